Context: an optimization exercise on an open-source flow, tuned for small area. The choices shown serve that exercise and are no tape-out recipe.
Where RTL was checked, it was by simulation tests only, not by an equivalence proof against the original.
The runs stand in the order in which they began. Some may have run side by side, so a run need not build on the results above it, and the first need not be the original design.
Some runs may be left out. An edit can pass the tests and still lose a function that they never use.
For runs 2 to 4, only the layout was checked, not whether the RTL still works.
No activity file was given, so power comes from the tool's default toggle rates.

--- flow/design.v ---
package systolic_pkg;
    localparam int ACT_W    = 9;
    localparam int WEIGHT_W = 9;
    localparam int PSUM_W   = 20;
    localparam int SLOT_W   = 4;
    typedef logic signed [ACT_W-1:0] act_t;
    typedef logic signed [WEIGHT_W-1:0] weight_t;
    typedef logic signed [PSUM_W-1:0] psum_t;
    typedef logic [SLOT_W-1:0] slot_t;
    typedef struct packed {
        logic    en;
        slot_t   slot;
        weight_t value;
    } weight_wr_t;
endpackage
module row_mac (
    input  logic [8:0]  a0, a1, a2, a3,
    input  logic [8:0]  w0, w1, w2, w3,
    input  logic [19:0] p,
    output logic [5:0]  lo,
    output logic [19:6] cx,
    output logic [18:6] cy
);
    logic [19:0] pn;
    assign pn = ~p;
    logic t0, t1;
    fa u_t0 (.a(~(a0[0] & w0[0])), .b(~(a1[0] & w1[0])), .c(~(a2[0] & w2[0])), .s(t0), .co(t1));
    logic t2, t3;
    fa u_t2 (.a(~(a3[0] & w3[0])), .b(t0), .c(pn[0]), .s(t2), .co(t3));
    logic t4, t5;
    fa u_t4 (.a(~(a0[0] & w0[1])), .b(~(a0[1] & w0[0])), .c(~(a1[0] & w1[1])), .s(t4), .co(t5));
    logic t6, t7;
    fa u_t6 (.a(~(a1[1] & w1[0])), .b(~(a2[0] & w2[1])), .c(~(a2[1] & w2[0])), .s(t6), .co(t7));
    logic t8, t9;
    fa u_t8 (.a(~(a3[0] & w3[1])), .b(~(a3[1] & w3[0])), .c(t1), .s(t8), .co(t9));
    logic t10, t11;
    fa u_t10 (.a(t4), .b(t6), .c(pn[1]), .s(t10), .co(t11));
    logic t12, t13;
    fa u_t12 (.a(t8), .b(t3), .c(t10), .s(t12), .co(t13));
    logic t14, t15;
    fa u_t14 (.a(~(a0[0] & w0[2])), .b(~(a0[1] & w0[1])), .c(~(a0[2] & w0[0])), .s(t14), .co(t15));
    logic t16, t17;
    fa u_t16 (.a(~(a1[0] & w1[2])), .b(~(a1[1] & w1[1])), .c(~(a1[2] & w1[0])), .s(t16), .co(t17));
    logic t18, t19;
    fa u_t18 (.a(~(a2[0] & w2[2])), .b(~(a2[1] & w2[1])), .c(~(a2[2] & w2[0])), .s(t18), .co(t19));
    logic t20, t21;
    fa u_t20 (.a(~(a3[0] & w3[2])), .b(~(a3[1] & w3[1])), .c(~(a3[2] & w3[0])), .s(t20), .co(t21));
    logic t22, t23;
    fa u_t22 (.a(t5), .b(t7), .c(t14), .s(t22), .co(t23));
    logic t24, t25;
    fa u_t24 (.a(t16), .b(t18), .c(t20), .s(t24), .co(t25));
    logic t26, t27;
    fa u_t26 (.a(pn[2]), .b(t9), .c(t22), .s(t26), .co(t27));
    logic t28, t29;
    fa u_t28 (.a(t24), .b(t11), .c(t26), .s(t28), .co(t29));
    logic t30, t31;
    han u_t30 (.a(t13), .b(t28), .s(t30), .co(t31));
    logic t32, t33;
    fa u_t32 (.a(~(a0[0] & w0[3])), .b(~(a0[1] & w0[2])), .c(~(a0[2] & w0[1])), .s(t32), .co(t33));
    logic t34, t35;
    fa u_t34 (.a(~(a0[3] & w0[0])), .b(~(a1[0] & w1[3])), .c(~(a1[1] & w1[2])), .s(t34), .co(t35));
    logic t36, t37;
    fa u_t36 (.a(~(a1[2] & w1[1])), .b(~(a1[3] & w1[0])), .c(~(a2[0] & w2[3])), .s(t36), .co(t37));
    logic t38, t39;
    fa u_t38 (.a(~(a2[1] & w2[2])), .b(~(a2[2] & w2[1])), .c(~(a2[3] & w2[0])), .s(t38), .co(t39));
    logic t40, t41;
    fa u_t40 (.a(~(a3[0] & w3[3])), .b(~(a3[1] & w3[2])), .c(~(a3[2] & w3[1])), .s(t40), .co(t41));
    logic t42, t43;
    fa u_t42 (.a(~(a3[3] & w3[0])), .b(t15), .c(t17), .s(t42), .co(t43));
    logic t44, t45;
    fa u_t44 (.a(t19), .b(t21), .c(t32), .s(t44), .co(t45));
    logic t46, t47;
    fa u_t46 (.a(t34), .b(t36), .c(t38), .s(t46), .co(t47));
    logic t48, t49;
    fa u_t48 (.a(t40), .b(pn[3]), .c(t23), .s(t48), .co(t49));
    logic t50, t51;
    fa u_t50 (.a(t25), .b(t42), .c(t44), .s(t50), .co(t51));
    logic t52, t53;
    fa u_t52 (.a(t46), .b(t27), .c(t48), .s(t52), .co(t53));
    logic t54, t55;
    fa u_t54 (.a(t50), .b(t29), .c(t52), .s(t54), .co(t55));
    logic t56, t57;
    han u_t56 (.a(t31), .b(t54), .s(t56), .co(t57));
    logic t58, t59;
    fa u_t58 (.a(~(a0[0] & w0[4])), .b(~(a0[1] & w0[3])), .c(~(a0[2] & w0[2])), .s(t58), .co(t59));
    logic t60, t61;
    fa u_t60 (.a(~(a0[3] & w0[1])), .b(~(a0[4] & w0[0])), .c(~(a1[0] & w1[4])), .s(t60), .co(t61));
    logic t62, t63;
    fa u_t62 (.a(~(a1[1] & w1[3])), .b(~(a1[2] & w1[2])), .c(~(a1[3] & w1[1])), .s(t62), .co(t63));
    logic t64, t65;
    fa u_t64 (.a(~(a1[4] & w1[0])), .b(~(a2[0] & w2[4])), .c(~(a2[1] & w2[3])), .s(t64), .co(t65));
    logic t66, t67;
    fa u_t66 (.a(~(a2[2] & w2[2])), .b(~(a2[3] & w2[1])), .c(~(a2[4] & w2[0])), .s(t66), .co(t67));
    logic t68, t69;
    fa u_t68 (.a(~(a3[0] & w3[4])), .b(~(a3[1] & w3[3])), .c(~(a3[2] & w3[2])), .s(t68), .co(t69));
    logic t70, t71;
    fa u_t70 (.a(~(a3[3] & w3[1])), .b(~(a3[4] & w3[0])), .c(t33), .s(t70), .co(t71));
    logic t72, t73;
    fa u_t72 (.a(t35), .b(t37), .c(t39), .s(t72), .co(t73));
    logic t74, t75;
    fa u_t74 (.a(t41), .b(t58), .c(t60), .s(t74), .co(t75));
    logic t76, t77;
    fa u_t76 (.a(t62), .b(t64), .c(t66), .s(t76), .co(t77));
    logic t78, t79;
    fa u_t78 (.a(t68), .b(pn[4]), .c(t43), .s(t78), .co(t79));
    logic t80, t81;
    fa u_t80 (.a(t45), .b(t47), .c(t70), .s(t80), .co(t81));
    logic t82, t83;
    fa u_t82 (.a(t72), .b(t74), .c(t76), .s(t82), .co(t83));
    logic t84, t85;
    fa u_t84 (.a(t49), .b(t78), .c(t51), .s(t84), .co(t85));
    logic t86, t87;
    fa u_t86 (.a(t80), .b(t82), .c(t53), .s(t86), .co(t87));
    logic t88, t89;
    fa u_t88 (.a(t84), .b(t55), .c(t86), .s(t88), .co(t89));
    logic t90, t91;
    han u_t90 (.a(t57), .b(t88), .s(t90), .co(t91));
    logic t92, t93;
    fa u_t92 (.a(~(a0[0] & w0[5])), .b(~(a0[1] & w0[4])), .c(~(a0[2] & w0[3])), .s(t92), .co(t93));
    logic t94, t95;
    fa u_t94 (.a(~(a0[3] & w0[2])), .b(~(a0[4] & w0[1])), .c(~(a0[5] & w0[0])), .s(t94), .co(t95));
    logic t96, t97;
    fa u_t96 (.a(~(a1[0] & w1[5])), .b(~(a1[1] & w1[4])), .c(~(a1[2] & w1[3])), .s(t96), .co(t97));
    logic t98, t99;
    fa u_t98 (.a(~(a1[3] & w1[2])), .b(~(a1[4] & w1[1])), .c(~(a1[5] & w1[0])), .s(t98), .co(t99));
    logic t100, t101;
    fa u_t100 (.a(~(a2[0] & w2[5])), .b(~(a2[1] & w2[4])), .c(~(a2[2] & w2[3])), .s(t100), .co(t101));
    logic t102, t103;
    fa u_t102 (.a(~(a2[3] & w2[2])), .b(~(a2[4] & w2[1])), .c(~(a2[5] & w2[0])), .s(t102), .co(t103));
    logic t104, t105;
    fa u_t104 (.a(~(a3[0] & w3[5])), .b(~(a3[1] & w3[4])), .c(~(a3[2] & w3[3])), .s(t104), .co(t105));
    logic t106, t107;
    fa u_t106 (.a(~(a3[3] & w3[2])), .b(~(a3[4] & w3[1])), .c(~(a3[5] & w3[0])), .s(t106), .co(t107));
    logic t108, t109;
    fa u_t108 (.a(t59), .b(t61), .c(t63), .s(t108), .co(t109));
    logic t110, t111;
    fa u_t110 (.a(t65), .b(t67), .c(t69), .s(t110), .co(t111));
    logic t112, t113;
    fa u_t112 (.a(t92), .b(t94), .c(t96), .s(t112), .co(t113));
    logic t114, t115;
    fa u_t114 (.a(t98), .b(t100), .c(t102), .s(t114), .co(t115));
    logic t116, t117;
    fa u_t116 (.a(t104), .b(t106), .c(pn[5]), .s(t116), .co(t117));
    logic t118, t119;
    fa u_t118 (.a(t71), .b(t73), .c(t75), .s(t118), .co(t119));
    logic t120, t121;
    fa u_t120 (.a(t77), .b(t108), .c(t110), .s(t120), .co(t121));
    logic t122, t123;
    fa u_t122 (.a(t112), .b(t114), .c(t79), .s(t122), .co(t123));
    logic t124, t125;
    fa u_t124 (.a(t116), .b(t81), .c(t83), .s(t124), .co(t125));
    logic t126, t127;
    fa u_t126 (.a(t118), .b(t120), .c(t122), .s(t126), .co(t127));
    logic t128, t129;
    fa u_t128 (.a(t85), .b(t124), .c(t87), .s(t128), .co(t129));
    logic t130, t131;
    fa u_t130 (.a(t126), .b(t89), .c(t128), .s(t130), .co(t131));
    logic t132, t133;
    han u_t132 (.a(t91), .b(t130), .s(t132), .co(t133));
    logic t134, t135;
    fa u_t134 (.a(~(a0[0] & w0[6])), .b(~(a0[1] & w0[5])), .c(~(a0[2] & w0[4])), .s(t134), .co(t135));
    logic t136, t137;
    fa u_t136 (.a(~(a0[3] & w0[3])), .b(~(a0[4] & w0[2])), .c(~(a0[5] & w0[1])), .s(t136), .co(t137));
    logic t138, t139;
    fa u_t138 (.a(~(a0[6] & w0[0])), .b(~(a1[0] & w1[6])), .c(~(a1[1] & w1[5])), .s(t138), .co(t139));
    logic t140, t141;
    fa u_t140 (.a(~(a1[2] & w1[4])), .b(~(a1[3] & w1[3])), .c(~(a1[4] & w1[2])), .s(t140), .co(t141));
    logic t142, t143;
    fa u_t142 (.a(~(a1[5] & w1[1])), .b(~(a1[6] & w1[0])), .c(~(a2[0] & w2[6])), .s(t142), .co(t143));
    logic t144, t145;
    fa u_t144 (.a(~(a2[1] & w2[5])), .b(~(a2[2] & w2[4])), .c(~(a2[3] & w2[3])), .s(t144), .co(t145));
    logic t146, t147;
    fa u_t146 (.a(~(a2[4] & w2[2])), .b(~(a2[5] & w2[1])), .c(~(a2[6] & w2[0])), .s(t146), .co(t147));
    logic t148, t149;
    fa u_t148 (.a(~(a3[0] & w3[6])), .b(~(a3[1] & w3[5])), .c(~(a3[2] & w3[4])), .s(t148), .co(t149));
    logic t150, t151;
    fa u_t150 (.a(~(a3[3] & w3[3])), .b(~(a3[4] & w3[2])), .c(~(a3[5] & w3[1])), .s(t150), .co(t151));
    logic t152, t153;
    fa u_t152 (.a(~(a3[6] & w3[0])), .b(t93), .c(t95), .s(t152), .co(t153));
    logic t154, t155;
    fa u_t154 (.a(t97), .b(t99), .c(t101), .s(t154), .co(t155));
    logic t156, t157;
    fa u_t156 (.a(t103), .b(t105), .c(t107), .s(t156), .co(t157));
    logic t158, t159;
    fa u_t158 (.a(t134), .b(t136), .c(t138), .s(t158), .co(t159));
    logic t160, t161;
    fa u_t160 (.a(t140), .b(t142), .c(t144), .s(t160), .co(t161));
    logic t162, t163;
    fa u_t162 (.a(t146), .b(t148), .c(t150), .s(t162), .co(t163));
    logic t164, t165;
    fa u_t164 (.a(pn[6]), .b(t109), .c(t111), .s(t164), .co(t165));
    logic t166, t167;
    fa u_t166 (.a(t113), .b(t115), .c(t152), .s(t166), .co(t167));
    logic t168, t169;
    fa u_t168 (.a(t154), .b(t156), .c(t158), .s(t168), .co(t169));
    logic t170, t171;
    fa u_t170 (.a(t160), .b(t162), .c(t117), .s(t170), .co(t171));
    logic t172, t173;
    fa u_t172 (.a(t119), .b(t121), .c(t164), .s(t172), .co(t173));
    logic t174, t175;
    fa u_t174 (.a(t166), .b(t168), .c(t123), .s(t174), .co(t175));
    logic t176, t177;
    fa u_t176 (.a(t170), .b(t125), .c(t172), .s(t176), .co(t177));
    logic t178, t179;
    fa u_t178 (.a(t127), .b(t174), .c(t176), .s(t178), .co(t179));
    logic t180, t181;
    fa u_t180 (.a(t129), .b(t178), .c(t131), .s(t180), .co(t181));
    logic t182, t183;
    fa u_t182 (.a(~(a0[0] & w0[7])), .b(~(a0[1] & w0[6])), .c(~(a0[2] & w0[5])), .s(t182), .co(t183));
    logic t184, t185;
    fa u_t184 (.a(~(a0[3] & w0[4])), .b(~(a0[4] & w0[3])), .c(~(a0[5] & w0[2])), .s(t184), .co(t185));
    logic t186, t187;
    fa u_t186 (.a(~(a0[6] & w0[1])), .b(~(a0[7] & w0[0])), .c(~(a1[0] & w1[7])), .s(t186), .co(t187));
    logic t188, t189;
    fa u_t188 (.a(~(a1[1] & w1[6])), .b(~(a1[2] & w1[5])), .c(~(a1[3] & w1[4])), .s(t188), .co(t189));
    logic t190, t191;
    fa u_t190 (.a(~(a1[4] & w1[3])), .b(~(a1[5] & w1[2])), .c(~(a1[6] & w1[1])), .s(t190), .co(t191));
    logic t192, t193;
    fa u_t192 (.a(~(a1[7] & w1[0])), .b(~(a2[0] & w2[7])), .c(~(a2[1] & w2[6])), .s(t192), .co(t193));
    logic t194, t195;
    fa u_t194 (.a(~(a2[2] & w2[5])), .b(~(a2[3] & w2[4])), .c(~(a2[4] & w2[3])), .s(t194), .co(t195));
    logic t196, t197;
    fa u_t196 (.a(~(a2[5] & w2[2])), .b(~(a2[6] & w2[1])), .c(~(a2[7] & w2[0])), .s(t196), .co(t197));
    logic t198, t199;
    fa u_t198 (.a(~(a3[0] & w3[7])), .b(~(a3[1] & w3[6])), .c(~(a3[2] & w3[5])), .s(t198), .co(t199));
    logic t200, t201;
    fa u_t200 (.a(~(a3[3] & w3[4])), .b(~(a3[4] & w3[3])), .c(~(a3[5] & w3[2])), .s(t200), .co(t201));
    logic t202, t203;
    fa u_t202 (.a(~(a3[6] & w3[1])), .b(~(a3[7] & w3[0])), .c(t135), .s(t202), .co(t203));
    logic t204, t205;
    fa u_t204 (.a(t137), .b(t139), .c(t141), .s(t204), .co(t205));
    logic t206, t207;
    fa u_t206 (.a(t143), .b(t145), .c(t147), .s(t206), .co(t207));
    logic t208, t209;
    fa u_t208 (.a(t149), .b(t151), .c(t182), .s(t208), .co(t209));
    logic t210, t211;
    fa u_t210 (.a(t184), .b(t186), .c(t188), .s(t210), .co(t211));
    logic t212, t213;
    fa u_t212 (.a(t190), .b(t192), .c(t194), .s(t212), .co(t213));
    logic t214, t215;
    fa u_t214 (.a(t196), .b(t198), .c(t200), .s(t214), .co(t215));
    logic t216, t217;
    fa u_t216 (.a(pn[7]), .b(t153), .c(t155), .s(t216), .co(t217));
    logic t218, t219;
    fa u_t218 (.a(t157), .b(t159), .c(t161), .s(t218), .co(t219));
    logic t220, t221;
    fa u_t220 (.a(t163), .b(t202), .c(t204), .s(t220), .co(t221));
    logic t222, t223;
    fa u_t222 (.a(t206), .b(t208), .c(t210), .s(t222), .co(t223));
    logic t224, t225;
    fa u_t224 (.a(t212), .b(t214), .c(t165), .s(t224), .co(t225));
    logic t226, t227;
    fa u_t226 (.a(t167), .b(t216), .c(t169), .s(t226), .co(t227));
    logic t228, t229;
    fa u_t228 (.a(t218), .b(t220), .c(t222), .s(t228), .co(t229));
    logic t230, t231;
    fa u_t230 (.a(t171), .b(t173), .c(t224), .s(t230), .co(t231));
    logic t232, t233;
    fa u_t232 (.a(t226), .b(t228), .c(t175), .s(t232), .co(t233));
    logic t234, t235;
    fa u_t234 (.a(t177), .b(t230), .c(t232), .s(t234), .co(t235));
    logic t236, t237;
    han u_t236 (.a(t179), .b(t234), .s(t236), .co(t237));
    logic t238, t239;
    fa u_t238 (.a((a0[0] & w0[8])), .b(~(a0[1] & w0[7])), .c(~(a0[2] & w0[6])), .s(t238), .co(t239));
    logic t240, t241;
    fa u_t240 (.a(~(a0[3] & w0[5])), .b(~(a0[4] & w0[4])), .c(~(a0[5] & w0[3])), .s(t240), .co(t241));
    logic t242, t243;
    fa u_t242 (.a(~(a0[6] & w0[2])), .b(~(a0[7] & w0[1])), .c((a0[8] & w0[0])), .s(t242), .co(t243));
    logic t244, t245;
    fa u_t244 (.a((a1[0] & w1[8])), .b(~(a1[1] & w1[7])), .c(~(a1[2] & w1[6])), .s(t244), .co(t245));
    logic t246, t247;
    fa u_t246 (.a(~(a1[3] & w1[5])), .b(~(a1[4] & w1[4])), .c(~(a1[5] & w1[3])), .s(t246), .co(t247));
    logic t248, t249;
    fa u_t248 (.a(~(a1[6] & w1[2])), .b(~(a1[7] & w1[1])), .c((a1[8] & w1[0])), .s(t248), .co(t249));
    logic t250, t251;
    fa u_t250 (.a((a2[0] & w2[8])), .b(~(a2[1] & w2[7])), .c(~(a2[2] & w2[6])), .s(t250), .co(t251));
    logic t252, t253;
    fa u_t252 (.a(~(a2[3] & w2[5])), .b(~(a2[4] & w2[4])), .c(~(a2[5] & w2[3])), .s(t252), .co(t253));
    logic t254, t255;
    fa u_t254 (.a(~(a2[6] & w2[2])), .b(~(a2[7] & w2[1])), .c((a2[8] & w2[0])), .s(t254), .co(t255));
    logic t256, t257;
    fa u_t256 (.a((a3[0] & w3[8])), .b(~(a3[1] & w3[7])), .c(~(a3[2] & w3[6])), .s(t256), .co(t257));
    logic t258, t259;
    fa u_t258 (.a(~(a3[3] & w3[5])), .b(~(a3[4] & w3[4])), .c(~(a3[5] & w3[3])), .s(t258), .co(t259));
    logic t260, t261;
    fa u_t260 (.a(~(a3[6] & w3[2])), .b(~(a3[7] & w3[1])), .c((a3[8] & w3[0])), .s(t260), .co(t261));
    logic t262, t263;
    fa u_t262 (.a(t183), .b(t185), .c(t187), .s(t262), .co(t263));
    logic t264, t265;
    fa u_t264 (.a(t189), .b(t191), .c(t193), .s(t264), .co(t265));
    logic t266, t267;
    fa u_t266 (.a(t195), .b(t197), .c(t199), .s(t266), .co(t267));
    logic t268, t269;
    fa u_t268 (.a(t201), .b(t238), .c(t240), .s(t268), .co(t269));
    logic t270, t271;
    fa u_t270 (.a(t242), .b(t244), .c(t246), .s(t270), .co(t271));
    logic t272, t273;
    fa u_t272 (.a(t248), .b(t250), .c(t252), .s(t272), .co(t273));
    logic t274, t275;
    fa u_t274 (.a(t254), .b(t256), .c(t258), .s(t274), .co(t275));
    logic t276, t277;
    fa u_t276 (.a(t260), .b(pn[8]), .c(t203), .s(t276), .co(t277));
    logic t278, t279;
    fa u_t278 (.a(t205), .b(t207), .c(t209), .s(t278), .co(t279));
    logic t280, t281;
    fa u_t280 (.a(t211), .b(t213), .c(t215), .s(t280), .co(t281));
    logic t282, t283;
    fa u_t282 (.a(t262), .b(t264), .c(t266), .s(t282), .co(t283));
    logic t284, t285;
    fa u_t284 (.a(t268), .b(t270), .c(t272), .s(t284), .co(t285));
    logic t286, t287;
    fa u_t286 (.a(t274), .b(t217), .c(t219), .s(t286), .co(t287));
    logic t288, t289;
    fa u_t288 (.a(t221), .b(t276), .c(t223), .s(t288), .co(t289));
    logic t290, t291;
    fa u_t290 (.a(t278), .b(t280), .c(t282), .s(t290), .co(t291));
    logic t292, t293;
    fa u_t292 (.a(t284), .b(t225), .c(t227), .s(t292), .co(t293));
    logic t294, t295;
    fa u_t294 (.a(t286), .b(t229), .c(t288), .s(t294), .co(t295));
    logic t296, t297;
    fa u_t296 (.a(t290), .b(t231), .c(t292), .s(t296), .co(t297));
    logic t298, t299;
    fa u_t298 (.a(t294), .b(t233), .c(t296), .s(t298), .co(t299));
    logic t300, t301;
    han u_t300 (.a(t235), .b(t298), .s(t300), .co(t301));
    logic t302, t303;
    fa u_t302 (.a((a0[1] & w0[8])), .b(~(a0[2] & w0[7])), .c(~(a0[3] & w0[6])), .s(t302), .co(t303));
    logic t304, t305;
    fa u_t304 (.a(~(a0[4] & w0[5])), .b(~(a0[5] & w0[4])), .c(~(a0[6] & w0[3])), .s(t304), .co(t305));
    logic t306, t307;
    fa u_t306 (.a(~(a0[7] & w0[2])), .b((a0[8] & w0[1])), .c((a1[1] & w1[8])), .s(t306), .co(t307));
    logic t308, t309;
    fa u_t308 (.a(~(a1[2] & w1[7])), .b(~(a1[3] & w1[6])), .c(~(a1[4] & w1[5])), .s(t308), .co(t309));
    logic t310, t311;
    fa u_t310 (.a(~(a1[5] & w1[4])), .b(~(a1[6] & w1[3])), .c(~(a1[7] & w1[2])), .s(t310), .co(t311));
    logic t312, t313;
    fa u_t312 (.a((a1[8] & w1[1])), .b((a2[1] & w2[8])), .c(~(a2[2] & w2[7])), .s(t312), .co(t313));
    logic t314, t315;
    fa u_t314 (.a(~(a2[3] & w2[6])), .b(~(a2[4] & w2[5])), .c(~(a2[5] & w2[4])), .s(t314), .co(t315));
    logic t316, t317;
    fa u_t316 (.a(~(a2[6] & w2[3])), .b(~(a2[7] & w2[2])), .c((a2[8] & w2[1])), .s(t316), .co(t317));
    logic t318, t319;
    fa u_t318 (.a((a3[1] & w3[8])), .b(~(a3[2] & w3[7])), .c(~(a3[3] & w3[6])), .s(t318), .co(t319));
    logic t320, t321;
    fa u_t320 (.a(~(a3[4] & w3[5])), .b(~(a3[5] & w3[4])), .c(~(a3[6] & w3[3])), .s(t320), .co(t321));
    logic t322, t323;
    fa u_t322 (.a(~(a3[7] & w3[2])), .b((a3[8] & w3[1])), .c(t239), .s(t322), .co(t323));
    logic t324, t325;
    fa u_t324 (.a(t241), .b(t243), .c(t245), .s(t324), .co(t325));
    logic t326, t327;
    fa u_t326 (.a(t247), .b(t249), .c(t251), .s(t326), .co(t327));
    logic t328, t329;
    fa u_t328 (.a(t253), .b(t255), .c(t257), .s(t328), .co(t329));
    logic t330, t331;
    fa u_t330 (.a(t259), .b(t261), .c(t302), .s(t330), .co(t331));
    logic t332, t333;
    fa u_t332 (.a(t304), .b(t306), .c(t308), .s(t332), .co(t333));
    logic t334, t335;
    fa u_t334 (.a(t310), .b(t312), .c(t314), .s(t334), .co(t335));
    logic t336, t337;
    fa u_t336 (.a(t316), .b(t318), .c(t320), .s(t336), .co(t337));
    logic t338, t339;
    fa u_t338 (.a(pn[9]), .b(t263), .c(t265), .s(t338), .co(t339));
    logic t340, t341;
    fa u_t340 (.a(t267), .b(t269), .c(t271), .s(t340), .co(t341));
    logic t342, t343;
    fa u_t342 (.a(t273), .b(t275), .c(t322), .s(t342), .co(t343));
    logic t344, t345;
    fa u_t344 (.a(t324), .b(t326), .c(t328), .s(t344), .co(t345));
    logic t346, t347;
    fa u_t346 (.a(t330), .b(t332), .c(t334), .s(t346), .co(t347));
    logic t348, t349;
    fa u_t348 (.a(t336), .b(t277), .c(t279), .s(t348), .co(t349));
    logic t350, t351;
    fa u_t350 (.a(t281), .b(t283), .c(t338), .s(t350), .co(t351));
    logic t352, t353;
    fa u_t352 (.a(t285), .b(t340), .c(t342), .s(t352), .co(t353));
    logic t354, t355;
    fa u_t354 (.a(t344), .b(t346), .c(t287), .s(t354), .co(t355));
    logic t356, t357;
    fa u_t356 (.a(t289), .b(t291), .c(t348), .s(t356), .co(t357));
    logic t358, t359;
    fa u_t358 (.a(t350), .b(t352), .c(t293), .s(t358), .co(t359));
    logic t360, t361;
    fa u_t360 (.a(t354), .b(t295), .c(t356), .s(t360), .co(t361));
    logic t362, t363;
    fa u_t362 (.a(t297), .b(t358), .c(t360), .s(t362), .co(t363));
    logic t364, t365;
    han u_t364 (.a(t299), .b(t362), .s(t364), .co(t365));
    logic t366, t367;
    fa u_t366 (.a((a0[2] & w0[8])), .b(~(a0[3] & w0[7])), .c(~(a0[4] & w0[6])), .s(t366), .co(t367));
    logic t368, t369;
    fa u_t368 (.a(~(a0[5] & w0[5])), .b(~(a0[6] & w0[4])), .c(~(a0[7] & w0[3])), .s(t368), .co(t369));
    logic t370, t371;
    fa u_t370 (.a((a0[8] & w0[2])), .b((a1[2] & w1[8])), .c(~(a1[3] & w1[7])), .s(t370), .co(t371));
    logic t372, t373;
    fa u_t372 (.a(~(a1[4] & w1[6])), .b(~(a1[5] & w1[5])), .c(~(a1[6] & w1[4])), .s(t372), .co(t373));
    logic t374, t375;
    fa u_t374 (.a(~(a1[7] & w1[3])), .b((a1[8] & w1[2])), .c((a2[2] & w2[8])), .s(t374), .co(t375));
    logic t376, t377;
    fa u_t376 (.a(~(a2[3] & w2[7])), .b(~(a2[4] & w2[6])), .c(~(a2[5] & w2[5])), .s(t376), .co(t377));
    logic t378, t379;
    fa u_t378 (.a(~(a2[6] & w2[4])), .b(~(a2[7] & w2[3])), .c((a2[8] & w2[2])), .s(t378), .co(t379));
    logic t380, t381;
    fa u_t380 (.a((a3[2] & w3[8])), .b(~(a3[3] & w3[7])), .c(~(a3[4] & w3[6])), .s(t380), .co(t381));
    logic t382, t383;
    fa u_t382 (.a(~(a3[5] & w3[5])), .b(~(a3[6] & w3[4])), .c(~(a3[7] & w3[3])), .s(t382), .co(t383));
    logic t384, t385;
    fa u_t384 (.a((a3[8] & w3[2])), .b(t303), .c(t305), .s(t384), .co(t385));
    logic t386, t387;
    fa u_t386 (.a(t307), .b(t309), .c(t311), .s(t386), .co(t387));
    logic t388, t389;
    fa u_t388 (.a(t313), .b(t315), .c(t317), .s(t388), .co(t389));
    logic t390, t391;
    fa u_t390 (.a(t319), .b(t321), .c(t366), .s(t390), .co(t391));
    logic t392, t393;
    fa u_t392 (.a(t368), .b(t370), .c(t372), .s(t392), .co(t393));
    logic t394, t395;
    fa u_t394 (.a(t374), .b(t376), .c(t378), .s(t394), .co(t395));
    logic t396, t397;
    fa u_t396 (.a(t380), .b(t382), .c(pn[10]), .s(t396), .co(t397));
    logic t398, t399;
    fa u_t398 (.a(t323), .b(t325), .c(t327), .s(t398), .co(t399));
    logic t400, t401;
    fa u_t400 (.a(t329), .b(t331), .c(t333), .s(t400), .co(t401));
    logic t402, t403;
    fa u_t402 (.a(t335), .b(t337), .c(t384), .s(t402), .co(t403));
    logic t404, t405;
    fa u_t404 (.a(t386), .b(t388), .c(t390), .s(t404), .co(t405));
    logic t406, t407;
    fa u_t406 (.a(t392), .b(t394), .c(t339), .s(t406), .co(t407));
    logic t408, t409;
    fa u_t408 (.a(t396), .b(t341), .c(t343), .s(t408), .co(t409));
    logic t410, t411;
    fa u_t410 (.a(t345), .b(t398), .c(t347), .s(t410), .co(t411));
    logic t412, t413;
    fa u_t412 (.a(t400), .b(t402), .c(t404), .s(t412), .co(t413));
    logic t414, t415;
    fa u_t414 (.a(t349), .b(t351), .c(t406), .s(t414), .co(t415));
    logic t416, t417;
    fa u_t416 (.a(t353), .b(t408), .c(t410), .s(t416), .co(t417));
    logic t418, t419;
    fa u_t418 (.a(t412), .b(t355), .c(t357), .s(t418), .co(t419));
    logic t420, t421;
    fa u_t420 (.a(t414), .b(t416), .c(t359), .s(t420), .co(t421));
    logic t422, t423;
    fa u_t422 (.a(t361), .b(t418), .c(t420), .s(t422), .co(t423));
    logic t424, t425;
    han u_t424 (.a(t363), .b(t365), .s(t424), .co(t425));
    logic t426, t427;
    ha u_t426 (.a((a0[3] & w0[8])), .b(~(a0[4] & w0[7])), .s(t426), .co(t427));
    logic t428, t429;
    fa u_t428 (.a(~(a0[5] & w0[6])), .b(~(a0[6] & w0[5])), .c(~(a0[7] & w0[4])), .s(t428), .co(t429));
    logic t430, t431;
    fa u_t430 (.a((a0[8] & w0[3])), .b((a1[3] & w1[8])), .c(~(a1[4] & w1[7])), .s(t430), .co(t431));
    logic t432, t433;
    fa u_t432 (.a(~(a1[5] & w1[6])), .b(~(a1[6] & w1[5])), .c(~(a1[7] & w1[4])), .s(t432), .co(t433));
    logic t434, t435;
    fa u_t434 (.a((a1[8] & w1[3])), .b((a2[3] & w2[8])), .c(~(a2[4] & w2[7])), .s(t434), .co(t435));
    logic t436, t437;
    fa u_t436 (.a(~(a2[5] & w2[6])), .b(~(a2[6] & w2[5])), .c(~(a2[7] & w2[4])), .s(t436), .co(t437));
    logic t438, t439;
    fa u_t438 (.a((a2[8] & w2[3])), .b((a3[3] & w3[8])), .c(~(a3[4] & w3[7])), .s(t438), .co(t439));
    logic t440, t441;
    fa u_t440 (.a(~(a3[5] & w3[6])), .b(~(a3[6] & w3[5])), .c(~(a3[7] & w3[4])), .s(t440), .co(t441));
    logic t442, t443;
    fa u_t442 (.a((a3[8] & w3[3])), .b(t367), .c(t369), .s(t442), .co(t443));
    logic t444, t445;
    fa u_t444 (.a(t371), .b(t373), .c(t375), .s(t444), .co(t445));
    logic t446, t447;
    fa u_t446 (.a(t377), .b(t379), .c(t381), .s(t446), .co(t447));
    logic t448, t449;
    fa u_t448 (.a(t383), .b(t426), .c(t428), .s(t448), .co(t449));
    logic t450, t451;
    fa u_t450 (.a(t430), .b(t432), .c(t434), .s(t450), .co(t451));
    logic t452, t453;
    fa u_t452 (.a(t436), .b(t438), .c(t440), .s(t452), .co(t453));
    logic t454, t455;
    fa u_t454 (.a(pn[11]), .b(t385), .c(t387), .s(t454), .co(t455));
    logic t456, t457;
    fa u_t456 (.a(t389), .b(t391), .c(t393), .s(t456), .co(t457));
    logic t458, t459;
    fa u_t458 (.a(t395), .b(t442), .c(t444), .s(t458), .co(t459));
    logic t460, t461;
    fa u_t460 (.a(t446), .b(t448), .c(t450), .s(t460), .co(t461));
    logic t462, t463;
    fa u_t462 (.a(t452), .b(t397), .c(t399), .s(t462), .co(t463));
    logic t464, t465;
    fa u_t464 (.a(t401), .b(t403), .c(t454), .s(t464), .co(t465));
    logic t466, t467;
    fa u_t466 (.a(t405), .b(t456), .c(t458), .s(t466), .co(t467));
    logic t468, t469;
    fa u_t468 (.a(t460), .b(t407), .c(t409), .s(t468), .co(t469));
    logic t470, t471;
    fa u_t470 (.a(t462), .b(t411), .c(t464), .s(t470), .co(t471));
    logic t472, t473;
    fa u_t472 (.a(t413), .b(t466), .c(t415), .s(t472), .co(t473));
    logic t474, t475;
    fa u_t474 (.a(t468), .b(t417), .c(t470), .s(t474), .co(t475));
    logic t476, t477;
    fa u_t476 (.a(t419), .b(t472), .c(t474), .s(t476), .co(t477));
    logic t478, t479;
    fa u_t478 (.a(t421), .b(t476), .c(t423), .s(t478), .co(t479));
    logic t480, t481;
    fa u_t480 (.a((a0[4] & w0[8])), .b(~(a0[5] & w0[7])), .c(~(a0[6] & w0[6])), .s(t480), .co(t481));
    logic t482, t483;
    fa u_t482 (.a(~(a0[7] & w0[5])), .b((a0[8] & w0[4])), .c((a1[4] & w1[8])), .s(t482), .co(t483));
    logic t484, t485;
    fa u_t484 (.a(~(a1[5] & w1[7])), .b(~(a1[6] & w1[6])), .c(~(a1[7] & w1[5])), .s(t484), .co(t485));
    logic t486, t487;
    fa u_t486 (.a((a1[8] & w1[4])), .b((a2[4] & w2[8])), .c(~(a2[5] & w2[7])), .s(t486), .co(t487));
    logic t488, t489;
    fa u_t488 (.a(~(a2[6] & w2[6])), .b(~(a2[7] & w2[5])), .c((a2[8] & w2[4])), .s(t488), .co(t489));
    logic t490, t491;
    fa u_t490 (.a((a3[4] & w3[8])), .b(~(a3[5] & w3[7])), .c(~(a3[6] & w3[6])), .s(t490), .co(t491));
    logic t492, t493;
    fa u_t492 (.a(~(a3[7] & w3[5])), .b((a3[8] & w3[4])), .c(t427), .s(t492), .co(t493));
    logic t494, t495;
    fa u_t494 (.a(t429), .b(t431), .c(t433), .s(t494), .co(t495));
    logic t496, t497;
    fa u_t496 (.a(t435), .b(t437), .c(t439), .s(t496), .co(t497));
    logic t498, t499;
    fa u_t498 (.a(t441), .b(t480), .c(t482), .s(t498), .co(t499));
    logic t500, t501;
    fa u_t500 (.a(t484), .b(t486), .c(t488), .s(t500), .co(t501));
    logic t502, t503;
    fa u_t502 (.a(t490), .b(pn[12]), .c(t443), .s(t502), .co(t503));
    logic t504, t505;
    fa u_t504 (.a(t445), .b(t447), .c(t449), .s(t504), .co(t505));
    logic t506, t507;
    fa u_t506 (.a(t451), .b(t453), .c(t492), .s(t506), .co(t507));
    logic t508, t509;
    fa u_t508 (.a(t494), .b(t496), .c(t498), .s(t508), .co(t509));
    logic t510, t511;
    fa u_t510 (.a(t500), .b(t455), .c(t457), .s(t510), .co(t511));
    logic t512, t513;
    fa u_t512 (.a(t459), .b(t502), .c(t461), .s(t512), .co(t513));
    logic t514, t515;
    fa u_t514 (.a(t504), .b(t506), .c(t508), .s(t514), .co(t515));
    logic t516, t517;
    fa u_t516 (.a(t463), .b(t465), .c(t467), .s(t516), .co(t517));
    logic t518, t519;
    fa u_t518 (.a(t510), .b(t512), .c(t514), .s(t518), .co(t519));
    logic t520, t521;
    fa u_t520 (.a(t469), .b(t471), .c(t516), .s(t520), .co(t521));
    logic t522, t523;
    fa u_t522 (.a(t518), .b(t473), .c(t475), .s(t522), .co(t523));
    logic t524, t525;
    fa u_t524 (.a(t520), .b(t477), .c(t522), .s(t524), .co(t525));
    logic t526, t527;
    fa u_t526 (.a((a0[5] & w0[8])), .b(~(a0[6] & w0[7])), .c(~(a0[7] & w0[6])), .s(t526), .co(t527));
    logic t528, t529;
    fa u_t528 (.a((a0[8] & w0[5])), .b((a1[5] & w1[8])), .c(~(a1[6] & w1[7])), .s(t528), .co(t529));
    logic t530, t531;
    fa u_t530 (.a(~(a1[7] & w1[6])), .b((a1[8] & w1[5])), .c((a2[5] & w2[8])), .s(t530), .co(t531));
    logic t532, t533;
    fa u_t532 (.a(~(a2[6] & w2[7])), .b(~(a2[7] & w2[6])), .c((a2[8] & w2[5])), .s(t532), .co(t533));
    logic t534, t535;
    fa u_t534 (.a((a3[5] & w3[8])), .b(~(a3[6] & w3[7])), .c(~(a3[7] & w3[6])), .s(t534), .co(t535));
    logic t536, t537;
    fa u_t536 (.a((a3[8] & w3[5])), .b(t481), .c(t483), .s(t536), .co(t537));
    logic t538, t539;
    fa u_t538 (.a(t485), .b(t487), .c(t489), .s(t538), .co(t539));
    logic t540, t541;
    fa u_t540 (.a(t491), .b(t526), .c(t528), .s(t540), .co(t541));
    logic t542, t543;
    fa u_t542 (.a(t530), .b(t532), .c(t534), .s(t542), .co(t543));
    logic t544, t545;
    fa u_t544 (.a(pn[13]), .b(t493), .c(t495), .s(t544), .co(t545));
    logic t546, t547;
    fa u_t546 (.a(t497), .b(t499), .c(t501), .s(t546), .co(t547));
    logic t548, t549;
    fa u_t548 (.a(t536), .b(t538), .c(t540), .s(t548), .co(t549));
    logic t550, t551;
    fa u_t550 (.a(t542), .b(t503), .c(t505), .s(t550), .co(t551));
    logic t552, t553;
    fa u_t552 (.a(t507), .b(t544), .c(t509), .s(t552), .co(t553));
    logic t554, t555;
    fa u_t554 (.a(t546), .b(t548), .c(t511), .s(t554), .co(t555));
    logic t556, t557;
    fa u_t556 (.a(t513), .b(t550), .c(t515), .s(t556), .co(t557));
    logic t558, t559;
    fa u_t558 (.a(t552), .b(t517), .c(t554), .s(t558), .co(t559));
    logic t560, t561;
    fa u_t560 (.a(t519), .b(t556), .c(t521), .s(t560), .co(t561));
    logic t562, t563;
    fa u_t562 (.a(t558), .b(t523), .c(t560), .s(t562), .co(t563));
    logic t564, t565;
    fa u_t564 (.a((a0[6] & w0[8])), .b(~(a0[7] & w0[7])), .c((a0[8] & w0[6])), .s(t564), .co(t565));
    logic t566, t567;
    fa u_t566 (.a((a1[6] & w1[8])), .b(~(a1[7] & w1[7])), .c((a1[8] & w1[6])), .s(t566), .co(t567));
    logic t568, t569;
    fa u_t568 (.a((a2[6] & w2[8])), .b(~(a2[7] & w2[7])), .c((a2[8] & w2[6])), .s(t568), .co(t569));
    logic t570, t571;
    fa u_t570 (.a((a3[6] & w3[8])), .b(~(a3[7] & w3[7])), .c((a3[8] & w3[6])), .s(t570), .co(t571));
    logic t572, t573;
    fa u_t572 (.a(t527), .b(t529), .c(t531), .s(t572), .co(t573));
    logic t574, t575;
    fa u_t574 (.a(t533), .b(t535), .c(t564), .s(t574), .co(t575));
    logic t576, t577;
    fa u_t576 (.a(t566), .b(t568), .c(t570), .s(t576), .co(t577));
    logic t578, t579;
    fa u_t578 (.a(pn[14]), .b(t537), .c(t539), .s(t578), .co(t579));
    logic t580, t581;
    fa u_t580 (.a(t541), .b(t543), .c(t572), .s(t580), .co(t581));
    logic t582, t583;
    fa u_t582 (.a(t574), .b(t576), .c(t545), .s(t582), .co(t583));
    logic t584, t585;
    fa u_t584 (.a(t547), .b(t578), .c(t549), .s(t584), .co(t585));
    logic t586, t587;
    fa u_t586 (.a(t580), .b(t551), .c(t582), .s(t586), .co(t587));
    logic t588, t589;
    fa u_t588 (.a(t553), .b(t584), .c(t555), .s(t588), .co(t589));
    logic t590, t591;
    fa u_t590 (.a(t586), .b(t557), .c(t559), .s(t590), .co(t591));
    logic t592, t593;
    fa u_t592 (.a(t588), .b(t561), .c(t590), .s(t592), .co(t593));
    logic t594, t595;
    fa u_t594 (.a((a0[7] & w0[8])), .b((a0[8] & w0[7])), .c((a1[7] & w1[8])), .s(t594), .co(t595));
    logic t596, t597;
    fa u_t596 (.a((a1[8] & w1[7])), .b((a2[7] & w2[8])), .c((a2[8] & w2[7])), .s(t596), .co(t597));
    logic t598, t599;
    fa u_t598 (.a((a3[7] & w3[8])), .b((a3[8] & w3[7])), .c(t565), .s(t598), .co(t599));
    logic t600, t601;
    fa u_t600 (.a(t567), .b(t569), .c(t571), .s(t600), .co(t601));
    logic t602, t603;
    fa u_t602 (.a(t594), .b(t596), .c(pn[15]), .s(t602), .co(t603));
    logic t604, t605;
    fa u_t604 (.a(t573), .b(t575), .c(t577), .s(t604), .co(t605));
    logic t606, t607;
    fa u_t606 (.a(t598), .b(t600), .c(t579), .s(t606), .co(t607));
    logic t608, t609;
    fa u_t608 (.a(t602), .b(t581), .c(t604), .s(t608), .co(t609));
    logic t610, t611;
    fa u_t610 (.a(t583), .b(t606), .c(t585), .s(t610), .co(t611));
    logic t612, t613;
    fa u_t612 (.a(t608), .b(t587), .c(t610), .s(t612), .co(t613));
    logic t614, t615;
    fa u_t614 (.a(t589), .b(t612), .c(t591), .s(t614), .co(t615));
    logic t616, t617;
    fa u_t616 (.a(~(a0[8] & w0[8])), .b(~(a1[8] & w1[8])), .c(~(a2[8] & w2[8])), .s(t616), .co(t617));
    logic t618, t619;
    fa u_t618 (.a(~(a3[8] & w3[8])), .b(t595), .c(t597), .s(t618), .co(t619));
    logic t620, t621;
    fa u_t620 (.a(t616), .b(pn[16]), .c(t599), .s(t620), .co(t621));
    logic t622, t623;
    fa u_t622 (.a(t601), .b(t618), .c(t603), .s(t622), .co(t623));
    logic t624, t625;
    fa u_t624 (.a(t605), .b(t620), .c(t607), .s(t624), .co(t625));
    logic t626, t627;
    fa u_t626 (.a(t622), .b(t609), .c(t624), .s(t626), .co(t627));
    logic t628, t629;
    fa u_t628 (.a(t611), .b(t626), .c(t613), .s(t628), .co(t629));
    logic t630, t631;
    fa u_t630 (.a(t617), .b(pn[17]), .c(t619), .s(t630), .co(t631));
    logic t632, t633;
    fa u_t632 (.a(t621), .b(t630), .c(t623), .s(t632), .co(t633));
    logic t634, t635;
    fa u_t634 (.a(t625), .b(t632), .c(t627), .s(t634), .co(t635));
    logic t636, t637;
    fa u_t636 (.a(pn[18]), .b(t631), .c(t633), .s(t636), .co(t637));
    assign lo[0] = ~t2;
    assign lo[1] = ~t12;
    assign lo[2] = ~t30;
    assign lo[3] = ~t56;
    assign lo[4] = ~t90;
    assign lo[5] = ~t132;
    assign cx[6] = ~t133;
    assign cy[6] = ~t180;
    assign cx[7] = ~t236;
    assign cy[7] = ~t181;
    assign cx[8] = ~t237;
    assign cy[8] = ~t300;
    assign cx[9] = ~t301;
    assign cy[9] = ~t364;
    assign cx[10] = ~t422;
    assign cy[10] = ~t424;
    assign cx[11] = ~t425;
    assign cy[11] = ~t478;
    assign cx[12] = ~t524;
    assign cy[12] = ~t479;
    assign cx[13] = ~t525;
    assign cy[13] = ~t562;
    assign cx[14] = ~t563;
    assign cy[14] = ~t592;
    assign cx[15] = ~t593;
    assign cy[15] = ~t614;
    assign cx[16] = ~t628;
    assign cy[16] = ~t615;
    assign cx[17] = ~t634;
    assign cy[17] = ~t629;
    assign cx[18] = ~t636;
    assign cy[18] = ~t635;
    assign cx[19] = ~(1'b0 ^ pn[19] ^ t637);
endmodule
module fa (
    input  logic a, b, c,
    output logic s, co
);
    assign s  = a ^ b ^ c;
    assign co = (a & b) | (a & c) | (b & c);
endmodule
module ha (
    input  logic a, b,
    output logic s, co
);
    assign s  = a ^ b;
    assign co = a & b;
endmodule
module han (
    input  logic a, b,
    output logic s, co
);
    assign s  = ~(a ^ b);
    assign co = a | b;
endmodule
module systolic_array
(
    input  logic                      clk_in,
    input  logic                      rst_in,
    input  logic                      load_weight_in,
    input  systolic_pkg::weight_t     weight_in,
    input  systolic_pkg::act_t  [3:0] act_col_in,
    input  systolic_pkg::psum_t [3:0] psum_row_in,
    output systolic_pkg::psum_t [3:0] psum_row_out,
    output systolic_pkg::act_t  [3:0] act_col_out
);
    localparam int SPLIT = 6;
    logic [3:0] slot_cnt;
    always_ff @(posedge clk_in or negedge rst_in) begin
        if (!rst_in)              slot_cnt <= '0;
        else if (!load_weight_in) slot_cnt <= '0;
        else                      slot_cnt <= slot_cnt + 4'd1;
    end
    logic       wen   [4];
    logic [3:0] wslot [4];
    systolic_pkg::weight_t wval [4];
    assign wen[0]   = load_weight_in;
    assign wslot[0] = slot_cnt;
    assign wval[0]  = weight_in;
    always_ff @(posedge clk_in or negedge rst_in) begin
        if (!rst_in) begin
            wen[1] <= 1'b0;
            wen[2] <= 1'b0;
            wen[3] <= 1'b0;
        end else begin
            wen[1] <= wen[0] & (wslot[0][1:0] != 2'd3);
            wen[2] <= wen[1] & (wslot[1][1:0] != 2'd2);
            wen[3] <= wen[2] & (wslot[2][1:0] == 2'd0);
        end
    end
    always_ff @(posedge clk_in) begin
        wslot[1] <= wslot[0];
        wslot[2] <= wslot[1];
        wslot[3] <= wslot[2];
        wval[1]  <= wval[0];
        wval[2]  <= wval[1];
        wval[3]  <= wval[2];
    end
    systolic_pkg::weight_t wbank [4][4];
    for (genvar r = 0; r < 4; r++) begin : g_wr
        for (genvar c = 0; c < 4; c++) begin : g_wc
            always_ff @(posedge clk_in or negedge rst_in) begin
                if (!rst_in)
                    wbank[r][c] <= '0;
                else if (wen[3-c] && wslot[3-c] == 4'(4*r+c))
                    wbank[r][c] <= wval[3-c];
            end
        end
    end
    systolic_pkg::act_t act_d [7][4];
    for (genvar c = 0; c < 4; c++) begin : g_act
        localparam int DEPTH = (c == 0) ? 7 : (c == 1) ? 6 : 5;
        always_ff @(posedge clk_in or negedge rst_in) begin
            if (!rst_in) begin
                for (int d = 0; d < DEPTH; d++) act_d[d][c] <= '0;
            end else begin
                act_d[0][c] <= act_col_in[c];
                for (int d = 1; d < DEPTH; d++) act_d[d][c] <= act_d[d-1][c];
            end
        end
        assign act_col_out[c] = act_d[4][c];
    end
    for (genvar r = 0; r < 4; r++) begin : g_row
        logic [SPLIT-1:0]  lo, lo_q;
        logic [19:SPLIT]   cx, cx_q;
        logic [18:SPLIT]   cy, cy_q;
        row_mac u_mac (
            .a0 (act_d[3+r][0]), .a1 (act_d[2+r][1]), .a2 (act_d[1+r][2]), .a3 (act_d[r][3]),
            .w0 (wbank[r][0]),   .w1 (wbank[r][1]),   .w2 (wbank[r][2]),   .w3 (wbank[r][3]),
            .p  (psum_row_in[r]),
            .lo (lo), .cx (cx), .cy (cy)
        );
        always_ff @(posedge clk_in or negedge rst_in) begin
            if (!rst_in) begin
                lo_q <= '0;
                cx_q <= '0;
                cy_q <= '0;
            end else begin
                lo_q <= lo;
                cx_q <= cx;
                cy_q <= cy;
            end
        end
        assign psum_row_out[r] = {cx_q + {1'b0, cy_q}, lo_q};
    end
endmodule
--- flow/run.sh ---
#!/bin/bash
# synth_recipe.tcl (not shown) runs the flow's synth.tcl, then flattens the netlist and writes it again
# the make line also repeats each setting of config.mk as NAME=value (left out here)
make -C /OpenROAD-flow-scripts/flow DESIGN_CONFIG=/design/flow/config.mk WORK_HOME=/design/flow/orfs CLKGATE_MAP_FILE= SYNTH_SCRIPT=/design/flow/synth_recipe.tcl finish
--- flow/config.mk ---
export PLATFORM = sky130hd
export DESIGN_NAME = systolic_array
export DESIGN_NICKNAME = systolic_array
export VERILOG_FILES = /design/flow/design.v
export SDC_FILE = /design/flow/constraint.sdc
export NUM_CORES = 4
export LEC_CHECK = 0
export CAP_MARGIN = 20
export CORE_MARGIN = 2
export CORE_UTILIZATION = 40
export SLEW_MARGIN = 20
export SYNTH_HIERARCHICAL = 1
--- flow/constraint.sdc ---
create_clock -name core_clock -period 5.4 [get_ports {clk_in}]
set_input_delay 1.0800 -clock core_clock [delete_from_list [all_inputs] [get_ports {clk_in}]]
set_output_delay 1.0800 -clock core_clock [all_outputs]
set_load 0.01 [all_outputs]
==> flow_summary.json, run 1 <==
{
  "outcome": "complete, no violations",
  "drt_pass1_iterations": 6,
  "clockBufferDepth": 3,
  "startpoint_type": "flop",
  "crit_fanout": 10,
  "drive_gt1_frac": 0.0943,
  "ir_worst_vdd_mv": 1.66,
  "fp.dieH_um": 367,
  "finalHoldViolations": 0,
  "ios": 244,
  "final_cells": 6243,
  "synthTopCellsByArea": "fa_1 47%, dfrtp_1 23%, nand2_1 7.7%",
  "routed_wl_um": 154000,
  "clk_latency_ns": 0.68,
  "synthArstFlopShare": 0.926,
  "grt_pass1_wl_um": 234000,
  "grt_pass1_vias": 36000,
  "synth_compound_area_frac": 0.0151,
  "syn-mean-instance-area_um2": 12.4,
  "maxCapViolations": 0,
  "drt_iter0_drc": 2692,
  "synth_mux_area_frac": 0.0316,
  "vias": 32300,
  "finalMaxSlewViolations": 0,
  "syn_area_um2": 52600,
  "grt_max_degree": 137,
  "critPathKind": "flop to flop",
  "ys.flop_type": "dfrtp_1",
  "end_kind": "flop",
  "antenna_found_initial": 8,
  "total_power_mw": 39.5,
  "clk_pin_slew_ns": 0.07,
  "synth_fa_ha_area_frac": 0.495,
  "portBuffers": 243,
  "ys_warn_count": 17,
  "synth_comb_area_leader": "adder cells",
  "die_w_um": 367,
  "arrival_ns": 5.70,
  "via_per_inst": 5.18,
  "wl_per_cell_um": 24.6,
  "grt_overflow_total": 0,
  "relSlewSlack": 0.340,
  "ant_nets": 0,
  "syn_inst": 4248,
  "cts_tree": "built",
  "die-area_um2": 134000,
  "final_nets": 5901,
  "grt.total_usage": 0.237,
  "synth_top_area_cell": "fa_1",
  "hpwl_um": 127000,
  "cts_hold_repair.buffers": 0,
  "cts_num_sinks": 529,
  "synth-simple-area-share": 0.122,
  "fin_crit_sh": 0.957,
  "worst-endpoint-required_ns": 5.94,
  "synth_seq_area_share": 0.248,
  "skew_ns": 0.0376,
  "holdPathStages": 0,
  "core_area_um2": 131000,
  "tns_ns": 0,
  "reg2reg_depth": 11,
  "yosysUniqueCellTypes": 66,
  "synth_top_area_share": 0.474,
  "htree_levels": 2,
  "drcViolationCount": 0,
  "setup_viol": 0,
  "synth_edf_count": 0,
  "fmax_mhz": 194,
  "ys_ff_latch": 529,
  "rsz0062_at_grt": "false",
  "min_period_ns": 5.17,
  "cts_buffers": 55,
  "p_leak_nw": 21.1,
  "cts_setup_buffers": 0,
  "hold_class": "flop to flop",
  "synthXorXnorAreaFrac": 0.00699,
  "syn2layout_area_growth_pct": 9.25,
  "rows": 133,
  "place_congestion": 0.958,
  "dp_cells": 6138,
  "start_util": 0.402,
  "cts_root_buf": "clkbuf_16",
  "tightest_slew_ns": 0.987,
  "p_per_area_nw_per_um2": 688
}
==> timing repair <==
action                                  in CTS  in global routing
endpoints found under the setup margin       0                  4
resized for setup                            0                  1
endpoints found under the hold margin        0                  0
==> cell families (layout without fill, tap and decap cells) <==
logic type | count (synthesis) | in the layout
simple gates | 1453 | 1453
fa+ha+maj | 1333 | 1333
buf+inv | 630 | 868
flops | 529 | 529
mux | 148 | 148
compound gates | 113 | 113
xor+xnor | 42 | 42
other cells | 0 | 2
==> per-layer routing <==
layer  global-route usage  wire length (um)  vias to the layer above
met4               0.0846              6590                        2
met2                0.388             74900                     1574
met5                    0                13                        -
met1                0.309             57900                    17300
li1                     -                 -                    13100
met3               0.0538             14400                      327
==> power breakdown <==
| part | internal (mW) | switching (mW) |
|---|---|---|
| Clock | 2.31 | 1.78 |
| Sequential | 5.44 | 1.01 |
| Combinational | 13.6 | 15.4 |
==> cells in the mapped netlist, drive strengths merged, types with 2 or more instances <==
cell     number
nor3b         3
o211ai        9
nor2         32
or4           6
nand2b        5
fa         1244
a21o          5
nor2b        18
nand4         8
o41ai         4
nand3        15
dfrtp       490
and4          2
o21a          3
and2        261
ha           89
inv         362
a2bb2oi       2
and3          9
o21bai        2
nand4b        2
mux2i         3
a221oi        4
o21ai        24
o2111a        4
o2111ai       2
xor2         14
a21boi        4
nand2      1072
nor3         12
a31oi         4
a211oi        3
clkbuf        3
dfxtp        39
xnor2        28
mux2        145
a21oi        37
buf         265
==> flip-flops by register name, indices dropped and copies added (netlist names) <==
| signal | count |
|---|---|
| wen | 3 |
| g_row.cx_q | 56 |
| wslot | 12 |
| act_d | 207 |
| slot_cnt | 4 |
| wval | 27 |
| g_row.lo_q | 24 |
| g_row.cy_q | 52 |
| wbank | 144 |
==> modules after synthesis, one instance, submodules excluded <==
module / times used / cell area (um^2) / flip-flops and latches / cells
fa: 1240 / 20.0 / 0 / 1
ha: 4 / 12.5 / 0 / 1
han: 32 / 27.5 / 0 / 5
row_mac: 4 / 2300 / 0 / 440
systolic_array: 1 / 17600 / 529 / 1084
==> stage by stage <==
stage | instance area, um^2 | worst slack [ns] | utilization | hold slack, ns
after floorplan | 52600 | 0.726 | - | 0.324
after CTS | 57400 | 0.0118 | 0.439 | 0.328
after detailed placement | 55500 | 0.0671 | 0.424 | 0.335
after global placement | 55500 | 0.0920 | 0.424 | 0.329
after global routing | 57500 | 0.0457 | 0.439 | 0.347
final | 57500 | 0.233 | 0.439 | 0.332
==> worst max-delay path, cell delays in order, from the launching register on <==
cell and delay, ns:
dfrtp_1 0.82, nand2_1 0.18, fa_1 0.54, fa_1 0.42, fa_1 0.45, fa_1 0.46, fa_1 0.39, fa_1 0.40
fa_1 0.45, fa_1 0.38, fa_1 0.49, inv_1 0.04
==> cells in the final DEF (no fill, tap or decap), drive strengths merged, types with 6 or more instances in the layout <==
master,count
nand2,1072
dfxtp,39
xnor2,28
xor2,14
clkinv,11
or4,6
inv,368
o211ai,9
ha,89
mux2,145
clkdlybuf4s50,242
buf,161
nand4,8
a21oi,37
o21ai,24
dfrtp,490
fa,1244
nor3,12
nor2b,18
and3,9
nor2,32
clkbuf,76
nand3,15
and2,261
==> path summary, 6_finish.rpt <==
check | from | to | slack, ns
worst max-delay path | act_d[10][3] | g_row[1].cy_q[11] | 0.23
worst min-delay path | wslot[1][1] | wslot[2][1] | 0.33
worst max register to register | act_d[10][3] | g_row[1].cy_q[11] | 0.23
worst min register to register | wslot[1][1] | wslot[2][1] | 0.33
max in group asynchronous | rst_in | act_d[9][7] | 3.77
min in group asynchronous | rst_in | act_d[20][1] | 0.35
==> layout make-up <==
| type | count | area [um^2] |
|---|---|---|
| multi-input cells | 3089 | 35200 |
| inverters | 362 | 1360 |
| well taps | 1755 | 2200 |
| diodes | 2 | 5.00 |
| clock buffers | 76 | 1580 |
| fillers | 12200 | 73500 |
| flip-flops and latches | 529 | 13000 |
| clock inverters | 27 | 353 |
| repair buffers | 403 | 3680 |
==> inputs of run 2 (changes only) <==
--- a/flow/design.v
+++ b/flow/design.v
@@ -714,6 +714,58 @@
     output logic s, co
 );
-    assign s  = ~(a ^ b);
-    assign co = a | b;
+    xnor_g u_s  (.a(a), .b(b), .y(s));
+    or_g   u_co (.a(a), .b(b), .y(co));
+endmodule
+module xnor_g (
+    input  logic a, b,
+    output logic y
+);
+    assign y = ~(a ^ b);
+endmodule
+module or_g (
+    input  logic a, b,
+    output logic y
+);
+    assign y = a | b;
+endmodule
+module out_add (
+    input  logic [19:6] x,
+    input  logic [18:6] y,
+    output logic [19:6] s
+);
+    logic [18:6] g, p;
+    logic [19:6] c;
+    out_pg    u_pg  (.x (x[18:6]), .y (y), .g (g), .p (p));
+    out_carry u_cy  (.g (g), .p (p), .c (c));
+    out_sum   u_sum (.x (x), .p (p), .c (c), .s (s));
+endmodule
+module out_pg (
+    input  logic [18:6] x, y,
+    output logic [18:6] g, p
+);
+    assign g = x & y;
+    assign p = x ^ y;
+endmodule
+module out_carry (
+    input  logic [18:6] g, p,
+    output logic [19:6] c
+);
+    assign c[6] = 1'b0;
+    for (genvar i = 6; i < 19; i++) begin : g_c
+        if ((i - 6) % 2 == 1 && i > 6) begin : g_skip
+            assign c[i+1] = g[i] | (p[i] & g[i-1]) | (p[i] & p[i-1] & c[i-1]);
+        end else begin : g_one
+            assign c[i+1] = g[i] | (p[i] & c[i]);
+        end
+    end
+endmodule
+module out_sum (
+    input  logic [19:6] x,
+    input  logic [18:6] p,
+    input  logic [19:6] c,
+    output logic [19:6] s
+);
+    assign s[18:6] = p ^ c[18:6];
+    assign s[19] = x[19] ^ c[19];
 endmodule
 module systolic_array
@@ -805,5 +857,6 @@
             end
         end
-        assign psum_row_out[r] = {cx_q + {1'b0, cy_q}, lo_q};
+        out_add u_add (.x (cx_q), .y (cy_q), .s (psum_row_out[r][19:SPLIT]));
+        assign psum_row_out[r][SPLIT-1:0] = lo_q;
     end
 endmodule
--- a/flow/config.mk
+++ b/flow/config.mk
@@ -6,7 +6,8 @@
 export NUM_CORES = 4
 export LEC_CHECK = 0
-export CAP_MARGIN = 20
+export CAP_MARGIN = 0
 export CORE_MARGIN = 2
-export CORE_UTILIZATION = 40
-export SLEW_MARGIN = 20
+export CORE_UTILIZATION = 60
+export CTS_BUF_LIST = sky130_fd_sc_hd__clkbuf_4 sky130_fd_sc_hd__clkbuf_8
+export SLEW_MARGIN = 0
 export SYNTH_HIERARCHICAL = 1
==> run 2 against run 1 <==
Against the previous run: still clean on timing, DRC and antenna; clock skew up 0.019 ns; count of clock-buffer cells in the layout up 67; die area decreased by 34%; register-to-register slack got worse by 0.11 ns; synthesized area is 1.7% lower; sequential power about the same; setup slack lost 0.11 ns; core utilization up 21 points; power increased by 0.72%; synthesized cell count shrank 5.1%; final cell count fell by 13%; largest power group unchanged.
==> flow_summary.json, run 2 <==
{
  "largest_reg_flops": 207,
  "vias": 32100,
  "place_congestion": 0.988,
  "setup_viol": 0,
  "final_common_cell": "fa_1",
  "rsz0062_at_grt": "false",
  "total_power_mw": 39.8,
  "startpoint_type": "flop",
  "fp.dieH_um": 298,
  "arrival_ns": 5.88,
  "yosysUniqueCellTypes": 45,
  "final_cells": 5445,
  "grt_overflow_total": 0,
  "grt_max_degree": 134,
  "multiInputGateArea_um2": 34800,
  "synthTopCellsByCount": "1240 x fa_1, 1048 x nand2_1, 490 x dfrtp_1",
  "syn2layout_area_growth_pct": 7.50,
  "cts_buffers": 91,
  "ant_nets": 0,
  "synth_top_area_share": 0.480,
  "wl_per_cell_um": 28.4,
  "antenna_found_initial": 5,
  "start_util": 0.606,
  "seqCellArea_um2": 13000,
  "cp-endpoint": "g_row[2].cy_q[11]",
  "clk_pin_slew_ns": 0.07,
  "fmax_mhz": 190,
  "outcome": "complete, no violations",
  "critPathLaunch": "act_d[17][2]",
  "critPathKind": "flop to flop",
  "ys_warn_count": 17,
  "synth_top_area_cell": "fa_1",
  "clk_latency_ns": 0.75,
  "rows": 107,
  "finalHoldViolations": 0,
  "rrSetupSlack_ns": 0.13,
  "end_kind": "flop",
  "tightest_slew_ns": 1.01,
  "ir_worst_vdd_mv": 2.05,
  "synth_seq_area_share": 0.252,
  "syn_area_um2": 51700,
  "syn_inst": 4032,
  "tns_ns": 0,
  "synthArstFlopShare": 0.926,
  "crit_fanout": 11,
  "synth_edf_count": 0,
  "synthTopCellsByArea": "fa_1 48%, dfrtp_1 24%, nand2_1 7.6%",
  "p_per_area_nw_per_um2": 716,
  "holdPathStages": 0,
  "routed_wl_um": 154000,
  "cts_setup_buffers": 0,
  "fin_crit_sh": 0.976,
  "reg2reg_depth": 10,
  "via_per_inst": 5.90,
  "reg2reg_from": "act_d[17][2]",
  "cts_root_buf": "clkbuf_8",
  "grt_pass1_vias": 37400,
  "r2r-end": "g_row[2].cy_q[11]",
  "ys_ff_latch": 529,
  "grt_pass1_wl_um": 235000,
  "cts_tree": "built",
  "ys.flop_type": "dfrtp_1",
  "min_period_ns": 5.27,
  "finalMaxSlewViolations": 0,
  "final_cell_mix": "1240 x fa_1, 1048 x nand2_1, 489 x dfrtp_1",
  "die-area_um2": 88500,
  "relSlewSlack": 0.326,
  "drt_iter0_drc": 2885,
  "dp_cells": 5276,
  "drcViolationCount": 0,
  "drive_gt1_frac": 0.114,
  "htree_levels": 3,
  "synth_most_common_cell": "fa_1",
  "portBuffers": 243,
  "hpwl_um": 125000,
  "largest_register": "act_d",
  "maxCapViolations": 0,
  "drt_pass1_iterations": 8,
  "core_area_um2": 85300,
  "clockBufferDepth": 3,
  "fill_cells": 6602,
  "largestRegisters": "act_d (207), wbank (144), g_row.cx_q (56)",
  "grt.total_usage": 0.367,
  "cts_num_sinks": 529,
  "syn-mean-instance-area_um2": 12.8,
  "ios": 244,
  "skew_ns": 0.0562,
  "worst-endpoint-required_ns": 6.00,
  "p_leak_nw": 20.3,
  "die_w_um": 298,
  "final_nets": 5650,
  "hold_class": "flop to flop"
}
==> run 2: cell count changes after synthesis, moves of 16 or more <==
cell	before	now
mux2_2	145	126
a21oi_1	30	8
nor2_1	32	9
inv_1	362	223
nand2_1	1072	1048
mux2_4	0	18
ha_1	89	57
or2_1	0	34
xor2_1	14	61
a21o_1	4	20
==> run 2: layer usage <==
metal,track usage,vias to the layer above,part of all wire
li1,-,12400,-
met4,0.198,4,0.068
met3,0.0789,577,0.088
met2,0.607,1941,0.49
met1,0.456,17200,0.35
met5,0.00162,-,0.00016
==> run 2: critical path, stage by stage, from the launching register on <==
cell	delay [ns]
dfrtp_1	0.91
nand2_1	0.30
fa_1	0.61
fa_1	0.43
fa_1	0.47
fa_1	0.47
fa_1	0.51
fa_1	0.52
fa_1	0.40
fa_1	0.48
inv_1	0.04
==> run 2: timing repair <==
action,in CTS,in global routing
hold buffers,0,0
gates resized for setup,0,1
setup endpoints to repair,0,5
==> run 2: worst min path at each step <==
stage / slack, ns / startpoint / endpoint
6_report: 0.31 / act_d[4][0] / act_d[8][0]
5_1_grt: 0.31 / act_d[4][0] / act_d[8][0]
3_3_place_gp: 0.33 / act_d[4][3] / act_d[8][3]
2_1_floorplan: 0.33 / act_d[8][0] / act_d[12][0]
4_1_cts: 0.30 / act_d[4][0] / act_d[8][0]
3_5_place_dp: 0.33 / act_d[0][8] / act_d[4][8]
==> run 2: cells by family after synthesis <==
| kind of cell | count (synthesis) | share of synthesized area |
|---|---|---|
| xor gates and xnor gates | 94 | 0.0159 |
| adders and majority gates | 1297 | 0.494 |
| buffers and inverters | 497 | 0.0749 |
| DFF | 529 | 0.252 |
| AOI/OAI and AO/OA | 73 | 0.0106 |
| muxes | 144 | 0.0327 |
| other | 4 | 0.000290 |
| and+or+nand+nor | 1394 | 0.119 |
==> run 2: stage by stage <==
step | setup slack (ns) | area, um^2 | hold slack, ns | util
2_1_floorplan | 0.726 | 51700 | 0.331 | -
3_3_place_gp | 0.0738 | 53600 | 0.333 | 0.628
3_5_place_dp | 0.0554 | 53600 | 0.335 | 0.628
4_1_cts | 0.0587 | 55600 | 0.302 | 0.652
5_1_grt | 0.0427 | 55600 | 0.313 | 0.652
6_report | 0.127 | 55600 | 0.309 | 0.652
==> run 2: final cells by class <==
| cell class | count | area share |
|---|---|---|
| antenna | 4 | 0.000180 |
| clock buffer | 143 | 0.0320 |
| clock inverter | 22 | 0.00396 |
| inverter | 223 | 0.0151 |
| multi-input combinational | 3006 | 0.626 |
| sequential | 529 | 0.235 |
| tap | 1144 | 0.0258 |
| timing repair buffer | 374 | 0.0624 |
==> run 2: per-module statistics from Yosys (local to each module, per instance), a selection <==
module,flip-flops and latches,times used
fa,0,1240
or_g,0,32
out_sum,0,4
row_mac,0,4
systolic_array,529,1
xnor_g,0,32
==> run 2: power breakdown <==
group,internal (mW),switching [mW]
Sequential,5.43,1.05
Combinational,14.3,15.0
Clock,2.21,1.83
Total,21.9,17.9
==> inputs of run 3 (changes only) <==
--- a/flow/design.v
+++ b/flow/design.v
@@ -19,6 +19,6 @@
     input  logic [19:0] p,
     output logic [5:0]  lo,
-    output logic [19:6] cx,
-    output logic [18:6] cy
+    output logic [19:6] cxn,
+    output logic [18:6] cyn
 );
     logic [19:0] pn;
@@ -668,31 +668,31 @@
     assign lo[4] = ~t90;
     assign lo[5] = ~t132;
-    assign cx[6] = ~t133;
-    assign cy[6] = ~t180;
-    assign cx[7] = ~t236;
-    assign cy[7] = ~t181;
-    assign cx[8] = ~t237;
-    assign cy[8] = ~t300;
-    assign cx[9] = ~t301;
-    assign cy[9] = ~t364;
-    assign cx[10] = ~t422;
-    assign cy[10] = ~t424;
-    assign cx[11] = ~t425;
-    assign cy[11] = ~t478;
-    assign cx[12] = ~t524;
-    assign cy[12] = ~t479;
-    assign cx[13] = ~t525;
-    assign cy[13] = ~t562;
-    assign cx[14] = ~t563;
-    assign cy[14] = ~t592;
-    assign cx[15] = ~t593;
-    assign cy[15] = ~t614;
-    assign cx[16] = ~t628;
-    assign cy[16] = ~t615;
-    assign cx[17] = ~t634;
-    assign cy[17] = ~t629;
-    assign cx[18] = ~t636;
-    assign cy[18] = ~t635;
-    assign cx[19] = ~(1'b0 ^ pn[19] ^ t637);
+    assign cxn[6] = t133;
+    assign cyn[6] = t180;
+    assign cxn[7] = t236;
+    assign cyn[7] = t181;
+    assign cxn[8] = t237;
+    assign cyn[8] = t300;
+    assign cxn[9] = t301;
+    assign cyn[9] = t364;
+    assign cxn[10] = t422;
+    assign cyn[10] = t424;
+    assign cxn[11] = t425;
+    assign cyn[11] = t478;
+    assign cxn[12] = t524;
+    assign cyn[12] = t479;
+    assign cxn[13] = t525;
+    assign cyn[13] = t562;
+    assign cxn[14] = t563;
+    assign cyn[14] = t592;
+    assign cxn[15] = t593;
+    assign cyn[15] = t614;
+    assign cxn[16] = t628;
+    assign cyn[16] = t615;
+    assign cxn[17] = t634;
+    assign cyn[17] = t629;
+    assign cxn[18] = t636;
+    assign cyn[18] = t635;
+    assign cxn[19] = (1'b0 ^ pn[19] ^ t637);
 endmodule
 module fa (
@@ -730,13 +730,13 @@
 endmodule
 module out_add (
-    input  logic [19:6] x,
-    input  logic [18:6] y,
+    input  logic [19:6] xn,
+    input  logic [18:6] yn,
     output logic [19:6] s
 );
     logic [18:6] g, p;
     logic [19:6] c;
-    out_pg    u_pg  (.x (x[18:6]), .y (y), .g (g), .p (p));
+    out_pg    u_pg  (.x (xn[18:6]), .y (yn), .g (g), .p (p));
     out_carry u_cy  (.g (g), .p (p), .c (c));
-    out_sum   u_sum (.x (x), .p (p), .c (c), .s (s));
+    out_sum   u_sum (.x (xn), .p (p), .c (c), .s (s));
 endmodule
 module out_pg (
@@ -751,7 +751,7 @@
     output logic [19:6] c
 );
-    assign c[6] = 1'b0;
+    assign c[6] = 1'b1;
     for (genvar i = 6; i < 19; i++) begin : g_c
-        if ((i - 6) % 2 == 1 && i > 6) begin : g_skip
+        if (1 && (i - 6) % 2 == 1) begin : g_skip
             assign c[i+1] = g[i] | (p[i] & g[i-1]) | (p[i] & p[i-1] & c[i-1]);
         end else begin : g_one
@@ -766,5 +766,5 @@
     output logic [19:6] s
 );
-    assign s[18:6] = p ^ c[18:6];
+    assign s[18:6] = ~(p ^ c[18:6]);
     assign s[19] = x[19] ^ c[19];
 endmodule
@@ -787,37 +787,40 @@
         else                      slot_cnt <= slot_cnt + 4'd1;
     end
-    logic       wen   [4];
-    logic [3:0] wslot [4];
-    systolic_pkg::weight_t wval [4];
-    assign wen[0]   = load_weight_in;
-    assign wslot[0] = slot_cnt;
-    assign wval[0]  = weight_in;
+    logic                  wen1, wen2, wen3;
+    logic [3:0]            wslot1;      
+    logic [1:0]            wrow2, wrow3;
+    logic                  wcol2;       
+    systolic_pkg::weight_t wval1, wval2, wval3;
     always_ff @(posedge clk_in or negedge rst_in) begin
         if (!rst_in) begin
-            wen[1] <= 1'b0;
-            wen[2] <= 1'b0;
-            wen[3] <= 1'b0;
+            wen1 <= 1'b0;
+            wen2 <= 1'b0;
+            wen3 <= 1'b0;
         end else begin
-            wen[1] <= wen[0] & (wslot[0][1:0] != 2'd3);
-            wen[2] <= wen[1] & (wslot[1][1:0] != 2'd2);
-            wen[3] <= wen[2] & (wslot[2][1:0] == 2'd0);
+            wen1 <= load_weight_in & (slot_cnt[1:0] != 2'd3);
+            wen2 <= wen1 & (wslot1[1:0] != 2'd2);
+            wen3 <= wen2 & ~wcol2;
         end
     end
     always_ff @(posedge clk_in) begin
-        wslot[1] <= wslot[0];
-        wslot[2] <= wslot[1];
-        wslot[3] <= wslot[2];
-        wval[1]  <= wval[0];
-        wval[2]  <= wval[1];
-        wval[3]  <= wval[2];
+        wslot1 <= slot_cnt;
+        wrow2  <= wslot1[3:2];
+        wcol2  <= wslot1[0];
+        wrow3  <= wrow2;
+        wval1  <= weight_in;
+        wval2  <= wval1;
+        wval3  <= wval2;
     end
     systolic_pkg::weight_t wbank [4][4];
     for (genvar r = 0; r < 4; r++) begin : g_wr
-        for (genvar c = 0; c < 4; c++) begin : g_wc
-            always_ff @(posedge clk_in or negedge rst_in) begin
-                if (!rst_in)
-                    wbank[r][c] <= '0;
-                else if (wen[3-c] && wslot[3-c] == 4'(4*r+c))
-                    wbank[r][c] <= wval[3-c];
+        localparam logic [1:0] ROW = r;
+        always_ff @(posedge clk_in or negedge rst_in) begin
+            if (!rst_in) begin
+                for (int c = 0; c < 4; c++) wbank[r][c] <= '0;
+            end else begin
+                if (load_weight_in && slot_cnt == {ROW, 2'd3}) wbank[r][3] <= weight_in;
+                if (wen1 && wslot1 == {ROW, 2'd2})             wbank[r][2] <= wval1;
+                if (wen2 && wcol2 && wrow2 == ROW)         wbank[r][1] <= wval2;
+                if (wen3 && wrow3 == ROW)                  wbank[r][0] <= wval3;
             end
         end
@@ -838,24 +841,24 @@
     for (genvar r = 0; r < 4; r++) begin : g_row
         logic [SPLIT-1:0]  lo, lo_q;
-        logic [19:SPLIT]   cx, cx_q;
-        logic [18:SPLIT]   cy, cy_q;
+        logic [19:SPLIT]   cxn, cxn_q;
+        logic [18:SPLIT]   cyn, cyn_q;
         row_mac u_mac (
             .a0 (act_d[3+r][0]), .a1 (act_d[2+r][1]), .a2 (act_d[1+r][2]), .a3 (act_d[r][3]),
             .w0 (wbank[r][0]),   .w1 (wbank[r][1]),   .w2 (wbank[r][2]),   .w3 (wbank[r][3]),
             .p  (psum_row_in[r]),
-            .lo (lo), .cx (cx), .cy (cy)
+            .lo (lo), .cxn (cxn), .cyn (cyn)
         );
         always_ff @(posedge clk_in or negedge rst_in) begin
             if (!rst_in) begin
-                lo_q <= '0;
-                cx_q <= '0;
-                cy_q <= '0;
+                lo_q  <= '0;
+                cxn_q <= '1;
+                cyn_q <= '1;
             end else begin
-                lo_q <= lo;
-                cx_q <= cx;
-                cy_q <= cy;
+                lo_q  <= lo;
+                cxn_q <= cxn;
+                cyn_q <= cyn;
             end
         end
-        out_add u_add (.x (cx_q), .y (cy_q), .s (psum_row_out[r][19:SPLIT]));
+        out_add u_add (.xn (cxn_q), .yn (cyn_q), .s (psum_row_out[r][19:SPLIT]));
         assign psum_row_out[r][SPLIT-1:0] = lo_q;
     end
==> flow/flow/run.sh (new file) <==
#!/bin/bash
# Layout flow: the standard ORFS flow (standard.sh, standard synthesis
# unchanged) with two layout-only changes:
#  - the port buffers that placement inserts use the smallest buffer cell
#    (every input and output port still gets its own buffer);
#  - clock tree synthesis inserts no dummy loads.
# make's full output goes to standard.log in the work folder; ORFS keeps each
# tool's own log under orfs/logs/.
set -euo pipefail
bash standard.sh \
    "BUFFER_PORTS_ARGS=-buffer_cell sky130_fd_sc_hd__buf_1" \
    "CTS_ARGS=-sink_clustering_enable -repair_clock_nets -dont_use_dummy_load" \
    finish > standard.log 2>&1
==> flow/standard.sh (new file) <==
#!/bin/bash
# synth_recipe.tcl (not shown) runs the flow's synth.tcl, then flattens the netlist and writes it again
# the make line also repeats each setting of config.mk as NAME=value (left out here)
make -C /OpenROAD-flow-scripts/flow DESIGN_CONFIG=/design/flow/config.mk WORK_HOME=/design/flow/orfs CLKGATE_MAP_FILE= SYNTH_SCRIPT=/design/flow/synth_recipe.tcl "${@:-finish}"
--- a/flow/config.mk
+++ b/flow/config.mk
@@ -9,5 +9,4 @@
 export CORE_MARGIN = 2
 export CORE_UTILIZATION = 60
-export CTS_BUF_LIST = sky130_fd_sc_hd__clkbuf_4 sky130_fd_sc_hd__clkbuf_8
 export SLEW_MARGIN = 0
 export SYNTH_HIERARCHICAL = 1
removed: flow/run.sh
==> run 3 against run 2 <==
Against the previous run: clock power decreased by 17%; power decreased by 7.5%; setup slack improved by 0.16 ns.
==> flow_summary.json, run 3 <==
{
  "fp.dieH_um": 299,
  "synth_seq_area_share": 0.252,
  "fill_cells": 7024,
  "dpl-instance-area_um2": 51800,
  "p_leak_nw": 18.3,
  "die-area_um2": 89300,
  "clk_latency_ns": 0.67,
  "cts_buffers": 57,
  "ys_ff_latch": 526,
  "final_cell_mix": "1240 x fa_1, 1050 x nand2_1, 382 x dfrtp_1",
  "routed_wl_um": 147000,
  "critPathKind": "flop to flop",
  "startpoint_type": "flop",
  "syn-mean-instance-area_um2": 13.0,
  "rows": 108,
  "hpwl_um": 121000,
  "crit_fanout": 11,
  "clk_pin_slew_ns": 0.06,
  "via_per_inst": 5.85,
  "cts_hold_repair.buffers": 0,
  "place_congestion": 0.970,
  "syn2layout_area_growth_pct": 2.14,
  "portBuffers": 243,
  "grt_pass1_vias": 34500,
  "drcViolationCount": 0,
  "fmax_mhz": 196,
  "final_common_cell": "fa_1",
  "worst-endpoint-required_ns": 5.97,
  "grt_max_degree": 110,
  "outcome": "complete, no violations",
  "fin_area_um2": 53300,
  "ys_warn_count": 11,
  "synth_edf_count": 0,
  "start_util": 0.603,
  "cts_num_sinks": 526,
  "final_nets": 5512,
  "synthTopCellsByCount": "1240 x fa_1, 1050 x nand2_1, 382 x dfrtp_1",
  "synthArstFlopShare": 0.932,
  "arrival_ns": 5.68,
  "maxCapViolations": 0,
  "relSlewSlack": 0.378,
  "cts_setup_buffers": 0,
  "largestRegisters": "act_d (207), wbank (144), g_row.cxn_q (56)",
  "grt_overflow_total": 0,
  "largest_register": "act_d",
  "place_ws_ns": 0.327,
  "dp_cells": 5183,
  "core_area_um2": 86500,
  "skew_ns": 0.0394,
  "grt_pass1_wl_um": 224000,
  "yosysUniqueCellTypes": 45,
  "finalHoldViolations": 0,
  "antenna_found_initial": 19,
  "drt_pass1_iterations": 8,
  "fin_crit_sh": 0.946,
  "tns_ns": 0,
  "htree_levels": 2,
  "cts-resized-gates": 0,
  "ant_nets": 0,
  "synth_most_common_cell": "fa_1",
  "ir_worst_vdd_mv": 1.93,
  "synth_top_area_cell": "fa_1",
  "finalMaxSlewViolations": 0,
  "vias": 30700,
  "total_power_mw": 36.8,
  "tightest_slew_ns": 0.933,
  "die_w_um": 299,
  "setup_ws_ns": 0.289,
  "hold_class": "flop to flop",
  "clockBufferDepth": 3,
  "drive_gt1_frac": 0.117,
  "grt.total_usage": 0.348,
  "cts_tree": "built",
  "rsz0062_at_grt": "false",
  "setup_viol": 0,
  "hold_slack_ns": 0.337,
  "cts_root_buf": "clkbuf_16",
  "largest_reg_flops": 207,
  "syn_inst": 4020,
  "ios": 244,
  "synthTopCellsByArea": "fa_1 48%, dfrtp_1 18%, nand2_1 7.6%",
  "min_period_ns": 5.11,
  "synth_top_area_share": 0.476,
  "end_kind": "flop",
  "drt_iter0_drc": 2711,
  "p_per_area_nw_per_um2": 691,
  "syn_area_um2": 52100,
  "final_cells": 5242,
  "wl_per_cell_um": 28.0,
  "ys.flop_type": "dfrtp_1",
  "fin_util": 0.616
}
## run 3: cell count changes in the layout (fill, tap and decap cells not counted), sizes merged, moves of 10 or more
cell,previous run,this run
buf,132,378
clkdlybuf4s50,242,0
inv,227,108
dfrtp,490,382
dfstp,0,108
clkbuf,143,58
xnor2,33,89
xor2,61,5
a21oi,20,8
clkinv,12,0
nor2,11,0
or2,34,44
## run 3: logic make-up (layout without fill, tap and decap cells)
kind of cell    Yosys count  count (layout)  synth area share
other cells               4               6          0.000288
simple gates           1396            1396             0.119
xor+xnor                 94              94            0.0158
flops                   526             526             0.252
buf+inv                 479             544            0.0795
fa+ha+maj              1297            1297             0.490
compound gates           80              80            0.0127
mux                     144             144            0.0317
## run 3: layout make-up
cell class                      instances  area (um^2)  area share
Timing Repair Buffer                  379         1970      0.0371
Tap cell                             1155         1450      0.0271
Inverter                              108          405     0.00761
Sequential cell                       526        13100       0.246
Clock buffer                           57         1430      0.0268
Antenna cell                            2         5.00   0.0000940
Multi-Input combinational cell       3015        34900       0.655
## run 3: per-layer routing
metal | wire [um] | vias to the layer above | GRT usage
met1 | 56000 | 16500 | 0.478
met4 | 6560 | 6 | 0.126
li1 | - | 12100 | -
met5 | 32 | - | 0
met2 | 71600 | 1619 | 0.565
met3 | 12400 | 376 | 0.0649
## run 3: path summary, 6_finish.rpt
kind                       slack (ns)            endpoint    startpoint  depth (start not counted)
max in group asynchronous        3.60         wbank[6][8]        rst_in                          2
setup reg to reg                 0.29  g_row[1].cyn_q[11]  act_d[16][0]                         10
hold reg to reg                  0.34         act_d[5][4]   act_d[1][4]                          0
setup / recovery                 0.29  g_row[1].cyn_q[11]  act_d[16][0]                         10
hold / removal                   0.34         act_d[5][4]   act_d[1][4]                          0
min in group asynchronous        0.60         wbank[7][2]        rst_in                          1
## run 3: report_power, final
group	internal, mW	total (mW)	switching [mW]
combinational	13.0	26.7	13.6
clock	1.83	3.37	1.54
sequential	5.82	6.76	0.940
## run 3: worst max-delay path, stage by stage, from the launching register on
cell,delay [ns]
dfrtp_1,0.69
nand2_1,0.16
fa_1,0.53
fa_1,0.48
fa_1,0.49
fa_1,0.50
fa_1,0.41
fa_1,0.41
fa_1,0.46
fa_1,0.39
fa_1,0.49
## run 3: modules after synthesis (local to each module, per instance), excerpt
module | cells | area (um^2) | flops+latches
out_carry | 34 | 239 | 0
or_g | 1 | 6.26 | 0
out_pg | 13 | 163 | 0
xnor_g | 1 | 8.76 | 0
systolic_array | 708 | 15100 | 526
ha | 1 | 12.5 | 0
out_sum | 14 | 123 | 0
==> inputs of run 4 (changes only) <==
==> flow/run.sh (new file) <==
#!/bin/bash
# synth_recipe.tcl (not shown) runs the flow's synth.tcl, then flattens the netlist and writes it again
# the make line also repeats each setting of config.mk as NAME=value (left out here)
make -C /OpenROAD-flow-scripts/flow DESIGN_CONFIG=/design/flow/config.mk WORK_HOME=/design/flow/orfs CLKGATE_MAP_FILE= SYNTH_SCRIPT=/design/flow/synth_recipe.tcl finish
removed: flow/flow/run.sh
removed: flow/standard.sh
==> run 4 against run 3 <==
Against the previous run: critical endpoint unchanged; sequential cell count stayed put; sequential share of layout area down 0.92 points; fmax is 3.3% lower; critical path depth unchanged; synthesized cell count unchanged; first-iteration DRC count is 19% higher; die area unchanged; non-clock buffer count decreased by 16; core utilization up 2.4 points; final cell count up 0.74%; sequential power up 1%.
==> flow_summary.json, run 4 <==
{
  "fill_cells": 6571,
  "startpoint_type": "flop",
  "skew_ns": 0.0229,
  "drt_pass1_iterations": 7,
  "wl_per_cell_um": 29.5,
  "place_congestion": 0.995,
  "p_leak_nw": 19.2,
  "core_area_um2": 86500,
  "hold_class": "flop to flop",
  "clockBufferDepth": 3,
  "drcViolationCount": 0,
  "rsz0062_at_grt": "false",
  "drive_gt1_frac": 0.122,
  "fp.dieH_um": 299,
  "vias": 31500,
  "critPathLaunch": "act_d[16][4]",
  "antenna_found_initial": 19,
  "fin_crit_sh": 0.979,
  "grt_pass1_wl_um": 235000,
  "holdPathStages": 0,
  "cts_setup_buffers": 0,
  "whs_endpoint": "act_d[4][4]",
  "die-area_um2": 89300,
  "synthArstFlopShare": 0.932,
  "end_kind": "flop",
  "dpl-instance-area_um2": 53200,
  "tns_ns": 0,
  "worst-endpoint-required_ns": 5.99,
  "ir_worst_vdd_mv": 1.96,
  "htree_levels": 2,
  "final_common_cell": "fa_1",
  "reg2reg_depth": 10,
  "setup_viol": 0,
  "wl_met3_um": 14700,
  "grt_max_degree": 128,
  "syn-mean-instance-area_um2": 13.0,
  "syn2layout_area_growth_pct": 6.10,
  "hpwl_um": 125000,
  "die_w_um": 299,
  "final_nets": 5498,
  "start_util": 0.603,
  "ant_nets": 0,
  "relSlewSlack": 0.394,
  "finalHoldViolations": 0,
  "r2r-end": "g_row[1].cyn_q[11]",
  "clk_pin_slew_ns": 0.07,
  "p_per_area_nw_per_um2": 711,
  "synth_most_common_cell": "fa_1",
  "synthTopCellsByArea": "fa_1 48%, dfrtp_1 18%, nand2_1 7.6%",
  "clk_latency_ns": 0.66,
  "synthTopCellsByCount": "1240 x fa_1, 1050 x nand2_1, 382 x dfrtp_1",
  "min_period_ns": 5.28,
  "critPathKind": "flop to flop",
  "ys_warn_count": 11,
  "crit_fanout": 11,
  "synth_top_area_share": 0.476,
  "ios": 244,
  "cts_tree": "built",
  "maxCapViolations": 0,
  "total_power_mw": 39.4,
  "wl_met2_um": 73900,
  "top_layer": "met5",
  "syn_inst": 4020,
  "portBuffers": 243,
  "finalMaxSlewViolations": 0,
  "cts_root_buf": "clkbuf_16",
  "cts_buffers": 59,
  "yosysUniqueCellTypes": 45,
  "largestRegisters": "act_d (207), wbank (144), g_row.cxn_q (56)",
  "drt_iter0_drc": 3215,
  "grt_overflow_total": 0,
  "cts_hold_repair.buffers": 0,
  "ys.flop_type": "dfrtp_1",
  "synth_edf_count": 0,
  "fin_util": 0.640,
  "grt_pass1_vias": 36100,
  "fmax_mhz": 189,
  "largest_register": "act_d",
  "rows": 108,
  "routed_wl_um": 156000,
  "arrival_ns": 5.87,
  "ys_ff_latch": 526,
  "hp-start": "act_d[0][4]",
  "reg2reg_from": "act_d[16][4]",
  "wl_met1_um": 58500,
  "cts_num_sinks": 526,
  "rrSetupSlack_ns": 0.12,
  "outcome": "complete, no violations",
  "syn_area_um2": 52100,
  "via_per_inst": 5.97,
  "fin_area_um2": 55300,
  "synth_top_area_cell": "fa_1",
  "synth_seq_area_share": 0.252,
  "largest_reg_flops": 207,
  "hold_slack_ns": 0.344,
  "cts-resized-gates": 0,
  "final_cell_mix": "1240 x fa_1, 1050 x nand2_1, 382 x dfrtp_1",
  "tightest_slew_ns": 0.909,
  "grt.total_usage": 0.367
}
[run 4: cell counts after synthesis]
Identical to the previous run, type by type.
[run 4: cell families after synthesis]
group / Yosys count / synth area share
AO/OA/AOI/OAI: 80 / 0.0127
XOR/XNOR: 94 / 0.0158
adder cells (fa/ha/maj): 1297 / 0.490
buffers and inverters: 479 / 0.0795
flip-flops: 526 / 0.252
multiplexers: 144 / 0.0317
other: 4 / 0.000288
AND/OR/NAND/NOR: 1396 / 0.119
[run 4: worst max-delay path by stage]
stage	endpoint	slack (ns)	cells past startpoint
finish	g_row[1].cyn_q[11]	0.12	10
global route	g_row[1].cyn_q[11]	0.01	10
CTS	g_row[1].cyn_q[11]	0.14	10
detailed placement	g_row[1].cyn_q[11]	0.16	10
global placement	g_row[1].cyn_q[11]	0.14	10
floorplan	g_row[1].cyn_q[11]	0.72	11
[run 4: metal layers]
layer  track usage  vias to the layer above
met3        0.0748                      446
met5             0                        -
li1              -                    12200
met4         0.165                        6
met1         0.498                    17000
met2         0.580                     1967
[run 4: layout make-up]
type                       instances  area [um^2]  share of cell area
multi-input combinational       3015        34900               0.630
sequential                       526        13100               0.237
timing repair buffer             363         3360              0.0608
clock buffer                      76         1630              0.0295
tap                             1155         1450              0.0261
clock inverter                    35          475             0.00859
inverter                         108          405             0.00733
antenna                            3         7.51            0.000136
[run 4: modules after synthesis, one instance, submodules excluded, excerpt]
module,area [um^2],flops+latches
fa,20.0,0
xnor_g,8.76,0
row_mac,2390,0
out_sum,123,0
out_carry,239,0
or_g,6.26,0
ha,12.5,0
out_pg,163,0
systolic_array,15100,526
[run 4: per-stage QoR]
step | setup WS [ns] | std cells
2_1_floorplan | 0.718 | 4020
3_3_place_gp | 0.139 | 5167
3_5_place_dp | 0.158 | 5167
4_1_cts | 0.141 | 5278
5_1_grt | 0.00979 | 5278
6_report | 0.116 | 5281
[run 4: worst max-delay path, stage by stage (launching register included)]
cell and delay (ns):
dfrtp_1 0.88, nand2_1 0.18, fa_1 0.56, fa_1 0.45, fa_1 0.48, fa_1 0.51
fa_1 0.44, fa_1 0.39, fa_1 0.45, fa_1 0.39, fa_1 0.49
[run 4: report_power, final]
group / switching (mW) / leakage [nW] / internal, mW
clock network: 1.79 / 1.02 / 2.62
registers: 1.02 / 6.14 / 5.82
logic: 14.0 / 12.0 / 14.1
==> inputs of run 5 (changes only) <==
--- a/flow/design.v
+++ b/flow/design.v
@@ -754,10 +754,25 @@
     for (genvar i = 6; i < 19; i++) begin : g_c
         if (1 && (i - 6) % 2 == 1) begin : g_skip
-            assign c[i+1] = g[i] | (p[i] & g[i-1]) | (p[i] & p[i-1] & c[i-1]);
+            logic gg, pp;
+            ao21_g u_g (.a (p[i]), .b (g[i-1]), .c (g[i]), .y (gg));
+            and_g  u_p (.a (p[i]), .b (p[i-1]), .y (pp));
+            ao21_g u_c (.a (pp), .b (c[i-1]), .c (gg), .y (c[i+1]));
         end else begin : g_one
-            assign c[i+1] = g[i] | (p[i] & c[i]);
+            ao21_g u_c (.a (p[i]), .b (c[i]), .c (g[i]), .y (c[i+1]));
         end
     end
 endmodule
+module ao21_g (
+    input  logic a, b, c,
+    output logic y
+);
+    assign y = (a & b) | c;
+endmodule
+module and_g (
+    input  logic a, b,
+    output logic y
+);
+    assign y = a & b;
+endmodule
 module out_sum (
     input  logic [19:6] x,
==> flow/flow/run.sh (new file) <==
#!/bin/bash
# Layout flow: the standard ORFS flow (standard.sh, standard synthesis
# unchanged) with two layout-only changes:
#  - the port buffers that placement inserts use the smallest buffer cell
#    (every input and output port still gets its own buffer);
#  - clock tree synthesis inserts no dummy loads.
# make's full output goes to standard.log in the work folder; ORFS keeps each
# tool's own log under orfs/logs/.
set -euo pipefail
bash standard.sh \
    "BUFFER_PORTS_ARGS=-buffer_cell sky130_fd_sc_hd__buf_1" \
    "CTS_ARGS=-sink_clustering_enable -repair_clock_nets -dont_use_dummy_load" \
    finish > standard.log 2>&1
==> flow/standard.sh (new file) <==
#!/bin/bash
# synth_recipe.tcl (not shown) runs the flow's synth.tcl, then flattens the netlist and writes it again
# the make line also repeats each setting of config.mk as NAME=value (left out here)
make -C /OpenROAD-flow-scripts/flow DESIGN_CONFIG=/design/flow/config.mk WORK_HOME=/design/flow/orfs CLKGATE_MAP_FILE= SYNTH_SCRIPT=/design/flow/synth_recipe.tcl "${@:-finish}"
removed: flow/run.sh
==> run 5 against run 4 <==
Against the previous run: routed wire length shrank 2.4%; global-route usage shrank 0.44 points; count of clock-buffer cells in the layout shrank 19; via count shrank 3.4%; largest power group unchanged; highest routed layer unchanged.
==> flow_summary.json, run 5 <==
{
  "clk_pin_slew_ns": 0.06,
  "synth_seq_area_share": 0.252,
  "hpwl_um": 126000,
  "hold_slack_ns": 0.339,
  "grt.total_usage": 0.362,
  "holdPathStages": 0,
  "synth_top_area_share": 0.478,
  "fin_util": 0.618,
  "outcome": "complete, no violations",
  "synth-simple-area-share": 0.118,
  "largest_register": "act_d",
  "cts_tree": "built",
  "synth_edf_count": 0,
  "synthXorXnorAreaFrac": 0.0158,
  "cpPeakStageDelay_ns": 0.90,
  "ant_nets": 0,
  "synth_comb_area_leader": "adder cells",
  "clockBufferDepth": 3,
  "place_congestion": 0.998,
  "cts_num_sinks": 526,
  "syn_inst": 3992,
  "whs_endpoint": "act_d[5][2]",
  "dp_cells": 5122,
  "die_w_um": 298,
  "htree_levels": 2,
  "skew_ns": 0.0598,
  "p_per_area_nw_per_um2": 725,
  "finalHoldViolations": 0,
  "ys_ff_latch": 526,
  "largestRegisters": "act_d (207), wbank (144), g_row.cxn_q (56)",
  "grt_pass1_vias": 35700,
  "via_per_inst": 5.88,
  "fp.dieH_um": 298,
  "cts_hold_repair.buffers": 0,
  "startpoint_type": "flop",
  "p_leak_nw": 18.3,
  "cp_top_family": "adder cells",
  "yosysUniqueCellTypes": 30,
  "setup_viol": 0,
  "grt_max_degree": 139,
  "ys.flop_type": "dfrtp_1",
  "ios": 244,
  "maxCapViolations": 0,
  "crit_fanout": 10,
  "hold_class": "flop to flop",
  "syn2layout_area_growth_pct": 1.79,
  "critPathKind": "flop to flop",
  "synth_most_common_cell": "fa_1",
  "cp_slowest_cell": "dfrtp_1",
  "drcViolationCount": 0,
  "grt_overflow_total": 0,
  "synth_compound_area_frac": 0.0110,
  "final_common_cell": "fa_1",
  "worstPathCellList": "nand2_1 > fa_1 > fa_1 > fa_1 > fa_1 > fa_1 > fa_1 > fa_1 > fa_1 > fa_1",
  "vias": 30500,
  "rows": 107,
  "crit_buf_inv": 0,
  "synth_fa_ha_area_frac": 0.492,
  "cts_setup_buffers": 0,
  "rsz0062_at_grt": "false",
  "cts_root_buf": "clkbuf_16",
  "synth_top_area_cell": "fa_1",
  "synth_mux_area_frac": 0.0319,
  "drt_iter0_drc": 2663,
  "antenna_found_initial": 8,
  "die-area_um2": 89000,
  "grt_pass1_wl_um": 232000,
  "cts_buffers": 57,
  "tns_ns": 0,
  "relSlewSlack": 0.0883,
  "r2r-end": "g_row[1].cyn_q[11]",
  "start_util": 0.607,
  "final_cells": 5186,
  "final_cell_mix": "1240 x fa_1, 1042 x nand2_1, 382 x dfrtp_1",
  "core_area_um2": 85500,
  "ys_warn_count": 11,
  "wl_per_cell_um": 29.3,
  "rrSetupSlack_ns": 0.25,
  "critical_path.most_common_cell": "fa_1",
  "largest_reg_flops": 207,
  "syn-mean-instance-area_um2": 13.0,
  "synthArstFlopShare": 0.932,
  "hp-start": "act_d[1][2]",
  "syn_area_um2": 52000,
  "worst-endpoint-required_ns": 5.97,
  "end_kind": "flop",
  "min_period_ns": 5.15,
  "routed_wl_um": 152000,
  "fin_crit_sh": 0.954,
  "drt_pass1_iterations": 6,
  "reg2reg_depth": 10,
  "synthTopCellsByArea": "fa_1 48%, dfrtp_1 18%, nand2_1 7.5%",
  "ir_worst_vdd_mv": 2.11,
  "clk_latency_ns": 0.67,
  "drive_gt1_frac": 0.106,
  "tightest_slew_ns": 1.37,
  "arrival_ns": 5.72,
  "reg2reg_from": "act_d[10][4]",
  "portBuffers": 243,
  "fmax_mhz": 194,
  "cts-resized-gates": 0,
  "finalMaxSlewViolations": 0,
  "final_nets": 5462,
  "synthTopCellsByCount": "1240 x fa_1, 1042 x nand2_1, 382 x dfrtp_1"
}
## run 5: area by class of cell
| type | instances | area [um^2] |
|---|---|---|
| antenna | 7 | 17.5 |
| clock buffer | 57 | 1430 |
| fill | 6674 | 32700 |
| inverter | 100 | 375 |
| multi-input combinational | 3003 | 34800 |
| sequential | 526 | 13100 |
| tap | 1144 | 1430 |
| timing repair buffer | 349 | 1760 |
## run 5: worst max path at each step
stage            startpoint            endpoint  slack [ns]  depth (start not counted)
6_report       act_d[10][4]  g_row[1].cyn_q[11]        0.25                         10
2_1_floorplan  act_d[16][0]  g_row[1].cyn_q[11]        0.72                         11
4_1_cts        act_d[18][3]  g_row[3].cyn_q[11]        0.26                         10
3_3_place_gp   act_d[10][4]  g_row[1].cyn_q[11]        0.32                         10
3_5_place_dp   act_d[17][0]  g_row[2].cyn_q[11]        0.29                         10
5_1_grt        act_d[18][3]  g_row[3].cyn_q[11]        0.12                         10
## run 5: kinds of logic after synthesis
logic type	after synthesis
other	4
buffers and inverters	471
and+or+nand+nor	1380
adders and majority gates	1297
DFF	526
AOI/OAI and AO/OA	76
xor gates and xnor gates	94
muxes	144
## run 5: where the power goes
part | switching [mW] | internal [mW]
logic | 14.7 | 13.4
clock network | 1.55 | 1.83
registers | 1.01 | 5.79
total | 17.3 | 21.0
## run 5: per-stage QoR
stage | setup slack [ns] | total power [mW] | cell area, um^2
after floorplan | 0.718 | 36.5 | 52000
after global placement | 0.324 | 34.4 | 51400
after detailed placement | 0.292 | 35.0 | 51400
after CTS | 0.263 | 39.0 | 52900
after global routing | 0.118 | 42.2 | 52900
final | 0.248 | 38.3 | 52900
## run 5: Yosys stat by module, one instance, submodules excluded, excerpt
module / flip-flops and latches / area, um^2 / cells / copies in the design
systolic_array: 526 / 15100 / 708 / 1
out_pg: 0 / 163 / 13 / 4
out_sum: 0 / 123 / 14 / 4
fa: 0 / 20.0 / 1 / 1240
ha: 0 / 12.5 / 1 / 4
out_carry: 0 / 11.3 / 2 / 4
xnor_g: 0 / 8.76 / 1 / 32
and_g: 0 / 6.26 / 1 / 24
## run 5: routing by layer
metal / part of all wire / wire length (um) / GRT usage / vias up
met3: 0.084 / 12700 / 0.0776 / 369
met4: 0.045 / 6890 / 0.138 / 4
met5: 0.00018 / 27 / 0 / -
met1: 0.39 / 58700 / 0.489 / 16600
li1: - / - / - / 11900
met2: 0.48 / 73700 / 0.583 / 1614
==> inputs of run 6 (changes only) <==
==> flow/flow/run.sh (replaced) <==
#!/bin/bash
# Layout flow: the standard ORFS flow (standard.sh, standard synthesis
# unchanged) with layout-only changes:
#  - the buffers synthesis left are removed at floorplan (REMOVE_ABC_BUFFERS),
#    and global placement is not timing-driven; timing is repaired after CTS
#    as in the standard flow;
#  - the port buffers that placement inserts use the smallest buffer cell
#    (every input and output port still gets its own buffer);
#  - clock tree synthesis inserts no dummy loads and clusters up to 20 sinks.
# make's full output goes to standard.log in the work folder; ORFS keeps each
# tool's own log under orfs/logs/.
set -euo pipefail
bash standard.sh \
    "REMOVE_ABC_BUFFERS=1" \
    "BUFFER_PORTS_ARGS=-buffer_cell sky130_fd_sc_hd__buf_1" \
    "CTS_ARGS=-sink_clustering_enable -repair_clock_nets -dont_use_dummy_load -sink_clustering_size 20 -sink_clustering_max_diameter 100" \
    finish > standard.log 2>&1
--- a/flow/config.mk
+++ b/flow/config.mk
@@ -9,4 +9,5 @@
 export CORE_MARGIN = 2
 export CORE_UTILIZATION = 60
+export GPL_TIMING_DRIVEN = 0
 export SLEW_MARGIN = 0
 export SYNTH_HIERARCHICAL = 1
==> run 6 against run 5 <==
Against the previous run: clock power decreased by 25%; setup slack got worse by 0.092 ns; critical path depth unchanged; synthesized cell count unchanged; count of clock-buffer cells in the layout decreased by 21; sequential power increased by 3.7%; critical endpoint unchanged.
==> flow_summary.json, run 6 <==
{
  "r2r-end": "g_row[1].cyn_q[11]",
  "grt_overflow_total": 0,
  "rsz0062_at_grt": "false",
  "maxCapViolations": 0,
  "crit_buf_inv": 0,
  "rrSetupSlack_ns": 0.16,
  "syn_area_um2": 52000,
  "power_frac_comb": 0.739,
  "critPathKind": "flop to flop",
  "fin_crit_sh": 0.971,
  "dp_cells": 5029,
  "portBuffers": 243,
  "fin_area_um2": 51800,
  "fp.dieH_um": 298,
  "switchingPower_mw": 16.7,
  "grt_pass1_vias": 35500,
  "core_area_um2": 85500,
  "largestRegisters": "act_d (207), wbank (144), g_row.cxn_q (56)",
  "ios": 244,
  "synthArstFlopShare": 0.932,
  "fill_cells": 6751,
  "wl_per_cell_um": 29.3,
  "critPathLaunch": "act_d[16][4]",
  "hold_slack_ns": 0.316,
  "clk_pin_slew_ns": 0.08,
  "grt_pass1_wl_um": 227000,
  "ir_worst_vdd_mv": 1.58,
  "routed_wl_um": 148000,
  "rows": 107,
  "start_util": 0.607,
  "crit_fanout": 11,
  "p_leak_nw": 17.6,
  "cts_hold_repair.buffers": 0,
  "synthTopCellsByArea": "fa_1 48%, dfrtp_1 18%, nand2_1 7.5%",
  "htree_levels": 2,
  "die-area_um2": 89000,
  "tightest_slew_ns": 0.874,
  "ant_nets": 0,
  "syn-mean-instance-area_um2": 13.0,
  "hp-start": "act_d[2][1]",
  "hold_class": "flop to flop",
  "drt_iter0_drc": 2692,
  "ys_warn_count": 11,
  "cts_root_buf": "clkbuf_16",
  "worst-endpoint-required_ns": 5.92,
  "synth_top_area_share": 0.478,
  "synthTopCellsByCount": "1240 x fa_1, 1042 x nand2_1, 382 x dfrtp_1",
  "critical_path.most_common_cell": "fa_1",
  "whs_endpoint": "act_d[6][1]",
  "tns_ns": 0,
  "syn2layout_area_growth_pct": -0.373,
  "startpoint_type": "flop",
  "drive_gt1_frac": 0.0806,
  "dpl-instance-area_um2": 50800,
  "p_per_area_nw_per_um2": 711,
  "drt_pass1_iterations": 6,
  "ys_ff_latch": 526,
  "clockPowerShare": 0.069,
  "cp_top_family": "adder cells",
  "cts_buffers": 36,
  "ys.flop_type": "dfrtp_1",
  "finalMaxSlewViolations": 0,
  "finalHoldViolations": 0,
  "fmax_mhz": 191,
  "arrival_ns": 5.76,
  "worstPathCellList": "nand2_1 > fa_1 > fa_1 > fa_1 > fa_1 > fa_1 > fa_1 > fa_1 > fa_1 > fa_1",
  "cts_num_sinks": 526,
  "relSlewSlack": 0.415,
  "synth_edf_count": 0,
  "reg2reg_depth": 10,
  "grt.total_usage": 0.353,
  "antenna_found_initial": 8,
  "outcome": "complete, no violations",
  "drcViolationCount": 0,
  "setup_viol": 0,
  "reg2reg_from": "act_d[16][4]",
  "clockBufferDepth": 3,
  "swShare": 0.453,
  "final_nets": 5348,
  "synth_seq_area_share": 0.252,
  "via_per_inst": 6.00,
  "total_power_mw": 36.8,
  "final_cell_mix": "1240 x fa_1, 1042 x nand2_1, 380 x dfrtp_1",
  "cts_tree": "built",
  "vias": 30400,
  "power_frac_seq": 0.192,
  "final_common_cell": "fa_1",
  "internal_power_mw": 20.1,
  "holdPathStages": 0,
  "yosysUniqueCellTypes": 30,
  "final_cells": 5067,
  "synth_top_area_cell": "fa_1",
  "skew_ns": 0.0785,
  "clk_latency_ns": 0.63,
  "min_period_ns": 5.24,
  "place_congestion": 0.934,
  "cpPeakStageDelay_ns": 0.90,
  "syn_inst": 3992,
  "cp_slowest_cell": "dfrtp_1",
  "largest_register": "act_d",
  "die_w_um": 298,
  "end_kind": "flop",
  "grt_max_degree": 46,
  "hpwl_um": 116000,
  "largest_reg_flops": 207,
  "synth_most_common_cell": "fa_1"
}
run 6: cell counts after synthesis:
Identical to the previous run, type by type.
run 6: power by group through the flow:
stage	Sequential, mW	Combinational [mW]	Clock, mW
after global placement	7.04	27.2	0
after floorplan	6.41	20.4	0
final	7.05	27.2	2.55
after global routing	7.06	31.4	2.77
after detailed placement	7.05	27.3	0
after CTS	6.97	27.9	2.63
run 6: logic make-up after synthesis:
group | Yosys count | share of synthesized area
AND/OR/NAND/NOR | 1380 | 0.118
adder cells (fa/ha/maj) | 1297 | 0.492
flip-flops | 526 | 0.252
buffers and inverters | 471 | 0.0793
multiplexers | 144 | 0.0319
XOR/XNOR | 94 | 0.0158
AO/OA/AOI/OAI | 76 | 0.0110
other | 4 | 0.000289
run 6: modules after synthesis (local to each module, per instance), excerpt:
module / times used / flip-flops and latches
xnor_g: 32 / 0
or_g: 32 / 0
ha: 4 / 0
out_carry: 4 / 0
systolic_array: 1 / 526
ao21_g: 76 / 0
and_g: 24 / 0
fa: 1240 / 0
out_pg: 4 / 0
out_sum: 4 / 0
run 6: worst max path at each step:
stage / to / depth (start not counted)
final: g_row[1].cyn_q[11] / 10
after global routing: g_row[1].cyn_q[11] / 10
after CTS: g_row[1].cyn_q[11] / 10
after detailed placement: g_row[1].cyn_q[11] / 10
after global placement: act_d[9][3] / 1
after floorplan: g_row[1].cyn_q[11] / 10
run 6: worst reg2reg max path, cell delays in order (launching register included):
cell     delay, ns
dfrtp_1       0.90
nand2_1       0.18
fa_1          0.51
fa_1          0.44
fa_1          0.47
fa_1          0.48
fa_1          0.40
fa_1          0.41
fa_1          0.46
fa_1          0.40
fa_1          0.50
run 6: layout make-up:
class / count / area [um^2] / area share
flip-flops and latches: 526 / 13100 / 0.253
inverters: 100 / 375 / 0.00725
well taps: 1144 / 1430 / 0.0277
diodes: 2 / 5.00 / 0.0000967
repair buffers: 256 / 1170 / 0.0227
multi-input cells: 3003 / 34800 / 0.671
clock buffers: 36 / 901 / 0.0174
run 6: repair_timing:
item | CTS | global route
setup buffers | 0 | 0
endpoints found under the setup margin | 0 | 1
resized for setup | 0 | 2
run 6: metal layers:
layer	vias to the layer above	wire [um]	part of all wire	GRT usage
met5	-	37	0.00025	0
met4	6	6360	0.043	0.134
met3	409	14100	0.095	0.0774
met2	1874	71400	0.48	0.562
met1	16400	56500	0.38	0.482
li1	11700	-	-	-
run 6: stage by stage:
step / utilization / worst slack, ns
2_1_floorplan: - / 0.802
3_3_place_gp: 0.591 / -20.89
3_5_place_dp: 0.594 / 0.0461
4_1_cts: 0.605 / 0.00567
5_1_grt: 0.605 / 0.0817
6_report: 0.605 / 0.156
==> inputs of run 7 (changes only) <==
==> flow/flow/run.sh (replaced) <==
#!/bin/bash
# Layout flow: the standard ORFS flow (standard.sh, standard synthesis
# unchanged) with two layout-only changes:
#  - the port buffers that placement inserts use the smallest buffer cell
#    (every input and output port still gets its own buffer);
#  - clock tree synthesis inserts no dummy loads.
# make's full output goes to standard.log in the work folder; ORFS keeps each
# tool's own log under orfs/logs/.
set -euo pipefail
bash standard.sh \
    "BUFFER_PORTS_ARGS=-buffer_cell sky130_fd_sc_hd__buf_1" \
    "CTS_ARGS=-sink_clustering_enable -repair_clock_nets -dont_use_dummy_load -sink_clustering_size 20 -sink_clustering_max_diameter 100" \
    finish > standard.log 2>&1
--- a/flow/config.mk
+++ b/flow/config.mk
@@ -9,5 +9,4 @@
 export CORE_MARGIN = 2
 export CORE_UTILIZATION = 60
-export GPL_TIMING_DRIVEN = 0
 export SLEW_MARGIN = 0
 export SYNTH_HIERARCHICAL = 1
==> run 7 against run 6 <==
Against the previous run: non-clock buffer count increased by 93; design area increased by 1.1%; routed wire length is 2.1% higher; final cell count increased by 1.9%; sequential cell count unchanged; critical path depth did not move; register-to-register slack better by 0.04 ns; synthesized cell count unchanged; worst hold slack better by 0.031 ns; global-route usage is 0.80 points higher; critical path type unchanged.
==> flow_summary.json, run 7 <==
{
  "outcome": "complete, no violations",
  "via_per_inst": 5.90,
  "startpoint_type": "flop",
  "synth_most_common_cell": "fa_1",
  "ir_worst_vdd_mv": 2.12,
  "hp-start": "act_d[5][0]",
  "rsz0062_at_grt": "false",
  "cpPeakStageDelay_ns": 0.92,
  "grt.total_usage": 0.361,
  "fp.dieH_um": 298,
  "min_period_ns": 5.20,
  "rrSetupSlack_ns": 0.20,
  "drt_pass1_iterations": 6,
  "finalHoldViolations": 0,
  "largestRegisters": "act_d (207), wbank (144), g_row.cxn_q (56)",
  "whs_endpoint": "act_d[9][0]",
  "worst-endpoint-required_ns": 5.93,
  "place_congestion": 0.998,
  "hpwl_um": 126000,
  "tns_ns": 0,
  "clockBufferDepth": 3,
  "cts_num_sinks": 526,
  "hold_slack_ns": 0.347,
  "largest_reg_flops": 207,
  "r2r-end": "g_row[1].cyn_q[11]",
  "drt_iter0_drc": 2645,
  "wl_per_cell_um": 29.3,
  "reg2reg_depth": 10,
  "clk_pin_slew_ns": 0.08,
  "synthTopCellsByCount": "1240 x fa_1, 1042 x nand2_1, 382 x dfrtp_1",
  "busiest_layer": "met2",
  "multiInputGateArea_um2": 34800,
  "start_util": 0.607,
  "skew_ns": 0.0414,
  "drive_gt1_frac": 0.101,
  "ys_ff_latch": 526,
  "worstPathCellList": "nand2_1 > fa_1 > fa_1 > fa_1 > fa_1 > fa_1 > fa_1 > fa_1 > fa_1 > fa_1",
  "holdPathStages": 0,
  "yosysUniqueCellTypes": 30,
  "synthArstFlopShare": 0.932,
  "finalMaxSlewViolations": 0,
  "cp_slowest_cell": "dfrtp_1",
  "htree_levels": 2,
  "reg2reg_from": "act_d[10][4]",
  "cts_hold_repair.buffers": 0,
  "ios": 244,
  "die_w_um": 298,
  "syn-mean-instance-area_um2": 13.0,
  "clk_latency_ns": 0.60,
  "syn_area_um2": 52000,
  "relSlewSlack": 0.0952,
  "p_per_area_nw_per_um2": 714,
  "cts_buffers": 35,
  "antenna_found_initial": 7,
  "ys_warn_count": 11,
  "cp_top_family": "adder cells",
  "drcViolationCount": 0,
  "final_nets": 5440,
  "tightest_slew_ns": 1.36,
  "portBuffers": 243,
  "place_ws_ns": 0.292,
  "fill_cells": 6749,
  "synth_edf_count": 0,
  "vias": 30400,
  "grt_util_met2": 0.582,
  "synthTopCellsByArea": "fa_1 48%, dfrtp_1 18%, nand2_1 7.5%",
  "grt_util_met3": 0.0714,
  "routed_wl_um": 151000,
  "synth_top_area_share": 0.478,
  "final_cell_mix": "1240 x fa_1, 1042 x nand2_1, 382 x dfrtp_1",
  "cts_setup_buffers": 0,
  "syn_inst": 3992,
  "core_area_um2": 85500,
  "setup_viol": 0,
  "critPathKind": "flop to flop",
  "arrival_ns": 5.73,
  "synth_seq_area_share": 0.252,
  "maxCapViolations": 0,
  "critical_path.most_common_cell": "fa_1",
  "grt_pass1_vias": 35400,
  "cts-resized-gates": 0,
  "p_leak_nw": 18.1,
  "ant_nets": 0,
  "crit_fanout": 10,
  "grt_pass1_wl_um": 231000,
  "rows": 107,
  "syn2layout_area_growth_pct": 0.715,
  "fmax_mhz": 192,
  "die-area_um2": 89000,
  "ys.flop_type": "dfrtp_1",
  "end_kind": "flop",
  "crit_buf_inv": 0,
  "setup_ws_ns": 0.199,
  "cts_root_buf": "clkbuf_16",
  "fin_util": 0.612,
  "fin_crit_sh": 0.963,
  "final_common_cell": "fa_1",
  "largest_register": "act_d",
  "cts_tree": "built",
  "seqCellArea_um2": 13100,
  "hold_class": "flop to flop",
  "synth_top_area_cell": "fa_1",
  "grt_max_degree": 139,
  "worst-path-stages": 10,
  "grt_overflow_total": 0,
  "gr-usage-met1": 0.494
}
## run 7: changes by cell type in the layout (fill, tap and decap cells not counted)
cell and delta:
buf_12 -9, buf_4 +102, diode_2 +2, clkbuf_4 +1, dfrtp_1 +2, buf_2 -1, clkbuf_16 -1, dfrtp_2 -2
## run 7: cells by family after synthesis
group,count (synthesis),share of synthesized area
DFF,526,0.252
other,4,0.000289
AOI/OAI and AO/OA,76,0.0110
xor gates and xnor gates,94,0.0158
muxes,144,0.0319
and+or+nand+nor,1380,0.118
adders and majority gates,1297,0.492
buffers and inverters,471,0.0793
## run 7: worst register-to-register path: cells and delay by family, from the launching register on
kind / cells / cell delay (ns)
adders and majority gates: 9 / 4.05
and+or+nand+nor: 1 / 0.18
DFF: 1 / 0.92
## run 7: layout make-up
type                    instances  area share
clock buffers                  35      0.0167
multi-input cells            3003       0.664
inverters                     100     0.00717
well taps                    1144      0.0274
repair buffers                349      0.0337
diodes                          4    0.000191
flip-flops and latches        526       0.251
## run 7: worst max path at each step
stage / startpoint / to / slack, ns
after floorplan: act_d[16][0] / g_row[1].cyn_q[11] / 0.72
final: act_d[10][4] / g_row[1].cyn_q[11] / 0.20
after detailed placement: act_d[17][0] / g_row[2].cyn_q[11] / 0.29
after CTS: act_d[17][0] / g_row[2].cyn_q[11] / 0.23
after global routing: act_d[10][4] / g_row[1].cxn_q[11] / 0.12
after global placement: act_d[10][4] / g_row[1].cyn_q[11] / 0.32
## run 7: layer usage
| layer | vias to the layer above | wire length [um] |
|---|---|---|
| met1 | 16500 | 58100 |
| met5 | - | 31 |
| met2 | 1664 | 73500 |
| li1 | 11900 | - |
| met4 | 4 | 6490 |
| met3 | 339 | 13300 |
## run 7: per-module statistics from Yosys (local to each module, per instance), excerpt
| module | flops+latches | cells inside |
|---|---|---|
| out_sum | 0 | 14 |
| ha | 0 | 1 |
| or_g | 0 | 1 |
| and_g | 0 | 1 |
| row_mac | 0 | 440 |
| out_carry | 0 | 2 |
| systolic_array | 526 | 708 |
| out_pg | 0 | 13 |
| ao21_g | 0 | 1 |
| fa | 0 | 1 |
| xnor_g | 0 | 1 |
## run 7: through the flow
step,cells,area [um^2],total power [mW]
final,5161,52300,37.4
after global routing,5157,52300,41.3
after detailed placement,5122,51400,35.0
after floorplan,4000,52000,36.5
after CTS,5157,52300,38.1
after global placement,5122,51400,34.4
## run 7: report_power, final
part | internal, mW | switching, mW | leakage, nW
logic | 13.4 | 14.6 | 11.5
registers | 5.79 | 1.01 | 6.14
clock network | 1.15 | 1.39 | 0.431
==> inputs of run 8 (changes only) <==
==> flow/flow/run.sh (replaced) <==
#!/bin/bash
# Layout flow: the standard ORFS flow (standard.sh, standard synthesis
# unchanged) with layout-only changes:
#  - the buffers synthesis left are removed at floorplan (REMOVE_ABC_BUFFERS),
#    and global placement is not timing-driven; timing is repaired after CTS
#    as in the standard flow;
#  - the port buffers that placement inserts use the smallest buffer cell
#    (every input and output port still gets its own buffer);
#  - clock tree synthesis inserts no dummy loads, uses clkbuf_8 and clusters
#    up to 16 sinks within 80 um.
# make's full output goes to standard.log in the work folder; ORFS keeps each
# tool's own log under orfs/logs/.
set -euo pipefail
bash standard.sh \
    "REMOVE_ABC_BUFFERS=1" \
    "BUFFER_PORTS_ARGS=-buffer_cell sky130_fd_sc_hd__buf_1" \
    "CTS_ARGS=-sink_clustering_enable -repair_clock_nets -dont_use_dummy_load -buf_list sky130_fd_sc_hd__clkbuf_8 -sink_clustering_size 16 -sink_clustering_max_diameter 80" \
    finish > standard.log 2>&1
--- a/flow/config.mk
+++ b/flow/config.mk
@@ -9,4 +9,5 @@
 export CORE_MARGIN = 2
 export CORE_UTILIZATION = 60
+export GPL_TIMING_DRIVEN = 0
 export SLEW_MARGIN = 0
 export SYNTH_HIERARCHICAL = 1
==> run 8 against run 7 <==
Against the previous run: still clean on timing, DRC and antenna; combinational power down 3%; register-to-register slack worse by 0.03 ns; clock skew rose by 0.063 ns; setup slack lost 0.032 ns; fmax decreased by 0.61%.
==> flow_summary.json, run 8 <==
{
  "place_ws_ns": 0.0461,
  "clk_pin_slew_ns": 0.10,
  "synth_seq_area_share": 0.252,
  "final_cell_mix": "1240 x fa_1, 1042 x nand2_1, 381 x dfrtp_1",
  "cts_buffers": 44,
  "synthTopCellsByCount": "1240 x fa_1, 1042 x nand2_1, 382 x dfrtp_1",
  "hold_slack_ns": 0.270,
  "reg2reg_depth": 10,
  "syn-mean-instance-area_um2": 13.0,
  "hpwl_um": 116000,
  "synthArstFlopShare": 0.932,
  "grt_pass1_wl_um": 227000,
  "finalMaxSlewViolations": 0,
  "tightest_slew_ns": 0.885,
  "fill_cells": 6809,
  "routed_wl_um": 148000,
  "relSlewSlack": 0.407,
  "p_leak_nw": 17.5,
  "core_area_um2": 85500,
  "clk_latency_ns": 0.75,
  "synthTopCellsByArea": "fa_1 48%, dfrtp_1 18%, nand2_1 7.5%",
  "syn_inst": 3992,
  "synth_top_area_share": 0.478,
  "syn2layout_area_growth_pct": -0.925,
  "maxCapViolations": 0,
  "critical_path.most_common_cell": "fa_1",
  "start_util": 0.607,
  "cpPeakStageDelay_ns": 0.90,
  "skew_ns": 0.104,
  "grt_pass1_vias": 35600,
  "fin_util": 0.602,
  "rrSetupSlack_ns": 0.17,
  "ys_ff_latch": 526,
  "critPathKind": "flop to flop",
  "power_frac_seq": 0.194,
  "finalHoldViolations": 0,
  "swShare": 0.458,
  "reg2reg_from": "act_d[16][1]",
  "fmax_mhz": 191,
  "cts_tree": "built",
  "arrival_ns": 5.90,
  "cts_root_buf": "clkbuf_8",
  "largest_reg_flops": 207,
  "ys.flop_type": "dfrtp_1",
  "clockBufferDepth": 3,
  "largest_register": "act_d",
  "htree_levels": 2,
  "ir_worst_vdd_mv": 1.58,
  "internal_power_mw": 19.7,
  "vias": 30600,
  "power_frac_comb": 0.750,
  "grt_max_degree": 46,
  "dp_cells": 5029,
  "startpoint_type": "flop",
  "grt_overflow_total": 0,
  "antenna_found_initial": 8,
  "grt.total_usage": 0.353,
  "fin_crit_sh": 0.969,
  "cts_hold_repair.buffers": 0,
  "r2r-end": "g_row[1].cyn_q[11]",
  "drt_pass1_iterations": 5,
  "yosysUniqueCellTypes": 30,
  "clockPowerShare": 0.056,
  "rsz0062_at_grt": "false",
  "final_common_cell": "fa_1",
  "tns_ns": 0,
  "hold_class": "primary input to async pin",
  "synth_most_common_cell": "fa_1",
  "switchingPower_mw": 16.6,
  "min_period_ns": 5.23,
  "worstPathCellList": "nand2_1 > fa_1 > fa_1 > fa_1 > fa_1 > fa_1 > fa_1 > fa_1 > fa_1 > fa_1",
  "ys_warn_count": 11,
  "p_per_area_nw_per_um2": 705,
  "place_congestion": 0.934,
  "wl_per_cell_um": 29.2,
  "rows": 107,
  "synth_top_area_cell": "fa_1",
  "drcViolationCount": 0,
  "largestRegisters": "act_d (207), wbank (144), g_row.cxn_q (56)",
  "outcome": "complete, no violations",
  "fp.dieH_um": 298,
  "via_per_inst": 6.02,
  "final_cells": 5079,
  "syn_area_um2": 52000,
  "final_nets": 5356,
  "cts_num_sinks": 526,
  "worst-endpoint-required_ns": 6.06,
  "drive_gt1_frac": 0.0822,
  "synth_edf_count": 0,
  "end_kind": "flop",
  "portBuffers": 243,
  "setup_ws_ns": 0.167,
  "crit_fanout": 11,
  "die_w_um": 298,
  "setup_viol": 0,
  "drt_iter0_drc": 2768,
  "cp_slowest_cell": "dfrtp_1",
  "ios": 244,
  "die-area_um2": 89000,
  "ant_nets": 0
}
run 8: cell counts after synthesis:
No cell type changed its count.
run 8: metrics by stage:
stage	power [mW]	area (um^2)
finish	36.3	51500
global route	40.7	51500
CTS	37.0	51500
detailed placement	34.4	50800
global placement	34.2	50600
floorplan	26.8	48200
run 8: repair_timing:
| item | CTS | global route |
|---|---|---|
| resized for setup | 0 | 1 |
| setup endpoints to repair | 0 | 1 |
| setup buffers | 0 | 0 |
run 8: worst max-delay path: cells and delay by family (launching register included):
family | cells | cell delay [ns]
adders and majority gates | 9 | 4.10
DFF | 1 | 0.90
and+or+nand+nor | 1 | 0.16
run 8: logic make-up after synthesis:
kind of cell,synth area share
flops,0.252
other cells,0.000289
mux,0.0319
buf+inv,0.0793
simple gates,0.118
xor+xnor,0.0158
fa+ha+maj,0.492
compound gates,0.0110
run 8: per-layer routing:
layer  vias to the layer above  GRT usage  share of wire
met5                         -          0        0.00013
met4                         4      0.129          0.044
met3                       435     0.0809          0.095
li1                      11700          -              -
met2                      1867      0.562           0.48
met1                     16500      0.481           0.38
run 8: power groups by stage:
stage               sequential [mW]  clock, mW  combinational (mW)
floorplan                      6.41          0                20.4
finish                         7.05       2.04                27.2
global placement               7.04          0                27.2
CTS                            6.97       2.12                27.9
global route                   7.06       2.26                31.4
detailed placement             7.05          0                27.3
run 8: worst max-delay path by stage:
stage	start	end	slack [ns]	cells past startpoint
floorplan	act_d[16][0]	g_row[1].cyn_q[11]	0.80	10
global placement	rst_in	act_d[9][3]	-20.89	1
detailed placement	act_d[16][0]	g_row[1].cyn_q[11]	0.05	10
CTS	act_d[16][0]	g_row[1].cyn_q[11]	0.08	10
global route	act_d[16][1]	g_row[1].cyn_q[11]	0.03	10
finish	act_d[16][1]	g_row[1].cyn_q[11]	0.17	10
run 8: final cells by class:
type / instances / area [um^2] / share of cell area
tap: 1144 / 1430 / 0.0278
clock buffer: 44 / 606 / 0.0118
inverter: 100 / 375 / 0.00729
antenna: 6 / 15.0 / 0.000292
sequential: 526 / 13100 / 0.255
multi-input combinational: 3003 / 34800 / 0.675
timing repair buffer: 256 / 1170 / 0.0228
run 8: Yosys stat by module (local to each module, per instance), a selection:
module,cells,area (um^2)
and_g,1,6.26
ao21_g,1,7.51
fa,1,20.0
ha,1,12.5
or_g,1,6.26
out_carry,2,11.3
out_pg,13,163
out_sum,14,123
row_mac,440,2390
systolic_array,708,15100
xnor_g,1,8.76
==> inputs of run 9 (changes only) <==
--- a/flow/config.mk
+++ b/flow/config.mk
@@ -8,5 +8,5 @@
 export CAP_MARGIN = 0
 export CORE_MARGIN = 2
-export CORE_UTILIZATION = 60
+export CORE_UTILIZATION = 70
 export GPL_TIMING_DRIVEN = 0
 export SLEW_MARGIN = 0
==> run 9 against run 8 <==
Against the previous run: highest routed layer is now met4; synthesized area is the same; still clean on timing, DRC and antenna; clock power shrank 2%; fmax shrank 0.84%; worst hold slack gained 0.066 ns; first-iteration DRC count grew 7.9%; register-to-register slack lost 0.04 ns; sequential power is essentially flat; non-clock buffer count is the same; final cell count shrank 3.7%.
==> flow_summary.json, run 9 <==
{
  "internal_power_mw": 19.6,
  "total_power_mw": 36.0,
  "drive_gt1_frac": 0.0820,
  "syn_inst": 3992,
  "synthArstFlopShare": 0.932,
  "final_common_cell": "fa_1",
  "synth_most_common_cell": "fa_1",
  "maxCapViolations": 0,
  "fin_util": 0.700,
  "drcViolationCount": 0,
  "ant_nets": 0,
  "power_frac_seq": 0.195,
  "skew_ns": 0.0613,
  "clockBufferDepth": 3,
  "vias": 31100,
  "power_frac_comb": 0.749,
  "cts_buffers": 44,
  "hold_class": "flop to flop",
  "synthTopCellsByArea": "fa_1 48%, dfrtp_1 18%, nand2_1 7.5%",
  "fmax_mhz": 189,
  "cts_tree": "built",
  "synthTopCellsByCount": "1240 x fa_1, 1042 x nand2_1, 382 x dfrtp_1",
  "arrival_ns": 5.87,
  "cts_setup_buffers": 0,
  "synth_top_area_share": 0.478,
  "p_leak_nw": 17.5,
  "crit_fanout": 11,
  "drt_iter0_drc": 2987,
  "critPathLaunch": "act_d[16][1]",
  "worst-endpoint-required_ns": 5.99,
  "setup_ws_ns": 0.123,
  "ir_worst_vdd_mv": 1.76,
  "largest_register": "act_d",
  "start_util": 0.710,
  "syn_area_um2": 52000,
  "cts_num_sinks": 526,
  "drt_pass1_iterations": 6,
  "end_kind": "flop",
  "core_area_um2": 73200,
  "place_congestion": 0.971,
  "min_period_ns": 5.28,
  "synth_top_area_cell": "fa_1",
  "final_cell_mix": "1240 x fa_1, 1042 x nand2_1, 382 x dfrtp_1",
  "place_ws_ns": 0.200,
  "syn2layout_area_growth_pct": -1.39,
  "grt_pass1_vias": 36300,
  "cp-endpoint": "g_row[1].cyn_q[11]",
  "critPathKind": "flop to flop",
  "ios": 244,
  "fp.dieH_um": 276,
  "yosysUniqueCellTypes": 30,
  "final_nets": 5356,
  "relSlewSlack": 0.387,
  "outcome": "complete, no violations",
  "grt_pass1_wl_um": 219000,
  "hpwl_um": 112000,
  "clk_latency_ns": 0.70,
  "die_w_um": 276,
  "routed_wl_um": 142000,
  "startpoint_type": "flop",
  "reg2reg_depth": 10,
  "rsz0062_at_grt": "false",
  "synth_seq_area_share": 0.252,
  "largest_reg_flops": 207,
  "cts-resized-gates": 0,
  "grt_max_degree": 46,
  "cts_root_buf": "clkbuf_8",
  "via_per_inst": 6.35,
  "finalHoldViolations": 0,
  "die-area_um2": 76400,
  "p_per_area_nw_per_um2": 702,
  "r2r-end": "g_row[1].cyn_q[11]",
  "clockPowerShare": 0.055,
  "fin_crit_sh": 0.977,
  "antenna_found_initial": 7,
  "synth_edf_count": 0,
  "switchingPower_mw": 16.4,
  "portBuffers": 243,
  "tightest_slew_ns": 0.920,
  "ys.flop_type": "dfrtp_1",
  "syn-mean-instance-area_um2": 13.0,
  "ys_warn_count": 11,
  "finalMaxSlewViolations": 0,
  "grt_overflow_total": 0,
  "largestRegisters": "act_d (207), wbank (144), g_row.cxn_q (56)",
  "cts_hold_repair.buffers": 0,
  "setup_viol": 0,
  "htree_levels": 2,
  "swShare": 0.455,
  "grt.total_usage": 0.393,
  "rrSetupSlack_ns": 0.12,
  "reg2reg_from": "act_d[16][1]",
  "ys_ff_latch": 526,
  "rows": 99,
  "wl_per_cell_um": 28.9,
  "clk_pin_slew_ns": 0.09,
  "hold_slack_ns": 0.336
}
run 9: cell counts after synthesis:
No cell type changed its count.
run 9: layer usage:
layer	wire length (um)	GRT usage	vias up
met5	0	0.000625	-
li1	-	-	11700
met2	67600	0.627	2243
met3	15300	0.0980	603
met4	8770	0.187	0
met1	49900	0.515	16500
run 9: modules after synthesis (local to each module, per instance), a selection:
module,flip-flops and latches,cells,copies in the design,area (um^2)
and_g,0,1,24,6.26
ao21_g,0,1,76,7.51
fa,0,1,1240,20.0
ha,0,1,4,12.5
or_g,0,1,32,6.26
out_carry,0,2,4,11.3
out_pg,0,13,4,163
out_sum,0,14,4,123
row_mac,0,440,4,2390
systolic_array,526,708,1,15100
xnor_g,0,1,32,8.76
run 9: worst max-delay path, stage by stage (launching register included):
cell and delay, ns:
dfrtp_1 0.91, nand2_1 0.17, fa_1 0.54, fa_1 0.47, fa_1 0.46, fa_1 0.47, fa_1 0.40, fa_1 0.39
fa_1 0.47, fa_1 0.39, fa_1 0.49
run 9: worst min path at each step:
stage / startpoint / to / slack (ns) / cells after the start
floorplan: act_d[8][0] / act_d[12][0] / 0.33 / 0
global placement: act_d[5][6] / act_d[9][6] / 0.33 / 0
detailed placement: act_d[0][2] / act_d[4][2] / 0.33 / 0
CTS: wslot1[0] / wcol2 / 0.34 / 0
global route: act_d[2][5] / act_d[6][5] / 0.35 / 0
finish: act_d[2][5] / act_d[6][5] / 0.34 / 0
run 9: final cells by class:
type | count | area [um^2]
Fill cell | 5110 | 22000
Antenna cell | 3 | 7.51
Timing Repair Buffer | 256 | 1170
Multi-Input combinational cell | 3003 | 34800
Clock buffer | 44 | 606
Sequential cell | 526 | 13100
Inverter | 100 | 375
Tap cell | 959 | 1200
run 9: per-stage QoR:
stage / cell area [um^2] / TNS (ns) / cells
floorplan: 48200 / 0 / 3629
global placement: 50400 / -9153.73 / 4831
detailed placement: 50600 / 0 / 4844
CTS: 51200 / 0 / 4888
global route: 51200 / 0 / 4889
finish: 51200 / 0 / 4891
run 9: logic make-up (layout without fill, tap and decap cells):
kind of cell / count (synthesis) / count (layout) / share of synthesized area
AOI/OAI and AO/OA: 76 / 76 / 0.0110
muxes: 144 / 144 / 0.0319
xor gates and xnor gates: 94 / 94 / 0.0158
and+or+nand+nor: 1380 / 1380 / 0.118
adders and majority gates: 1297 / 1297 / 0.492
buffers and inverters: 471 / 400 / 0.0793
DFF: 526 / 526 / 0.252
other: 4 / 15 / 0.000289
run 9: power by group through the flow:
stage	Clock, mW	Combinational, mW	Sequential, mW
CTS	2.07	27.6	6.93
finish	1.99	27.0	7.02
global route	2.21	31.0	7.01
floorplan	0	20.4	6.41
global placement	0	26.7	7.00
detailed placement	0	27.2	7.01
==> inputs of run 10 (changes only) <==
==> flow/design.v (replaced) <==
package systolic_pkg;
    localparam int ACT_W    = 9;
    localparam int WEIGHT_W = 9;
    localparam int PSUM_W   = 20;
    localparam int SLOT_W   = 4;
    typedef logic signed [ACT_W-1:0] act_t;
    typedef logic signed [WEIGHT_W-1:0] weight_t;
    typedef logic signed [PSUM_W-1:0] psum_t;
    typedef logic [SLOT_W-1:0] slot_t;
    typedef struct packed {
        logic    en;
        slot_t   slot;
        weight_t value;
    } weight_wr_t;
endpackage
module row_mac (
    input  logic [8:0]  a0, a1, a2, a3,
    input  logic [8:0]  w0, w1, w2, w3,
    input  logic [19:0] p,
    output logic [7:0]  lo,
    output logic [19:8] cxn,
    output logic [18:8] cyn
);
    logic [19:0] pn;
    assign pn = ~p;    
    logic t0, t1;
    fa u_t0 (.a(~(a0[0] & w0[8])), .b(~(a0[8] & w0[0])), .c(~(a1[0] & w1[8])), .s(t0), .co(t1));
    logic t2, t3;
    fa u_t2 (.a(~(a1[8] & w1[0])), .b(~(a2[0] & w2[8])), .c(~(a2[8] & w2[0])), .s(t2), .co(t3));
    logic t4, t5;
    fa u_t4 (.a(~(a3[0] & w3[8])), .b(~(a3[8] & w3[0])), .c(t0), .s(t4), .co(t5));
    logic t6, t7;
    fa u_t6 (.a(t2), .b(p[8]), .c(t4), .s(t6), .co(t7));
    logic t8;
    assign t8 = ~t6;
    logic t9, t10;
    fa u_t9 (.a(~(a0[1] & w0[8])), .b(~(a0[8] & w0[1])), .c(~(a1[1] & w1[8])), .s(t9), .co(t10));
    logic t11, t12;
    fa u_t11 (.a(~(a1[8] & w1[1])), .b(~(a2[1] & w2[8])), .c(~(a2[8] & w2[1])), .s(t11), .co(t12));
    logic t13, t14;
    fa u_t13 (.a(~(a3[1] & w3[8])), .b(~(a3[8] & w3[1])), .c(t1), .s(t13), .co(t14));
    logic t15, t16;
    fa u_t15 (.a(t3), .b(t9), .c(t11), .s(t15), .co(t16));
    logic t17, t18;
    fa u_t17 (.a(p[9]), .b(t5), .c(t13), .s(t17), .co(t18));
    logic t19, t20;
    fa u_t19 (.a(t15), .b(t7), .c(t17), .s(t19), .co(t20));
    logic t21;
    assign t21 = ~t19;
    logic t22, t23;
    fa u_t22 (.a(~(a0[2] & w0[8])), .b(~(a0[8] & w0[2])), .c(~(a1[2] & w1[8])), .s(t22), .co(t23));
    logic t24, t25;
    fa u_t24 (.a(~(a1[8] & w1[2])), .b(~(a2[2] & w2[8])), .c(~(a2[8] & w2[2])), .s(t24), .co(t25));
    logic t26, t27;
    fa u_t26 (.a(~(a3[2] & w3[8])), .b(~(a3[8] & w3[2])), .c(t10), .s(t26), .co(t27));
    logic t28, t29;
    fa u_t28 (.a(t12), .b(t22), .c(t24), .s(t28), .co(t29));
    logic t30, t31;
    fa u_t30 (.a(p[10]), .b(t14), .c(t16), .s(t30), .co(t31));
    logic t32, t33;
    fa u_t32 (.a(t26), .b(t28), .c(t18), .s(t32), .co(t33));
    logic t34, t35;
    fa u_t34 (.a(t30), .b(t20), .c(t32), .s(t34), .co(t35));
    logic t36;
    assign t36 = ~t34;
    logic t37, t38;
    fa u_t37 (.a(~(a0[3] & w0[8])), .b(~(a0[8] & w0[3])), .c(~(a1[3] & w1[8])), .s(t37), .co(t38));
    logic t39, t40;
    fa u_t39 (.a(~(a1[8] & w1[3])), .b(~(a2[3] & w2[8])), .c(~(a2[8] & w2[3])), .s(t39), .co(t40));
    logic t41, t42;
    fa u_t41 (.a(~(a3[3] & w3[8])), .b(~(a3[8] & w3[3])), .c(t23), .s(t41), .co(t42));
    logic t43, t44;
    fa u_t43 (.a(t25), .b(t37), .c(t39), .s(t43), .co(t44));
    logic t45, t46;
    fa u_t45 (.a(p[11]), .b(t27), .c(t29), .s(t45), .co(t46));
    logic t47, t48;
    fa u_t47 (.a(t41), .b(t43), .c(t31), .s(t47), .co(t48));
    logic t49, t50;
    fa u_t49 (.a(t45), .b(t33), .c(t47), .s(t49), .co(t50));
    logic t51;
    assign t51 = ~t35;
    logic t52;
    assign t52 = ~t49;
    logic t53, t54;
    fa u_t53 (.a(~(a0[4] & w0[8])), .b(~(a0[8] & w0[4])), .c(~(a1[4] & w1[8])), .s(t53), .co(t54));
    logic t55, t56;
    fa u_t55 (.a(~(a1[8] & w1[4])), .b(~(a2[4] & w2[8])), .c(~(a2[8] & w2[4])), .s(t55), .co(t56));
    logic t57, t58;
    fa u_t57 (.a(~(a3[4] & w3[8])), .b(~(a3[8] & w3[4])), .c(t38), .s(t57), .co(t58));
    logic t59, t60;
    fa u_t59 (.a(t40), .b(t53), .c(t55), .s(t59), .co(t60));
    logic t61, t62;
    fa u_t61 (.a(p[12]), .b(t42), .c(t44), .s(t61), .co(t62));
    logic t63, t64;
    fa u_t63 (.a(t57), .b(t59), .c(t46), .s(t63), .co(t64));
    logic t65, t66;
    fa u_t65 (.a(t61), .b(t48), .c(t63), .s(t65), .co(t66));
    logic t67;
    assign t67 = ~t50;
    logic t68;
    assign t68 = ~t65;
    logic t69, t70;
    fa u_t69 (.a(~(a0[5] & w0[8])), .b(~(a0[8] & w0[5])), .c(~(a1[5] & w1[8])), .s(t69), .co(t70));
    logic t71, t72;
    fa u_t71 (.a(~(a1[8] & w1[5])), .b(~(a2[5] & w2[8])), .c(~(a2[8] & w2[5])), .s(t71), .co(t72));
    logic t73, t74;
    fa u_t73 (.a(~(a3[5] & w3[8])), .b(~(a3[8] & w3[5])), .c(t54), .s(t73), .co(t74));
    logic t75, t76;
    fa u_t75 (.a(t56), .b(t69), .c(t71), .s(t75), .co(t76));
    logic t77, t78;
    fa u_t77 (.a(p[13]), .b(t58), .c(t60), .s(t77), .co(t78));
    logic t79, t80;
    fa u_t79 (.a(t73), .b(t75), .c(t62), .s(t79), .co(t80));
    logic t81, t82;
    fa u_t81 (.a(t77), .b(t64), .c(t79), .s(t81), .co(t82));
    logic t83;
    assign t83 = ~t66;
    logic t84;
    assign t84 = ~t81;
    logic t85, t86;
    fa u_t85 (.a(~(a0[6] & w0[8])), .b(~(a0[8] & w0[6])), .c(~(a1[6] & w1[8])), .s(t85), .co(t86));
    logic t87, t88;
    fa u_t87 (.a(~(a1[8] & w1[6])), .b(~(a2[6] & w2[8])), .c(~(a2[8] & w2[6])), .s(t87), .co(t88));
    logic t89, t90;
    fa u_t89 (.a(~(a3[6] & w3[8])), .b(~(a3[8] & w3[6])), .c(t70), .s(t89), .co(t90));
    logic t91, t92;
    fa u_t91 (.a(t72), .b(t85), .c(t87), .s(t91), .co(t92));
    logic t93, t94;
    fa u_t93 (.a(p[14]), .b(t74), .c(t76), .s(t93), .co(t94));
    logic t95, t96;
    fa u_t95 (.a(t89), .b(t91), .c(t78), .s(t95), .co(t96));
    logic t97, t98;
    fa u_t97 (.a(t93), .b(t80), .c(t95), .s(t97), .co(t98));
    logic t99;
    assign t99 = ~t82;
    logic t100;
    assign t100 = ~t97;
    logic t101, t102;
    fa u_t101 (.a(~(a0[7] & w0[8])), .b(~(a0[8] & w0[7])), .c(~(a1[7] & w1[8])), .s(t101), .co(t102));
    logic t103, t104;
    fa u_t103 (.a(~(a1[8] & w1[7])), .b(~(a2[7] & w2[8])), .c(~(a2[8] & w2[7])), .s(t103), .co(t104));
    logic t105, t106;
    fa u_t105 (.a(~(a3[7] & w3[8])), .b(~(a3[8] & w3[7])), .c(t86), .s(t105), .co(t106));
    logic t107, t108;
    fa u_t107 (.a(t88), .b(t101), .c(t103), .s(t107), .co(t108));
    logic t109, t110;
    fa u_t109 (.a(p[15]), .b(t90), .c(t92), .s(t109), .co(t110));
    logic t111, t112;
    fa u_t111 (.a(t105), .b(t107), .c(t94), .s(t111), .co(t112));
    logic t113, t114;
    fa u_t113 (.a(t109), .b(t96), .c(t111), .s(t113), .co(t114));
    logic t115;
    assign t115 = ~t98;
    logic t116;
    assign t116 = ~t113;
    logic t117, t118;
    fa u_t117 (.a(t102), .b(t104), .c(p[16]), .s(t117), .co(t118));
    logic t119, t120;
    fa u_t119 (.a(t106), .b(t108), .c(t117), .s(t119), .co(t120));
    logic t121, t122;
    fa u_t121 (.a(t110), .b(t112), .c(t119), .s(t121), .co(t122));
    logic t123;
    assign t123 = ~t114;
    logic t124;
    assign t124 = ~t121;
    logic t125, t126;
    fa u_t125 (.a(p[17]), .b(t118), .c(t120), .s(t125), .co(t126));
    logic t127;
    assign t127 = ~t122;
    logic t128;
    assign t128 = ~t125;
    logic t129;
    assign t129 = ~p[18];
    logic t130;
    assign t130 = ~t126;
    logic t131;
    assign t131 = ~p[19];
    logic t132, t133;
    fa u_t132 (.a(~(a0[0] & w0[0])), .b(~(a1[0] & w1[0])), .c(~(a2[0] & w2[0])), .s(t132), .co(t133));
    logic t134, t135;
    fa u_t134 (.a(~(a3[0] & w3[0])), .b(t132), .c(pn[0]), .s(t134), .co(t135));
    logic t136, t137;
    fa u_t136 (.a(~(a0[0] & w0[1])), .b(~(a0[1] & w0[0])), .c(~(a1[0] & w1[1])), .s(t136), .co(t137));
    logic t138, t139;
    fa u_t138 (.a(~(a1[1] & w1[0])), .b(~(a2[0] & w2[1])), .c(~(a2[1] & w2[0])), .s(t138), .co(t139));
    logic t140, t141;
    fa u_t140 (.a(~(a3[0] & w3[1])), .b(~(a3[1] & w3[0])), .c(t133), .s(t140), .co(t141));
    logic t142, t143;
    fa u_t142 (.a(t136), .b(t138), .c(pn[1]), .s(t142), .co(t143));
    logic t144, t145;
    fa u_t144 (.a(t140), .b(t135), .c(t142), .s(t144), .co(t145));
    logic t146, t147;
    fa u_t146 (.a(~(a0[0] & w0[2])), .b(~(a0[1] & w0[1])), .c(~(a0[2] & w0[0])), .s(t146), .co(t147));
    logic t148, t149;
    fa u_t148 (.a(~(a1[0] & w1[2])), .b(~(a1[1] & w1[1])), .c(~(a1[2] & w1[0])), .s(t148), .co(t149));
    logic t150, t151;
    fa u_t150 (.a(~(a2[0] & w2[2])), .b(~(a2[1] & w2[1])), .c(~(a2[2] & w2[0])), .s(t150), .co(t151));
    logic t152, t153;
    fa u_t152 (.a(~(a3[0] & w3[2])), .b(~(a3[1] & w3[1])), .c(~(a3[2] & w3[0])), .s(t152), .co(t153));
    logic t154, t155;
    fa u_t154 (.a(t137), .b(t139), .c(t146), .s(t154), .co(t155));
    logic t156, t157;
    fa u_t156 (.a(t148), .b(t150), .c(t152), .s(t156), .co(t157));
    logic t158, t159;
    fa u_t158 (.a(pn[2]), .b(t141), .c(t154), .s(t158), .co(t159));
    logic t160, t161;
    fa u_t160 (.a(t156), .b(t143), .c(t158), .s(t160), .co(t161));
    logic t162, t163;
    han u_t162 (.a(t145), .b(t160), .s(t162), .co(t163));
    logic t164, t165;
    fa u_t164 (.a(~(a0[0] & w0[3])), .b(~(a0[1] & w0[2])), .c(~(a0[2] & w0[1])), .s(t164), .co(t165));
    logic t166, t167;
    fa u_t166 (.a(~(a0[3] & w0[0])), .b(~(a1[0] & w1[3])), .c(~(a1[1] & w1[2])), .s(t166), .co(t167));
    logic t168, t169;
    fa u_t168 (.a(~(a1[2] & w1[1])), .b(~(a1[3] & w1[0])), .c(~(a2[0] & w2[3])), .s(t168), .co(t169));
    logic t170, t171;
    fa u_t170 (.a(~(a2[1] & w2[2])), .b(~(a2[2] & w2[1])), .c(~(a2[3] & w2[0])), .s(t170), .co(t171));
    logic t172, t173;
    fa u_t172 (.a(~(a3[0] & w3[3])), .b(~(a3[1] & w3[2])), .c(~(a3[2] & w3[1])), .s(t172), .co(t173));
    logic t174, t175;
    fa u_t174 (.a(~(a3[3] & w3[0])), .b(t147), .c(t149), .s(t174), .co(t175));
    logic t176, t177;
    fa u_t176 (.a(t151), .b(t153), .c(t164), .s(t176), .co(t177));
    logic t178, t179;
    fa u_t178 (.a(t166), .b(t168), .c(t170), .s(t178), .co(t179));
    logic t180, t181;
    fa u_t180 (.a(t172), .b(pn[3]), .c(t155), .s(t180), .co(t181));
    logic t182, t183;
    fa u_t182 (.a(t157), .b(t174), .c(t176), .s(t182), .co(t183));
    logic t184, t185;
    fa u_t184 (.a(t178), .b(t159), .c(t180), .s(t184), .co(t185));
    logic t186, t187;
    fa u_t186 (.a(t182), .b(t161), .c(t184), .s(t186), .co(t187));
    logic t188, t189;
    han u_t188 (.a(t163), .b(t186), .s(t188), .co(t189));
    logic t190, t191;
    fa u_t190 (.a(~(a0[0] & w0[4])), .b(~(a0[1] & w0[3])), .c(~(a0[2] & w0[2])), .s(t190), .co(t191));
    logic t192, t193;
    fa u_t192 (.a(~(a0[3] & w0[1])), .b(~(a0[4] & w0[0])), .c(~(a1[0] & w1[4])), .s(t192), .co(t193));
    logic t194, t195;
    fa u_t194 (.a(~(a1[1] & w1[3])), .b(~(a1[2] & w1[2])), .c(~(a1[3] & w1[1])), .s(t194), .co(t195));
    logic t196, t197;
    fa u_t196 (.a(~(a1[4] & w1[0])), .b(~(a2[0] & w2[4])), .c(~(a2[1] & w2[3])), .s(t196), .co(t197));
    logic t198, t199;
    fa u_t198 (.a(~(a2[2] & w2[2])), .b(~(a2[3] & w2[1])), .c(~(a2[4] & w2[0])), .s(t198), .co(t199));
    logic t200, t201;
    fa u_t200 (.a(~(a3[0] & w3[4])), .b(~(a3[1] & w3[3])), .c(~(a3[2] & w3[2])), .s(t200), .co(t201));
    logic t202, t203;
    fa u_t202 (.a(~(a3[3] & w3[1])), .b(~(a3[4] & w3[0])), .c(t165), .s(t202), .co(t203));
    logic t204, t205;
    fa u_t204 (.a(t167), .b(t169), .c(t171), .s(t204), .co(t205));
    logic t206, t207;
    fa u_t206 (.a(t173), .b(t190), .c(t192), .s(t206), .co(t207));
    logic t208, t209;
    fa u_t208 (.a(t194), .b(t196), .c(t198), .s(t208), .co(t209));
    logic t210, t211;
    fa u_t210 (.a(t200), .b(pn[4]), .c(t175), .s(t210), .co(t211));
    logic t212, t213;
    fa u_t212 (.a(t177), .b(t179), .c(t202), .s(t212), .co(t213));
    logic t214, t215;
    fa u_t214 (.a(t204), .b(t206), .c(t208), .s(t214), .co(t215));
    logic t216, t217;
    fa u_t216 (.a(t181), .b(t210), .c(t183), .s(t216), .co(t217));
    logic t218, t219;
    fa u_t218 (.a(t212), .b(t214), .c(t185), .s(t218), .co(t219));
    logic t220, t221;
    fa u_t220 (.a(t216), .b(t187), .c(t218), .s(t220), .co(t221));
    logic t222, t223;
    han u_t222 (.a(t189), .b(t220), .s(t222), .co(t223));
    logic t224, t225;
    fa u_t224 (.a(~(a0[0] & w0[5])), .b(~(a0[1] & w0[4])), .c(~(a0[2] & w0[3])), .s(t224), .co(t225));
    logic t226, t227;
    fa u_t226 (.a(~(a0[3] & w0[2])), .b(~(a0[4] & w0[1])), .c(~(a0[5] & w0[0])), .s(t226), .co(t227));
    logic t228, t229;
    fa u_t228 (.a(~(a1[0] & w1[5])), .b(~(a1[1] & w1[4])), .c(~(a1[2] & w1[3])), .s(t228), .co(t229));
    logic t230, t231;
    fa u_t230 (.a(~(a1[3] & w1[2])), .b(~(a1[4] & w1[1])), .c(~(a1[5] & w1[0])), .s(t230), .co(t231));
    logic t232, t233;
    fa u_t232 (.a(~(a2[0] & w2[5])), .b(~(a2[1] & w2[4])), .c(~(a2[2] & w2[3])), .s(t232), .co(t233));
    logic t234, t235;
    fa u_t234 (.a(~(a2[3] & w2[2])), .b(~(a2[4] & w2[1])), .c(~(a2[5] & w2[0])), .s(t234), .co(t235));
    logic t236, t237;
    fa u_t236 (.a(~(a3[0] & w3[5])), .b(~(a3[1] & w3[4])), .c(~(a3[2] & w3[3])), .s(t236), .co(t237));
    logic t238, t239;
    fa u_t238 (.a(~(a3[3] & w3[2])), .b(~(a3[4] & w3[1])), .c(~(a3[5] & w3[0])), .s(t238), .co(t239));
    logic t240, t241;
    fa u_t240 (.a(t191), .b(t193), .c(t195), .s(t240), .co(t241));
    logic t242, t243;
    fa u_t242 (.a(t197), .b(t199), .c(t201), .s(t242), .co(t243));
    logic t244, t245;
    fa u_t244 (.a(t224), .b(t226), .c(t228), .s(t244), .co(t245));
    logic t246, t247;
    fa u_t246 (.a(t230), .b(t232), .c(t234), .s(t246), .co(t247));
    logic t248, t249;
    fa u_t248 (.a(t236), .b(t238), .c(pn[5]), .s(t248), .co(t249));
    logic t250, t251;
    fa u_t250 (.a(t203), .b(t205), .c(t207), .s(t250), .co(t251));
    logic t252, t253;
    fa u_t252 (.a(t209), .b(t240), .c(t242), .s(t252), .co(t253));
    logic t254, t255;
    fa u_t254 (.a(t244), .b(t246), .c(t211), .s(t254), .co(t255));
    logic t256, t257;
    fa u_t256 (.a(t248), .b(t213), .c(t215), .s(t256), .co(t257));
    logic t258, t259;
    fa u_t258 (.a(t250), .b(t252), .c(t254), .s(t258), .co(t259));
    logic t260, t261;
    fa u_t260 (.a(t217), .b(t256), .c(t219), .s(t260), .co(t261));
    logic t262, t263;
    fa u_t262 (.a(t258), .b(t221), .c(t260), .s(t262), .co(t263));
    logic t264, t265;
    han u_t264 (.a(t223), .b(t262), .s(t264), .co(t265));
    logic t266, t267;
    fa u_t266 (.a(~(a0[0] & w0[6])), .b(~(a0[1] & w0[5])), .c(~(a0[2] & w0[4])), .s(t266), .co(t267));
    logic t268, t269;
    fa u_t268 (.a(~(a0[3] & w0[3])), .b(~(a0[4] & w0[2])), .c(~(a0[5] & w0[1])), .s(t268), .co(t269));
    logic t270, t271;
    fa u_t270 (.a(~(a0[6] & w0[0])), .b(~(a1[0] & w1[6])), .c(~(a1[1] & w1[5])), .s(t270), .co(t271));
    logic t272, t273;
    fa u_t272 (.a(~(a1[2] & w1[4])), .b(~(a1[3] & w1[3])), .c(~(a1[4] & w1[2])), .s(t272), .co(t273));
    logic t274, t275;
    fa u_t274 (.a(~(a1[5] & w1[1])), .b(~(a1[6] & w1[0])), .c(~(a2[0] & w2[6])), .s(t274), .co(t275));
    logic t276, t277;
    fa u_t276 (.a(~(a2[1] & w2[5])), .b(~(a2[2] & w2[4])), .c(~(a2[3] & w2[3])), .s(t276), .co(t277));
    logic t278, t279;
    fa u_t278 (.a(~(a2[4] & w2[2])), .b(~(a2[5] & w2[1])), .c(~(a2[6] & w2[0])), .s(t278), .co(t279));
    logic t280, t281;
    fa u_t280 (.a(~(a3[0] & w3[6])), .b(~(a3[1] & w3[5])), .c(~(a3[2] & w3[4])), .s(t280), .co(t281));
    logic t282, t283;
    fa u_t282 (.a(~(a3[3] & w3[3])), .b(~(a3[4] & w3[2])), .c(~(a3[5] & w3[1])), .s(t282), .co(t283));
    logic t284, t285;
    fa u_t284 (.a(~(a3[6] & w3[0])), .b(t225), .c(t227), .s(t284), .co(t285));
    logic t286, t287;
    fa u_t286 (.a(t229), .b(t231), .c(t233), .s(t286), .co(t287));
    logic t288, t289;
    fa u_t288 (.a(t235), .b(t237), .c(t239), .s(t288), .co(t289));
    logic t290, t291;
    fa u_t290 (.a(t266), .b(t268), .c(t270), .s(t290), .co(t291));
    logic t292, t293;
    fa u_t292 (.a(t272), .b(t274), .c(t276), .s(t292), .co(t293));
    logic t294, t295;
    fa u_t294 (.a(t278), .b(t280), .c(t282), .s(t294), .co(t295));
    logic t296, t297;
    fa u_t296 (.a(pn[6]), .b(t241), .c(t243), .s(t296), .co(t297));
    logic t298, t299;
    fa u_t298 (.a(t245), .b(t247), .c(t284), .s(t298), .co(t299));
    logic t300, t301;
    fa u_t300 (.a(t286), .b(t288), .c(t290), .s(t300), .co(t301));
    logic t302, t303;
    fa u_t302 (.a(t292), .b(t294), .c(t249), .s(t302), .co(t303));
    logic t304, t305;
    fa u_t304 (.a(t251), .b(t253), .c(t296), .s(t304), .co(t305));
    logic t306, t307;
    fa u_t306 (.a(t298), .b(t300), .c(t255), .s(t306), .co(t307));
    logic t308, t309;
    fa u_t308 (.a(t302), .b(t257), .c(t304), .s(t308), .co(t309));
    logic t310, t311;
    fa u_t310 (.a(t259), .b(t306), .c(t308), .s(t310), .co(t311));
    logic t312, t313;
    fa u_t312 (.a(t261), .b(t310), .c(t263), .s(t312), .co(t313));
    logic t314, t315;
    han u_t314 (.a(t265), .b(t312), .s(t314), .co(t315));
    logic t316, t317;
    fa u_t316 (.a(~(a0[0] & w0[7])), .b(~(a0[1] & w0[6])), .c(~(a0[2] & w0[5])), .s(t316), .co(t317));
    logic t318, t319;
    fa u_t318 (.a(~(a0[3] & w0[4])), .b(~(a0[4] & w0[3])), .c(~(a0[5] & w0[2])), .s(t318), .co(t319));
    logic t320, t321;
    fa u_t320 (.a(~(a0[6] & w0[1])), .b(~(a0[7] & w0[0])), .c(~(a1[0] & w1[7])), .s(t320), .co(t321));
    logic t322, t323;
    fa u_t322 (.a(~(a1[1] & w1[6])), .b(~(a1[2] & w1[5])), .c(~(a1[3] & w1[4])), .s(t322), .co(t323));
    logic t324, t325;
    fa u_t324 (.a(~(a1[4] & w1[3])), .b(~(a1[5] & w1[2])), .c(~(a1[6] & w1[1])), .s(t324), .co(t325));
    logic t326, t327;
    fa u_t326 (.a(~(a1[7] & w1[0])), .b(~(a2[0] & w2[7])), .c(~(a2[1] & w2[6])), .s(t326), .co(t327));
    logic t328, t329;
    fa u_t328 (.a(~(a2[2] & w2[5])), .b(~(a2[3] & w2[4])), .c(~(a2[4] & w2[3])), .s(t328), .co(t329));
    logic t330, t331;
    fa u_t330 (.a(~(a2[5] & w2[2])), .b(~(a2[6] & w2[1])), .c(~(a2[7] & w2[0])), .s(t330), .co(t331));
    logic t332, t333;
    fa u_t332 (.a(~(a3[0] & w3[7])), .b(~(a3[1] & w3[6])), .c(~(a3[2] & w3[5])), .s(t332), .co(t333));
    logic t334, t335;
    fa u_t334 (.a(~(a3[3] & w3[4])), .b(~(a3[4] & w3[3])), .c(~(a3[5] & w3[2])), .s(t334), .co(t335));
    logic t336, t337;
    fa u_t336 (.a(~(a3[6] & w3[1])), .b(~(a3[7] & w3[0])), .c(t267), .s(t336), .co(t337));
    logic t338, t339;
    fa u_t338 (.a(t269), .b(t271), .c(t273), .s(t338), .co(t339));
    logic t340, t341;
    fa u_t340 (.a(t275), .b(t277), .c(t279), .s(t340), .co(t341));
    logic t342, t343;
    fa u_t342 (.a(t281), .b(t283), .c(t316), .s(t342), .co(t343));
    logic t344, t345;
    fa u_t344 (.a(t318), .b(t320), .c(t322), .s(t344), .co(t345));
    logic t346, t347;
    fa u_t346 (.a(t324), .b(t326), .c(t328), .s(t346), .co(t347));
    logic t348, t349;
    fa u_t348 (.a(t330), .b(t332), .c(t334), .s(t348), .co(t349));
    logic t350, t351;
    fa u_t350 (.a(pn[7]), .b(t285), .c(t287), .s(t350), .co(t351));
    logic t352, t353;
    fa u_t352 (.a(t289), .b(t291), .c(t293), .s(t352), .co(t353));
    logic t354, t355;
    fa u_t354 (.a(t295), .b(t336), .c(t338), .s(t354), .co(t355));
    logic t356, t357;
    fa u_t356 (.a(t340), .b(t342), .c(t344), .s(t356), .co(t357));
    logic t358, t359;
    fa u_t358 (.a(t346), .b(t348), .c(t297), .s(t358), .co(t359));
    logic t360, t361;
    fa u_t360 (.a(t299), .b(t350), .c(t301), .s(t360), .co(t361));
    logic t362, t363;
    fa u_t362 (.a(t352), .b(t354), .c(t356), .s(t362), .co(t363));
    logic t364, t365;
    fa u_t364 (.a(t303), .b(t305), .c(t358), .s(t364), .co(t365));
    logic t366, t367;
    fa u_t366 (.a(t360), .b(t362), .c(t307), .s(t366), .co(t367));
    logic t368, t369;
    fa u_t368 (.a(t309), .b(t364), .c(t366), .s(t368), .co(t369));
    logic t370, t371;
    fa u_t370 (.a(t311), .b(t368), .c(t313), .s(t370), .co(t371));
    logic t372, t373;
    han u_t372 (.a(t315), .b(t370), .s(t372), .co(t373));
    logic t374, t375;
    fa u_t374 (.a(~(a0[1] & w0[7])), .b(~(a0[2] & w0[6])), .c(~(a0[3] & w0[5])), .s(t374), .co(t375));
    logic t376, t377;
    fa u_t376 (.a(~(a0[4] & w0[4])), .b(~(a0[5] & w0[3])), .c(~(a0[6] & w0[2])), .s(t376), .co(t377));
    logic t378, t379;
    fa u_t378 (.a(~(a0[7] & w0[1])), .b(~(a1[1] & w1[7])), .c(~(a1[2] & w1[6])), .s(t378), .co(t379));
    logic t380, t381;
    fa u_t380 (.a(~(a1[3] & w1[5])), .b(~(a1[4] & w1[4])), .c(~(a1[5] & w1[3])), .s(t380), .co(t381));
    logic t382, t383;
    fa u_t382 (.a(~(a1[6] & w1[2])), .b(~(a1[7] & w1[1])), .c(~(a2[1] & w2[7])), .s(t382), .co(t383));
    logic t384, t385;
    fa u_t384 (.a(~(a2[2] & w2[6])), .b(~(a2[3] & w2[5])), .c(~(a2[4] & w2[4])), .s(t384), .co(t385));
    logic t386, t387;
    fa u_t386 (.a(~(a2[5] & w2[3])), .b(~(a2[6] & w2[2])), .c(~(a2[7] & w2[1])), .s(t386), .co(t387));
    logic t388, t389;
    fa u_t388 (.a(~(a3[1] & w3[7])), .b(~(a3[2] & w3[6])), .c(~(a3[3] & w3[5])), .s(t388), .co(t389));
    logic t390, t391;
    fa u_t390 (.a(~(a3[4] & w3[4])), .b(~(a3[5] & w3[3])), .c(~(a3[6] & w3[2])), .s(t390), .co(t391));
    logic t392, t393;
    fa u_t392 (.a(~(a3[7] & w3[1])), .b(t317), .c(t319), .s(t392), .co(t393));
    logic t394, t395;
    fa u_t394 (.a(t321), .b(t323), .c(t325), .s(t394), .co(t395));
    logic t396, t397;
    fa u_t396 (.a(t327), .b(t329), .c(t331), .s(t396), .co(t397));
    logic t398, t399;
    fa u_t398 (.a(t333), .b(t335), .c(t374), .s(t398), .co(t399));
    logic t400, t401;
    fa u_t400 (.a(t376), .b(t378), .c(t380), .s(t400), .co(t401));
    logic t402, t403;
    fa u_t402 (.a(t382), .b(t384), .c(t386), .s(t402), .co(t403));
    logic t404, t405;
    fa u_t404 (.a(t388), .b(t390), .c(t337), .s(t404), .co(t405));
    logic t406, t407;
    fa u_t406 (.a(t339), .b(t341), .c(t343), .s(t406), .co(t407));
    logic t408, t409;
    fa u_t408 (.a(t345), .b(t347), .c(t349), .s(t408), .co(t409));
    logic t410, t411;
    fa u_t410 (.a(t392), .b(t394), .c(t396), .s(t410), .co(t411));
    logic t412, t413;
    fa u_t412 (.a(t398), .b(t400), .c(t402), .s(t412), .co(t413));
    logic t414, t415;
    fa u_t414 (.a(t351), .b(t353), .c(t355), .s(t414), .co(t415));
    logic t416, t417;
    fa u_t416 (.a(t404), .b(t357), .c(t406), .s(t416), .co(t417));
    logic t418, t419;
    fa u_t418 (.a(t408), .b(t410), .c(t412), .s(t418), .co(t419));
    logic t420, t421;
    fa u_t420 (.a(t8), .b(t359), .c(t361), .s(t420), .co(t421));
    logic t422, t423;
    fa u_t422 (.a(t414), .b(t363), .c(t416), .s(t422), .co(t423));
    logic t424, t425;
    fa u_t424 (.a(t418), .b(t365), .c(t420), .s(t424), .co(t425));
    logic t426, t427;
    fa u_t426 (.a(t422), .b(t367), .c(t424), .s(t426), .co(t427));
    logic t428, t429;
    fa u_t428 (.a(t369), .b(t426), .c(t371), .s(t428), .co(t429));
    logic t430, t431;
    fa u_t430 (.a(~(a0[2] & w0[7])), .b(~(a0[3] & w0[6])), .c(~(a0[4] & w0[5])), .s(t430), .co(t431));
    logic t432, t433;
    fa u_t432 (.a(~(a0[5] & w0[4])), .b(~(a0[6] & w0[3])), .c(~(a0[7] & w0[2])), .s(t432), .co(t433));
    logic t434, t435;
    fa u_t434 (.a(~(a1[2] & w1[7])), .b(~(a1[3] & w1[6])), .c(~(a1[4] & w1[5])), .s(t434), .co(t435));
    logic t436, t437;
    fa u_t436 (.a(~(a1[5] & w1[4])), .b(~(a1[6] & w1[3])), .c(~(a1[7] & w1[2])), .s(t436), .co(t437));
    logic t438, t439;
    fa u_t438 (.a(~(a2[2] & w2[7])), .b(~(a2[3] & w2[6])), .c(~(a2[4] & w2[5])), .s(t438), .co(t439));
    logic t440, t441;
    fa u_t440 (.a(~(a2[5] & w2[4])), .b(~(a2[6] & w2[3])), .c(~(a2[7] & w2[2])), .s(t440), .co(t441));
    logic t442, t443;
    fa u_t442 (.a(~(a3[2] & w3[7])), .b(~(a3[3] & w3[6])), .c(~(a3[4] & w3[5])), .s(t442), .co(t443));
    logic t444, t445;
    fa u_t444 (.a(~(a3[5] & w3[4])), .b(~(a3[6] & w3[3])), .c(~(a3[7] & w3[2])), .s(t444), .co(t445));
    logic t446, t447;
    fa u_t446 (.a(t375), .b(t377), .c(t379), .s(t446), .co(t447));
    logic t448, t449;
    fa u_t448 (.a(t381), .b(t383), .c(t385), .s(t448), .co(t449));
    logic t450, t451;
    fa u_t450 (.a(t387), .b(t389), .c(t391), .s(t450), .co(t451));
    logic t452, t453;
    fa u_t452 (.a(t430), .b(t432), .c(t434), .s(t452), .co(t453));
    logic t454, t455;
    fa u_t454 (.a(t436), .b(t438), .c(t440), .s(t454), .co(t455));
    logic t456, t457;
    fa u_t456 (.a(t442), .b(t444), .c(t393), .s(t456), .co(t457));
    logic t458, t459;
    fa u_t458 (.a(t395), .b(t397), .c(t399), .s(t458), .co(t459));
    logic t460, t461;
    fa u_t460 (.a(t401), .b(t403), .c(t446), .s(t460), .co(t461));
    logic t462, t463;
    fa u_t462 (.a(t448), .b(t450), .c(t452), .s(t462), .co(t463));
    logic t464, t465;
    fa u_t464 (.a(t454), .b(t405), .c(t407), .s(t464), .co(t465));
    logic t466, t467;
    fa u_t466 (.a(t409), .b(t411), .c(t456), .s(t466), .co(t467));
    logic t468, t469;
    fa u_t468 (.a(t413), .b(t458), .c(t460), .s(t468), .co(t469));
    logic t470, t471;
    fa u_t470 (.a(t462), .b(t415), .c(t417), .s(t470), .co(t471));
    logic t472, t473;
    fa u_t472 (.a(t464), .b(t466), .c(t419), .s(t472), .co(t473));
    logic t474, t475;
    fa u_t474 (.a(t468), .b(t21), .c(t421), .s(t474), .co(t475));
    logic t476, t477;
    fa u_t476 (.a(t423), .b(t470), .c(t472), .s(t476), .co(t477));
    logic t478, t479;
    fa u_t478 (.a(t425), .b(t474), .c(t476), .s(t478), .co(t479));
    logic t480, t481;
    han u_t480 (.a(t427), .b(t478), .s(t480), .co(t481));
    logic t482, t483;
    fa u_t482 (.a(~(a0[3] & w0[7])), .b(~(a0[4] & w0[6])), .c(~(a0[5] & w0[5])), .s(t482), .co(t483));
    logic t484, t485;
    fa u_t484 (.a(~(a0[6] & w0[4])), .b(~(a0[7] & w0[3])), .c(~(a1[3] & w1[7])), .s(t484), .co(t485));
    logic t486, t487;
    fa u_t486 (.a(~(a1[4] & w1[6])), .b(~(a1[5] & w1[5])), .c(~(a1[6] & w1[4])), .s(t486), .co(t487));
    logic t488, t489;
    fa u_t488 (.a(~(a1[7] & w1[3])), .b(~(a2[3] & w2[7])), .c(~(a2[4] & w2[6])), .s(t488), .co(t489));
    logic t490, t491;
    fa u_t490 (.a(~(a2[5] & w2[5])), .b(~(a2[6] & w2[4])), .c(~(a2[7] & w2[3])), .s(t490), .co(t491));
    logic t492, t493;
    fa u_t492 (.a(~(a3[3] & w3[7])), .b(~(a3[4] & w3[6])), .c(~(a3[5] & w3[5])), .s(t492), .co(t493));
    logic t494, t495;
    fa u_t494 (.a(~(a3[6] & w3[4])), .b(~(a3[7] & w3[3])), .c(t431), .s(t494), .co(t495));
    logic t496, t497;
    fa u_t496 (.a(t433), .b(t435), .c(t437), .s(t496), .co(t497));
    logic t498, t499;
    fa u_t498 (.a(t439), .b(t441), .c(t443), .s(t498), .co(t499));
    logic t500, t501;
    fa u_t500 (.a(t445), .b(t482), .c(t484), .s(t500), .co(t501));
    logic t502, t503;
    fa u_t502 (.a(t486), .b(t488), .c(t490), .s(t502), .co(t503));
    logic t504, t505;
    fa u_t504 (.a(t492), .b(t447), .c(t449), .s(t504), .co(t505));
    logic t506, t507;
    fa u_t506 (.a(t451), .b(t453), .c(t455), .s(t506), .co(t507));
    logic t508, t509;
    fa u_t508 (.a(t494), .b(t496), .c(t498), .s(t508), .co(t509));
    logic t510, t511;
    fa u_t510 (.a(t500), .b(t502), .c(t457), .s(t510), .co(t511));
    logic t512, t513;
    fa u_t512 (.a(t459), .b(t461), .c(t504), .s(t512), .co(t513));
    logic t514, t515;
    fa u_t514 (.a(t463), .b(t506), .c(t508), .s(t514), .co(t515));
    logic t516, t517;
    fa u_t516 (.a(t465), .b(t467), .c(t510), .s(t516), .co(t517));
    logic t518, t519;
    fa u_t518 (.a(t469), .b(t512), .c(t514), .s(t518), .co(t519));
    logic t520, t521;
    fa u_t520 (.a(t471), .b(t516), .c(t473), .s(t520), .co(t521));
    logic t522, t523;
    fa u_t522 (.a(t36), .b(t518), .c(t475), .s(t522), .co(t523));
    logic t524, t525;
    fa u_t524 (.a(t477), .b(t520), .c(t522), .s(t524), .co(t525));
    logic t526, t527;
    han u_t526 (.a(t479), .b(t481), .s(t526), .co(t527));
    logic t528, t529;
    ha u_t528 (.a(~(a0[4] & w0[7])), .b(~(a0[5] & w0[6])), .s(t528), .co(t529));
    logic t530, t531;
    fa u_t530 (.a(~(a0[6] & w0[5])), .b(~(a0[7] & w0[4])), .c(~(a1[4] & w1[7])), .s(t530), .co(t531));
    logic t532, t533;
    fa u_t532 (.a(~(a1[5] & w1[6])), .b(~(a1[6] & w1[5])), .c(~(a1[7] & w1[4])), .s(t532), .co(t533));
    logic t534, t535;
    fa u_t534 (.a(~(a2[4] & w2[7])), .b(~(a2[5] & w2[6])), .c(~(a2[6] & w2[5])), .s(t534), .co(t535));
    logic t536, t537;
    fa u_t536 (.a(~(a2[7] & w2[4])), .b(~(a3[4] & w3[7])), .c(~(a3[5] & w3[6])), .s(t536), .co(t537));
    logic t538, t539;
    fa u_t538 (.a(~(a3[6] & w3[5])), .b(~(a3[7] & w3[4])), .c(t483), .s(t538), .co(t539));
    logic t540, t541;
    fa u_t540 (.a(t485), .b(t487), .c(t489), .s(t540), .co(t541));
    logic t542, t543;
    fa u_t542 (.a(t491), .b(t493), .c(t528), .s(t542), .co(t543));
    logic t544, t545;
    fa u_t544 (.a(t530), .b(t532), .c(t534), .s(t544), .co(t545));
    logic t546, t547;
    fa u_t546 (.a(t536), .b(t495), .c(t497), .s(t546), .co(t547));
    logic t548, t549;
    fa u_t548 (.a(t499), .b(t501), .c(t503), .s(t548), .co(t549));
    logic t550, t551;
    fa u_t550 (.a(t538), .b(t540), .c(t542), .s(t550), .co(t551));
    logic t552, t553;
    fa u_t552 (.a(t544), .b(t505), .c(t507), .s(t552), .co(t553));
    logic t554, t555;
    fa u_t554 (.a(t509), .b(t546), .c(t548), .s(t554), .co(t555));
    logic t556, t557;
    fa u_t556 (.a(t550), .b(t511), .c(t513), .s(t556), .co(t557));
    logic t558, t559;
    fa u_t558 (.a(t515), .b(t552), .c(t554), .s(t558), .co(t559));
    logic t560, t561;
    fa u_t560 (.a(t517), .b(t556), .c(t51), .s(t560), .co(t561));
    logic t562, t563;
    fa u_t562 (.a(t519), .b(t52), .c(t558), .s(t562), .co(t563));
    logic t564, t565;
    fa u_t564 (.a(t521), .b(t560), .c(t562), .s(t564), .co(t565));
    logic t566, t567;
    fa u_t566 (.a(t523), .b(t564), .c(t525), .s(t566), .co(t567));
    logic t568, t569;
    fa u_t568 (.a(~(a0[5] & w0[7])), .b(~(a0[6] & w0[6])), .c(~(a0[7] & w0[5])), .s(t568), .co(t569));
    logic t570, t571;
    fa u_t570 (.a(~(a1[5] & w1[7])), .b(~(a1[6] & w1[6])), .c(~(a1[7] & w1[5])), .s(t570), .co(t571));
    logic t572, t573;
    fa u_t572 (.a(~(a2[5] & w2[7])), .b(~(a2[6] & w2[6])), .c(~(a2[7] & w2[5])), .s(t572), .co(t573));
    logic t574, t575;
    fa u_t574 (.a(~(a3[5] & w3[7])), .b(~(a3[6] & w3[6])), .c(~(a3[7] & w3[5])), .s(t574), .co(t575));
    logic t576, t577;
    fa u_t576 (.a(t529), .b(t531), .c(t533), .s(t576), .co(t577));
    logic t578, t579;
    fa u_t578 (.a(t535), .b(t537), .c(t568), .s(t578), .co(t579));
    logic t580, t581;
    fa u_t580 (.a(t570), .b(t572), .c(t574), .s(t580), .co(t581));
    logic t582, t583;
    fa u_t582 (.a(t539), .b(t541), .c(t543), .s(t582), .co(t583));
    logic t584, t585;
    fa u_t584 (.a(t545), .b(t576), .c(t578), .s(t584), .co(t585));
    logic t586, t587;
    fa u_t586 (.a(t580), .b(t547), .c(t549), .s(t586), .co(t587));
    logic t588, t589;
    fa u_t588 (.a(t551), .b(t582), .c(t584), .s(t588), .co(t589));
    logic t590, t591;
    fa u_t590 (.a(t553), .b(t555), .c(t586), .s(t590), .co(t591));
    logic t592, t593;
    fa u_t592 (.a(t588), .b(t557), .c(t67), .s(t592), .co(t593));
    logic t594, t595;
    fa u_t594 (.a(t559), .b(t590), .c(t68), .s(t594), .co(t595));
    logic t596, t597;
    fa u_t596 (.a(t561), .b(t563), .c(t592), .s(t596), .co(t597));
    logic t598, t599;
    fa u_t598 (.a(t594), .b(t565), .c(t596), .s(t598), .co(t599));
    logic t600, t601;
    fa u_t600 (.a(~(a0[6] & w0[7])), .b(~(a0[7] & w0[6])), .c(~(a1[6] & w1[7])), .s(t600), .co(t601));
    logic t602, t603;
    fa u_t602 (.a(~(a1[7] & w1[6])), .b(~(a2[6] & w2[7])), .c(~(a2[7] & w2[6])), .s(t602), .co(t603));
    logic t604, t605;
    fa u_t604 (.a(~(a3[6] & w3[7])), .b(~(a3[7] & w3[6])), .c(t569), .s(t604), .co(t605));
    logic t606, t607;
    fa u_t606 (.a(t571), .b(t573), .c(t575), .s(t606), .co(t607));
    logic t608, t609;
    fa u_t608 (.a(t600), .b(t602), .c(t577), .s(t608), .co(t609));
    logic t610, t611;
    fa u_t610 (.a(t579), .b(t581), .c(t604), .s(t610), .co(t611));
    logic t612, t613;
    fa u_t612 (.a(t606), .b(t583), .c(t608), .s(t612), .co(t613));
    logic t614, t615;
    fa u_t614 (.a(t585), .b(t610), .c(t587), .s(t614), .co(t615));
    logic t616, t617;
    fa u_t616 (.a(t612), .b(t589), .c(t591), .s(t616), .co(t617));
    logic t618, t619;
    fa u_t618 (.a(t614), .b(t83), .c(t84), .s(t618), .co(t619));
    logic t620, t621;
    fa u_t620 (.a(t593), .b(t616), .c(t595), .s(t620), .co(t621));
    logic t622, t623;
    fa u_t622 (.a(t618), .b(t597), .c(t620), .s(t622), .co(t623));
    logic t624, t625;
    fa u_t624 (.a(~(a0[7] & w0[7])), .b(~(a1[7] & w1[7])), .c(~(a2[7] & w2[7])), .s(t624), .co(t625));
    logic t626, t627;
    fa u_t626 (.a(~(a3[7] & w3[7])), .b(t601), .c(t603), .s(t626), .co(t627));
    logic t628, t629;
    fa u_t628 (.a(t624), .b(t605), .c(t607), .s(t628), .co(t629));
    logic t630, t631;
    fa u_t630 (.a(t626), .b(t609), .c(t611), .s(t630), .co(t631));
    logic t632, t633;
    fa u_t632 (.a(t628), .b(t613), .c(t630), .s(t632), .co(t633));
    logic t634, t635;
    fa u_t634 (.a(t615), .b(t99), .c(t632), .s(t634), .co(t635));
    logic t636, t637;
    fa u_t636 (.a(t100), .b(t617), .c(t619), .s(t636), .co(t637));
    logic t638, t639;
    fa u_t638 (.a(t634), .b(t621), .c(t636), .s(t638), .co(t639));
    logic t640, t641;
    fa u_t640 (.a(t625), .b(t627), .c(t629), .s(t640), .co(t641));
    logic t642, t643;
    fa u_t642 (.a(t631), .b(t640), .c(t633), .s(t642), .co(t643));
    logic t644, t645;
    fa u_t644 (.a(t115), .b(t116), .c(t635), .s(t644), .co(t645));
    logic t646, t647;
    fa u_t646 (.a(t642), .b(t637), .c(t644), .s(t646), .co(t647));
    logic t648, t649;
    fa u_t648 (.a(~(a0[8] & w0[8])), .b(~(a1[8] & w1[8])), .c(~(a2[8] & w2[8])), .s(t648), .co(t649));
    logic t650, t651;
    fa u_t650 (.a(~(a3[8] & w3[8])), .b(t648), .c(t641), .s(t650), .co(t651));
    logic t652, t653;
    fa u_t652 (.a(t650), .b(t123), .c(t124), .s(t652), .co(t653));
    logic t654, t655;
    fa u_t654 (.a(t643), .b(t652), .c(t645), .s(t654), .co(t655));
    logic t656, t657;
    fa u_t656 (.a(t649), .b(t651), .c(t127), .s(t656), .co(t657));
    logic t658, t659;
    fa u_t658 (.a(t128), .b(t653), .c(t656), .s(t658), .co(t659));
    logic t660, t661;
    fa u_t660 (.a(t129), .b(t130), .c(t657), .s(t660), .co(t661));
    assign lo[0] = ~t134;
    assign lo[1] = ~t144;
    assign lo[2] = ~t162;
    assign lo[3] = ~t188;
    assign lo[4] = ~t222;
    assign lo[5] = ~t264;
    assign lo[6] = ~t314;
    assign lo[7] = ~t372;
    assign cxn[8] = t373;
    assign cyn[8] = t428;
    assign cxn[9] = t480;
    assign cyn[9] = t429;
    assign cxn[10] = t524;
    assign cyn[10] = t526;
    assign cxn[11] = t527;
    assign cyn[11] = t566;
    assign cxn[12] = t598;
    assign cyn[12] = t567;
    assign cxn[13] = t599;
    assign cyn[13] = t622;
    assign cxn[14] = t623;
    assign cyn[14] = t638;
    assign cxn[15] = t639;
    assign cyn[15] = t646;
    assign cxn[16] = t647;
    assign cyn[16] = t654;
    assign cxn[17] = t658;
    assign cyn[17] = t655;
    assign cxn[18] = t659;
    assign cyn[18] = t660;
    assign cxn[19] = (1'b0 ^ t131 ^ t661);
endmodule
module fa (
    input  logic a, b, c,
    output logic s, co
);
    assign s  = a ^ b ^ c;
    assign co = (a & b) | (a & c) | (b & c);
endmodule
module ha (
    input  logic a, b,
    output logic s, co
);
    assign s  = a ^ b;
    assign co = a & b;
endmodule
module han (
    input  logic a, b,
    output logic s, co
);
    xnor_g u_s  (.a(a), .b(b), .y(s));
    or_g   u_co (.a(a), .b(b), .y(co));
endmodule
module xnor_g (
    input  logic a, b,
    output logic y
);
    assign y = ~(a ^ b);
endmodule
module or_g (
    input  logic a, b,
    output logic y
);
    assign y = a | b;
endmodule
module out_add (
    input  logic [19:8] xn,
    input  logic [18:8] yn,
    output logic [19:8] s
);
    logic [18:8] g, p;
    logic [19:8] c;
    out_pg    u_pg  (.x (xn[18:8]), .y (yn), .g (g), .p (p));
    out_carry u_cy  (.g (g), .p (p), .c (c));
    out_sum   u_sum (.x (xn), .p (p), .c (c), .s (s));
endmodule
module out_pg (
    input  logic [18:8] x, y,
    output logic [18:8] g, p
);
    assign g = x & y;
    assign p = x ^ y;
endmodule
module out_carry (
    input  logic [18:8] g, p,
    output logic [19:8] c
);
    assign c[8] = 1'b1;
    for (genvar i = 8; i < 19; i++) begin : g_c
        if (1 && (i - 8) % 2 == 1) begin : g_skip
            logic gg, pp;
            ao21_g u_g (.a (p[i]), .b (g[i-1]), .c (g[i]), .y (gg));
            and_g  u_p (.a (p[i]), .b (p[i-1]), .y (pp));
            ao21_g u_c (.a (pp), .b (c[i-1]), .c (gg), .y (c[i+1]));
        end else begin : g_one
            ao21_g u_c (.a (p[i]), .b (c[i]), .c (g[i]), .y (c[i+1]));
        end
    end
endmodule
module ao21_g (
    input  logic a, b, c,
    output logic y
);
    assign y = (a & b) | c;
endmodule
module and_g (
    input  logic a, b,
    output logic y
);
    assign y = a & b;
endmodule
module out_sum (
    input  logic [19:8] x,
    input  logic [18:8] p,
    input  logic [19:8] c,
    output logic [19:8] s
);
    assign s[18:8] = ~(p ^ c[18:8]);
    assign s[19] = x[19] ^ c[19];
endmodule
module systolic_array
(
    input  logic                      clk_in,
    input  logic                      rst_in,
    input  logic                      load_weight_in,
    input  systolic_pkg::weight_t     weight_in,
    input  systolic_pkg::act_t  [3:0] act_col_in,
    input  systolic_pkg::psum_t [3:0] psum_row_in,
    output systolic_pkg::psum_t [3:0] psum_row_out,
    output systolic_pkg::act_t  [3:0] act_col_out
);
    localparam int SPLIT = 8;
    logic [3:0] slot_cnt;
    always_ff @(posedge clk_in or negedge rst_in) begin
        if (!rst_in)              slot_cnt <= '0;
        else if (!load_weight_in) slot_cnt <= '0;
        else                      slot_cnt <= slot_cnt + 4'd1;
    end
    logic                  wen1, wen2, wen3;
    logic [3:0]            wslot1;      
    logic [1:0]            wrow2, wrow3;
    logic                  wcol2;       
    systolic_pkg::weight_t wval1, wval2, wval3;
    always_ff @(posedge clk_in or negedge rst_in) begin
        if (!rst_in) begin
            wen1 <= 1'b0;
            wen2 <= 1'b0;
            wen3 <= 1'b0;
        end else begin
            wen1 <= load_weight_in & (slot_cnt[1:0] != 2'd3);
            wen2 <= wen1 & (wslot1[1:0] != 2'd2);
            wen3 <= wen2 & ~wcol2;
        end
    end
    always_ff @(posedge clk_in) begin
        wslot1 <= slot_cnt;
        wrow2  <= wslot1[3:2];
        wcol2  <= wslot1[0];
        wrow3  <= wrow2;
        wval1  <= weight_in;
        wval2  <= wval1;
        wval3  <= wval2;
    end
    systolic_pkg::weight_t wbank [4][4];
    for (genvar r = 0; r < 4; r++) begin : g_wr
        localparam logic [1:0] ROW = r;
        always_ff @(posedge clk_in or negedge rst_in) begin
            if (!rst_in) begin
                for (int c = 0; c < 4; c++) wbank[r][c] <= '0;
            end else begin
                if (load_weight_in && slot_cnt == {ROW, 2'd3}) wbank[r][3] <= weight_in;
                if (wen1 && wslot1 == {ROW, 2'd2})             wbank[r][2] <= wval1;
                if (wen2 && wcol2 && wrow2 == ROW)         wbank[r][1] <= wval2;
                if (wen3 && wrow3 == ROW)                  wbank[r][0] <= wval3;
            end
        end
    end
    systolic_pkg::act_t act_d [7][4];
    for (genvar c = 0; c < 4; c++) begin : g_act
        localparam int DEPTH = (c == 0) ? 7 : (c == 1) ? 6 : 5;
        always_ff @(posedge clk_in or negedge rst_in) begin
            if (!rst_in) begin
                for (int d = 0; d < DEPTH; d++) act_d[d][c] <= '0;
            end else begin
                act_d[0][c] <= act_col_in[c];
                for (int d = 1; d < DEPTH; d++) act_d[d][c] <= act_d[d-1][c];
            end
        end
        assign act_col_out[c] = act_d[4][c];
    end
    for (genvar r = 0; r < 4; r++) begin : g_row
        logic [SPLIT-1:0]  lo, lo_q;
        logic [19:SPLIT]   cxn, cxn_q;
        logic [18:SPLIT]   cyn, cyn_q;
        row_mac u_mac (
            .a0 (act_d[3+r][0]), .a1 (act_d[2+r][1]), .a2 (act_d[1+r][2]), .a3 (act_d[r][3]),
            .w0 (wbank[r][0]),   .w1 (wbank[r][1]),   .w2 (wbank[r][2]),   .w3 (wbank[r][3]),
            .p  (psum_row_in[r]),
            .lo (lo), .cxn (cxn), .cyn (cyn)
        );
        always_ff @(posedge clk_in or negedge rst_in) begin
            if (!rst_in) begin
                lo_q  <= '0;
                cxn_q <= '1;
                cyn_q <= '1;
            end else begin
                lo_q  <= lo;
                cxn_q <= cxn;
                cyn_q <= cyn;
            end
        end
        out_add u_add (.xn (cxn_q), .yn (cyn_q), .s (psum_row_out[r][19:SPLIT]));
        assign psum_row_out[r][SPLIT-1:0] = lo_q;
    end
endmodule
==> run 10 against run 9 <==
Against the previous run: still clean; sequential cell count shrank 8; count of clock-buffer cells in the layout shrank 2; routed wire length grew 3.5%; critical endpoint is now g_row[2].cyn_q[8].
==> flow_summary.json, run 10 <==
{
  "routed_wl_um": 147000,
  "grt.total_usage": 0.415,
  "fin_area_um2": 50600,
  "crit_fanout": 10,
  "die-area_um2": 75500,
  "synth_most_common_cell": "nand2_1",
  "fmax_mhz": 187,
  "clk_pin_slew_ns": 0.09,
  "rows": 99,
  "ys_warn_count": 11,
  "portBuffers": 243,
  "hold_class": "flop to flop",
  "ys.flop_type": "dfrtp_1",
  "tightest_slew_ns": 0.900,
  "drive_gt1_frac": 0.0999,
  "maxCapViolations": 0,
  "clk_latency_ns": 0.71,
  "final_cell_mix": "1298 x nand2_1, 1247 x fa_1, 318 x dfrtp_1",
  "synth_edf_count": 0,
  "synthTopCellsByArea": "fa_1 49%, dfrtp_1 19%, nand2_1 9.5%",
  "fin_util": 0.695,
  "cts_root_buf": "clkbuf_8",
  "core_area_um2": 72800,
  "rsz0062_at_grt": "false",
  "cts_num_sinks": 518,
  "dp_cells": 4851,
  "hpwl_um": 110000,
  "p_per_area_nw_per_um2": 635,
  "clockBufferDepth": 3,
  "cts_buffers": 42,
  "synthArstFlopShare": 0.931,
  "total_power_mw": 32.1,
  "fill_cells": 5197,
  "largest_reg_flops": 207,
  "syn-mean-instance-area_um2": 12.8,
  "ios": 244,
  "end_kind": "flop",
  "p_leak_nw": 15.1,
  "final_cells": 4915,
  "syn2layout_area_growth_pct": -1.46,
  "synth_top_area_cell": "fa_1",
  "synth_top_area_share": 0.486,
  "worst-endpoint-required_ns": 6.00,
  "largest_register": "act_d",
  "finalMaxSlewViolations": 0,
  "antenna_found_initial": 2,
  "place_congestion": 1.00,
  "skew_ns": 0.0919,
  "grt_overflow_total": 0,
  "start_util": 0.705,
  "grt_max_degree": 47,
  "ant_nets": 0,
  "vias": 31500,
  "yosysUniqueCellTypes": 30,
  "outcome": "complete, no violations",
  "startpoint_type": "flop",
  "setup_viol": 0,
  "wl_per_cell_um": 29.8,
  "synthTopCellsByCount": "1298 x nand2_1, 1248 x fa_1, 390 x dfrtp_1",
  "critPathKind": "flop to flop",
  "finalHoldViolations": 0,
  "arrival_ns": 5.94,
  "syn_inst": 4016,
  "grt_pass1_vias": 36800,
  "ys_ff_latch": 518,
  "drt_pass1_iterations": 6,
  "via_per_inst": 6.41,
  "synth_seq_area_share": 0.251,
  "wl_met1_um": 50200,
  "wl_met2_um": 69000,
  "die_w_um": 275,
  "relSlewSlack": 0.400,
  "htree_levels": 2,
  "fp.dieH_um": 275,
  "ir_worst_vdd_mv": 1.66,
  "dpl-instance-area_um2": 49800,
  "final_nets": 5380,
  "drt_iter0_drc": 3450,
  "grt_pass1_wl_um": 223000,
  "final_common_cell": "nand2_1",
  "drcViolationCount": 0,
  "wl_met3_um": 17300,
  "fin_crit_sh": 0.988,
  "min_period_ns": 5.33,
  "syn_area_um2": 51400,
  "largestRegisters": "act_d (207), wbank (144), g_row.cxn_q (48)",
  "top_layer": "met4",
  "cts_tree": "built"
}
## run 10: repair_timing
item                       4_1_cts  5_1_grt
hold buffers                     0        0
cloned                           0        0
setup endpoints to repair        7       10
setup buffers                    1       18
gates resized for setup         37       40
## run 10: per-stage QoR
step / hold slack, ns / TNS (ns) / setup WS, ns
finish: 0.306 / 0 / 0.0660
global route: 0.305 / 0 / 0.00190
CTS: 0.308 / 0 / 0.00223
detailed placement: 0.335 / -0.327 / -0.154
global placement: 0.332 / -8883.14 / -19.90
floorplan: 0.331 / 0 / 0.413
## run 10: cells by family after synthesis
family / after synthesis / share of synthesized area
DFF: 518 / 0.251
muxes: 144 / 0.0322
buffers and inverters: 527 / 0.0878
other: 4 / 0.000292
adders and majority gates: 1297 / 0.498
AOI/OAI and AO/OA: 64 / 0.00936
and+or+nand+nor: 1376 / 0.106
xor gates and xnor gates: 86 / 0.0147
## run 10: path summary, 6_finish.rpt
| path | from | endpoint | slack (ns) | cells past startpoint |
|---|---|---|---|---|
| worst max-delay path | wbank[8][1] | g_row[2].cyn_q[8] | 0.07 | 11 |
| worst min-delay path | act_d[2][6] | act_d[6][6] | 0.31 | 0 |
| worst max register to register | wbank[8][1] | g_row[2].cyn_q[8] | 0.07 | 11 |
| worst min register to register | act_d[2][6] | act_d[6][6] | 0.31 | 0 |
| max in group asynchronous | rst_in | g_row[0].cxn_q[19] | 3.01 | 6 |
| min in group asynchronous | rst_in | act_d[17][7] | 0.51 | 1 |
## run 10: Yosys stat by module, one instance, submodules excluded, excerpt
module,cells,flip-flops and latches
fa,1,0
or_g,1,0
out_sum,12,0
and_g,1,0
out_carry,2,0
systolic_array,700,518
out_pg,11,0
row_mac,454,0
ao21_g,1,0
xnor_g,1,0
ha,1,0
## run 10: layout make-up
class | count | area, um^2 | share of cell area
inverters | 140 | 526 | 0.0104
multi-input cells | 2979 | 34000 | 0.672
clock buffers | 42 | 578 | 0.0114
diodes | 3 | 7.51 | 0.000148
flip-flops and latches | 518 | 13000 | 0.257
well taps | 959 | 1200 | 0.0237
repair buffers | 274 | 1310 | 0.0259
## run 10: layer usage
| metal | GRT usage | vias to the layer above |
|---|---|---|
| met4 | 0.231 | 0 |
| met1 | 0.536 | 16700 |
| met5 | 0 | - |
| met2 | 0.653 | 2351 |
| met3 | 0.107 | 759 |
| li1 | - | 11700 |
## run 10: worst max-delay path, stage by stage, from the launching register on
cell	delay, ns
dfrtp_2	0.56
nand2_1	0.13
fa_1	0.46
fa_1	0.59
fa_1	0.44
fa_1	0.41
fa_1	0.47
fa_1	0.44
fa_1	0.45
fa_1	0.41
fa_1	0.42
fa_1	0.50
## run 10: power by group
group	switching, mW	total (mW)	leakage (nW)	internal (mW)
combinational	12.2	23.5	8.83	11.3
clock	1.27	1.96	0.302	0.693
sequential	1.26	6.64	5.98	5.39
total	14.7	32.1	15.1	17.4
==> inputs of run 11 (changes only) <==
--- a/flow/config.mk
+++ b/flow/config.mk
@@ -8,6 +8,7 @@
 export CAP_MARGIN = 0
 export CORE_MARGIN = 2
-export CORE_UTILIZATION = 70
+export CORE_UTILIZATION = 65
 export GPL_TIMING_DRIVEN = 0
+export SETUP_SLACK_MARGIN = 0.1
 export SLEW_MARGIN = 0
 export SYNTH_HIERARCHICAL = 1
==> run 11 against run 10 <==
Against the previous run: synthesized area is the same; design area grew 0.97%; combinational power is essentially flat; synthesized cell count is the same; die area grew 7.6%; count of clock-buffer cells in the layout is the same; largest cell class unchanged.
==> flow_summary.json, run 11 <==
{
  "ant_nets": 0,
  "ys_ff_latch": 518,
  "grt_max_degree": 47,
  "largestRegisters": "act_d (207), wbank (144), g_row.cxn_q (48)",
  "syn2layout_area_growth_pct": -0.502,
  "critPathKind": "flop to flop",
  "cts_buffers": 42,
  "synth_edf_count": 0,
  "start_util": 0.653,
  "cts_root_buf": "clkbuf_8",
  "cts_num_sinks": 518,
  "syn-mean-instance-area_um2": 12.8,
  "fp.dieH_um": 285,
  "maxCapViolations": 0,
  "clk_latency_ns": 0.70,
  "via_per_inst": 6.27,
  "outcome": "complete, no violations",
  "min_period_ns": 5.24,
  "grt_pass1_wl_um": 227000,
  "setup_viol": 0,
  "ir_worst_vdd_mv": 1.74,
  "syn_inst": 4016,
  "synthTopCellsByCount": "1298 x nand2_1, 1248 x fa_1, 390 x dfrtp_1",
  "die_w_um": 285,
  "rsz0062_at_grt": "true",
  "largest_reg_flops": 207,
  "finalMaxSlewViolations": 0,
  "drcViolationCount": 0,
  "routed_wl_um": 150000,
  "p_leak_nw": 15.3,
  "startpoint_type": "flop",
  "fmax_mhz": 191,
  "htree_levels": 2,
  "yosysUniqueCellTypes": 30,
  "portBuffers": 243,
  "synth_most_common_cell": "nand2_1",
  "clk_pin_slew_ns": 0.10,
  "final_common_cell": "nand2_1",
  "fill_cells": 6009,
  "antenna_found_initial": 5,
  "tightest_slew_ns": 0.874,
  "wl_per_cell_um": 29.7,
  "grt.total_usage": 0.389,
  "worst-endpoint-required_ns": 6.02,
  "p_per_area_nw_per_um2": 630,
  "relSlewSlack": 0.415,
  "setup_ws_ns": 0.163,
  "largest_register": "act_d",
  "core_area_um2": 78600,
  "hold_class": "flop to flop",
  "final_cell_mix": "1298 x nand2_1, 1243 x fa_1, 281 x dfrtp_1",
  "ios": 244,
  "hpwl_um": 112000,
  "drt_iter0_drc": 2890,
  "fin_crit_sh": 0.970,
  "grt_pass1_vias": 36400,
  "crit_fanout": 9,
  "place_ws_ns": -0.137,
  "synthTopCellsByArea": "fa_1 49%, dfrtp_1 19%, nand2_1 9.5%",
  "die-area_um2": 81300,
  "synth_top_area_cell": "fa_1",
  "ys_warn_count": 11,
  "place_congestion": 0.996,
  "finalHoldViolations": 0,
  "multiInputGateArea_um2": 34000,
  "clockBufferDepth": 3,
  "cts_tree": "built",
  "rows": 103,
  "syn_area_um2": 51400,
  "end_kind": "flop",
  "synth_seq_area_share": 0.251,
  "seqCellArea_um2": 13100,
  "fin_util": 0.650,
  "vias": 31700,
  "drt_pass1_iterations": 6,
  "grt_overflow_total": 0,
  "final_nets": 5419,
  "drive_gt1_frac": 0.119,
  "ys.flop_type": "dfrtp_1",
  "arrival_ns": 5.85,
  "synthArstFlopShare": 0.931,
  "synth_top_area_share": 0.486,
  "skew_ns": 0.0780
}
[run 11: what timing repair did]
item	in CTS	in global routing
gates resized for setup	60	62
endpoints found under the hold margin	0	0
setup buffers	17	40
endpoints found under the setup margin	15	15
hold buffers	0	0
[run 11: power breakdown]
| group | switching [mW] | leakage (nW) | internal, mW | total (mW) |
|---|---|---|---|---|
| combinational | 12.3 | 9.03 | 11.3 | 23.6 |
| clock | 1.27 | 0.302 | 0.694 | 1.97 |
| sequential | 1.23 | 5.93 | 5.39 | 6.62 |
| total | 14.8 | 15.3 | 17.4 | 32.2 |
[run 11: logic make-up after synthesis]
group / share of synthesized area
XOR/XNOR: 0.0147
other: 0.000292
AO/OA/AOI/OAI: 0.00936
multiplexers: 0.0322
flip-flops: 0.251
adder cells (fa/ha/maj): 0.498
AND/OR/NAND/NOR: 0.106
buffers and inverters: 0.0878
[run 11: worst max-delay path, stage by stage, from the launching register on]
cell and delay [ns]:
dfrtp_1 0.68, nand2_1 0.18, fa_1 0.49, fa_1 0.47, fa_1 0.46, fa_1 0.60, fa_1 0.44, fa_1 0.47
fa_1 0.44, fa_1 0.42, fa_1 0.49
[run 11: final cells by class]
| class | count | area share |
|---|---|---|
| sequential | 518 | 0.255 |
| antenna | 6 | 0.000294 |
| inverter | 140 | 0.0103 |
| tap | 1050 | 0.0257 |
| clock buffer | 42 | 0.0113 |
| multi-input combinational | 2979 | 0.665 |
| timing repair buffer | 313 | 0.0316 |
[run 11: final timing paths]
| check | from | to | slack, ns | cells after the start |
|---|---|---|---|---|
| min in group asynchronous | rst_in | act_d[15][7] | 0.43 | 1 |
| worst min register to register | act_d[2][8] | act_d[6][8] | 0.33 | 0 |
| worst max register to register | act_d[24][3] | g_row[3].cyn_q[8] | 0.16 | 10 |
| max in group asynchronous | rst_in | g_row[0].cxn_q[18] | 2.96 | 7 |
| worst max-delay path | act_d[24][3] | g_row[3].cyn_q[8] | 0.16 | 10 |
| worst min-delay path | act_d[2][8] | act_d[6][8] | 0.33 | 0 |
[run 11: per-layer routing]
metal | up-vias | track usage | wire, um | share of wire
met5 | - | 0.00581 | 86 | 0.00057
met4 | 6 | 0.197 | 9540 | 0.064
met3 | 657 | 0.110 | 17700 | 0.12
met2 | 2349 | 0.607 | 70000 | 0.47
met1 | 16800 | 0.506 | 52600 | 0.35
li1 | 11800 | - | - | -
[run 11: per-module statistics from Yosys, one instance, submodules excluded, excerpt]
module          flip-flops and latches  cells  cell area [um^2]
out_sum                              0     12               105
fa                                   0      1              20.0
out_carry                            0      2              11.3
xnor_g                               0      1              8.76
ha                                   0      1              12.5
systolic_array                     518    700             14900
out_pg                               0     11               138
row_mac                              0    454              2330
and_g                                0      1              6.26
or_g                                 0      1              6.26
ao21_g                               0      1              7.51
[run 11: stage by stage]
stage	hold slack, ns	setup TNS (ns)	instance area [um^2]	power (mW)	instances
global placement	0.331	-9015.49	49600	30.0	4930
detailed placement	0.335	-0.431	49900	30.4	4943
global route	0.334	0	51100	36.0	5043
finish	0.329	0	51100	32.2	5048
floorplan	0.331	0	47400	23.8	3637
CTS	0.321	0	50700	32.7	5002
==> inputs of run 12 (changes only) <==
--- a/flow/design.v
+++ b/flow/design.v
@@ -795,5 +795,5 @@
     assign c[8] = 1'b1;
     for (genvar i = 8; i < 19; i++) begin : g_c
-        if (1 && (i - 8) % 2 == 1) begin : g_skip
+        if (0 && (i - 8) % 2 == 1) begin : g_skip
             logic gg, pp;
             ao21_g u_g (.a (p[i]), .b (g[i-1]), .c (g[i]), .y (gg));
==> run 12 against run 11 <==
Against the previous run: sequential power barely moved; clock power hardly changed; count of clock-buffer cells in the layout unchanged.
==> flow_summary.json, run 12 <==
{
  "ys_warn_count": 11,
  "hold_class": "flop to flop",
  "cpPeakStageDelay_ns": 0.84,
  "p_per_area_nw_per_um2": 630,
  "grt_pass1_vias": 36600,
  "rows": 102,
  "cts_num_sinks": 518,
  "swShare": 0.460,
  "htree_levels": 2,
  "worstPathCellList": "nand2_1 > fa_1 > fa_1 > fa_1 > fa_1 > fa_1 > fa_1 > fa_1 > fa_1 > fa_1",
  "fill_cells": 5957,
  "finalMaxSlewViolations": 0,
  "power_frac_seq": 0.206,
  "largest_reg_flops": 207,
  "wl_per_cell_um": 30.0,
  "synth_top_area_share": 0.489,
  "ios": 244,
  "final_common_cell": "nand2_1",
  "arrival_ns": 5.90,
  "min_period_ns": 5.28,
  "power_frac_comb": 0.733,
  "syn2layout_area_growth_pct": -0.311,
  "vias": 31300,
  "relSlewSlack": 0.374,
  "skew_ns": 0.0531,
  "holdPathStages": 0,
  "place_congestion": 0.981,
  "cp_slowest_cell": "dfrtp_1",
  "die_w_um": 284,
  "routed_wl_um": 150000,
  "synth_edf_count": 0,
  "cp_top_family": "adder cells",
  "worst-path-stages": 10,
  "grt_pass1_wl_um": 228000,
  "clk_pin_slew_ns": 0.09,
  "critPathKind": "flop to flop",
  "dp_cells": 4889,
  "final_nets": 5398,
  "outcome": "complete, no violations",
  "fin_crit_sh": 0.978,
  "final_cell_mix": "1298 x nand2_1, 1243 x fa_1, 300 x dfrtp_1",
  "syn-mean-instance-area_um2": 12.8,
  "ir_worst_vdd_mv": 1.56,
  "drt_pass1_iterations": 6,
  "dpl-instance-area_um2": 49600,
  "crit_fanout": 10,
  "finalHoldViolations": 0,
  "fin_area_um2": 50900,
  "grt_overflow_total": 0,
  "portBuffers": 243,
  "hold_slack_ns": 0.297,
  "rsz0062_at_grt": "true",
  "ys.flop_type": "dfrtp_1",
  "die-area_um2": 80800,
  "crit_buf_inv": 0,
  "synth_top_area_cell": "fa_1",
  "final_cells": 5014,
  "seqCellArea_um2": 13000,
  "yosysUniqueCellTypes": 30,
  "synthTopCellsByArea": "fa_1 49%, dfrtp_1 19%, nand2_1 9.5%",
  "largest_register": "act_d",
  "p_leak_nw": 15.2,
  "synth_seq_area_share": 0.252,
  "synthArstFlopShare": 0.931,
  "synth_most_common_cell": "nand2_1",
  "cts_root_buf": "clkbuf_8",
  "internal_power_mw": 17.3,
  "ant_nets": 0,
  "synthTopCellsByCount": "1298 x nand2_1, 1248 x fa_1, 390 x dfrtp_1",
  "ys_ff_latch": 518,
  "startpoint_type": "flop",
  "start_util": 0.658,
  "clk_latency_ns": 0.68,
  "hpwl_um": 112000,
  "grt_max_degree": 46,
  "via_per_inst": 6.25,
  "syn_inst": 3976,
  "cts_tree": "built",
  "tightest_slew_ns": 0.939,
  "clockPowerShare": 0.061,
  "worst-endpoint-required_ns": 6.02,
  "antenna_found_initial": 6,
  "grt.total_usage": 0.391,
  "end_kind": "flop",
  "syn_area_um2": 51100,
  "maxCapViolations": 0,
  "setup_viol": 0,
  "drt_iter0_drc": 3311,
  "reg2reg_depth": 10,
  "cts_hold_repair.buffers": 0,
  "fmax_mhz": 189,
  "largestRegisters": "act_d (207), wbank (144), g_row.cxn_q (48)",
  "switchingPower_mw": 14.8,
  "drcViolationCount": 0,
  "multiInputGateArea_um2": 33700,
  "tns_ns": 0,
  "clockBufferDepth": 3,
  "fp.dieH_um": 284,
  "core_area_um2": 77600,
  "drive_gt1_frac": 0.121,
  "cts_buffers": 42,
  "critical_path.most_common_cell": "fa_1"
}
==> run 12: per-module statistics from Yosys (local to each module, per instance), a selection <==
| module | area, um^2 | flops+latches |
|---|---|---|
| out_carry | 11.3 | 0 |
| ao21_g | 7.51 | 0 |
| or_g | 6.26 | 0 |
| fa | 20.0 | 0 |
| row_mac | 2330 | 0 |
| out_sum | 105 | 0 |
==> run 12: worst reg2reg max path, delay by kind of cell, from the launching register on <==
kind / cells / cell delay, ns
fa+ha+maj: 9 / 4.15
flops: 1 / 0.84
simple gates: 1 / 0.21
==> run 12: metrics by stage <==
stage / util / power (mW) / worst slack (ns)
final: 0.656 / 32.1 / 0.118
after global routing: 0.656 / 35.6 / 0.0537
after CTS: 0.649 / 32.5 / 0.0964
after detailed placement: 0.639 / 30.3 / -0.161
after global placement: 0.636 / 29.7 / -20.16
after floorplan: - / 23.6 / 0.413
==> run 12: metal layers <==
metal | up-vias | share of wire | global-route usage | wire length [um]
met5 | - | 0.00023 | 0 | 34
met4 | 6 | 0.063 | 0.183 | 9440
met3 | 708 | 0.12 | 0.110 | 17700
met2 | 2343 | 0.47 | 0.618 | 70600
met1 | 16600 | 0.35 | 0.508 | 52600
li1 | 11700 | - | - | -
==> run 12: layout make-up <==
| cell class | instances | area share |
|---|---|---|
| diodes | 3 | 0.000147 |
| clock buffers | 42 | 0.0114 |
| inverters | 140 | 0.0103 |
| multi-input cells | 2935 | 0.662 |
| flip-flops and latches | 518 | 0.256 |
| well taps | 1040 | 0.0256 |
| repair buffers | 336 | 0.0348 |
==> run 12: power groups by stage <==
stage / Combinational (mW) / Sequential (mW) / Clock (mW)
after global routing: 26.9 / 6.57 / 2.14
after detailed placement: 23.6 / 6.64 / 0
after CTS: 24.0 / 6.57 / 2.00
final: 23.5 / 6.60 / 1.95
after floorplan: 17.6 / 6.01 / 0
after global placement: 23.0 / 6.63 / 0
==> run 12: repair_timing <==
item | in CTS | in global routing
pin swaps | 0 | 0
endpoints found under the setup margin | 16 | 12
resized for setup | 58 | 45
setup buffers | 20 | 60
==> run 12: path summary, 6_finish.rpt <==
path                                  start                 end  slack, ns
worst min-delay path            act_d[4][8]         act_d[8][8]       0.30
max in group asynchronous            rst_in         wbank[2][2]       3.59
min in group asynchronous            rst_in  g_row[2].cxn_q[12]       0.52
worst max-delay path            wbank[7][2]   g_row[1].cyn_q[8]       0.12
worst min register to register  act_d[4][8]         act_d[8][8]       0.30
worst max register to register  wbank[7][2]   g_row[1].cyn_q[8]       0.12
==> run 12: cells by family (layout without fill, tap and decap cells) <==
group | count (synthesis) | in the layout | share of synthesized area
XOR/XNOR | 86 | 86 | 0.0147
flip-flops | 518 | 518 | 0.252
adder cells (fa/ha/maj) | 1297 | 1297 | 0.501
other | 4 | 11 | 0.000294
buffers and inverters | 527 | 518 | 0.0883
AO/OA/AOI/OAI | 44 | 44 | 0.00647
AND/OR/NAND/NOR | 1356 | 1356 | 0.104
multiplexers | 144 | 144 | 0.0324

[afterwards: timing with drivers on the ports]
The flow's constraints put no driver on any port. The routed layouts listed below were extracted and timed again, unchanged, in two steps. Step 1 assumes that a clkbuf_16 drives the clock port and a buf_2 every other input. Step 2, shift: input delay + t, output delay - t, t = (earliest + latest rising clock arrival at the registers) / 2. This alone moves slack from input paths to output paths. Three values: ideal, step 1, step 2; two values: the first two.
run | shift t [ns] | setup WS [ns] | hold slack, ns | worst setup path at the end
run 1 | 0.732 | 0.233 / 0.233 / 0.233 | 0.332 / 0.332 / 0.332 | register to register
run 2 | 0.789 | 0.127 / 0.127 / 0.127 | 0.309 / 0.309 / 0.309 | register to register
run 3 | 0.722 | 0.289 / 0.289 / 0.289 | 0.337 / 0.337 / 0.337 | register to register
run 4 | 0.718 | 0.116 / 0.116 / 0.116 | 0.344 / 0.344 / 0.344 | register to register
run 5 | 0.712 | 0.248 / 0.248 / 0.248 | 0.339 / 0.331 / 0.339 | register to register
run 6 | 0.658 | 0.156 / 0.156 / 0.156 | 0.316 / 0.316 / 0.316 | register to register
run 7 | 0.645 | 0.199 / 0.199 / 0.199 | 0.347 / 0.347 / 0.347 | register to register
run 8 | 0.763 | 0.167 / 0.167 / 0.167 | 0.270 / 0.223 / 0.314 | register to register
run 9 | 0.734 | 0.123 / 0.123 / 0.123 | 0.336 / 0.336 / 0.336 | register to register
run 10 | 0.739 | 0.066 / 0.066 / 0.066 | 0.306 / 0.306 / 0.306 | register to register
run 11 | 0.724 | 0.163 / 0.163 / 0.163 | 0.329 / 0.329 / 0.329 | register to register
run 12 | 0.720 | 0.118 / 0.118 / 0.118 | 0.297 / 0.297 / 0.297 | register to register
After both steps every run listed still meets setup and hold.
